What follows belongs to an exercise in optimizing a design on an open flow for small area and a short achievable clock period; a production flow would make more cautious choices.
At most, simulation tests tie the RTL to the original design; equivalence was not proved.
Order is by start time. A run may have started before the one above it ended, and the first run may already hold edits.
Some runs may be left out. An edit can pass the tests and still lose a function that they never use.
For runs 1, 5 to 7, 10, 18 and 22, only the layout was checked, not whether the RTL still works.
No driver is modelled on the clock port, so clocking that relies on it looks cheaper here than on a real chip.
Power is estimated from default activity; no workload was simulated.

### design/flow/design.v
`default_nettype none
package video_pkg;
	localparam int H_TOTAL  = 24;  
	localparam int H_SYNC   = 2;   
	localparam int H_BPORCH = 4;   
	localparam int H_RES    = 16;  
	localparam int V_TOTAL  = 8;   
	localparam int V_SYNC   = 1;   
	localparam int V_BPORCH = 2;   
	localparam int V_RES    = 4;   
	localparam logic HS_POL = 1'b1;
	localparam logic VS_POL = 1'b1;
	localparam int ALIGN_DEPTH = 2;
	localparam int CNT_W = 5;
	typedef enum logic [1:0] {
		PH_SYNC,    
		PH_BPORCH,  
		PH_ACTIVE,  
		PH_FPORCH   
	} line_phase_t;
	typedef struct packed {
		logic [7:0] r;
		logic [7:0] g;
		logic [7:0] b;
	} rgb888_t;
endpackage
`default_nettype wire
`default_nettype none
package buffer_pkg;
	typedef struct packed {
		logic [4:0] r;  
		logic [5:0] g;  
		logic [4:0] b;  
	} rgb565_t;
	localparam int FIFO_DEPTH = 64;  
	localparam int FIFO_AW    = 6;   
endpackage
`default_nettype wire
`timescale 1ns/1ps
`default_nettype none
module input_packer (
	input  wire                 I_clk,
	input  wire                 rst_n1,
	input  wire                 de_in,     
	input  wire                 vs_n_in,   
	input  wire  [7:0]          r_in,
	input  wire  [7:0]          g_in,
	input  wire  [7:0]          b_in,
	output logic                wr_en,     
	output buffer_pkg::rgb565_t wr_pixel
);
	logic               vs_n_d;       
	logic               armed;        
	logic               frame_start;  
	video_pkg::rgb888_t pix_in;
	assign frame_start = vs_n_d & ~vs_n_in;
	assign pix_in      = {r_in, g_in, b_in};
	always_ff @(posedge I_clk or negedge rst_n1)
	begin
		if (!rst_n1)
		begin
			vs_n_d <= 1'b1;  
			armed  <= 1'b0;
			wr_en  <= 1'b0;
		end
		else
		begin
			vs_n_d <= vs_n_in;
			if (frame_start)
				armed <= 1'b1;
			wr_en <= de_in & (armed | frame_start);
		end
	end
	always_ff @(posedge I_clk)
	begin
		wr_pixel <= {pix_in.r[7:3], pix_in.g[7:2], pix_in.b[7:3]};
	end
endmodule
`default_nettype wire
`timescale 1ns/1ps
`default_nettype none
module pixel_fifo (
	input  wire                 I_clk,
	input  wire                 rst_n1,
	input  wire                 wr_en,
	input  wire  buffer_pkg::rgb565_t wr_pixel,
	input  wire                 rd_en,      
	output buffer_pkg::rgb565_t rd_pixel,   
	output logic                overflow,   
	output logic                underflow   
);
	logic [15:0]                    mem [0:buffer_pkg::FIFO_DEPTH-1];  
	logic [buffer_pkg::FIFO_AW-1:0] wr_ptr;
	logic [buffer_pkg::FIFO_AW-1:0] rd_ptr;
	logic [buffer_pkg::FIFO_AW:0]   count;   
	logic                           full;
	logic                           empty;
	logic                           wr_ok;
	logic                           rd_ok;
	assign full  = (count == buffer_pkg::FIFO_DEPTH);
	assign empty = (count == '0);
	assign wr_ok = wr_en & ~full;   
	assign rd_ok = rd_en & ~empty;  
	always_ff @(posedge I_clk or negedge rst_n1)
	begin
		if (!rst_n1)
		begin
			wr_ptr    <= '0;
			rd_ptr    <= '0;
			count     <= '0;
			overflow  <= 1'b0;
			underflow <= 1'b0;
		end
		else
		begin
			if (wr_ok)
				wr_ptr <= wr_ptr + 1'b1;  
			if (rd_ok)
				rd_ptr <= rd_ptr + 1'b1;
			case ({wr_ok, rd_ok})
				2'b10:   count <= count + 1'b1;
				2'b01:   count <= count - 1'b1;
				default: count <= count;  
			endcase
			if (wr_en & full)
				overflow <= 1'b1;
			if (rd_en & empty)
				underflow <= 1'b1;
		end
	end
	always_ff @(posedge I_clk)
	begin
		if (wr_ok)
			mem[wr_ptr] <= wr_pixel;  
		rd_pixel <= rd_ok ? mem[rd_ptr] : '0;  
	end
endmodule
`default_nettype wire
`timescale 1ns/1ps
`default_nettype none
module timing_gen (
	input  wire  I_clk,
	input  wire  rst_n1,
	output logic rd_en,   
	output logic hs_raw,  
	output logic vs_raw
);
	logic [video_pkg::CNT_W-1:0] h_cnt;      
	logic [video_pkg::CNT_W-1:0] v_cnt;      
	logic [video_pkg::CNT_W-1:0] h_nxt;
	logic [video_pkg::CNT_W-1:0] v_nxt;
	logic                        h_last;
	logic                        v_last;
	logic [1:0]                  phase;      
	logic [1:0]                  phase_nxt;
	function automatic logic [video_pkg::CNT_W-1:0] cnt_of(input integer n);
		cnt_of = n[video_pkg::CNT_W-1:0];
	endfunction
	function automatic logic [1:0] phase_of(input logic [video_pkg::CNT_W-1:0] h);
		if (h < video_pkg::H_SYNC)
			phase_of = video_pkg::PH_SYNC;
		else if (h < video_pkg::H_SYNC + video_pkg::H_BPORCH)
			phase_of = video_pkg::PH_BPORCH;
		else if (h < video_pkg::H_SYNC + video_pkg::H_BPORCH + video_pkg::H_RES)
			phase_of = video_pkg::PH_ACTIVE;
		else
			phase_of = video_pkg::PH_FPORCH;
	endfunction
	function automatic logic line_active(input logic [video_pkg::CNT_W-1:0] v);
		line_active = (v >= video_pkg::V_SYNC + video_pkg::V_BPORCH) &&
			(v < video_pkg::V_SYNC + video_pkg::V_BPORCH + video_pkg::V_RES);
	endfunction
	assign h_last = (h_cnt == cnt_of(video_pkg::H_TOTAL - 1));
	assign v_last = (v_cnt == cnt_of(video_pkg::V_TOTAL - 1));
	always_comb
	begin
		h_nxt = h_last ? '0 : h_cnt + 1'b1;
		v_nxt = v_cnt;
		if (h_last)
			v_nxt = v_last ? '0 : v_cnt + 1'b1;  
	end
	assign phase     = phase_of(h_cnt);
	assign phase_nxt = phase_of(h_nxt);
	always_ff @(posedge I_clk or negedge rst_n1)
	begin
		if (!rst_n1)
		begin
			h_cnt  <= cnt_of(video_pkg::H_TOTAL - 1);
			v_cnt  <= cnt_of(video_pkg::V_TOTAL - 1);
			rd_en  <= 1'b0;
			hs_raw <= ~video_pkg::HS_POL;
			vs_raw <= ~video_pkg::VS_POL;
		end
		else
		begin
			h_cnt  <= h_nxt;
			v_cnt  <= v_nxt;
			rd_en  <= (phase_nxt == video_pkg::PH_ACTIVE) && line_active(v_nxt);
			hs_raw <= (phase_nxt == video_pkg::PH_SYNC) ? video_pkg::HS_POL : ~video_pkg::HS_POL;
			vs_raw <= (v_nxt < video_pkg::V_SYNC) ? video_pkg::VS_POL : ~video_pkg::VS_POL;
		end
	end
endmodule
`default_nettype wire
`timescale 1ns/1ps
`default_nettype none
module output_align (
	input  wire                 I_clk,
	input  wire                 rst_n1,
	input  wire                 rd_en,     
	input  wire                 hs_raw,
	input  wire                 vs_raw,
	input  wire  buffer_pkg::rgb565_t rd_pixel,
	output logic                de_out,
	output logic                hs_out,
	output logic                vs_out,
	output logic [7:0]          r_out,
	output logic [7:0]          g_out,
	output logic [7:0]          b_out
);
	logic [video_pkg::ALIGN_DEPTH-1:0] de_sr;
	logic [video_pkg::ALIGN_DEPTH-1:0] hs_sr;
	logic [video_pkg::ALIGN_DEPTH-1:0] vs_sr;
	video_pkg::rgb888_t                pix_q;  
	always_ff @(posedge I_clk or negedge rst_n1)
	begin
		if (!rst_n1)
		begin
			de_sr <= '0;
			hs_sr <= {video_pkg::ALIGN_DEPTH{~video_pkg::HS_POL}};  
			vs_sr <= {video_pkg::ALIGN_DEPTH{~video_pkg::VS_POL}};
		end
		else
		begin
			de_sr <= {de_sr[video_pkg::ALIGN_DEPTH-2:0], rd_en};
			hs_sr <= {hs_sr[video_pkg::ALIGN_DEPTH-2:0], hs_raw};
			vs_sr <= {vs_sr[video_pkg::ALIGN_DEPTH-2:0], vs_raw};
		end
	end
	always_ff @(posedge I_clk)
	begin
		pix_q <= {rd_pixel.r, 3'b000, rd_pixel.g, 2'b00, rd_pixel.b, 3'b000};
	end
	assign de_out = de_sr[video_pkg::ALIGN_DEPTH-1];
	assign hs_out = hs_sr[video_pkg::ALIGN_DEPTH-1];
	assign vs_out = vs_sr[video_pkg::ALIGN_DEPTH-1];
	assign r_out  = pix_q.r;
	assign g_out  = pix_q.g;
	assign b_out  = pix_q.b;
endmodule
`default_nettype wire
`timescale 1ns/1ps
`default_nettype none
module video_top (
	input  wire        I_clk,
	input  wire        rst_n1,
	input  wire        de_in,
	input  wire        vs_n_in,    
	input  wire  [7:0] r_in,
	input  wire  [7:0] g_in,
	input  wire  [7:0] b_in,
	output logic       de_out,
	output logic       hs_out,
	output logic       vs_out,
	output logic [7:0] r_out,
	output logic [7:0] g_out,
	output logic [7:0] b_out,
	output logic       overflow,   
	output logic       underflow   
);
	logic                wr_en;
	buffer_pkg::rgb565_t wr_pixel;
	logic                rd_en;
	logic                hs_raw;
	logic                vs_raw;
	buffer_pkg::rgb565_t rd_pixel;
	input_packer input_packer_inst (
		.I_clk    (I_clk),
		.rst_n1   (rst_n1),
		.de_in    (de_in),
		.vs_n_in  (vs_n_in),
		.r_in     (r_in),
		.g_in     (g_in),
		.b_in     (b_in),
		.wr_en    (wr_en),
		.wr_pixel (wr_pixel)
	);
	pixel_fifo pixel_fifo_inst (
		.I_clk     (I_clk),
		.rst_n1    (rst_n1),
		.wr_en     (wr_en),
		.wr_pixel  (wr_pixel),
		.rd_en     (rd_en),      
		.rd_pixel  (rd_pixel),
		.overflow  (overflow),
		.underflow (underflow)
	);
	timing_gen timing_gen_inst (
		.I_clk  (I_clk),
		.rst_n1 (rst_n1),
		.rd_en  (rd_en),
		.hs_raw (hs_raw),
		.vs_raw (vs_raw)
	);
	output_align output_align_inst (
		.I_clk    (I_clk),
		.rst_n1   (rst_n1),
		.rd_en    (rd_en),
		.hs_raw   (hs_raw),
		.vs_raw   (vs_raw),
		.rd_pixel (rd_pixel),
		.de_out   (de_out),
		.hs_out   (hs_out),
		.vs_out   (vs_out),
		.r_out    (r_out),
		.g_out    (g_out),
		.b_out    (b_out)
	);
endmodule
`default_nettype wire
### design/flow/run.sh
#!/bin/bash
# synth_recipe.tcl (not shown) runs the flow's synth.tcl, then flattens the netlist and writes it again
# the make line also repeats each setting of config.mk as NAME=value (left out here)
make -C /OpenROAD-flow-scripts/flow DESIGN_CONFIG=/design/flow/config.mk WORK_HOME=/design/flow/orfs CLKGATE_MAP_FILE= SYNTH_SCRIPT=/design/flow/synth_recipe.tcl finish
### design/flow/config.mk
export PLATFORM = sky130hd
export DESIGN_NAME = video_top
export DESIGN_NICKNAME = video_top
export VERILOG_FILES = /design/flow/design.v
export SDC_FILE = /design/flow/constraint.sdc
export NUM_CORES = 4
export LEC_CHECK = 0
export CAP_MARGIN = 20
export CORE_MARGIN = 2
export CORE_UTILIZATION = 40
export SLEW_MARGIN = 20
### design/flow/constraint.sdc
create_clock -name core_clock -period 4.0 [get_ports {I_clk}]
set_input_delay 0.8000 -clock core_clock [delete_from_list [all_inputs] [get_ports {I_clk}]]
set_output_delay 0.8000 -clock core_clock [all_outputs]
set_load 0.01 [all_outputs]
==> results of run 1 <==
Yosys cell counts, drive strengths merged, types with 9 or more instances:
| cell type | number | area share [%] |
|---|---|---|
| dfxtp | 48 | 2.3 |
| o221ai | 32 | 0.66 |
| a21oi | 53 | 0.63 |
| xor2 | 11 | 0.23 |
| a211oi | 33 | 0.59 |
| edfxtp | 1024 | 73 |
| xnor2 | 12 | 0.25 |
| nor2 | 79 | 0.70 |
| mux4 | 192 | 10 |
| o22ai | 32 | 0.47 |
| a2111oi | 15 | 0.44 |
| nor2b | 9 | 0.13 |
| a22oi | 34 | 0.61 |
| nand2 | 16 | 0.14 |
| a22o | 48 | 1.0 |
| dfrtp | 35 | 2.1 |
| buf | 73 | 1.1 |
| clkbuf | 51 | 0.45 |
| mux2i | 128 | 3.0 |
| nand3 | 11 | 0.13 |
per-layer routing:
metal  wire length (um)  GRT usage, %
met1              40900          24.3
met2              47400          28.9
met3               5010          3.00
met4               3120          5.96
met5                  0             0
flip-flops by register name, summed over array words and instances, names as in the netlist, 2 cells and up:
signal / flops
output_align_inst.de_sr: 2
timing_gen_inst.v_cnt: 5
pixel_fifo_inst.rd_ptr: 6
pixel_fifo_inst.rd_pixel: 16
output_align_inst.vs_sr: 2
output_align_inst.hs_sr: 2
timing_gen_inst.h_cnt: 5
pixel_fifo_inst.mem: 1024
pixel_fifo_inst.count: 7
input_packer_inst.wr_pixel: 16
output_align_inst.pix_q: 16
pixel_fifo_inst.wr_ptr: 6
through the flow:
stage	total power, W	hold slack, ns	setup WS [ns]	instances	utilization (%)
3_5_place_dp	0.0147	0.312	0.767	3477	42.8
2_1_floorplan	0.0142	0.310	1.05	2028	-
4_1_cts	0.0242	0.311	0.745	3678	46.0
5_1_grt	0.0248	0.151	0.383	3678	46.0
3_3_place_gp	0.0146	0.313	0.792	3477	42.8
6_report	0.0241	0.138	0.695	3678	46.0
layout make-up:
class	count	area (um^2)	area share, %
multi-input combinational	783	8750	18.1
clock buffer	147	2910	6.03
clock inverter	54	435	0.902
inverter	6	22.5	0.0467
timing repair buffer	182	1560	3.24
tap	1391	1740	3.61
sequential	1115	32800	68.1
how the worst max path moves through the flow:
stage                              start  slack, ns  cells past startpoint                            to
3_3_place_gp   pixel_fifo_inst.rd_ptr[0]       0.79                      6  pixel_fifo_inst.rd_pixel[15]
4_1_cts         pixel_fifo_inst.count[2]       0.74                     11      pixel_fifo_inst.count[4]
5_1_grt         pixel_fifo_inst.count[1]       0.38                     11      pixel_fifo_inst.count[4]
2_1_floorplan   pixel_fifo_inst.count[2]       1.05                     13      pixel_fifo_inst.count[4]
3_5_place_dp    pixel_fifo_inst.count[2]       0.77                     11      pixel_fifo_inst.count[4]
6_report        pixel_fifo_inst.count[2]       0.70                     11      pixel_fifo_inst.count[4]
kinds of logic (layout without fill, tap and decap cells):
logic type / Yosys count / in the layout
other: 1 / 8
buffers and inverters: 130 / 389
adders and majority gates: 7 / 7
muxes: 325 / 325
xor gates and xnor gates: 23 / 23
DFF: 1115 / 1115
and+or+nand+nor: 151 / 151
AOI/OAI and AO/OA: 269 / 269
power groups by stage:
stage,Combinational [W],Sequential (W),Clock [W]
after CTS,0.000991,0.0134,0.00981
after detailed placement,0.000989,0.0137,0
after global placement,0.000945,0.0137,0
after floorplan,0.000589,0.0136,0
after global routing,0.00106,0.0135,0.0102
final,0.000981,0.0134,0.00963
==> reports/results.env, run 1 <==
RUN_STATUS='no timing/DRC/antenna violations'
INITIAL_CORE_UTIL_PCT=40.2
GRT.OVERFLOW.TOTAL=0
DRV.MAX_CAP_VIOLATION_COUNT=0
CTS_MADE_BUFFERS=107
SYNTH_AREA_PER_CELL_UM2=20.9
CRIT_FANOUT=17
MOST_COMMON_LIBRARY_CELL_IN_THE_LAYOUT_IGNORING_FILL_AND_TAPS='edfxtp_1'
GRT_PASS1_VIAS=20589
CTS_SINKS=1115
FINAL_LAYOUT_SIZE_SUFFIX_GT1_SHARE_PCT=23.0
FINAL.MIN_CLOCK_PERIOD_NS=3.30
SYN_AREA_MM2=0.0422
CP_DATA_REQUIRED_TIME_NS=4.58
SLEW_VIOLATIONS=0
GLOBALPLACE.CONGESTION=0.799
SYNTH.YOSYS.WARNINGS=4
INITIAL_ANTENNA_VIOLATION_COUNT=2
SETUP.REG_TO_REG.WORST_SLACK_NS=0.70
CP.ARRIVAL_NS=3.89
CTS.REPORTEDPATHS.CLKPINSLEW_NS=0.06
FIN_SETUP_TNS_NS=0
CP_NUM_BUF_INV=0
FINAL_ANTENNA_NET_COUNT=0
DESIGN.PORTCOUNT=57
STDCELL_AREA_MM2=0.0483
FIN_NETS=2230
NET-SWITCHING-POWER_W=0.00513
EDFF_COUNT_SYNTH=1024
CRIT_SLOWEST_CELL='ha_1'
WORSTREGTOREGCELLS=11
FLIP_FLOP_AND_LATCH_COUNT_AFTER_SYNTHESIS=1115
CRITICALPATHCATEGORY='reg2reg'
HTREEDEPTH=3
CRIT_PATH_MAX_INCR_DELAY_NS=0.59
HOLD_VIOLATIONS=0
ROOT_BUFFER='clkbuf_16'
CPLARGESTDELAYFAMILY='adder cells'
GRT_MAX_DEGREE=65
REGTOREGSTARTPOINT='pixel_fifo_inst.count[2]'
DRTPASS1ITERATIONS=5
TIMING.FMAX_MHz=303
PORT_BUFFERS=40
VDD.IR_DROP.WORST_mV=0.330
RSZ0062_AT_GRT='no'
CRITICAL_PATH.REG2REG.ENDPOINT='pixel_fifo_inst.count[4]'
CRIT_PATH_CELL_CHAIN='nor2_1 -> nand3_1 -> o21a_1 -> ha_1 -> xor2_1 -> ha_1 -> and3b_1 -> o21ai_0 -> or2_2 -> a21oi_1 -> xor2_1'
POWER.SEQUENTIAL.FRACTION_PCT=55.9
SHARE_COMB_OF_TOTAL_POWER_PCT=4.1
POWER_REPORT.INTERNAL_TOTAL_W=0.0189
TIGHTEST_SLEW_NS=1.05
VIAS_PER_CELL=5.54
CHIPHEIGHT_UM=329
POWER.DENSITY_mW_PER_MM2=499
POWER.LEAKAGE_nW=14.9
SETUP_VIOL=0
CLOCK_LATENCY_NS=0.68
SYN2LAYOUT_AREA_GROWTH_PCT=14.4
DRC_ERRORS=0
NETLIST-CELL-TYPE-COUNT=56
LAYOUT_COMMON_CELLS='1,024 x edfxtp_1, 189 x mux4_2, 135 x buf_4'
SYNTH_XOR_XNOR_AREA_SHARE_PCT=0.478
CTS_RESIZED=0
DRT_ITER0_DRC=1999
FIRST_PASS_GRT_WIRE_LENGTH_MM=140
SYNTH-ADDER-AREA-SHARE_PCT=0.208
POST_SYNTHESIS_COMPOUND_GATE_AREA_FRACTION_PCT=4.78
DIE-WIDTH_UM=329
POSTSYNTH.TOPFLOPCELL='edfxtp_1'
TIMING.CRITICAL_PATH.TO_TYPE='register'
COREAREA_MM2=0.105
CTS-HOLD-FIX-BUFFERS=0
DIE-AREA_MM2=0.108
ROWS=119
GLOBAL_ROUTE.USAGE.TOTAL_PCT=17.8
PART_OF_THE_POWER_IN_THE_CLOCK_NETWORK_PCT=40.0
SYNTH-SEQ-AREA-SHARE_PCT=77.7
LAYOUT_WORST_PATH_CYCLE_SHARE_PCT=82.6
CP_STARTPOINT_KIND='register'
FINAL.FILL_COUNT=8665
INSERTEDDIODECOUNT=0
POST_SYNTH_AND_OR_NAND_NOR_AREA_FRACTION_PCT=1.71
MUXSHAREOFSYNTHAREA_PCT=13.4
ROUTE.VIAS.TOTAL=20373
SWITCHING_SHARE_PCT=21.3
POSTCTSSETUPREPAIRBUFS=0
SLEW-LIMIT-HEADROOM_PCT=30.2
PLACED_AREA_MM2=0.0449
WL_PER_CELL_UM=26.2
SYNTH_COMB_AREA_LEADER='multiplexers'
HPWL_MM=56.0
ASYNC_RESET_FF_SHARE_PCT=3.86
SYNTHCELLS=2021
WORST_HOLD_PATH_TYPE='in2async'
CTS_MAX_PATH_BUFFERS=3
TIMING.CLOCK.SKEW_NS=0.0247
DRT-TOTAL-WL_MM=96.5
CTS_TREE='built'
==> run 2: changes to the inputs <==
==> design/flow/design.v (replaced) <==
`default_nettype none
package video_pkg;
	localparam int H_TOTAL  = 24;  
	localparam int H_SYNC   = 2;   
	localparam int H_BPORCH = 4;   
	localparam int H_RES    = 16;  
	localparam int V_TOTAL  = 8;   
	localparam int V_SYNC   = 1;   
	localparam int V_BPORCH = 2;   
	localparam int V_RES    = 4;   
	localparam logic HS_POL = 1'b1;
	localparam logic VS_POL = 1'b1;
	localparam int ALIGN_DEPTH = 2;
	localparam int CNT_W = 5;
	typedef enum logic [1:0] {
		PH_SYNC,    
		PH_BPORCH,  
		PH_ACTIVE,  
		PH_FPORCH   
	} line_phase_t;
	typedef struct packed {
		logic [7:0] r;
		logic [7:0] g;
		logic [7:0] b;
	} rgb888_t;
endpackage
`default_nettype wire
`default_nettype none
package buffer_pkg;
	typedef struct packed {
		logic [4:0] r;  
		logic [5:0] g;  
		logic [4:0] b;  
	} rgb565_t;
	localparam int FIFO_DEPTH = 64;  
	localparam int FIFO_AW    = 6;   
endpackage
`default_nettype wire
`timescale 1ns/1ps
`default_nettype none
module video_top (
	input  wire        I_clk,
	input  wire        rst_n1,
	input  wire        de_in,
	input  wire        vs_n_in,    
	input  wire  [7:0] r_in,
	input  wire  [7:0] g_in,
	input  wire  [7:0] b_in,
	output logic       de_out,
	output logic       hs_out,
	output logic       vs_out,
	output logic [7:0] r_out,
	output logic [7:0] g_out,
	output logic [7:0] b_out,
	output logic       overflow,   
	output logic       underflow   
);
	logic        vs_n_d;
	logic        armed;
	logic        wr_en;
	logic [15:0] wr_pixel;
	logic        frame_start;
	assign frame_start = vs_n_d & ~vs_n_in;
	always_ff @(posedge I_clk or negedge rst_n1)
	begin
		if (!rst_n1)
		begin
			vs_n_d <= 1'b1;
			armed  <= 1'b0;
			wr_en  <= 1'b0;
		end
		else
		begin
			vs_n_d <= vs_n_in;
			if (frame_start)
				armed <= 1'b1;
			wr_en <= de_in & (armed | frame_start);
		end
	end
	always_ff @(posedge I_clk)
		wr_pixel <= {r_in[7:3], g_in[7:2], b_in[7:3]};
	logic [4:0] h;
	logic [2:0] v;
	logic       rd_en;    
	logic       h_last;
	logic       v_act;
	assign h_last = (h == 5'd23);
	assign v_act  = (v >= 3'd3) && (v < 3'd7);
	always_ff @(posedge I_clk or negedge rst_n1)
	begin
		if (!rst_n1)
		begin
			h      <= 5'd22;  
			v      <= 3'd7;
			rd_en  <= 1'b0;
			de_out <= 1'b0;
			hs_out <= 1'b0;
			vs_out <= 1'b0;
		end
		else
		begin
			h      <= h_last ? 5'd0 : h + 5'd1;
			if (h_last)
				v <= v + 3'd1;  
			rd_en  <= (h >= 5'd4) && (h < 5'd20) && v_act;
			de_out <= (h >= 5'd6) && (h < 5'd22) && v_act;
			hs_out <= (h < 5'd2);
			vs_out <= (v == 3'd0);
		end
	end
	logic [15:0] mem [0:63];
	logic [5:0]  wr_ptr;
	logic [6:0]  count;
	logic        empty;
	logic        full;
	logic        wr_ok;
	logic        rd_ok;
	logic [7:0]  rc;    
	logic [7:0]  rr;    
	logic        blk;   
	assign full  = count[6];
	assign wr_ok = wr_en & ~full;
	assign rd_ok = rd_en & ~empty;
	always_ff @(posedge I_clk or negedge rst_n1)
	begin
		if (!rst_n1)
		begin
			wr_ptr    <= '0;
			count     <= '0;
			empty     <= 1'b1;
			rc        <= 8'h80;  
			rr        <= 8'h80;
			overflow  <= 1'b0;
			underflow <= 1'b0;
		end
		else
		begin
			if (wr_ok)
				wr_ptr <= wr_ptr + 6'd1;
			if (wr_ok & ~rd_ok)
				count <= count + 7'd1;
			else if (rd_ok & ~wr_ok)
				count <= count - 7'd1;
			empty <= (empty & ~wr_ok) | ((count == 7'd1) & rd_ok & ~wr_ok);
			if (rd_ok)
			begin
				rc <= {rc[6:0], rc[7]};
				if (rc[7])
					rr <= {rr[6:0], rr[7]};
			end
			if (wr_en & full)
				overflow <= 1'b1;
			if (rd_en & empty)
				underflow <= 1'b1;
		end
	end
	always_ff @(posedge I_clk)
	begin
		if (wr_ok)
			mem[wr_ptr] <= wr_pixel;
		blk <= empty;
	end
	logic [15:0] rd_data;
	logic [15:0] row_data [0:7];
	always_comb
	begin
		for (int i = 0; i < 8; i++)
		begin
			row_data[i] = '0;
			for (int j = 0; j < 8; j++)
				row_data[i] = row_data[i] | (mem[8*i+j] & {16{rc[j]}});
		end
		rd_data = '0;
		for (int i = 0; i < 8; i++)
			rd_data = rd_data | (row_data[i] & {16{rr[i] & ~blk}});
	end
	logic [15:0] pix_q;
	always_ff @(posedge I_clk)
		pix_q <= rd_data;
	assign r_out = {pix_q[15:11], 3'b000};
	assign g_out = {pix_q[10:5], 2'b00};
	assign b_out = {pix_q[4:0], 3'b000};
endmodule
`default_nettype wire
==> run 2 against run 1 <==
First-iteration DRC count rose by 13%. Critical path depth fell by 6. Non-clock buffer count fell by 34. Still clean on timing, DRC and antenna. Via count rose by 5.9%. Highest routed layer is now met5. Critical endpoint is now pix_q[1]. Synthesized cell count rose by 8.4%. Register-to-register slack improved by 0.59 ns. Clock power rose by 2.6%. Combinational power fell by 21%. Clock skew barely moved.
==> reports/results.env, run 2 <==
RUN_STATUS='no timing/DRC/antenna violations'  # unchanged
CP_DATA_REQUIRED_TIME_NS=4.50  # was 4.58 ns
DRT-TOTAL-WL_MM=102  # was 96.5 mm
REGMOSTFLOPS='mem'  # was pixel_fifo_inst.mem
INITIAL_ANTENNA_VIOLATION_COUNT=5  # was 2
FIN_SETUP_TNS_NS=0  # unchanged
DIE-AREA_MM2=0.102  # was 0.108 mm^2
FINAL_ANTENNA_NET_COUNT=0  # unchanged
TOP_REGS='mem x1024, pix_q x16, wr_pixel x16'
FINALHOLDWORSTSLACK_NS=0.162  # was 0.138 ns
SYNTHDOMINANTAREACELLTYPE='edfxtp_1'  # unchanged
CP_STARTPOINT_KIND='register'  # unchanged
LARGEST_REG_FLOPS=1024  # unchanged
VDD.IR_DROP.WORST_mV=0.417  # was 0.330 mV
GRTUSAGEMET2_PCT=30.9  # was 28.9%
HPWL_MM=55.2  # was 56.0 mm
ASYNC_RESET_FF_SHARE_PCT=4.26  # was 3.86%
GRT.OVERFLOW.TOTAL=0  # unchanged
PORT_BUFFERS=40  # unchanged
GLOBALPLACE.CONGESTION=0.831  # was 0.799
MOST_COMMON_LIBRARY_CELL_IN_THE_LAYOUT_IGNORING_FILL_AND_TAPS='edfxtp_1'  # unchanged
POWER_W=0.0238  # was 0.0241 W
ROWS=115  # was 119
CLOCK_LATENCY_NS=0.67  # was 0.68 ns
SETUP_VIOL=0  # unchanged
CTS_MADE_BUFFERS=110  # was 107
SLEW-LIMIT-HEADROOM_PCT=24.3  # was 30.2%
SYNTH.TOP_CELLS.BY_AREA='edfxtp_1 77%, a22oi_1 9.7%, dfrtp_1 2.3%, dfxtp_1 1.7%, a41oi_1 1.4%'  # was edfxtp_1 73%, mux4_2 10%, mux2i_1 3.0%, dfxtp_1 2.3%, dfrtp_1 2.1%
GRT_USE_MET3_PCT=3.94  # was 3.00%
SLEW_VIOLATIONS=0  # unchanged
CRIT_FANOUT=57  # was 17
TIMING.CLOCK.SKEW_NS=0.0246  # was 0.0247 ns
CTS-HOLD-FIX-BUFFERS=0  # unchanged
TOP_CELLS_BY_COUNT_SYNTH='1,024 x edfxtp_1, 512 x a22oi_1, 106 x clkbuf_1'  # was 1,024 x edfxtp_1, 189 x mux4_2, 128 x mux2i_1
SYNTH-SEQ-AREA-SHARE_PCT=81.9  # was 77.7%
FIRST_PASS_GRT_WIRE_LENGTH_MM=148  # was 140 mm
FLIP_FLOP_AND_LATCH_COUNT_AFTER_SYNTHESIS=1104  # was 1,115
CRITICALPATHCATEGORY='reg2reg'  # unchanged
SYN2LAYOUT_AREA_GROWTH_PCT=14.6  # was 14.4%
GRT_MAX_DEGREE=75  # was 65
USE_MET1_PCT=27.7  # was 24.3%
HTREEDEPTH=3  # unchanged
SYNTH_TOP_CELL_AREA_SHARE_PCT=77.3  # was 72.9%
WORST_HOLD_PATH_TYPE='in2async'  # unchanged
ROOT_BUFFER='clkbuf_16'  # unchanged
POWER.LEAKAGE_nW=13.8  # was 14.9 nW
CHIPHEIGHT_UM=319  # was 329 um
RSZ0062_AT_GRT='no'  # unchanged
FINISH.UTILIZATION_PCT=46.3  # was 46.0%
POSTCTSSETUPREPAIRBUFS=0  # unchanged
TOP_USAGE_LAYER='met2'  # unchanged
FINAL_LAYOUT_SIZE_SUFFIX_GT1_SHARE_PCT=13.6  # was 23.0%
FIN_NETS=2338  # was 2,230
FINAL.FILL_COUNT=8124  # was 8,665
DRTPASS1ITERATIONS=5  # unchanged
CTS.REPORTEDPATHS.CLKPINSLEW_NS=0.06  # about the same
TIMING.FMAX_MHz=368  # was 303 MHz
NETLIST-CELL-TYPE-COUNT=41  # was 56
CTS_SINKS=1104  # was 1,115
SYNTHCELLS=2190  # was 2,021
INITIAL_CORE_UTIL_PCT=40.4  # was 40.2%
SYNTH.YOSYS.WARNINGS=2  # was 4
HOLD_VIOLATIONS=0  # unchanged
CP.ARRIVAL_NS=3.22  # was 3.89 ns
FINAL.MIN_CLOCK_PERIOD_NS=2.72  # was 3.30 ns
WL_PER_CELL_UM=27.7  # was 26.2 um
POWER.DENSITY_mW_PER_MM2=522  # was 499 mW/mm^2
DRC_ERRORS=0  # unchanged
VIAS_PER_CELL=5.86  # was 5.54
LAYOUT_WORST_PATH_CYCLE_SHARE_PCT=67.9  # was 82.6%
GLOBAL_ROUTE.USAGE.TOTAL_PCT=19.7  # was 17.8%
COREAREA_MM2=0.0986  # was 0.105 mm^2
DRT_ITER0_DRC=2264  # was 1,999
CTS_RESIZED=0  # unchanged
TIMING.CRITICAL_PATH.TO_TYPE='register'  # unchanged
SYNTH_AREA_PER_CELL_UM2=18.2  # was 20.9 um^2
POSTSYNTH.TOPFLOPCELL='edfxtp_1'  # unchanged
LAYOUT_COMMON_CELLS='1,024 x edfxtp_1, 512 x a22oi_1, 111 x clkbuf_16'  # was 1,024 x edfxtp_1, 189 x mux4_2, 135 x buf_4
GRT_PASS1_VIAS=21733  # was 20.6k
DIE-WIDTH_UM=319  # was 329 um
CTS_MAX_PATH_BUFFERS=3  # unchanged
EDFF_COUNT_SYNTH=1024  # unchanged
SYNTH_MOST_COMMON_CELL='edfxtp_1'  # unchanged
DESIGN.PORTCOUNT=57  # unchanged
CTS_TREE='built'  # unchanged
SYN_AREA_MM2=0.0398  # was 0.0422 mm^2
ROUTE.VIAS.TOTAL=21575  # was 20.4k
DRV.MAX_CAP_VIOLATION_COUNT=0  # unchanged
TIGHTEST_SLEW_NS=1.14  # was 1.05 ns
==> run 2: cell types whose count changed after synthesis, moves of 48 or more <==
cell | previous run | this run
a22o_1 | 48 | 0
a22oi_1 | 34 | 512
a41oi_1 | 1 | 64
clkbuf_1 | 51 | 106
mux2i_1 | 128 | 1
mux4_2 | 189 | 0
nand4_1 | 4 | 85
==> run 2: metal layers <==
metal,part of all wire (%),routed length (um)
met1,42,42600
met2,47,47700
met3,8.4,8510
met4,3.1,3120
met5,0.023,23
==> run 2: cell type report <==
class                      count  area (um^2)  share of cell area, %
timing repair buffer         148         1310                   2.88
tap                         1287         1610                   3.53
antenna                        1         2.50                0.00549
sequential                  1104        32700                   71.6
inverter                       9         33.8                 0.0741
clock buffer                 143         2940                   6.44
multi-input combinational    927         6530                   14.3
clock inverter                63          538                   1.18
==> run 2: critical path, cell delays in order, from the launching register on <==
cell	delay (ns)
dfrtp_4	0.80
buf_12	0.35
a22oi_1	0.22
nand4_1	0.22
a21oi_1	0.76
nand4_1	0.16
==> run 2: logic make-up after synthesis <==
group / Yosys count / share of synthesized area, %
other: 1 / 0.00942
buffers and inverters: 166 / 1.77
xor gates and xnor gates: 16 / 0.352
AOI/OAI and AO/OA: 655 / 12.1
DFF: 1104 / 81.9
adders and majority gates: 10 / 0.314
muxes: 18 / 0.506
and+or+nand+nor: 220 / 3.02
==> run 2: path summary, 6_finish.rpt <==
check	slack, ns	endpoint	cells past startpoint	from
max in group asynchronous	3.06	empty	2	rst_n1
setup / recovery	1.28	pix_q[1]	5	rc[6]
min in group core_clock	0.45	blk	0	empty
hold / removal	0.16	armed	1	rst_n1
hold reg to reg	0.45	blk	0	empty
setup reg to reg	1.28	pix_q[1]	5	rc[6]
==> run 2: stage by stage <==
step	setup WS, ns	cell area (um^2)	instances
floorplan	0.911	39800	2197
global placement	1.32	42100	3474
detailed placement	1.27	42100	3474
CTS	1.28	45600	3680
global route	1.20	45600	3681
finish	1.28	45600	3682
==> run 2: report_power, final <==
| group | total [W] | internal [W] | switching (W) |
|---|---|---|---|
| clock | 0.00988 | 0.00564 | 0.00425 |
| combinational | 0.000773 | 0.000200 | 0.000573 |
| sequential | 0.0132 | 0.0129 | 0.000236 |
| total | 0.0238 | 0.0188 | 0.00506 |
==> run 3: changes to the inputs <==
--- a/design/flow/config.mk
+++ b/design/flow/config.mk
@@ -8,4 +8,5 @@
 export CAP_MARGIN = 20
 export CORE_MARGIN = 2
 export CORE_UTILIZATION = 40
+export SETUP_SLACK_MARGIN = 2.3
 export SLEW_MARGIN = 20
==> run 3 against run 2 <==
Hold slack lost 0.0017 ns. Via count grew 15%. Clock skew up 0.0032 ns. Combinational power rose to 2.9 times the previous value. Largest cell class unchanged.
==> reports/results.env, run 3 <==
RUN_STATUS='no timing/DRC/antenna violations'  # unchanged
CLOCK_LATENCY_NS=0.68  # was 0.67 ns
GLOBALPLACE.CONGESTION=0.815  # was 0.831
FINAL.MIN_CLOCK_PERIOD_NS=2.22  # was 2.72 ns
TOP_CELLS_BY_COUNT_SYNTH='1,024 x edfxtp_1, 512 x a22oi_1, 106 x clkbuf_1'  # unchanged
WORST_HOLD_PATH_TYPE='in2async'  # unchanged
REGMOSTFLOPS='mem'  # unchanged
ASYNC_RESET_FF_SHARE_PCT=4.26  # unchanged
GRT.OVERFLOW.TOTAL=0  # unchanged
INITIAL_CORE_UTIL_PCT=40.4  # unchanged
PORT_BUFFERS=40  # unchanged
SLEW_VIOLATIONS=0  # unchanged
TIMING.FINAL.WS_SETUP_NS=1.78  # was 1.28 ns
CP_STARTPOINT_KIND='register'  # unchanged
SYNTH-SEQ-AREA-SHARE_PCT=81.9  # unchanged
WL_PER_CELL_UM=32.8  # was 27.7 um
CRITICALPATHCATEGORY='reg2reg'  # unchanged
ROOT_BUFFER='clkbuf_16'  # unchanged
TIMING.FMAX_MHz=451  # was 368 MHz
POWER.LEAKAGE_nW=16.4  # was 13.8 nW
CTS-HOLD-FIX-BUFFERS=0  # unchanged
LAYOUT_WORST_PATH_CYCLE_SHARE_PCT=55.4  # was 67.9%
POWER.DENSITY_mW_PER_MM2=473  # was 522 mW/mm^2
CP_DATA_REQUIRED_TIME_NS=4.39  # was 4.50 ns
SETUP_VIOL=0  # unchanged
GRT_MAX_DEGREE=65  # was 75
SYNTH.TOP_CELLS.BY_AREA='edfxtp_1 77%, a22oi_1 9.7%, dfrtp_1 2.3%, dfxtp_1 1.7%, a41oi_1 1.4%'  # unchanged
TIMING.CLOCK.SKEW_NS=0.0278  # was 0.0246 ns
FINAL.FILL_COUNT=7213  # was 8,124
FIN_SETUP_TNS_NS=0  # unchanged
CRITICAL_PATH.REG2REG.ENDPOINT='mem[48][0]'  # was pix_q[1]
DRT_ITER0_DRC=3509  # was 2,264
SYNTHCELLS=2190  # unchanged
INITIAL_ANTENNA_VIOLATION_COUNT=5  # unchanged
DRT-TOTAL-WL_MM=131  # was 102 mm
TIMING.CRITICAL_PATH.TO_TYPE='register'  # unchanged
CRIT_FANOUT=8  # was 57
SLEW-LIMIT-HEADROOM_PCT=45.3  # was 24.3%
LAYOUT_COMMON_CELLS='1,024 x edfxtp_1, 421 x a22oi_1, 125 x buf_4'  # was 1,024 x edfxtp_1, 512 x a22oi_1, 111 x clkbuf_16
NETLIST-CELL-TYPE-COUNT=41  # unchanged
WORST_SETUP_PATH_STARTPOINT='wr_ptr[3]'  # was rc[6]
RSZ0062_AT_GRT='yes'  # was no
HTREEDEPTH=3  # unchanged
DRC_ERRORS=0  # unchanged
HOLD_VIOLATIONS=0  # unchanged
CHIPHEIGHT_UM=319  # unchanged
DIE-WIDTH_UM=319  # unchanged
VIAS_PER_CELL=6.22  # was 5.86
CTS_MADE_BUFFERS=106  # was 110
VDD.IR_DROP.WORST_mV=0.331  # was 0.417 mV
POSTSYNTH.TOPFLOPCELL='edfxtp_1'  # unchanged
FIRST_PASS_GRT_WIRE_LENGTH_MM=176  # was 148 mm
DESIGN.PORTCOUNT=57  # unchanged
SYNTH_TOP_CELL_AREA_SHARE_PCT=77.3  # unchanged
EDFF_COUNT_SYNTH=1024  # unchanged
CTS_TREE='built'  # unchanged
FINAL_ANTENNA_NET_COUNT=0  # unchanged
SYNTH_AREA_PER_CELL_UM2=18.2  # unchanged
HPWL_MM=55.0  # was 55.2 mm
DRTPASS1ITERATIONS=6  # was 5
GRT_PASS1_VIAS=23799  # was 21.7k
FIN_NETS=2651  # was 2,338
CTS_MAX_PATH_BUFFERS=3  # unchanged
CTS_SINKS=1104  # unchanged
SYNTHDOMINANTAREACELLTYPE='edfxtp_1'  # unchanged
FINAL_LAYOUT_SIZE_SUFFIX_GT1_SHARE_PCT=35.1  # was 13.6%
REGTOREGSTARTPOINT='wr_ptr[3]'  # was rc[6]
LARGEST_REG_FLOPS=1024  # unchanged
COREAREA_MM2=0.0986  # unchanged
TIGHTEST_SLEW_NS=0.821  # was 1.14 ns
DIE-AREA_MM2=0.102  # unchanged
FLIP_FLOP_AND_LATCH_COUNT_AFTER_SYNTHESIS=1104  # unchanged
SYN2LAYOUT_AREA_GROWTH_PCT=32.9  # was 14.6%
TOP_REGS='mem x1024, pix_q x16, wr_pixel x16'  # unchanged
GLOBAL_ROUTE.USAGE.TOTAL_PCT=24.2  # was 19.7%
SYNTH_MOST_COMMON_CELL='edfxtp_1'  # unchanged
SYN_AREA_MM2=0.0398  # unchanged
DRV.MAX_CAP_VIOLATION_COUNT=0  # unchanged
CTS.REPORTEDPATHS.CLKPINSLEW_NS=0.07  # was 0.06 ns
ROUTE.VIAS.TOTAL=24826  # was 21.6k
SETUP.REG_TO_REG.WORST_SLACK_NS=1.78  # was 1.28 ns
WORSTREGTOREGCELLS=7  # was 5
PRECTSSETUPSLACK_NS=1.11  # was 1.27 ns
SYNTH.YOSYS.WARNINGS=2  # unchanged
MOST_COMMON_LIBRARY_CELL_IN_THE_LAYOUT_IGNORING_FILL_AND_TAPS='edfxtp_1'  # unchanged
CP.ARRIVAL_NS=2.61  # was 3.22 ns
ROWS=115  # unchanged
run 3: through the flow:
step / utilization (%) / instances / power (W) / area, um^2 / hold WS [ns]
floorplan: - / 2197 / 0.0141 / 40300 / 0.411
global placement: 42.8 / 3445 / 0.0143 / 42200 / 0.428
detailed placement: 42.8 / 3445 / 0.0143 / 42200 / 0.426
CTS: 51.8 / 3920 / 0.0247 / 51100 / 0.355
global route: 53.7 / 3991 / 0.0256 / 52900 / 0.190
finish: 53.7 / 3994 / 0.0250 / 52900 / 0.160
run 3: critical path, cell delays in order, from the launching register on:
cell and delay (ns):
dfrtp_2 0.44, nand3b_1 0.22, or3b_4 0.44, buf_6 0.14, buf_6 0.12, nor4_4 0.21, buf_6 0.20, buf_12 0.15
run 3: power breakdown:
part | switching (W) | leakage (nW) | internal [W]
combinational | 0.00121 | 4.72 | 0.00100
sequential | 0.000207 | 10.0 | 0.0129
clock | 0.00429 | 1.63 | 0.00538
total | 0.00571 | 16.4 | 0.0193
run 3: cell families (layout without fill, tap and decap cells):
kind of cell	count (synthesis)	in the layout	synth area share (%)
multiplexers	18	18	0.506
buffers and inverters	166	673	1.77
AND/OR/NAND/NOR	220	220	3.02
AO/OA/AOI/OAI	655	655	12.1
adder cells (fa/ha/maj)	10	10	0.314
flip-flops	1104	1104	81.9
XOR/XNOR	16	16	0.352
other	1	11	0.00942
run 3: per-layer routing:
metal	vias to the layer above	GRT usage [%]	wire length, um
met2	1717	37.9	60800
met5	-	0	11
met4	2	9.64	6540
met3	369	5.00	15500
li1	10012	-	-
met1	12726	33.2	48000
run 3: worst max path at each step:
stage	end	slack, ns	cells past startpoint
floorplan	mem[59][0]	1.80	5
global placement	mem[58][9]	1.16	4
detailed placement	mem[58][11]	1.11	4
CTS	mem[10][0]	1.89	5
global route	mem[48][4]	1.75	7
finish	mem[48][0]	1.78	7
run 3: final cells by class:
| class | count | area [um^2] | area share [%] |
|---|---|---|---|
| Antenna cell | 3 | 7.51 | 0.0142 |
| Timing Repair Buffer | 465 | 6840 | 12.9 |
| Multi-Input combinational cell | 927 | 8380 | 15.8 |
| Clock inverter | 69 | 512 | 0.968 |
| Inverter | 9 | 33.8 | 0.0639 |
| Tap cell | 1287 | 1610 | 3.04 |
| Clock buffer | 130 | 2810 | 5.32 |
| Sequential cell | 1104 | 32700 | 61.8 |
run 3: what timing repair did:
action | in CTS | in global routing
hold endpoints to repair | 0 | 0
setup endpoints to repair | 1079 | 1073
pin swaps | 111 | 120
resized for setup | 529 | 195
gates cloned | 50 | 14
setup buffers | 226 | 57
==> run 4: changes to the inputs <==
--- a/design/flow/design.v
+++ b/design/flow/design.v
@@ -108,19 +108,37 @@
 			vs_out <= (v == 3'd0);
 		end
 	end
-	logic [15:0] mem [0:63];
+	logic [16:0] s [0:63];
 	logic [5:0]  wr_ptr;
 	logic [6:0]  count;
 	logic        empty;
 	logic        full;
+	logic        c63;
 	logic        wr_ok;
 	logic        rd_ok;
-	logic [7:0]  rc;    
-	logic [7:0]  rr;    
-	logic        blk;   
+	logic [7:0]  hc;    
+	logic [7:0]  hr;    
+	logic        clr_k;   
+	logic        clr_k1;  
+	logic [63:0] sel;
+	logic [63:0] rsel;
+	logic [16:0] ce;    
+	logic [16:0] co;    
 	assign full  = count[6];
+	assign c63   = (count == 7'd63);
 	assign wr_ok = wr_en & ~full;
 	assign rd_ok = rd_en & ~empty;
+	assign clr_k  = ~full | rd_ok;
+	assign clr_k1 = wr_ok & (~c63 | rd_ok);
+	always_comb
+	begin
+		for (int i = 0; i < 64; i++)
+			sel[i] = (wr_ptr == i[5:0]);
+		for (int i = 0; i < 64; i++)
+			rsel[i] = (sel[i] & clr_k) | (sel[(i + 63) % 64] & clr_k1);
+		ce = (wr_ok & ~wr_ptr[0]) ? {1'b0, wr_pixel} : '1;
+		co = (wr_ok &  wr_ptr[0]) ? {1'b0, wr_pixel} : '1;
+	end
 	always_ff @(posedge I_clk or negedge rst_n1)
 	begin
 		if (!rst_n1)
@@ -128,8 +146,8 @@
 			wr_ptr    <= '0;
 			count     <= '0;
 			empty     <= 1'b1;
-			rc        <= 8'h80;  
-			rr        <= 8'h80;
+			hc        <= 8'h01;
+			hr        <= 8'h01;
 			overflow  <= 1'b0;
 			underflow <= 1'b0;
 		end
@@ -144,9 +162,9 @@
 			empty <= (empty & ~wr_ok) | ((count == 7'd1) & rd_ok & ~wr_ok);
 			if (rd_ok)
 			begin
-				rc <= {rc[6:0], rc[7]};
-				if (rc[7])
-					rr <= {rr[6:0], rr[7]};
+				hc <= {hc[6:0], hc[7]};
+				if (hc[7])
+					hr <= {hr[6:0], hr[7]};
 			end
 			if (wr_en & full)
 				overflow <= 1'b1;
@@ -156,27 +174,32 @@
 	end
 	always_ff @(posedge I_clk)
 	begin
-		if (wr_ok)
-			mem[wr_ptr] <= wr_pixel;
-		blk <= empty;
-	end
-	logic [15:0] rd_data;
-	logic [15:0] row_data [0:7];
+		for (int i = 0; i < 64; i++)
+			s[i] <= ~(s[i] | ({17{rsel[i]}} & ((i % 2 == 0) ? ce : co)));
+	end
+	logic [16:0] rd_raw;
+	logic [16:0] rd_raw_d;
+	logic [16:0] row_data [0:7];
+	logic        okd;
 	always_comb
 	begin
 		for (int i = 0; i < 8; i++)
 		begin
 			row_data[i] = '0;
 			for (int j = 0; j < 8; j++)
-				row_data[i] = row_data[i] | (mem[8*i+j] & {16{rc[j]}});
-		end
-		rd_data = '0;
+				row_data[i] = row_data[i] | (s[8*i+j] & {17{hc[j]}});
+		end
+		rd_raw_d = '0;
 		for (int i = 0; i < 8; i++)
-			rd_data = rd_data | (row_data[i] & {16{rr[i] & ~blk}});
+			rd_raw_d = rd_raw_d | (row_data[i] & {17{hr[i]}});
 	end
 	logic [15:0] pix_q;
 	always_ff @(posedge I_clk)
-		pix_q <= rd_data;
+	begin
+		rd_raw <= rd_raw_d;
+		okd    <= rd_ok;
+		pix_q  <= okd ? (rd_raw[15:0] ^ {16{rd_raw[16]}}) : 16'd0;  
+	end
 	assign r_out = {pix_q[15:11], 3'b000};
 	assign g_out = {pix_q[10:5], 2'b00};
 	assign b_out = {pix_q[4:0], 3'b000};
--- a/design/flow/config.mk
+++ b/design/flow/config.mk
@@ -8,5 +8,4 @@
 export CAP_MARGIN = 20
 export CORE_MARGIN = 2
 export CORE_UTILIZATION = 40
-export SETUP_SLACK_MARGIN = 2.3
 export SLEW_MARGIN = 20
==> run 4 against run 3 <==
Still clean on timing, DRC and antenna. Sequential cell count is 81 higher. Synthesized cell count up 68%. Utilization decreased by 8.6 points. Clock skew decreased by 0.0092 ns. First-iteration DRC count grew 5.0%. Hold slack got worse by 0.062 ns. Combinational power is 82% higher. Non-clock buffer count decreased by 343. Global-route usage rose by 1.1 points. Largest power group unchanged.
==> reports/results.env, run 4 <==
PART_OF_THE_POWER_IN_THE_CLOCK_NETWORK_PCT=35.1  # was 38.6%
POSTCTSSETUPREPAIRBUFS=0  # was 226
RSZ0062_AT_GRT='no'  # was yes
TOP_LAYER_USED='met5'  # unchanged
SYNTH_TOP_CELL_AREA_SHARE_PCT=57.7  # was 77.3%
DRC_ERRORS=0  # unchanged
FLIP_FLOP_AND_LATCH_COUNT_AFTER_SYNTHESIS=1185  # was 1,104
CTS_TREE='built'  # unchanged
REGMOSTFLOPS='s'  # was mem
FINISH.UTILIZATION_PCT=45.1  # was 53.7%
TIMING.CLOCK.SKEW_NS=0.0185  # was 0.0278 ns
VDD.IR_DROP.WORST_mV=0.347  # was 0.331 mV
SYN2LAYOUT_AREA_GROWTH_PCT=12.2  # was 32.9%
FINAL_ANTENNA_NET_COUNT=0  # unchanged
SYN_AREA_MM2=0.0395  # was 0.0398 mm^2
SYNTH.TOP_CELLS.BY_AREA='dfxtp_1 58%, a21oi_1 14%, a22oi_1 12%, clkbuf_1 2.7%, nand4_1 2.5%'  # was edfxtp_1 77%, a22oi_1 9.7%, dfrtp_1 2.3%, dfxtp_1 1.7%, a41oi_1 1.4%
POWER_REPORT.INTERNAL_TOTAL_W=0.0224  # was 0.0193 W
MET1_LENGTH_MM=57.4  # was 48.0 mm
GRT_PASS1_VIAS=28966  # was 23.8k
POWER.LEAKAGE_nW=17.5  # was 16.4 nW
TOP_REGS='s x1088, rd_raw x17'  # was mem x1024, pix_q x16, wr_pixel x16
FIN_SETUP_TNS_NS=0  # unchanged
SYNTHCELLS=3687  # was 2,190
CRITICAL_PATH.REG2REG.ENDPOINT='rd_raw[0]'  # was mem[48][0]
POWER.DENSITY_mW_PER_MM2=706  # was 473 mW/mm^2
DRT-TOTAL-WL_MM=132  # was 131 mm
TIMING.CRITICAL_PATH.TO_TYPE='register'  # unchanged
DRT_ITER0_DRC=3686  # was 3,509
CTS-HOLD-FIX-BUFFERS=0  # unchanged
ASYNC_RESET_FF_SHARE_PCT=3.97  # was 4.26%
CP_DATA_REQUIRED_TIME_NS=4.49  # was 4.39 ns
MOST_COMMON_LIBRARY_CELL_IN_THE_LAYOUT_IGNORING_FILL_AND_TAPS='dfxtp_1'  # was edfxtp_1
LAYOUT_WORST_PATH_CYCLE_SHARE_PCT=75.1  # was 55.4%
DIE-WIDTH_UM=318  # was 319 um
SYNTH_AREA_PER_CELL_UM2=10.7  # was 18.2 um^2
SWITCHING_SHARE_PCT=28.5  # was 22.8%
ROUTE.VIAS.TOTAL=30085  # was 24.8k
HTREEDEPTH=3  # unchanged
LAYOUT_COMMON_CELLS='1,138 x dfxtp_1, 1,090 x a21oi_1, 612 x a22oi_1'  # was 1,024 x edfxtp_1, 421 x a22oi_1, 125 x buf_4
FIN_NETS=3602  # was 2,651
CTS_RESIZED=0  # was 529
CP_STARTPOINT_KIND='register'  # unchanged
INITIAL_CORE_UTIL_PCT=40.2  # was 40.4%
CLOCK_LATENCY_NS=0.69  # was 0.68 ns
FINAL.MIN_CLOCK_PERIOD_NS=3.01  # was 2.22 ns
INITIAL_ANTENNA_VIOLATION_COUNT=5  # unchanged
SYNTH.YOSYS.WARNINGS=3  # was 2
FINAL_LAYOUT_SIZE_SUFFIX_GT1_SHARE_PCT=11.4  # was 35.1%
SYNTHDOMINANTAREACELLTYPE='dfxtp_1'  # was edfxtp_1
SYNTH_MOST_COMMON_CELL='dfxtp_1'  # was edfxtp_1
CTS_MADE_BUFFERS=113  # was 106
TOP_CELLS_BY_COUNT_SYNTH='1,138 x dfxtp_1, 1,090 x a21oi_1, 612 x a22oi_1'  # was 1,024 x edfxtp_1, 512 x a22oi_1, 106 x clkbuf_1
CTS.REPORTEDPATHS.CLKPINSLEW_NS=0.06  # was 0.07 ns
WL_PER_CELL_UM=26.7  # was 32.8 um
LARGEST_REG_FLOPS=1088  # was 1,024
EDFF_COUNT_SYNTH=0  # was 1,024
CTS_SINKS=1185  # was 1,104
SYNTH-SEQ-AREA-SHARE_PCT=60.7  # was 81.9%
WORST_HOLD_PATH_TYPE='in2async'  # unchanged
COREAREA_MM2=0.0981  # was 0.0986 mm^2
SLEW-LIMIT-HEADROOM_PCT=27.1  # was 45.3%
CRITICALPATHCATEGORY='reg2reg'  # unchanged
CTS_MAX_PATH_BUFFERS=3  # unchanged
SETUP.REG_TO_REG.WORST_SLACK_NS=0.99  # was 1.78 ns
ROWS=115  # unchanged
REGTOREGSTARTPOINT='hc[3]'  # was wr_ptr[3]
POSTSYNTH.TOPFLOPCELL='dfxtp_1'  # was edfxtp_1
WORSTREGTOREGCELLS=6  # was 7
POWER.SEQUENTIAL.FRACTION_PCT=52.1  # was 52.5%
TIGHTEST_SLEW_NS=1.09  # was 0.821 ns
FINAL.FILL_COUNT=9114  # was 7,213
GRT_MAX_DEGREE=67  # was 65
CHIPHEIGHT_UM=318  # was 319 um
RUN_STATUS='no timing/DRC/antenna violations'  # unchanged
HOLD_VIOLATIONS=0  # unchanged
NET-SWITCHING-POWER_W=0.00889  # was 0.00571 W
PORT_BUFFERS=40  # unchanged
MET3ROUTEDLENGTH_MM=12.5  # was 15.5 mm
NETLIST-CELL-TYPE-COUNT=49  # was 41
SLEW_VIOLATIONS=0  # unchanged
ROOT_BUFFER='clkbuf_16'  # unchanged
VIAS_PER_CELL=6.09  # was 6.22
DR_WL_MET2_MM=57.6  # was 60.8 mm
SETUP_VIOL=0  # unchanged
DIE-AREA_MM2=0.101  # was 0.102 mm^2
DRTPASS1ITERATIONS=8  # was 6
HPWL_MM=72.4  # was 55.0 mm
GLOBAL_ROUTE.USAGE.TOTAL_PCT=25.3  # was 24.2%
FIRST_PASS_GRT_WIRE_LENGTH_MM=194  # was 176 mm
TIMING.FMAX_MHz=333  # was 451 MHz
SHARE_COMB_OF_TOTAL_POWER_PCT=12.9  # was 8.8%
GRT.OVERFLOW.TOTAL=0  # unchanged
DESIGN.PORTCOUNT=57  # unchanged
CP.ARRIVAL_NS=3.49  # was 2.61 ns
GLOBALPLACE.CONGESTION=0.830  # was 0.815
DRV.MAX_CAP_VIOLATION_COUNT=0  # unchanged
CRIT_FANOUT=51  # was 8
POWER_W=0.0312  # was 0.0250 W
run 4: cell count changes in the layout (fill, tap and decap cells not counted), sizes merged, moves of 17 or more:
| cell | delta |
|---|---|
| dfxtp | +1105 |
| a21oi | +1024 |
| edfxtp | -1024 |
| buf | -343 |
| a22oi | +100 |
| nand4 | +72 |
| nor2 | -64 |
| o22ai | +64 |
| a41oi | -63 |
| clkinv | -38 |
| or2 | +31 |
| clkbuf | +27 |
| clkdlybuf4s50 | +21 |
| xor2 | +17 |
run 4: area by class of cell:
class                      count  area, um^2  share of cell area, %
inverter                      15        56.3                  0.127
clock buffer                 174        3480                   7.87
timing repair buffer         122        1130                   2.55
multi-input combinational   2124       13600                   30.8
antenna                        1        2.50                0.00565
clock inverter                30         348                  0.786
tap                         1287        1610                   3.64
sequential                  1185       24000                   54.2
run 4: logic make-up (layout without fill, tap and decap cells):
kind of cell,after synthesis,count (layout),share of synthesized area [%]
compound gates,1791,1791,28.8
flops,1185,1185,60.7
buf+inv,385,341,4.80
simple gates,265,265,4.14
xor+xnor,32,32,0.710
mux,15,15,0.428
fa+ha+maj,13,13,0.412
other cells,1,9,0.00950
run 4: power by group through the flow:
stage	combinational [W]	clock, W	sequential [W]
after global placement	0.00381	0	0.0164
after floorplan	0.00291	0	0.0161
after CTS	0.00395	0.0110	0.0162
after detailed placement	0.00397	0	0.0164
final	0.00402	0.0110	0.0163
after global routing	0.00435	0.0115	0.0165
run 4: worst max-delay path by stage:
stage               startpoint         to  slack (ns)  depth (start not counted)
floorplan                rd_en   count[5]        1.55                         10
finish                   hc[3]  rd_raw[0]        0.99                          6
global route             hc[3]  rd_raw[2]        1.00                          6
global placement         hc[3]  rd_raw[4]        1.14                          6
CTS                      hc[3]  rd_raw[0]        1.11                          6
detailed placement       hc[3]  rd_raw[0]        1.10                          6
run 4: worst max-delay path, cell delays in order, from the launching register on:
cell and delay [ns]:
dfrtp_4 0.80, buf_4 0.37, buf_4 0.25, a22oi_1 0.20, nand4_1 0.10, a22oi_1 0.77, nand4_1 0.27
run 4: metrics by stage:
step / std cells / area [um^2] / setup slack (ns) / hold WS [ns]
floorplan: 3694 / 39500 / 1.55 / 0.389
global placement: 4732 / 40400 / 1.14 / 0.397
detailed placement: 4732 / 40400 / 1.10 / 0.400
CTS: 4936 / 44300 / 1.11 / 0.0887
global route: 4937 / 44300 / 1.00 / 0.131
finish: 4938 / 44300 / 0.995 / 0.0980
run 4: per-layer routing:
| layer | track usage (%) | vias up |
|---|---|---|
| met3 | 4.92 | 272 |
| met1 | 35.6 | 14792 |
| met4 | 9.15 | 8 |
| li1 | - | 13521 |
| met2 | 38.6 | 1492 |
| met5 | 0 | - |
==> run 5: changes to the inputs <==
==> design/flow/design.v (replaced) <==
`default_nettype none
package video_pkg;
	localparam int H_TOTAL  = 24;  
	localparam int H_SYNC   = 2;   
	localparam int H_BPORCH = 4;   
	localparam int H_RES    = 16;  
	localparam int V_TOTAL  = 8;   
	localparam int V_SYNC   = 1;   
	localparam int V_BPORCH = 2;   
	localparam int V_RES    = 4;   
	localparam logic HS_POL = 1'b1;
	localparam logic VS_POL = 1'b1;
	localparam int ALIGN_DEPTH = 2;
	localparam int CNT_W = 5;
	typedef enum logic [1:0] {
		PH_SYNC,    
		PH_BPORCH,  
		PH_ACTIVE,  
		PH_FPORCH   
	} line_phase_t;
	typedef struct packed {
		logic [7:0] r;
		logic [7:0] g;
		logic [7:0] b;
	} rgb888_t;
endpackage
`default_nettype wire
`default_nettype none
package buffer_pkg;
	typedef struct packed {
		logic [4:0] r;  
		logic [5:0] g;  
		logic [4:0] b;  
	} rgb565_t;
	localparam int FIFO_DEPTH = 64;  
	localparam int FIFO_AW    = 6;   
endpackage
`default_nettype wire
`timescale 1ns/1ps
`default_nettype none
module video_top (
	input  wire        I_clk,
	input  wire        rst_n1,
	input  wire        de_in,
	input  wire        vs_n_in,    
	input  wire  [7:0] r_in,
	input  wire  [7:0] g_in,
	input  wire  [7:0] b_in,
	output logic       de_out,
	output logic       hs_out,
	output logic       vs_out,
	output logic [7:0] r_out,
	output logic [7:0] g_out,
	output logic [7:0] b_out,
	output logic       overflow,   
	output logic       underflow   
);
	logic        vs_n_d;
	logic        armed;
	logic        wr_en_n;   
	logic [15:0] wr_pixel;
	logic        tg;        
	logic        frame_start;
	assign frame_start = vs_n_d & ~vs_n_in;
	assign wr_en_n     = de_in & (armed | frame_start);
	always_ff @(posedge I_clk or negedge rst_n1)
	begin
		if (!rst_n1)
		begin
			vs_n_d <= 1'b1;
			armed  <= 1'b0;
		end
		else
		begin
			vs_n_d <= vs_n_in;
			if (frame_start)
				armed <= 1'b1;
		end
	end
	always_ff @(posedge I_clk)
		wr_pixel <= {r_in[7:3], g_in[7:2], b_in[7:3]} ^ {16{~tg}};
	logic [4:0] h;
	logic [2:0] v;
	logic       rd_en_n;   
	logic       h_last;
	logic       v_act;
	assign h_last  = (h == 5'd23);
	assign v_act   = (v >= 3'd3) && (v < 3'd7);
	assign rd_en_n = (h >= 5'd4) && (h < 5'd20) && v_act;
	always_ff @(posedge I_clk or negedge rst_n1)
	begin
		if (!rst_n1)
		begin
			h      <= 5'd22;  
			v      <= 3'd7;
			de_out <= 1'b0;
			hs_out <= 1'b0;
			vs_out <= 1'b0;
		end
		else
		begin
			h      <= h_last ? 5'd0 : h + 5'd1;
			if (h_last)
				v <= v + 3'd1;  
			de_out <= (h >= 5'd6) && (h < 5'd22) && v_act;
			hs_out <= (h < 5'd2);
			vs_out <= (v == 3'd0);
		end
	end
	logic [15:0] s [0:63];
	logic [6:0]  count;
	logic        wr_ok;     
	logic        rd_ok;     
	logic        clr_k;     
	logic        clr_k1;    
	logic        ce_wr;     
	logic        co_wr;     
	logic        wpar;      
	logic        ovf_ev;    
	logic        unf_ev;    
	logic [7:0]  wc;        
	logic [7:0]  wr;        
	logic [7:0]  hc;        
	logic [7:0]  hr;        
	logic       inc, dec;
	logic       is0, is1, is62, is63, is64;
	logic       full_n, empty_n, c63_n, wr_ok_n, rd_ok_n, wpar_n;
	always_comb
	begin
		inc     = wr_ok & ~rd_ok;
		dec     = rd_ok & ~wr_ok;
		is0     = (count == 7'd0);
		is1     = (count == 7'd1);
		is62    = (count == 7'd62);
		is63    = (count == 7'd63);
		is64    = count[6];
		full_n  = (is64 & ~rd_ok) | (is63 & inc);
		empty_n = (is0 & ~wr_ok) | (is1 & dec);
		c63_n   = (is63 & ~inc & ~dec) | (is62 & inc) | (is64 & dec);
		wr_ok_n = wr_en_n & ~full_n;
		rd_ok_n = rd_en_n & ~empty_n;
		wpar_n  = wpar ^ wr_ok;
	end
	always_ff @(posedge I_clk or negedge rst_n1)
	begin
		if (!rst_n1)
		begin
			tg        <= 1'b0;
			count     <= '0;
			wr_ok     <= 1'b0;
			rd_ok     <= 1'b0;
			clr_k     <= 1'b1;
			clr_k1    <= 1'b0;
			ce_wr     <= 1'b0;
			co_wr     <= 1'b0;
			wpar      <= 1'b0;
			ovf_ev    <= 1'b0;
			unf_ev    <= 1'b0;
			wc        <= 8'h01;
			wr        <= 8'h01;
			hc        <= 8'h01;
			hr        <= 8'h01;
			overflow  <= 1'b0;
			underflow <= 1'b0;
		end
		else
		begin
			tg     <= ~tg;
			if (inc)
				count <= count + 7'd1;
			else if (dec)
				count <= count - 7'd1;
			wr_ok  <= wr_ok_n;
			rd_ok  <= rd_ok_n;
			clr_k  <= ~full_n | rd_ok_n;
			clr_k1 <= wr_ok_n & (~c63_n | rd_ok_n);
			ce_wr  <= wr_ok_n & ~wpar_n;
			co_wr  <= wr_ok_n & wpar_n;
			wpar   <= wpar_n;
			ovf_ev <= wr_en_n & full_n;
			unf_ev <= rd_en_n & empty_n;
			if (wr_ok)
			begin
				wc <= {wc[6:0], wc[7]};
				if (wc[7])
					wr <= {wr[6:0], wr[7]};
			end
			if (rd_ok)
			begin
				hc <= {hc[6:0], hc[7]};
				if (hc[7])
					hr <= {hr[6:0], hr[7]};
			end
			if (ovf_ev)
				overflow <= 1'b1;
			if (unf_ev)
				underflow <= 1'b1;
		end
	end
	logic [7:0]  xk;
	logic [7:0]  xk1;
	logic [7:0]  zc;
	logic [63:0] rsel;
	logic [15:0] ce;    
	logic [15:0] co;    
	always_comb
	begin
		xk  = wc & {8{clr_k}};
		xk1 = wc & {8{clr_k1}};
		zc  = xk | {xk1[6:0], 1'b0};
		for (int a = 0; a < 8; a++)
		begin
			rsel[8*a] = (wr[a] & xk[0]) | (wr[(a + 7) % 8] & xk1[7]);
			for (int b = 1; b < 8; b++)
				rsel[8*a+b] = wr[a] & zc[b];
		end
		ce = {16{~ce_wr}} | wr_pixel;
		co = {16{~co_wr}} | wr_pixel;
	end
	always_ff @(posedge I_clk)
	begin
		for (int i = 0; i < 64; i++)
			s[i] <= ~(s[i] | ({16{rsel[i]}} & ((i % 2 == 0) ? ce : co)));
	end
	logic [15:0] rd_raw;
	logic [15:0] rd_raw_d;
	logic [15:0] row_data [0:7];
	logic        okd;
	always_comb
	begin
		for (int i = 0; i < 8; i++)
		begin
			row_data[i] = '0;
			for (int j = 0; j < 8; j++)
				row_data[i] = row_data[i] | (s[8*i+j] & {16{hc[j]}});
		end
		rd_raw_d = '0;
		for (int i = 0; i < 8; i++)
			rd_raw_d = rd_raw_d | (row_data[i] & {16{hr[i]}});
	end
	logic [15:0] pix_q;
	always_ff @(posedge I_clk)
	begin
		rd_raw <= rd_raw_d;
		okd    <= rd_ok;
		pix_q  <= okd ? (rd_raw ^ {16{~tg}}) : 16'd0;  
	end
	assign r_out = {pix_q[15:11], 3'b000};
	assign g_out = {pix_q[10:5], 2'b00};
	assign b_out = {pix_q[4:0], 3'b000};
endmodule
`default_nettype wire
--- a/design/flow/config.mk
+++ b/design/flow/config.mk
@@ -7,5 +7,6 @@
 export LEC_CHECK = 0
 export CAP_MARGIN = 20
 export CORE_MARGIN = 2
-export CORE_UTILIZATION = 40
+export CORE_UTILIZATION = 60
+export SETUP_SLACK_MARGIN = 2.2
 export SLEW_MARGIN = 20
==> run 5 against run 4 <==
Still clean. Fmax rose by 39%. Hold slack worse by 0.0045 ns. Sequential power decreased by 29%. First-iteration DRC count grew 37%. Non-clock buffer count rose by 159. Cell area increased by 2.6%. Sequential share of layout area fell by 3.3 points. Sequential cell count fell by 48. Routed wire length rose by 5.3%. Clock skew increased by 0.0032 ns. Largest cell class unchanged. Highest routed layer unchanged.
==> reports/results.env, run 5 <==
RUN_STATUS='no timing/DRC/antenna violations'  # unchanged
COREAREA_MM2=0.0615  # was 0.0981 mm^2
INITIAL_ANTENNA_VIOLATION_COUNT=2  # was 5
FINAL.MIN_CLOCK_PERIOD_NS=2.16  # was 3.01 ns
SYN_AREA_MM2=0.0371  # was 0.0395 mm^2
PLACED_AREA_MM2=0.0378  # was 0.0404 mm^2
POSTSYNTH.TOPFLOPCELL='dfxtp_1'  # unchanged
DRTPASS1ITERATIONS=8  # unchanged
FINAL_ANTENNA_NET_COUNT=0  # unchanged
TIMING.FMAX_MHz=462  # was 333 MHz
SYNTH.YOSYS.WARNINGS=3  # unchanged
LAYOUT_COMMON_CELLS='1,065 x dfxtp_1, 1,027 x a21oi_1, 433 x a22oi_1'  # was 1,138 x dfxtp_1, 1,090 x a21oi_1, 612 x a22oi_1
WORST_HOLD_PATH_TYPE='in2async'  # unchanged
VIAS_PER_CELL=7.12  # was 6.09
CP_STARTPOINT_KIND='register'  # unchanged
PLACE.DETAILED.INSTANCES=4102  # was 4,732
NETLIST-CELL-TYPE-COUNT=46  # was 49
SYNTH_XOR_XNOR_AREA_SHARE_PCT=1.04  # was 0.710%
GLOBALPLACE.CONGESTION=0.859  # was 0.830
RSZ0062_AT_GRT='yes'  # was no
CTS_MADE_BUFFERS=108  # was 113
POST_SYNTHESIS_COMPOUND_GATE_AREA_FRACTION_PCT=26.2  # was 28.8%
POWER.LEAKAGE_nW=18.7  # was 17.5 nW
GLOBAL_ROUTE.USAGE.TOTAL_PCT=42.3  # was 25.3%
GRT.OVERFLOW.TOTAL=0  # unchanged
SLEW_VIOLATIONS=0  # unchanged
MOST_COMMON_LIBRARY_CELL_IN_THE_LAYOUT_IGNORING_FILL_AND_TAPS='dfxtp_1'  # unchanged
SYNTH_TOP_CELL_AREA_SHARE_PCT=57.8  # was 57.7%
LARGEST_REG_FLOPS=1024  # was 1,088
INSERTEDDIODECOUNT=0  # was 1
WORSTREGTOREGCELLS=7  # was 6
FLIP_FLOP_AND_LATCH_COUNT_AFTER_SYNTHESIS=1137  # was 1,185
TOP_CELLS_BY_COUNT_SYNTH='1,073 x dfxtp_1, 1,028 x a21oi_1, 576 x a22oi_1'  # was 1,138 x dfxtp_1, 1,090 x a21oi_1, 612 x a22oi_1
REGMOSTFLOPS='s'  # unchanged
CTS_SINKS=1137  # was 1,185
TIGHTEST_SLEW_NS=1.21  # was 1.09 ns
TIMING.FINAL.WS_SETUP_NS=1.84  # was 0.995 ns
HTREEDEPTH=3  # unchanged
LAYOUT_WORST_PATH_CYCLE_SHARE_PCT=54.1  # was 75.1%
HOLD_VIOLATIONS=0  # unchanged
SYNTH_AREA_PER_CELL_UM2=10.5  # was 10.7 um^2
CTS_MAX_PATH_BUFFERS=3  # unchanged
CHIPHEIGHT_UM=253  # was 318 um
DRV.MAX_CAP_VIOLATION_COUNT=0  # unchanged
DRT-TOTAL-WL_MM=139  # was 132 mm
SYNTH.TOP_CELLS.BY_AREA='dfxtp_1 58%, a21oi_1 14%, a22oi_1 12%, dfrtp_1 3.5%, clkbuf_1 2.7%'  # was dfxtp_1 58%, a21oi_1 14%, a22oi_1 12%, clkbuf_1 2.7%, nand4_1 2.5%
TIMING.CLOCK.SKEW_NS=0.0218  # was 0.0185 ns
FIN_NETS=3610  # was 3,602
SYNTH-SEQ-AREA-SHARE_PCT=62.2  # was 60.7%
FINAL_LAYOUT_SIZE_SUFFIX_GT1_SHARE_PCT=19.7  # was 11.4%
EDFF_COUNT_SYNTH=0  # unchanged
SYN2LAYOUT_AREA_GROWTH_PCT=22.3  # was 12.2%
DRC_ERRORS=0  # unchanged
SYNTH_COMB_AREA_LEADER='compound AO/OA/AOI/OAI gates'  # unchanged
SYNTHCELLS=3550  # was 3,687
SLEW-LIMIT-HEADROOM_PCT=19.4  # was 27.1%
PRECTSSETUPSLACK_NS=1.42  # was 1.10 ns
GRT_MAX_DEGREE=35  # was 67
WL_PER_CELL_UM=31.2  # was 26.7 um
CTS-HOLD-FIX-BUFFERS=0  # unchanged
CTS.REPORTEDPATHS.CLKPINSLEW_NS=0.07  # was 0.06 ns
PORT_BUFFERS=40  # unchanged
FINALHOLDWORSTSLACK_NS=0.0935  # was 0.0980 ns
TIMING.CRITICAL_PATH.TO_TYPE='register'  # unchanged
CLOCK_LATENCY_NS=0.68  # was 0.69 ns
CP_DATA_REQUIRED_TIME_NS=4.53  # was 4.49 ns
FINISH.CELL_COUNT_WITHOUT_FILLERS=4456  # was 4,938
CTS_TREE='built'  # unchanged
FIRST_PASS_GRT_WIRE_LENGTH_MM=198  # was 194 mm
DIE-WIDTH_UM=253  # was 318 um
CP.ARRIVAL_NS=2.69  # was 3.49 ns
SYNTH-ADDER-AREA-SHARE_PCT=0.404  # was 0.412%
POWER.DENSITY_mW_PER_MM2=534  # was 706 mW/mm^2
SYNTH_MOST_COMMON_CELL='dfxtp_1'  # unchanged
ROUTE.VIAS.TOTAL=31705  # was 30.1k
INITIAL_CORE_UTIL_PCT=60.4  # was 40.2%
DRT_ITER0_DRC=5055  # was 3,686
GRT_PASS1_VIAS=30456  # was 29.0k
SETUP_VIOL=0  # unchanged
FIN_SETUP_TNS_NS=0  # unchanged
POST_SYNTH_AND_OR_NAND_NOR_AREA_FRACTION_PCT=4.88  # was 4.14%
ROOT_BUFFER='clkbuf_16'  # unchanged
MUXSHAREOFSYNTHAREA_PCT=0.936  # was 0.428%
ASYNC_RESET_FF_SHARE_PCT=5.63  # was 3.97%
SYNTHDOMINANTAREACELLTYPE='dfxtp_1'  # unchanged
HPWL_MM=69.1  # was 72.4 mm
ROWS=91  # was 115
CRITICALPATHCATEGORY='reg2reg'  # unchanged
DESIGN.PORTCOUNT=57  # unchanged
DIE-AREA_MM2=0.0639  # was 0.101 mm^2
CRIT_FANOUT=7  # was 51
VDD.IR_DROP.WORST_mV=0.397  # was 0.347 mV
STDCELL_AREA_MM2=0.0454  # was 0.0443 mm^2
[run 5: cell types whose count changed after synthesis, sizes merged, moves of 29 or more]
cell    previous run  this run
o22ai             64         0
nand2b             1        34
dfxtp           1138      1073
a21oi           1093      1028
nor2b              6        59
or2               32         3
a22oi            612       583
xnor2              7        36
[run 5: power breakdown]
part           switching (W)  internal [W]  leakage, nW
combinational        0.00132      0.000308         6.93
sequential          0.000169        0.0114         9.83
clock                0.00453       0.00651         1.92
[run 5: worst paths after layout]
| path | start | endpoint | slack, ns |
|---|---|---|---|
| worst max-delay path | hc[5] | rd_raw[0] | 1.84 |
| worst min-delay path | rst_n1 | hc[7] | 0.09 |
| worst max register to register | hc[5] | rd_raw[0] | 1.84 |
| worst min register to register | s[36][0] | s[36][0] | 0.41 |
| max in group asynchronous | rst_n1 | hr[0] | 3.12 |
| min in group core_clock | s[36][0] | s[36][0] | 0.41 |
[run 5: final cells by class]
| class | count | area (um^2) |
|---|---|---|
| clock buffers | 145 | 3150 |
| clock inverters | 61 | 742 |
| fillers | 4124 | 16000 |
| inverters | 15 | 60.1 |
| multi-input cells | 2027 | 13500 |
| flip-flops and latches | 1137 | 23100 |
| well taps | 790 | 988 |
| repair buffers | 281 | 3830 |
[run 5: critical path, cell delays in order (launching register included)]
cell and delay, ns:
dfrtp_4 0.50, buf_12 0.17, buf_6 0.13, buf_12 0.13, a22oi_2 0.16, nand4_1 0.28, a22oi_2 0.43, nand4_1 0.18
[run 5: what timing repair did]
| item | CTS | global route |
|---|---|---|
| setup endpoints to repair | 929 | 389 |
| setup buffers | 98 | 18 |
| pin swaps | 114 | 58 |
| gates resized for setup | 369 | 64 |
| cloned | 28 | 3 |
[run 5: through the flow]
step / power (W) / utilization (%)
after floorplan: 0.0125 / -
after global placement: 0.0132 / 61.5
after detailed placement: 0.0132 / 61.5
after CTS: 0.0240 / 73.0
after global routing: 0.0247 / 73.9
final: 0.0242 / 73.9
[run 5: cells by family after synthesis]
group | Yosys count
compound gates | 1636
xor+xnor | 44
fa+ha+maj | 12
buf+inv | 393
flops | 1137
mux | 31
other cells | 1
simple gates | 296
[run 5: layer usage]
metal	share of wire, %	global-route usage (%)
met5	0.017	0
met4	6.1	22.7
met3	13	11.0
met2	42	62.0
met1	39	57.3
==> run 6: changes to the inputs <==
--- a/design/flow/config.mk
+++ b/design/flow/config.mk
@@ -8,5 +8,7 @@
 export CAP_MARGIN = 20
 export CORE_MARGIN = 2
 export CORE_UTILIZATION = 60
+export CTS_CLUSTER_DIAMETER = 100
+export CTS_CLUSTER_SIZE = 25
 export SETUP_SLACK_MARGIN = 2.2
 export SLEW_MARGIN = 20
==> run 6 against run 5 <==
Setup slack improved by 0.071 ns. Cell area decreased by 4.6%. Still clean on timing, DRC and antenna. Critical path type unchanged. Clock skew increased by 0.0021 ns. First-iteration DRC count decreased by 12%. Routed wire length decreased by 2.6%. Die area unchanged.
==> reports/results.env, run 6 <==
RUN_STATUS='no timing/DRC/antenna violations'  # unchanged
WL_PER_CELL_UM=31.3  # was 31.2 um
ASYNC_RESET_FF_SHARE_PCT=5.63  # unchanged
SYN_AREA_MM2=0.0371  # unchanged
TIGHTEST_SLEW_NS=1.21  # about the same
FIN_SETUP_TNS_NS=0  # unchanged
CLOCK_LATENCY_NS=0.65  # was 0.68 ns
SETUP_VIOL=0  # unchanged
INITIAL_ANTENNA_VIOLATION_COUNT=2  # unchanged
GLOBAL_ROUTE.USAGE.TOTAL_PCT=41.1  # was 42.3%
CP_STARTPOINT_KIND='register'  # unchanged
TOP_CELLS_BY_COUNT_SYNTH='1,073 x dfxtp_1, 1,028 x a21oi_1, 576 x a22oi_1'  # unchanged
GRTUSAGEMET2_PCT=61.4  # was 62.0%
PRECTSSETUPSLACK_NS=1.42  # unchanged
FIRST_PASS_GRT_WIRE_LENGTH_MM=193  # was 198 mm
STDCELL_AREA_MM2=0.0434  # was 0.0454 mm^2
ROOT_BUFFER='clkbuf_16'  # unchanged
POSTSYNTH.TOPFLOPCELL='dfxtp_1'  # unchanged
CRITICALPATHCATEGORY='reg2reg'  # unchanged
CTS.REPORTEDPATHS.CLKPINSLEW_NS=0.10  # was 0.07 ns
FINAL.MIN_CLOCK_PERIOD_NS=2.09  # was 2.16 ns
CRIT_PATH_CELL_CHAIN='buf_16 -> buf_16 -> a22oi_2 -> nand4_1 -> a22oi_2 -> nand4_1'  # was buf_12 -> buf_6 -> buf_12 -> a22oi_2 -> nand4_1 -> a22oi_2 -> nand4_1
GRT_MAX_DEGREE=39  # was 35
EDFF_COUNT_SYNTH=0  # unchanged
POWER.LEAKAGE_nW=17.5  # was 18.7 nW
INITIAL_CORE_UTIL_PCT=60.4  # unchanged
CRIT_SLOWEST_CELL='dfrtp_4'  # unchanged
ROWS=91  # unchanged
NETLIST-CELL-TYPE-COUNT=46  # unchanged
POWER.DENSITY_mW_PER_MM2=441  # was 534 mW/mm^2
SYNTH_TOP_CELL_AREA_SHARE_PCT=57.8  # unchanged
CTS_MADE_BUFFERS=51  # was 108
FINISH.CELL_COUNT_WITHOUT_FILLERS=4332  # was 4,456
SYNTH.TOP_CELLS.BY_AREA='dfxtp_1 58%, a21oi_1 14%, a22oi_1 12%, dfrtp_1 3.5%, clkbuf_1 2.7%'  # unchanged
CTS_MAX_PATH_BUFFERS=3  # unchanged
DIE-AREA_MM2=0.0639  # unchanged
HOLD_VIOLATIONS=0  # unchanged
FLIP_FLOP_AND_LATCH_COUNT_AFTER_SYNTHESIS=1137  # unchanged
CRIT_FANOUT=11  # was 7
HPWL_MM=69.1  # unchanged
SLEW-LIMIT-HEADROOM_PCT=19.5  # was 19.4%
FINALHOLDWORSTSLACK_NS=0.0838  # was 0.0935 ns
DIE-WIDTH_UM=253  # unchanged
SYN2LAYOUT_AREA_GROWTH_PCT=16.7  # was 22.3%
DRV.MAX_CAP_VIOLATION_COUNT=0  # unchanged
TIMING.FINAL.WS_SETUP_NS=1.91  # was 1.84 ns
PORT_BUFFERS=40  # unchanged
PLACED_AREA_MM2=0.0378  # unchanged
DRC_ERRORS=0  # unchanged
SYNTH-SEQ-AREA-SHARE_PCT=62.2  # unchanged
TIMING.CLOCK.SKEW_NS=0.0238  # was 0.0218 ns
CTS_TREE='built'  # unchanged
FINAL_ANTENNA_NET_COUNT=0  # unchanged
TIMING.FMAX_MHz=478  # was 462 MHz
HTREEDEPTH=2  # was 3
GRT_PASS1_VIAS=29538  # was 30.5k
LAYOUT_COMMON_CELLS='1,065 x dfxtp_1, 1,027 x a21oi_1, 388 x a22oi_1'  # was 1,065 x dfxtp_1, 1,027 x a21oi_1, 433 x a22oi_1
LAYOUT_WORST_PATH_CYCLE_SHARE_PCT=52.3  # was 54.1%
MOST_COMMON_LIBRARY_CELL_IN_THE_LAYOUT_IGNORING_FILL_AND_TAPS='dfxtp_1'  # unchanged
SYNTHCELLS=3550  # unchanged
DESIGN.PORTCOUNT=57  # unchanged
SYNTH.YOSYS.WARNINGS=3  # unchanged
VIAS_PER_CELL=7.17  # was 7.12
FINAL_LAYOUT_SIZE_SUFFIX_GT1_SHARE_PCT=18.2  # was 19.7%
ROUTE.VIAS.TOTAL=31063  # was 31.7k
SYNTH_MOST_COMMON_CELL='dfxtp_1'  # unchanged
CP_DATA_REQUIRED_TIME_NS=4.52  # was 4.53 ns
RSZ0062_AT_GRT='yes'  # unchanged
SYNTHDOMINANTAREACELLTYPE='dfxtp_1'  # unchanged
DRT_ITER0_DRC=4440  # was 5,055
WORSTREGTOREGCELLS=6  # was 7
COREAREA_MM2=0.0615  # unchanged
GLOBALPLACE.CONGESTION=0.859  # unchanged
REGMOSTFLOPS='s'  # unchanged
PLACE.DETAILED.INSTANCES=4102  # unchanged
CRIT_PATH_MAX_INCR_DELAY_NS=0.58  # was 0.50 ns
LARGEST_REG_FLOPS=1024  # unchanged
USE_MET1_PCT=56.1  # was 57.3%
TIMING.CRITICAL_PATH.TO_TYPE='register'  # unchanged
DRT-TOTAL-WL_MM=136  # was 139 mm
TOP_USAGE_LAYER='met2'  # unchanged
CHIPHEIGHT_UM=253  # unchanged
FIN_NETS=3565  # was 3,610
CTS_SINKS=1137  # unchanged
GRT.OVERFLOW.TOTAL=0  # unchanged
SETUP.REG_TO_REG.WORST_SLACK_NS=1.91  # was 1.84 ns
DRTPASS1ITERATIONS=9  # was 8
SYNTH_AREA_PER_CELL_UM2=10.5  # unchanged
CP.ARRIVAL_NS=2.61  # was 2.69 ns
REGTOREGSTARTPOINT='hc[4]'  # was hc[5]
VDD.IR_DROP.WORST_mV=0.367  # was 0.397 mV
WORST_HOLD_PATH_TYPE='in2async'  # unchanged
CRITICAL_PATH.REG2REG.ENDPOINT='rd_raw[0]'  # unchanged
GRT_USE_MET3_PCT=9.94  # was 11.0%
SLEW_VIOLATIONS=0  # unchanged
## run 6: changes by cell type in the layout (fill, tap and decap cells not counted), moves of 4 or more
cell        delta
inv_6          -4
clkinvlp_4     -8
clkinv_4       -4
a22oi_1       -45
clkbuf_8      -22
clkinv_2      -29
buf_4         -10
a22oi_2       +45
buf_6         +19
bufinv_16     -15
clkbuf_16     -58
## run 6: cell families (layout without fill, tap and decap cells)
kind of cell               after synthesis  count (layout)  synth area share (%)
buffers and inverters                  393             375                  4.32
and+or+nand+nor                        296             296                  4.88
AOI/OAI and AO/OA                     1636            1636                  26.2
DFF                                   1137            1137                  62.2
xor gates and xnor gates                44              44                  1.04
muxes                                   31              31                 0.936
other                                    1              11                0.0101
adders and majority gates               12              12                 0.404
## run 6: what timing repair did
item	in CTS	in global routing
endpoints found under the setup margin	925	504
gates resized for setup	399	98
setup buffers	99	27
gates cloned	27	7
hold buffers	0	0
pin swaps	146	73
## run 6: power by group
group	internal [W]	switching, W	total (W)	leakage (nW)
clock	0.00243	0.00349	0.00591	0.676
combinational	0.000335	0.00133	0.00166	7.04
sequential	0.0114	0.000154	0.0116	9.83
total	0.0142	0.00497	0.0191	17.5
## run 6: layer usage
metal  routed length [um]  vias up
li1                     -    12964
met5                   12        -
met3                17800      426
met4                 7170        2
met1                52600    15347
met2                58000     2324
## run 6: worst max-delay path, delay by kind of cell (launching register included)
family                 cells  cell delay (ns)
buffers and inverters      2             0.35
and+or+nand+nor            2             0.40
DFF                        1             0.58
AOI/OAI and AO/OA          2             0.61
## run 6: how the worst max path moves through the flow
stage / from / depth (start not counted) / end / slack [ns]
6_report: hc[4] / 6 / rd_raw[0] / 1.91
5_1_grt: hc[3] / 7 / rd_raw[11] / 1.94
4_1_cts: hc[3] / 7 / rd_raw[0] / 1.97
3_5_place_dp: hc[4] / 5 / rd_raw[10] / 1.42
3_3_place_gp: hc[4] / 5 / rd_raw[10] / 1.40
2_1_floorplan: rd_ok / 8 / clr_k1 / 2.22
## run 6: final cells by class
| class | count | area [um^2] |
|---|---|---|
| flip-flops and latches | 1137 | 23100 |
| fillers | 4443 | 18100 |
| multi-input cells | 2027 | 13800 |
| repair buffers | 293 | 3990 |
| clock buffers | 66 | 1380 |
| well taps | 790 | 988 |
| inverters | 15 | 60.1 |
| clock inverters | 1 | 16.3 |
| diodes | 3 | 7.51 |
## run 6: stage by stage
stage	power, W	util [%]
after floorplan	0.0125	-
after global placement	0.0132	61.5
after detailed placement	0.0132	61.5
after CTS	0.0189	69.1
after global routing	0.0195	70.5
final	0.0191	70.5
==> run 7: changes to the inputs <==
--- a/design/flow/config.mk
+++ b/design/flow/config.mk
@@ -10,5 +10,5 @@
 export CORE_UTILIZATION = 60
 export CTS_CLUSTER_DIAMETER = 100
 export CTS_CLUSTER_SIZE = 25
-export SETUP_SLACK_MARGIN = 2.2
+export SETUP_SLACK_MARGIN = 2.0
 export SLEW_MARGIN = 20
==> run 7 against run 6 <==
Largest power group unchanged. Register-to-register slack got worse by 0.05 ns. Critical endpoint is now rd_raw[3]. First-iteration DRC count decreased by 4.1%. Clock-buffer cell count decreased by 3. Setup slack lost 0.050 ns. Critical path type unchanged. Utilization decreased by 3.6 points. Cell area shrank 5.1%.
==> reports/results.env, run 7 <==
RUN_STATUS='no timing/DRC/antenna violations'  # unchanged
CLOCK_LATENCY_NS=0.66  # was 0.65 ns
POSTSYNTH.TOPFLOPCELL='dfxtp_1'  # unchanged
SYNTH_COMB_AREA_LEADER='compound AO/OA/AOI/OAI gates'  # unchanged
CRITICALPATHCATEGORY='reg2reg'  # unchanged
CP_NUM_BUF_INV=2  # unchanged
ROWS=91  # unchanged
SYN2LAYOUT_AREA_GROWTH_PCT=10.7  # was 16.7%
SYNTHDOMINANTAREACELLTYPE='dfxtp_1'  # unchanged
CHIPHEIGHT_UM=253  # unchanged
ROUTE.VIAS.TOTAL=30088  # was 31.1k
POST_SYNTH_AND_OR_NAND_NOR_AREA_FRACTION_PCT=4.88  # unchanged
ASYNC_RESET_FF_SHARE_PCT=5.63  # unchanged
SYNTH.TOP_CELLS.BY_AREA='dfxtp_1 58%, a21oi_1 14%, a22oi_1 12%, dfrtp_1 3.5%, clkbuf_1 2.7%'  # unchanged
SYNTH_XOR_XNOR_AREA_SHARE_PCT=1.04  # unchanged
FIN_SETUP_TNS_NS=0  # unchanged
SYNTH.YOSYS.WARNINGS=3  # unchanged
DESIGN.PORTCOUNT=57  # unchanged
DIE-AREA_MM2=0.0639  # unchanged
INITIAL_ANTENNA_VIOLATION_COUNT=3  # was 2
EDFF_COUNT_SYNTH=0  # unchanged
CTS_MADE_BUFFERS=51  # unchanged
SETUP_VIOL=0  # unchanged
MOST_COMMON_LIBRARY_CELL_IN_THE_LAYOUT_IGNORING_FILL_AND_TAPS='dfxtp_1'  # unchanged
SYN_AREA_MM2=0.0371  # unchanged
REGMOSTFLOPS='s'  # unchanged
TIMING.CLOCK.SKEW_NS=0.0289  # was 0.0238 ns
INSERTEDDIODECOUNT=0  # was 3
WL_PER_CELL_UM=30.4  # was 31.3 um
HPWL_MM=67.6  # was 69.1 mm
FINAL_LAYOUT_SIZE_SUFFIX_GT1_SHARE_PCT=12.8  # was 18.2%
CPLARGESTDELAYFAMILY='compound AO/OA/AOI/OAI gates'  # unchanged
CRIT_TOP_CELL='nand4_1'
CTS_MAX_PATH_BUFFERS=3  # unchanged
SYNTHCELLS=3550  # unchanged
CTS-HOLD-FIX-BUFFERS=0  # unchanged
VIAS_PER_CELL=7.08  # was 7.17
CRIT_FANOUT=7  # was 11
TIMING.FMAX_MHz=467  # was 478 MHz
COREAREA_MM2=0.0615  # unchanged
GLOBALPLACE.CONGESTION=0.859  # about the same
CP_STARTPOINT_KIND='register'  # unchanged
CTS_SINKS=1137  # unchanged
RSZ0062_AT_GRT='yes'  # unchanged
CRIT_PATH_MAX_INCR_DELAY_NS=0.60  # was 0.58 ns
GRT.OVERFLOW.TOTAL=0  # unchanged
TIMING.FINAL.WS_SETUP_NS=1.86  # was 1.91 ns
CP_DATA_REQUIRED_TIME_NS=4.50  # was 4.52 ns
FIRST_PASS_GRT_WIRE_LENGTH_MM=184  # was 193 mm
LAYOUT_COMMON_CELLS='1,069 x dfxtp_1, 1,028 x a21oi_1, 483 x a22oi_1'  # was 1,065 x dfxtp_1, 1,027 x a21oi_1, 388 x a22oi_1
TOP_CELLS_BY_COUNT_SYNTH='1,073 x dfxtp_1, 1,028 x a21oi_1, 576 x a22oi_1'  # unchanged
FIN_NETS=3486  # was 3,565
GLOBAL_ROUTE.USAGE.TOTAL_PCT=38.9  # was 41.1%
DRV.MAX_CAP_VIOLATION_COUNT=0  # unchanged
SYNTH_AREA_PER_CELL_UM2=10.5  # unchanged
SYNTH-SEQ-AREA-SHARE_PCT=62.2  # unchanged
FLIP_FLOP_AND_LATCH_COUNT_AFTER_SYNTHESIS=1137  # unchanged
PORT_BUFFERS=40  # unchanged
PRECTSSETUPSLACK_NS=1.41  # was 1.42 ns
SYNTH-ADDER-AREA-SHARE_PCT=0.404  # unchanged
DRC_ERRORS=0  # unchanged
CRIT_SLOWEST_CELL='dfrtp_4'  # unchanged
VDD.IR_DROP.WORST_mV=0.388  # was 0.367 mV
SYNTH_MOST_COMMON_CELL='dfxtp_1'  # unchanged
FINAL_ANTENNA_NET_COUNT=0  # unchanged
SYNTH_TOP_CELL_AREA_SHARE_PCT=57.8  # unchanged
MUXSHAREOFSYNTHAREA_PCT=0.936  # unchanged
NETLIST-CELL-TYPE-COUNT=46  # unchanged
DIE-WIDTH_UM=253  # unchanged
DRT_ITER0_DRC=4260  # was 4,440
HTREEDEPTH=2  # unchanged
INITIAL_CORE_UTIL_PCT=60.4  # unchanged
POST_SYNTHESIS_COMPOUND_GATE_AREA_FRACTION_PCT=26.2  # unchanged
GRT_MAX_DEGREE=68  # was 39
SLEW-LIMIT-HEADROOM_PCT=17.2  # was 19.5%
GRT_PASS1_VIAS=28467  # was 29.5k
POWER.LEAKAGE_nW=16.7  # was 17.5 nW
CP.ARRIVAL_NS=2.64  # was 2.61 ns
CTS_TREE='built'  # unchanged
LAYOUT_WORST_PATH_CYCLE_SHARE_PCT=53.6  # was 52.3%
CTS.REPORTEDPATHS.CLKPINSLEW_NS=0.10  # about the same
POWER.DENSITY_mW_PER_MM2=461  # was 441 mW/mm^2
FINAL.MIN_CLOCK_PERIOD_NS=2.14  # was 2.09 ns
LARGEST_REG_FLOPS=1024  # unchanged
TIMING.CRITICAL_PATH.TO_TYPE='register'  # unchanged
HOLD_VIOLATIONS=0  # unchanged
CRIT_PATH_CELL_CHAIN='buf_12 -> buf_16 -> a22oi_1 -> nand4_1 -> a22oi_2 -> nand4_1'  # was buf_16 -> buf_16 -> a22oi_2 -> nand4_1 -> a22oi_2 -> nand4_1
SLEW_VIOLATIONS=0  # unchanged
WORST_HOLD_PATH_TYPE='in2async'  # unchanged
DRT-TOTAL-WL_MM=129  # was 136 mm
ROOT_BUFFER='clkbuf_16'  # unchanged
TIGHTEST_SLEW_NS=1.24  # was 1.21 ns
DRTPASS1ITERATIONS=6  # was 9
run 7: cell counts after synthesis:
No cell type changed its count.
run 7: routing by layer:
layer | part of all wire, % | global-route usage, % | vias up | wire (um)
met2 | 43 | 57.6 | 2045 | 55000
met5 | 0.026 | 0 | - | 33
met1 | 40 | 53.9 | 14911 | 51300
met4 | 5.1 | 19.3 | 6 | 6610
li1 | - | - | 12772 | -
met3 | 12 | 8.62 | 354 | 16000
run 7: kinds of logic (layout without fill, tap and decap cells):
logic type | Yosys count | in the layout
flip-flops | 1137 | 1137
XOR/XNOR | 44 | 44
AO/OA/AOI/OAI | 1636 | 1636
AND/OR/NAND/NOR | 296 | 296
buffers and inverters | 393 | 293
adder cells (fa/ha/maj) | 12 | 12
other | 1 | 8
multiplexers | 31 | 31
run 7: final cells by class:
cell class / count / area, um^2
well taps: 790 / 988
clock inverters: 1 / 16.3
fillers: 4699 / 20400
flip-flops and latches: 1137 / 23100
inverters: 15 / 57.6
clock buffers: 63 / 1360
multi-input cells: 2027 / 13100
repair buffers: 214 / 2440
run 7: path summary, 6_finish.rpt:
kind	startpoint	endpoint	slack [ns]	depth (start not counted)
max in group asynchronous	rst_n1	hr[0]	2.92	2
max reg2reg	hc[5]	rd_raw[3]	1.86	6
min in group core_clock	s[39][6]	s[39][6]	0.41	1
max	hc[5]	rd_raw[3]	1.86	6
min	rst_n1	hc[6]	0.17	1
min reg2reg	s[39][6]	s[39][6]	0.41	1
run 7: worst reg2reg max path, delay by kind of cell (launching register included):
kind	cells	cell delay, ns
AOI/OAI and AO/OA	2	0.64
and+or+nand+nor	2	0.37
buffers and inverters	2	0.37
DFF	1	0.60
run 7: repair_timing:
item                       in CTS  in global routing
resized for setup             171                 67
setup buffers                  55                 20
cloned                          4                  4
pin swaps                      32                 65
setup endpoints to repair     535                409
run 7: power by group:
group / total (W) / internal, W / switching [W] / leakage (nW)
registers: 0.0116 / 0.0114 / 0.000176 / 9.83
logic: 0.00151 / 0.000269 / 0.00125 / 6.24
clock network: 0.00589 / 0.00241 / 0.00348 / 0.672
run 7: per-stage QoR:
stage	std cells	total power [W]	hold WS, ns	utilization [%]	instance area, um^2
2_1_floorplan	3557	0.0125	0.381	-	37200
3_3_place_gp	4100	0.0132	0.397	61.6	37800
3_5_place_dp	4100	0.0132	0.400	61.6	37800
4_1_cts	4223	0.0189	0.184	65.8	40500
5_1_grt	4247	0.0194	0.221	66.9	41100
6_report	4247	0.0190	0.174	66.9	41100
==> run 8: changes to the inputs <==
--- a/design/flow/design.v
+++ b/design/flow/design.v
@@ -120,7 +120,7 @@
 	logic        unf_ev;    
 	logic [7:0]  wc;        
 	logic [7:0]  wr;        
-	logic [7:0]  hc;        
+	logic [7:0]  hc [0:3];  
 	logic [7:0]  hr;        
 	logic       inc, dec;
 	logic       is0, is1, is62, is63, is64;
@@ -158,7 +158,8 @@
 			unf_ev    <= 1'b0;
 			wc        <= 8'h01;
 			wr        <= 8'h01;
-			hc        <= 8'h01;
+			for (int q = 0; q < 4; q++)
+				hc[q] <= 8'h01;
 			hr        <= 8'h01;
 			overflow  <= 1'b0;
 			underflow <= 1'b0;
@@ -187,8 +188,9 @@
 			end
 			if (rd_ok)
 			begin
-				hc <= {hc[6:0], hc[7]};
-				if (hc[7])
+				for (int q = 0; q < 4; q++)
+					hc[q] <= {hc[q][6:0], hc[q][7]};
+				if (hc[0][7])
 					hr <= {hr[6:0], hr[7]};
 			end
 			if (ovf_ev)
@@ -232,7 +234,7 @@
 		begin
 			row_data[i] = '0;
 			for (int j = 0; j < 8; j++)
-				row_data[i] = row_data[i] | (s[8*i+j] & {16{hc[j]}});
+				row_data[i] = row_data[i] | (s[8*i+j] & {16{hc[i/2][j]}});
 		end
 		rd_raw_d = '0;
 		for (int i = 0; i < 8; i++)
==> run 8 against run 7 <==
Still clean on timing, DRC and antenna. First-iteration DRC count is 9.3% lower. Routed wire length is 4.6% lower. Synthesized cell count is 1.7% higher. Critical path type unchanged. Largest cell class unchanged.
==> reports/results.env, run 8 <==
SYNTH-ADDER-AREA-SHARE_PCT=0.394  # was 0.404%
ASYNC_RESET_FF_SHARE_PCT=7.58  # was 5.63%
CTS_TREE='built'  # unchanged
SYN2LAYOUT_AREA_GROWTH_PCT=8.22  # was 10.7%
FINAL.FILL_COUNT=4983  # was 4,699
POWER_REPORT.INTERNAL_TOTAL_W=0.0144  # was 0.0141 W
MOST_COMMON_LIBRARY_CELL_IN_THE_LAYOUT_IGNORING_FILL_AND_TAPS='dfxtp_1'  # unchanged
PRECTSSETUPSLACK_NS=1.39  # was 1.41 ns
CP_NUM_BUF_INV=1  # was 2
DIE-AREA_MM2=0.0655  # was 0.0639 mm^2
VDD.IR_DROP.WORST_mV=0.362  # was 0.388 mV
GRT.OVERFLOW.TOTAL=0  # unchanged
RUN_STATUS='no timing/DRC/antenna violations'  # unchanged
SYNTHCELLS=3611  # was 3,550
DESIGN.PORTCOUNT=57  # unchanged
POST_SYNTH_AND_OR_NAND_NOR_AREA_FRACTION_PCT=4.76  # was 4.88%
TIMING.FMAX_MHz=482  # was 467 MHz
SYNTHDOMINANTAREACELLTYPE='dfxtp_1'  # unchanged
CP.ARRIVAL_NS=2.56  # was 2.64 ns
CRIT_PATH_CELL_CHAIN='buf_6 -> a22oi_1 -> nand4_1 -> a22oi_2 -> nand4_1'  # was buf_12 -> buf_16 -> a22oi_1 -> nand4_1 -> a22oi_2 -> nand4_1
TIMING.CRITICAL_PATH.TO_TYPE='register'  # unchanged
NETLIST-CELL-TYPE-COUNT=45  # was 46
CRIT_SLOWEST_CELL='a22oi_2'  # was dfrtp_4
DIE-WIDTH_UM=256  # was 253 um
CTS-HOLD-FIX-BUFFERS=0  # unchanged
FIN_NETS=3513  # was 3,486
FINISH.UTILIZATION_PCT=65.5  # was 66.9%
LAYOUT_COMMON_CELLS='1,073 x dfxtp_1, 1,028 x a21oi_1, 535 x a22oi_1'  # was 1,069 x dfxtp_1, 1,028 x a21oi_1, 483 x a22oi_1
EDFF_COUNT_SYNTH=0  # unchanged
DRT_ITER0_DRC=3864  # was 4,260
SYNTH_XOR_XNOR_AREA_SHARE_PCT=1.01  # was 1.04%
CRIT_PATH_MAX_INCR_DELAY_NS=0.55  # was 0.60 ns
REG_AREA_MM2=0.0238  # was 0.0231 mm^2
CP_DATA_REQUIRED_TIME_NS=4.48  # was 4.50 ns
SETUP.REG_TO_REG.WORST_SLACK_NS=1.92  # was 1.86 ns
FINAL.MIN_CLOCK_PERIOD_NS=2.08  # was 2.14 ns
CLOCK_LATENCY_NS=0.66  # about the same
NET-SWITCHING-POWER_W=0.00492  # was 0.00490 W
LARGEST_REG_FLOPS=1024  # unchanged
LAYOUT_WORST_PATH_CYCLE_SHARE_PCT=51.9  # was 53.6%
TIMING.FINAL.WS_SETUP_NS=1.92  # was 1.86 ns
DRT-TOTAL-WL_MM=123  # was 129 mm
SYNTH.TOP_CELLS.BY_AREA='dfxtp_1 56%, a21oi_1 14%, a22oi_1 11%, dfrtp_1 4.8%, clkbuf_1 3.0%'  # was dfxtp_1 58%, a21oi_1 14%, a22oi_1 12%, dfrtp_1 3.5%, clkbuf_1 2.7%
SYNTH.YOSYS.WARNINGS=4  # was 3
CTS_MAX_PATH_BUFFERS=3  # unchanged
SYNTH-SEQ-AREA-SHARE_PCT=62.3  # was 62.2%
FINAL_ANTENNA_NET_COUNT=0  # unchanged
DRV.MAX_CAP_VIOLATION_COUNT=0  # unchanged
RSZ0062_AT_GRT='yes'  # unchanged
CHIPHEIGHT_UM=256  # was 253 um
CRITICALPATHCATEGORY='reg2reg'  # unchanged
CTS_MADE_BUFFERS=52  # was 51
CTS_SINKS=1161  # was 1,137
GLOBAL_ROUTE.USAGE.TOTAL_PCT=35.8  # was 38.9%
POSTSYNTH.TOPFLOPCELL='dfxtp_1'  # unchanged
CP_STARTPOINT_KIND='register'  # unchanged
PORT_BUFFERS=40  # unchanged
CRIT_FANOUT=13  # was 7
FIRST_PASS_GRT_WIRE_LENGTH_MM=178  # was 184 mm
SETUP_VIOL=0  # unchanged
REGMOSTFLOPS='s'  # unchanged
WORST_HOLD_PATH_TYPE='in2async'  # unchanged
COREAREA_MM2=0.0629  # was 0.0615 mm^2
SLEW_VIOLATIONS=0  # unchanged
TOP_CELLS_BY_COUNT_SYNTH='1,073 x dfxtp_1, 1,028 x a21oi_1, 576 x a22oi_1'  # unchanged
POWER.LEAKAGE_nW=16.9  # was 16.7 nW
HOLD_VIOLATIONS=0  # unchanged
SYNTH_TOP_CELL_AREA_SHARE_PCT=56.4  # was 57.8%
INITIAL_ANTENNA_VIOLATION_COUNT=3  # unchanged
HTREEDEPTH=2  # unchanged
INSERTEDDIODECOUNT=0  # unchanged
TOP_REGS='s x1024, hc x32'
GRT_PASS1_VIAS=28369  # was 28.5k
SLEW-LIMIT-HEADROOM_PCT=22.8  # was 17.2%
CRIT_TOP_CELL='nand4_1'  # unchanged
SYNTH_MOST_COMMON_CELL='dfxtp_1'  # unchanged
CPLARGESTDELAYFAMILY='compound AO/OA/AOI/OAI gates'  # unchanged
SHARE_COMB_OF_TOTAL_POWER_PCT=7.9  # was 8.0%
TIGHTEST_SLEW_NS=1.16  # was 1.24 ns
MUXSHAREOFSYNTHAREA_PCT=1.60  # was 0.936%
SYNTH_AREA_PER_CELL_UM2=10.5  # about the same
ROUTE.VIAS.TOTAL=29802  # was 30.1k
DRTPASS1ITERATIONS=6  # unchanged
WL_PER_CELL_UM=28.4  # was 30.4 um
TIMING.CLOCK.SKEW_NS=0.0379  # was 0.0289 ns
SYN_AREA_MM2=0.0381  # was 0.0371 mm^2
SYNTH_COMB_AREA_LEADER='compound AO/OA/AOI/OAI gates'  # unchanged
HPWL_MM=70.6  # was 67.6 mm
DRC_ERRORS=0  # unchanged
FLIP_FLOP_AND_LATCH_COUNT_AFTER_SYNTHESIS=1161  # was 1,137
MULTIINPUTGATEAREA_MM2=0.0132  # was 0.0131 mm^2
SWITCHING_SHARE_PCT=25.5  # was 25.8%
ROWS=92  # was 91
POST_SYNTHESIS_COMPOUND_GATE_AREA_FRACTION_PCT=25.6  # was 26.2%
INITIAL_CORE_UTIL_PCT=60.6  # was 60.4%
POWER.SEQUENTIAL.FRACTION_PCT=61.3  # was 61.0%
GRT_MAX_DEGREE=65  # was 68
GLOBALPLACE.CONGESTION=0.873  # was 0.859
VIAS_PER_CELL=6.88  # was 7.08
ROOT_BUFFER='clkbuf_16'  # unchanged
FINAL_LAYOUT_SIZE_SUFFIX_GT1_SHARE_PCT=12.4  # was 12.8%
PART_OF_THE_POWER_IN_THE_CLOCK_NETWORK_PCT=30.8  # was 31.0%
CTS.REPORTEDPATHS.CLKPINSLEW_NS=0.10  # about the same
FIN_SETUP_TNS_NS=0  # unchanged
POWER.DENSITY_mW_PER_MM2=468  # was 461 mW/mm^2
-- run 8: cell count changes in the layout (fill, tap and decap cells not counted), moves of 14 or more --
cell / before / now
mux2_2: 30 / 54
dfrtp_4: 7 / 21
buf_4: 107 / 134
a22oi_1: 483 / 535
a22oi_2: 100 / 48
buf_12: 37 / 6
-- run 8: layer usage --
metal,GRT usage (%),vias up,share of wire (%)
met5,0,-,0.014
met3,8.08,277,11
met1,48.5,14821,40
met2,55.1,1820,44
met4,16.3,4,4.7
li1,-,12880,-
-- run 8: cells by family (layout without fill, tap and decap cells) --
group / Yosys count / count (layout)
compound gates: 1637 / 1637
xor+xnor: 44 / 44
fa+ha+maj: 12 / 12
buf+inv: 408 / 276
flops: 1161 / 1161
mux: 54 / 54
other cells: 1 / 8
simple gates: 294 / 294
-- run 8: area by class of cell --
| type | instances | share of cell area, % |
|---|---|---|
| clock buffers | 66 | 3.34 |
| clock inverters | 1 | 0.0395 |
| inverters | 12 | 0.109 |
| multi-input cells | 2049 | 31.9 |
| flip-flops and latches | 1161 | 57.8 |
| well taps | 846 | 2.57 |
| repair buffers | 197 | 4.22 |
-- run 8: what timing repair did --
item | 4_1_cts | 5_1_grt
pin swaps | 14 | 19
endpoints found under the setup margin | 704 | 234
setup buffers | 22 | 33
cloned | 0 | 0
gates resized for setup | 171 | 47
-- run 8: final timing paths --
kind                           from    endpoint  depth (start not counted)
setup / recovery           hc[1][2]  rd_raw[13]                          5
hold / removal               rst_n1      hs_out                          1
setup reg to reg           hc[1][2]  rd_raw[13]                          5
hold reg to reg            s[38][3]    s[38][3]                          1
max in group asynchronous    rst_n1      vs_n_d                          2
min in group core_clock    s[38][3]    s[38][3]                          1
-- run 8: metrics by stage --
stage	std cells	total power (W)	instance area (um^2)	hold slack (ns)
floorplan	3618	0.0128	38100	0.386
global placement	4210	0.0135	38800	0.397
detailed placement	4210	0.0135	38800	0.399
CTS	4299	0.0192	40700	0.282
global route	4332	0.0198	41200	0.307
finish	4332	0.0193	41200	0.262
-- run 8: power by group through the flow --
stage	Combinational (W)	Clock [W]	Sequential, W
after detailed placement	0.00142	0	0.0121
after global routing	0.00154	0.00641	0.0118
after floorplan	0.000801	0	0.0120
final	0.00151	0.00594	0.0118
after CTS	0.00142	0.00600	0.0118
after global placement	0.00138	0	0.0121
==> run 9: changes to the inputs <==
--- a/design/flow/config.mk
+++ b/design/flow/config.mk
@@ -7,7 +7,7 @@
 export LEC_CHECK = 0
 export CAP_MARGIN = 20
 export CORE_MARGIN = 2
-export CORE_UTILIZATION = 60
+export CORE_UTILIZATION = 75
 export CTS_CLUSTER_DIAMETER = 100
 export CTS_CLUSTER_SIZE = 25
 export SETUP_SLACK_MARGIN = 2.0
==> run 9 against run 8 <==
Clock-buffer cell count increased by 6. Cell count decreased by 5.0%. Area after synthesis unchanged. Fmax decreased by 3.4%. Global-route usage increased by 8.0 points. Cell area decreased by 1.4%. Register-to-register slack got worse by 0.07 ns.
==> reports/results.env, run 9 <==
RUN_STATUS='no timing/DRC/antenna violations'  # unchanged
LAYOUT_COMMON_CELLS='1,065 x dfxtp_1, 1,028 x a21oi_1, 543 x a22oi_1'  # was 1,073 x dfxtp_1, 1,028 x a21oi_1, 535 x a22oi_1
CRIT_PATH_MAX_INCR_DELAY_NS=0.57  # was 0.55 ns
FINAL.FILL_COUNT=2933  # was 4,983
FINAL_ANTENNA_NET_COUNT=0  # unchanged
CRIT_FANOUT=26  # was 13
HOLD_VIOLATIONS=0  # unchanged
PLACE.DETAILED.INSTANCES=4003  # was 4,210
SYN_AREA_MM2=0.0381  # unchanged
REG_AREA_MM2=0.0238  # about the same
INITIAL_CORE_UTIL_PCT=75.9  # was 60.6%
DRTPASS1ITERATIONS=12  # was 6
GRT_MAX_DEGREE=42  # was 65
CLOCK_LATENCY_NS=0.65  # was 0.66 ns
POWER.DENSITY_mW_PER_MM2=473  # was 468 mW/mm^2
PORT_BUFFERS=40  # unchanged
SYN2LAYOUT_AREA_GROWTH_PCT=6.73  # was 8.22%
SYNTH_AREA_PER_CELL_UM2=10.5  # unchanged
FIN_NETS=3463  # was 3,513
TIMING.FMAX_MHz=465  # was 482 MHz
TIMING.CLOCK.SKEW_NS=0.0221  # was 0.0379 ns
TOP_CELLS_BY_COUNT_SYNTH='1,073 x dfxtp_1, 1,028 x a21oi_1, 576 x a22oi_1'  # unchanged
SETUP_VIOL=0  # unchanged
FINISH.CELL_COUNT_WITHOUT_FILLERS=4115  # was 4,332
SLEW-LIMIT-HEADROOM_PCT=13.8  # was 22.8%
ROOT_BUFFER='clkbuf_16'  # unchanged
LARGEST_REG_FLOPS=1024  # unchanged
FIN_SETUP_TNS_NS=0  # unchanged
FINAL_LAYOUT_SIZE_SUFFIX_GT1_SHARE_PCT=11.4  # was 12.4%
COREAREA_MM2=0.0502  # was 0.0629 mm^2
MULTIINPUTGATEAREA_MM2=0.0133  # was 0.0132 mm^2
REGMOSTFLOPS='s'  # unchanged
TIMING.FINAL.WS_SETUP_NS=1.85  # was 1.92 ns
CRIT_SLOWEST_CELL='dfrtp_1'  # was a22oi_2
ROWS=82  # was 92
SYNTH_TOP_CELL_AREA_SHARE_PCT=56.4  # unchanged
RSZ0062_AT_GRT='yes'  # unchanged
CTS.REPORTEDPATHS.CLKPINSLEW_NS=0.10  # about the same
CP_DATA_REQUIRED_TIME_NS=4.48  # about the same
ASYNC_RESET_FF_SHARE_PCT=7.58  # unchanged
GLOBALPLACE.CONGESTION=0.883  # was 0.873
PRECTSSETUPSLACK_NS=1.57  # was 1.39 ns
DRT-TOTAL-WL_MM=119  # was 123 mm
GRT_PASS1_VIAS=30321  # was 28.4k
DRT_ITER0_DRC=5111  # was 3,864
CRITICALPATHCATEGORY='reg2reg'  # unchanged
FINAL.MIN_CLOCK_PERIOD_NS=2.15  # was 2.08 ns
CTS_MAX_PATH_BUFFERS=3  # unchanged
TIGHTEST_SLEW_NS=1.29  # was 1.16 ns
WORST_HOLD_PATH_TYPE='in2async'  # unchanged
CP_STARTPOINT_KIND='register'  # unchanged
DESIGN.PORTCOUNT=57  # unchanged
WL_PER_CELL_UM=28.9  # was 28.4 um
DIE-AREA_MM2=0.0526  # was 0.0655 mm^2
SLEW_VIOLATIONS=0  # unchanged
CTS_TREE='built'  # unchanged
CRIT_PATH_CELL_CHAIN='buf_4 -> a22oi_1 -> nand4_1 -> a22oi_1 -> nand4_1'  # was buf_6 -> a22oi_1 -> nand4_1 -> a22oi_2 -> nand4_1
POSTSYNTH.TOPFLOPCELL='dfxtp_1'  # unchanged
GRT.OVERFLOW.TOTAL=0  # unchanged
ROUTE.VIAS.TOTAL=30894  # was 29.8k
SYNTH-SEQ-AREA-SHARE_PCT=62.3  # unchanged
TIMING.CRITICAL_PATH.TO_TYPE='register'  # unchanged
DRC_ERRORS=0  # unchanged
CP.ARRIVAL_NS=2.63  # was 2.56 ns
TOP_REGS='s x1024, hc x32'  # unchanged
VIAS_PER_CELL=7.51  # was 6.88
FIRST_PASS_GRT_WIRE_LENGTH_MM=177  # was 178 mm
FLIP_FLOP_AND_LATCH_COUNT_AFTER_SYNTHESIS=1161  # unchanged
SYNTH.YOSYS.WARNINGS=4  # unchanged
CTS_MADE_BUFFERS=52  # unchanged
SYNTHCELLS=3611  # unchanged
LAYOUT_WORST_PATH_CYCLE_SHARE_PCT=53.7  # was 51.9%
SYNTHDOMINANTAREACELLTYPE='dfxtp_1'  # unchanged
INITIAL_ANTENNA_VIOLATION_COUNT=8  # was 3
HPWL_MM=67.9  # was 70.6 mm
POWER.LEAKAGE_nW=16.6  # was 16.9 nW
FINISH.UTILIZATION_PCT=81.0  # was 65.5%
MOST_COMMON_LIBRARY_CELL_IN_THE_LAYOUT_IGNORING_FILL_AND_TAPS='dfxtp_1'  # unchanged
VDD.IR_DROP.WORST_mV=0.460  # was 0.362 mV
NETLIST-CELL-TYPE-COUNT=45  # unchanged
EDFF_COUNT_SYNTH=0  # unchanged
DRV.MAX_CAP_VIOLATION_COUNT=0  # unchanged
CTS_SINKS=1161  # unchanged
SYNTH_MOST_COMMON_CELL='dfxtp_1'  # unchanged
GLOBAL_ROUTE.USAGE.TOTAL_PCT=43.9  # was 35.8%
SYNTH.TOP_CELLS.BY_AREA='dfxtp_1 56%, a21oi_1 14%, a22oi_1 11%, dfrtp_1 4.8%, clkbuf_1 3.0%'  # unchanged
FINALHOLDWORSTSLACK_NS=0.153  # was 0.262 ns
HTREEDEPTH=2  # unchanged
CHIPHEIGHT_UM=229  # was 256 um
DIE-WIDTH_UM=229  # was 256 um
run 9: changes by cell type in the layout (fill, tap and decap cells not counted), sizes merged:
| cell | change |
|---|---|
| buf | -43 |
| clkbuf | +4 |
| clkdlybuf4s15 | -5 |
| diode | +1 |
run 9: stage by stage:
step	total power (W)	area, um^2
after detailed placement	0.0134	38400
after global placement	0.0133	38400
after floorplan	0.0128	38100
after CTS	0.0191	40200
after global routing	0.0196	40600
final	0.0192	40600
run 9: critical path, delay by kind of cell (launching register included):
family / cells / cell delay (ns)
buffers and inverters: 1 / 0.36
flip-flops: 1 / 0.57
AND/OR/NAND/NOR: 2 / 0.36
AO/OA/AOI/OAI: 2 / 0.70
run 9: what timing repair did:
action                                 in CTS  in global routing
gates resized for setup                   168                 50
setup endpoints to repair                 948                481
cloned                                      0                  0
endpoints found under the hold margin       0                  0
hold buffers                                0                  0
setup buffers                              14                 23
pin swaps                                   4                  9
run 9: per-layer routing:
metal	vias up	GRT usage, %	wire [um]
met5	-	0	91
met1	14931	57.1	43100
li1	12794	-	-
met3	519	11.4	16500
met4	14	26.2	7040
met2	2636	66.3	52400
run 9: where the power goes:
part	switching, W	internal [W]
Clock	0.00350	0.00245
Combinational	0.00117	0.000278
Sequential	0.000155	0.0116
Total	0.00483	0.0144
run 9: worst paths after layout:
path | to | depth (start not counted) | slack [ns] | start
worst max-delay path | rd_raw[3] | 5 | 1.85 | hc[3][7]
worst min-delay path | count[6] | 1 | 0.15 | rst_n1
worst max register to register | rd_raw[3] | 5 | 1.85 | hc[3][7]
worst min register to register | s[27][10] | 1 | 0.41 | s[27][10]
max in group asynchronous | hc[3][0] | 2 | 2.95 | rst_n1
min in group core_clock | s[27][10] | 1 | 0.41 | s[27][10]
run 9: cell families (layout without fill, tap and decap cells):
kind of cell    Yosys count  in the layout  share of synthesized area [%]
compound gates         1637           1637                           25.6
flops                  1161           1161                           62.3
buf+inv                 408            232                           4.35
simple gates            294            294                           4.76
mux                      54             54                           1.60
xor+xnor                 44             44                           1.01
fa+ha+maj                12             12                          0.394
other cells               1              9                        0.00985
run 9: final cells by class:
type / count / share of cell area [%]
tap: 672 / 2.07
clock buffer: 72 / 3.44
antenna: 1 / 0.00616
clock inverter: 1 / 0.0400
multi-input combinational: 2049 / 32.8
timing repair buffer: 147 / 3.01
sequential: 1161 / 58.5
inverter: 12 / 0.111
==> run 10: changes to the inputs <==
--- a/design/flow/design.v
+++ b/design/flow/design.v
@@ -111,7 +111,7 @@
 	logic [6:0]  count;
 	logic        wr_ok;     
 	logic        rd_ok;     
-	logic        clr_k;     
+	logic        keep_k;    
 	logic        clr_k1;    
 	logic        ce_wr;     
 	logic        co_wr;     
@@ -149,7 +149,7 @@
 			count     <= '0;
 			wr_ok     <= 1'b0;
 			rd_ok     <= 1'b0;
-			clr_k     <= 1'b1;
+			keep_k    <= 1'b0;
 			clr_k1    <= 1'b0;
 			ce_wr     <= 1'b0;
 			co_wr     <= 1'b0;
@@ -173,7 +173,7 @@
 				count <= count - 7'd1;
 			wr_ok  <= wr_ok_n;
 			rd_ok  <= rd_ok_n;
-			clr_k  <= ~full_n | rd_ok_n;
+			keep_k <= full_n & ~rd_ok_n;
 			clr_k1 <= wr_ok_n & (~c63_n | rd_ok_n);
 			ce_wr  <= wr_ok_n & ~wpar_n;
 			co_wr  <= wr_ok_n & wpar_n;
@@ -207,7 +207,7 @@
 	logic [15:0] co;    
 	always_comb
 	begin
-		xk  = wc & {8{clr_k}};
+		xk  = wc & {8{~keep_k}};
 		xk1 = wc & {8{clr_k1}};
 		zc  = xk | {xk1[6:0], 1'b0};
 		for (int a = 0; a < 8; a++)
--- a/design/flow/config.mk
+++ b/design/flow/config.mk
@@ -7,7 +7,7 @@
 export LEC_CHECK = 0
 export CAP_MARGIN = 20
 export CORE_MARGIN = 2
-export CORE_UTILIZATION = 75
+export CORE_UTILIZATION = 60
 export CTS_CLUSTER_DIAMETER = 100
 export CTS_CLUSTER_SIZE = 25
 export SETUP_SLACK_MARGIN = 2.0
==> run 10 against run 9 <==
Still clean. Sequential cell count stayed put. Register-to-register slack hardly changed. Synthesized cell count hardly changed. Routed wire length is 4.6% higher. Utilization is 16 points lower. Area after synthesis is 0.36% higher. Hold slack better by 0.15 ns. Clock power is 0.7% higher. Critical path depth is 1 lower. Die area is 25% higher. Setup slack better by 0.0084 ns. Critical path type unchanged. Largest power group unchanged.
==> reports/results.env, run 10 <==
CP_DATA_REQUIRED_TIME_NS=4.39  # was 4.48 ns
CLOCK_LATENCY_NS=0.66  # was 0.65 ns
CTS_MAX_PATH_BUFFERS=3  # unchanged
CHIPHEIGHT_UM=256  # was 229 um
WORST_HOLD_PATH_TYPE='in2async'  # unchanged
PORT_BUFFERS=40  # unchanged
SYNTH_MOST_COMMON_CELL='dfxtp_1'  # unchanged
TOP_REGS='s x1024, hc x32'  # unchanged
DRT-TOTAL-WL_MM=125  # was 119 mm
POWER.LEAKAGE_nW=16.8  # was 16.6 nW
FIRST_PASS_GRT_WIRE_LENGTH_MM=180  # was 177 mm
FINALHOLDWORSTSLACK_NS=0.305  # was 0.153 ns
SYNTHCELLS=3612  # was 3,611
HOLD_VIOLATIONS=0  # unchanged
DESIGN.PORTCOUNT=57  # unchanged
FIN_SETUP_TNS_NS=0  # unchanged
HTREEDEPTH=2  # unchanged
LAYOUT_WORST_PATH_CYCLE_SHARE_PCT=53.5  # was 53.7%
TOP_CELLS_BY_COUNT_SYNTH='1,073 x dfxtp_1, 1,028 x a21oi_1, 576 x a22oi_1'  # unchanged
SYNTH.TOP_CELLS.BY_AREA='dfxtp_1 56%, a21oi_1 13%, a22oi_1 11%, dfrtp_1 4.8%, nand4_1 2.4%'  # was dfxtp_1 56%, a21oi_1 14%, a22oi_1 11%, dfrtp_1 4.8%, clkbuf_1 3.0%
INITIAL_ANTENNA_VIOLATION_COUNT=4  # was 8
SYNTH-SEQ-AREA-SHARE_PCT=62.0  # was 62.3%
COREAREA_MM2=0.0630  # was 0.0502 mm^2
CP.ARRIVAL_NS=2.53  # was 2.63 ns
CTS_TREE='built'  # unchanged
GRT_PASS1_VIAS=28809  # was 30.3k
CRIT_SLOWEST_CELL='dfstp_4'  # was dfrtp_1
SLEW_VIOLATIONS=0  # unchanged
SYN2LAYOUT_AREA_GROWTH_PCT=7.05  # was 6.73%
FLIP_FLOP_AND_LATCH_COUNT_AFTER_SYNTHESIS=1161  # unchanged
LAYOUT_COMMON_CELLS='1,066 x dfxtp_1, 1,028 x a21oi_1, 549 x a22oi_1'  # was 1,065 x dfxtp_1, 1,028 x a21oi_1, 543 x a22oi_1
DRC_ERRORS=0  # unchanged
EDFF_COUNT_SYNTH=0  # unchanged
SYNTH_TOP_CELL_AREA_SHARE_PCT=56.2  # was 56.4%
REGTOREGSTARTPOINT='hc[1][0]'  # was hc[3][7]
CRIT_PATH_CELL_CHAIN='a22oi_1 -> nand4_1 -> a22oi_2 -> nand4_1'  # was buf_4 -> a22oi_1 -> nand4_1 -> a22oi_1 -> nand4_1
DIE-WIDTH_UM=256  # was 229 um
CTS_SINKS=1161  # unchanged
SYNTH_AREA_PER_CELL_UM2=10.6  # was 10.5 um^2
CTS.REPORTEDPATHS.CLKPINSLEW_NS=0.10  # about the same
CTS-HOLD-FIX-BUFFERS=0  # unchanged
FINAL.FILL_COUNT=4900  # was 2,933
HPWL_MM=70.0  # was 67.9 mm
FINAL.MIN_CLOCK_PERIOD_NS=2.14  # was 2.15 ns
ROUTE.VIAS.TOTAL=29749  # was 30.9k
SYNTHDOMINANTAREACELLTYPE='dfxtp_1'  # unchanged
DRTPASS1ITERATIONS=6  # was 12
TIGHTEST_SLEW_NS=1.12  # was 1.29 ns
FINAL_LAYOUT_SIZE_SUFFIX_GT1_SHARE_PCT=11.0  # was 11.4%
NETLIST-CELL-TYPE-COUNT=47  # was 45
SYN_AREA_MM2=0.0382  # was 0.0381 mm^2
CRIT_PATH_MAX_INCR_DELAY_NS=0.66  # was 0.57 ns
ROOT_BUFFER='clkbuf_16'  # unchanged
WORST_SETUP_PATH_STARTPOINT='hc[1][0]'  # was hc[3][7]
GLOBAL_ROUTE.USAGE.TOTAL_PCT=36.0  # was 43.9%
CRIT_TOP_CELL='nand4_1'
GLOBALPLACE.CONGESTION=0.857  # was 0.883
CRIT_FANOUT=34  # was 26
CP_STARTPOINT_KIND='register'  # unchanged
RUN_STATUS='no timing/DRC/antenna violations'  # unchanged
TIMING.CLOCK.SKEW_NS=0.0307  # was 0.0221 ns
POWER_W=0.0193  # was 0.0192 W
SYNTH.YOSYS.WARNINGS=4  # unchanged
GRT.OVERFLOW.TOTAL=0  # unchanged
ROWS=92  # was 82
TIMING.CRITICAL_PATH.TO_TYPE='register'  # unchanged
VDD.IR_DROP.WORST_mV=0.388  # was 0.460 mV
CTS_MADE_BUFFERS=52  # unchanged
WL_PER_CELL_UM=29.1  # was 28.9 um
SETUP_VIOL=0  # unchanged
FINAL_ANTENNA_NET_COUNT=0  # unchanged
DRT_ITER0_DRC=4148  # was 5,111
TIMING.FMAX_MHz=467  # was 465 MHz
POSTSYNTH.TOPFLOPCELL='dfxtp_1'  # unchanged
RSZ0062_AT_GRT='yes'  # unchanged
SLEW-LIMIT-HEADROOM_PCT=25.6  # was 13.8%
MOST_COMMON_LIBRARY_CELL_IN_THE_LAYOUT_IGNORING_FILL_AND_TAPS='dfxtp_1'  # unchanged
INITIAL_CORE_UTIL_PCT=60.7  # was 75.9%
REGMOSTFLOPS='s'  # unchanged
GRT_MAX_DEGREE=71  # was 42
FIN_NETS=3454  # was 3,463
POWER.DENSITY_mW_PER_MM2=472  # was 473 mW/mm^2
LARGEST_REG_FLOPS=1024  # unchanged
CRITICALPATHCATEGORY='reg2reg'  # unchanged
ASYNC_RESET_FF_SHARE_PCT=7.58  # unchanged
DRV.MAX_CAP_VIOLATION_COUNT=0  # unchanged
VIAS_PER_CELL=6.96  # was 7.51
DIE-AREA_MM2=0.0657  # was 0.0526 mm^2
## run 10: cell types whose count changed in the layout (fill, tap and decap cells not counted), moves of 4 or more
| cell | delta |
|---|---|
| buf_4 | -21 |
| dfrtp_4 | +15 |
| a22oi_2 | -13 |
| dfrtp_1 | -12 |
| buf_16 | +8 |
| a22oi_4 | +7 |
| clkbuf_1 | -7 |
| a22o_2 | +6 |
| a22o_4 | -6 |
| a22oi_1 | +6 |
| nor2b_4 | -4 |
## run 10: worst max-delay path, delay by kind of cell (launching register included)
kind             cells  cell delay (ns)
AO/OA/AOI/OAI        2             0.66
flip-flops           1             0.66
AND/OR/NAND/NOR      2             0.54
## run 10: routing by layer
layer	part of all wire, %	global-route usage, %	up-vias
met4	3.0	12.3	4
met2	45	57.0	1965
met3	11	7.02	264
li1	-	-	12778
met1	40	49.7	14738
met5	0.017	0	-
## run 10: area by class of cell
| cell class | instances | area [um^2] | share of cell area, % |
|---|---|---|---|
| Timing Repair Buffer | 136 | 1290 | 3.15 |
| Inverter | 13 | 48.8 | 0.119 |
| Antenna cell | 1 | 2.50 | 0.00612 |
| Multi-Input combinational cell | 2050 | 13300 | 32.5 |
| Sequential cell | 1161 | 23800 | 58.3 |
| Clock inverter | 1 | 16.3 | 0.0398 |
| Tap cell | 846 | 1060 | 2.59 |
| Clock buffer | 65 | 1370 | 3.35 |
## run 10: power breakdown
part / total [W] / switching, W / internal, W
Clock: 0.00600 / 0.00357 / 0.00243
Combinational: 0.00154 / 0.00125 / 0.000285
Sequential: 0.0118 / 0.000124 / 0.0116
Total: 0.0193 / 0.00495 / 0.0143
## run 10: what timing repair did
item                                    CTS  global route
setup buffers                             3            30
resized for setup                       181            33
pin swaps                                 1             6
endpoints found under the setup margin  857           157
## run 10: logic make-up after synthesis
kind of cell             Yosys count  share of synthesized area, %
AND/OR/NAND/NOR                  295                          4.74
other                              1                       0.00982
multiplexers                      54                          1.59
flip-flops                      1161                          62.0
adder cells (fa/ha/maj)           12                         0.393
buffers and inverters            408                          4.54
AO/OA/AOI/OAI                   1637                          25.7
XOR/XNOR                          44                          1.01
## run 10: metrics by stage
stage          std cells  area, um^2  utilization (%)  setup WS, ns
3_5_place_dp        4172       38600             61.3          1.61
2_1_floorplan       3619       38200                -          2.03
3_3_place_gp        4172       38600             61.3          1.63
6_report            4273       40900             65.0          1.86
5_1_grt             4272       40900             64.9          1.95
4_1_cts             4241       40400             64.1          1.77
## run 10: worst paths after layout
check | endpoint | slack [ns] | cells past startpoint
min reg2reg | s[46][14] | 0.41 | 1
min | h[3] | 0.31 | 1
max reg2reg | rd_raw[12] | 1.86 | 4
max in group asynchronous | hc[3][0] | 2.80 | 2
max | rd_raw[12] | 1.86 | 4
min in group core_clock | s[46][14] | 0.41 | 1
==> run 11: changes to the inputs <==
--- a/design/flow/design.v
+++ b/design/flow/design.v
@@ -224,8 +224,10 @@
 		for (int i = 0; i < 64; i++)
 			s[i] <= ~(s[i] | ({16{rsel[i]}} & ((i % 2 == 0) ? ce : co)));
 	end
-	logic [15:0] rd_raw;
-	logic [15:0] rd_raw_d;
+	logic [15:0] rd_lo;
+	logic [15:0] rd_hi;
+	logic [15:0] rd_lo_d;
+	logic [15:0] rd_hi_d;
 	logic [15:0] row_data [0:7];
 	logic        okd;
 	always_comb
@@ -236,16 +238,21 @@
 			for (int j = 0; j < 8; j++)
 				row_data[i] = row_data[i] | (s[8*i+j] & {16{hc[i/2][j]}});
 		end
-		rd_raw_d = '0;
-		for (int i = 0; i < 8; i++)
-			rd_raw_d = rd_raw_d | (row_data[i] & {16{hr[i]}});
+		rd_lo_d = '0;
+		rd_hi_d = '0;
+		for (int i = 0; i < 4; i++)
+		begin
+			rd_lo_d = rd_lo_d | (row_data[i] & {16{hr[i]}});
+			rd_hi_d = rd_hi_d | (row_data[i+4] & {16{hr[i+4]}});
+		end
 	end
 	logic [15:0] pix_q;
 	always_ff @(posedge I_clk)
 	begin
-		rd_raw <= rd_raw_d;
-		okd    <= rd_ok;
-		pix_q  <= okd ? (rd_raw ^ {16{~tg}}) : 16'd0;  
+		rd_lo <= rd_lo_d;
+		rd_hi <= rd_hi_d;
+		okd   <= rd_ok;
+		pix_q <= okd ? ((rd_lo | rd_hi) ^ {16{~tg}}) : 16'd0;  
 	end
 	assign r_out = {pix_q[15:11], 3'b000};
 	assign g_out = {pix_q[10:5], 2'b00};
==> run 11 against run 10 <==
Cell count up 0.47%. Still clean. Clock skew grew 0.017 ns. Hold slack lost 0.27 ns. Area after synthesis grew 0.82%. Cell area shrank 0.78%.
==> reports/results.env, run 11 <==
PLACE.DETAILED.INSTANCES=4210  # was 4,172
DIE-AREA_MM2=0.0662  # was 0.0657 mm^2
EDFF_COUNT_SYNTH=0  # unchanged
INSERTEDDIODECOUNT=0  # was 1
SYNTH.YOSYS.WARNINGS=4  # unchanged
LAYOUT_COMMON_CELLS='1,085 x dfxtp_1, 1,026 x a21oi_1, 576 x a22oi_1'  # was 1,066 x dfxtp_1, 1,028 x a21oi_1, 549 x a22oi_1
HOLD_VIOLATIONS=0  # unchanged
CLOCK_LATENCY_NS=0.67  # was 0.66 ns
DIE-WIDTH_UM=257  # was 256 um
CTS_MADE_BUFFERS=53  # was 52
TOP_REGS='s x1024, hc x32'  # unchanged
ROOT_BUFFER='clkbuf_16'  # unchanged
DRTPASS1ITERATIONS=5  # was 6
SLEW-LIMIT-HEADROOM_PCT=18.4  # was 25.6%
SYNTH_AREA_PER_CELL_UM2=10.5  # was 10.6 um^2
DRT-TOTAL-WL_MM=125  # about the same
SYNTH.TOP_CELLS.BY_AREA='dfxtp_1 57%, a21oi_1 13%, a22oi_1 11%, dfrtp_1 4.8%, clkbuf_1 3.1%'  # was dfxtp_1 56%, a21oi_1 13%, a22oi_1 11%, dfrtp_1 4.8%, nand4_1 2.4%
FINAL_ANTENNA_NET_COUNT=0  # unchanged
REGMOSTFLOPS='s'  # unchanged
GLOBAL_ROUTE.USAGE.TOTAL_PCT=36.4  # was 36.0%
DRT_ITER0_DRC=3998  # was 4,148
CRIT_PATH_MAX_INCR_DELAY_NS=0.81  # was 0.66 ns
WORST_HOLD_PATH_TYPE='in2async'  # unchanged
SYNTHDOMINANTAREACELLTYPE='dfxtp_1'  # unchanged
PORT_BUFFERS=40  # unchanged
GRT.OVERFLOW.TOTAL=0  # unchanged
DRC_ERRORS=0  # unchanged
RUN_STATUS='no timing/DRC/antenna violations'  # unchanged
SLEW_VIOLATIONS=0  # unchanged
SYN2LAYOUT_AREA_GROWTH_PCT=5.36  # was 7.05%
FINISH.UTILIZATION_PCT=64.1  # was 65.0%
GRT_MAX_DEGREE=75  # was 71
SYNTH_TOP_CELL_AREA_SHARE_PCT=56.6  # was 56.2%
DRV.MAX_CAP_VIOLATION_COUNT=0  # unchanged
CTS_TREE='built'  # unchanged
PART_OF_THE_POWER_IN_THE_CLOCK_NETWORK_PCT=31.3  # was 31.1%
FLIP_FLOP_AND_LATCH_COUNT_AFTER_SYNTHESIS=1177  # was 1,161
FIN_SETUP_TNS_NS=0  # unchanged
FIN_NETS=3471  # was 3,454
CHIPHEIGHT_UM=257  # was 256 um
CTS.REPORTEDPATHS.CLKPINSLEW_NS=0.10  # about the same
TIMING.FMAX_MHz=490  # was 467 MHz
NET-SWITCHING-POWER_W=0.00507  # was 0.00495 W
GLOBALPLACE.CONGESTION=0.851  # was 0.857
CP_DATA_REQUIRED_TIME_NS=4.55  # was 4.39 ns
FIRST_PASS_GRT_WIRE_LENGTH_MM=182  # was 180 mm
CRIT_SLOWEST_CELL='a22oi_2'  # was dfstp_4
SYNTHCELLS=3668  # was 3,612
TIMING.CLOCK.SKEW_NS=0.0478  # was 0.0307 ns
HPWL_MM=70.1  # was 70.0 mm
MOST_COMMON_LIBRARY_CELL_IN_THE_LAYOUT_IGNORING_FILL_AND_TAPS='dfxtp_1'  # unchanged
INITIAL_ANTENNA_VIOLATION_COUNT=4  # unchanged
REGTOREGSTARTPOINT='keep_k'  # was hc[1][0]
CP_STARTPOINT_KIND='register'  # unchanged
POWER.SEQUENTIAL.FRACTION_PCT=60.9  # about the same
POWER.DENSITY_mW_PER_MM2=484  # was 472 mW/mm^2
CRITICAL_PATH.REG2REG.ENDPOINT='s[23][8]'  # was rd_raw[12]
INITIAL_CORE_UTIL_PCT=60.8  # was 60.7%
TIMING.CRITICAL_PATH.TO_TYPE='register'  # unchanged
FINAL_LAYOUT_SIZE_SUFFIX_GT1_SHARE_PCT=9.20  # was 11.0%
NETLIST-CELL-TYPE-COUNT=48  # was 47
VDD.IR_DROP.WORST_mV=0.424  # was 0.388 mV
CTS_MAX_PATH_BUFFERS=3  # unchanged
POWER.LEAKAGE_nW=16.6  # was 16.8 nW
SETUP.REG_TO_REG.WORST_SLACK_NS=1.96  # was 1.86 ns
TIGHTEST_SLEW_NS=1.22  # was 1.12 ns
SWITCHING_SHARE_PCT=25.8  # was 25.6%
ROUTE.VIAS.TOTAL=29840  # was 29.7k
FINAL.MIN_CLOCK_PERIOD_NS=2.04  # was 2.14 ns
SYN_AREA_MM2=0.0385  # was 0.0382 mm^2
SYNTH_MOST_COMMON_CELL='dfxtp_1'  # unchanged
SYNTH-SEQ-AREA-SHARE_PCT=62.4  # was 62.0%
CP.ARRIVAL_NS=2.59  # was 2.53 ns
FINAL.FILL_COUNT=4971  # was 4,900
RSZ0062_AT_GRT='yes'  # unchanged
WL_PER_CELL_UM=29.0  # was 29.1 um
LARGEST_REG_FLOPS=1024  # unchanged
ASYNC_RESET_FF_SHARE_PCT=7.48  # was 7.58%
COREAREA_MM2=0.0633  # was 0.0630 mm^2
DESIGN.PORTCOUNT=57  # unchanged
HTREEDEPTH=2  # unchanged
ROWS=92  # unchanged
POWER_REPORT.INTERNAL_TOTAL_W=0.0146  # was 0.0143 W
POSTSYNTH.TOPFLOPCELL='dfxtp_1'  # unchanged
VIAS_PER_CELL=6.95  # was 6.96
FINISH.CELL_COUNT_WITHOUT_FILLERS=4293  # was 4,273
CRITICALPATHCATEGORY='reg2reg'  # unchanged
GRT_PASS1_VIAS=28646  # was 28.8k
CRIT_FANOUT=16  # was 34
CRIT_PATH_CELL_CHAIN='inv_2 -> a22oi_2 -> nor2b_4 -> a21oi_1'  # was a22oi_1 -> nand4_1 -> a22oi_2 -> nand4_1
SETUP_VIOL=0  # unchanged
CTS_SINKS=1177  # was 1,161
MULTIINPUTGATEAREA_MM2=0.0131  # was 0.0133 mm^2
LAYOUT_WORST_PATH_CYCLE_SHARE_PCT=51.0  # was 53.5%
TOP_CELLS_BY_COUNT_SYNTH='1,089 x dfxtp_1, 1,026 x a21oi_1, 576 x a22oi_1'  # was 1,073 x dfxtp_1, 1,028 x a21oi_1, 576 x a22oi_1
WORSTREGTOREGCELLS=4  # unchanged
REG_AREA_MM2=0.0241  # was 0.0238 mm^2
SHARE_COMB_OF_TOTAL_POWER_PCT=7.7  # was 8.0%
run 11: layout make-up:
type	count	area share (%)
timing repair buffer	99	1.92
clock buffer	69	3.52
multi-input combinational	2086	32.3
sequential	1177	59.4
clock inverter	2	0.0956
tap	846	2.61
inverter	14	0.130
run 11: worst max path at each step:
stage | from | endpoint | slack (ns)
6_report | keep_k | s[23][8] | 1.96
5_1_grt | clr_k1 | s[16][7] | 1.89
4_1_cts | clr_k1 | s[23][8] | 1.82
2_1_floorplan | rd_ok | count[5] | 2.00
3_5_place_dp | co_wr | s[35][14] | 1.53
3_3_place_gp | co_wr | s[35][14] | 1.63
run 11: repair_timing:
action,in CTS,in global routing
gates resized for setup,122,20
setup buffers,7,4
hold endpoints to repair,0,0
pin swaps,2,0
hold buffers,0,0
setup endpoints to repair,922,547
run 11: cells by family (layout without fill, tap and decap cells):
| family | count (synthesis) | after routing | share of synthesized area [%] |
|---|---|---|---|
| AOI/OAI and AO/OA | 1666 | 1666 | 25.8 |
| DFF | 1177 | 1177 | 62.4 |
| buffers and inverters | 412 | 184 | 4.34 |
| and+or+nand+nor | 316 | 316 | 4.81 |
| muxes | 56 | 56 | 1.63 |
| xor gates and xnor gates | 28 | 28 | 0.637 |
| adders and majority gates | 12 | 12 | 0.390 |
| other | 1 | 8 | 0.00974 |
run 11: power groups by stage:
stage	Clock (W)	Combinational [W]	Sequential, W
2_1_floorplan	0	0.000849	0.0121
3_3_place_gp	0	0.00140	0.0122
3_5_place_dp	0	0.00143	0.0122
4_1_cts	0.00620	0.00144	0.0120
5_1_grt	0.00662	0.00153	0.0120
6_report	0.00615	0.00152	0.0120
run 11: layer usage:
metal	vias to the layer above	share of wire (%)	GRT usage [%]
li1	12884	-	-
met1	14897	41	52.1
met2	1794	44	55.0
met3	263	11	6.66
met4	2	3.9	13.8
met5	-	0.0072	0
run 11: critical path: cells and delay by family, from the launching register on:
family	cells	cell delay, ns
DFF	1	0.43
buffers and inverters	1	0.13
AOI/OAI and AO/OA	2	1.05
and+or+nand+nor	1	0.32
run 11: stage by stage:
stage / hold WS [ns] / cell area, um^2 / power (W) / setup slack (ns)
2_1_floorplan: 0.369 / 38500 / 0.0130 / 2.00
3_3_place_gp: 0.397 / 38900 / 0.0136 / 1.63
3_5_place_dp: 0.400 / 38900 / 0.0137 / 1.53
4_1_cts: 0.313 / 40400 / 0.0196 / 1.82
5_1_grt: 0.0457 / 40600 / 0.0201 / 1.89
6_report: 0.0333 / 40600 / 0.0196 / 1.96
==> run 12: changes to the inputs <==
--- a/design/flow/config.mk
+++ b/design/flow/config.mk
@@ -10,5 +10,5 @@
 export CORE_UTILIZATION = 60
 export CTS_CLUSTER_DIAMETER = 100
 export CTS_CLUSTER_SIZE = 25
-export SETUP_SLACK_MARGIN = 2.0
+export SETUP_SLACK_MARGIN = 2.15
 export SLEW_MARGIN = 20
==> run 12 against run 11 <==
Combinational power is essentially flat. Utilization grew 2.3 points. Critical path depth shrank 3. Area after synthesis is the same. Total power shrank 0.17%. Highest routed layer unchanged. Largest cell class unchanged. Cell count grew 1.4%. Hold slack gained 0.14 ns. Routed wire length grew 4.1%. Still clean on timing, DRC and antenna.
==> reports/results.env, run 12 <==
TIMING.CRITICAL_PATH.TO_TYPE='output port'  # was register
FIN_SETUP_TNS_NS=0  # unchanged
DRV.MAX_CAP_VIOLATION_COUNT=0  # unchanged
TOP_REGS='s x1024, hc x32'  # unchanged
TOP_LAYER_USED='met5'  # unchanged
WORST_SETUP_PATH_STARTPOINT='overflow'  # was keep_k
CTS-HOLD-FIX-BUFFERS=0  # unchanged
POWER.DENSITY_mW_PER_MM2=466  # was 484 mW/mm^2
SYNTH_AREA_PER_CELL_UM2=10.5  # unchanged
LAYOUT_WORST_PATH_CYCLE_SHARE_PCT=49.9  # was 51.0%
TIMING.CLOCK.SKEW_NS=0.0299  # was 0.0478 ns
CP_NUM_BUF_INV=1  # unchanged
CRITICALPATHCATEGORY='reg2out'  # was reg2reg
GRT.OVERFLOW.TOTAL=0  # unchanged
DR_WL_MET2_MM=56.4  # was 55.0 mm
CPLARGESTDELAYFAMILY='flip-flops'  # was compound AO/OA/AOI/OAI gates
DIE-AREA_MM2=0.0662  # unchanged
INSERTEDDIODECOUNT=0  # unchanged
CLOCK_LATENCY_NS=0.65  # was 0.67 ns
SETUP.REG_TO_REG.WORST_SLACK_NS=2.10  # was 1.96 ns
FINAL_LAYOUT_SIZE_SUFFIX_GT1_SHARE_PCT=11.3  # was 9.20%
ROUTE.VIAS.TOTAL=30309  # was 29.8k
SHARE_COMB_OF_TOTAL_POWER_PCT=7.8  # was 7.7%
CRITICAL_PATH.REG2REG.ENDPOINT='rd_lo[15]'  # was s[23][8]
DIE-WIDTH_UM=257  # unchanged
CP_DATA_REQUIRED_TIME_NS=3.20  # was 4.55 ns
WORSTREGTOREGCELLS=4  # unchanged
POWER_REPORT.INTERNAL_TOTAL_W=0.0145  # was 0.0146 W
REGMOSTFLOPS='s'  # unchanged
NET-SWITCHING-POWER_W=0.00508  # was 0.00507 W
GRT_MAX_DEGREE=46  # was 75
DESIGN.PORTCOUNT=57  # unchanged
SETUP_VIOL=0  # unchanged
RUN_STATUS='no timing/DRC/antenna violations'  # unchanged
NETLIST-CELL-TYPE-COUNT=48  # unchanged
CRIT_FANOUT=2  # was 16
SYNTH.TOP_CELLS.BY_AREA='dfxtp_1 57%, a21oi_1 13%, a22oi_1 11%, dfrtp_1 4.8%, clkbuf_1 3.1%'  # unchanged
TOP_CELLS_BY_COUNT_SYNTH='1,089 x dfxtp_1, 1,026 x a21oi_1, 576 x a22oi_1'  # unchanged
SYN_AREA_MM2=0.0385  # unchanged
POWER.SEQUENTIAL.FRACTION_PCT=61.3  # was 60.9%
LAYOUT_COMMON_CELLS='1,077 x dfxtp_1, 1,026 x a21oi_1, 569 x a22oi_1'  # was 1,085 x dfxtp_1, 1,026 x a21oi_1, 576 x a22oi_1
CHIPHEIGHT_UM=257  # unchanged
CP.ARRIVAL_NS=1.20  # was 2.59 ns
INITIAL_CORE_UTIL_PCT=60.8  # unchanged
ASYNC_RESET_FF_SHARE_PCT=7.48  # unchanged
FIRST_PASS_GRT_WIRE_LENGTH_MM=184  # was 182 mm
MET1_LENGTH_MM=52.5  # was 51.5 mm
VDD.IR_DROP.WORST_mV=0.453  # was 0.424 mV
SLEW_VIOLATIONS=0  # unchanged
FINAL.FILL_COUNT=4785  # was 4,971
GLOBAL_ROUTE.USAGE.TOTAL_PCT=36.8  # was 36.4%
SYNTH_TOP_CELL_AREA_SHARE_PCT=56.6  # unchanged
DRC_ERRORS=0  # unchanged
WORST_HOLD_PATH_TYPE='in2async'  # unchanged
SYNTH.YOSYS.WARNINGS=4  # unchanged
SWITCHING_SHARE_PCT=25.9  # was 25.8%
HOLD_VIOLATIONS=0  # unchanged
DRTPASS1ITERATIONS=6  # was 5
PART_OF_THE_POWER_IN_THE_CLOCK_NETWORK_PCT=30.9  # was 31.3%
SYN2LAYOUT_AREA_GROWTH_PCT=9.17  # was 5.36%
ROWS=92  # unchanged
TIMING.FMAX_MHz=501  # was 490 MHz
CTS.REPORTEDPATHS.CLKPINSLEW_NS=0.10  # about the same
VIAS_PER_CELL=6.96  # was 6.95
COREAREA_MM2=0.0633  # unchanged
FINAL.MIN_CLOCK_PERIOD_NS=2.00  # was 2.04 ns
CTS_MADE_BUFFERS=53  # unchanged
TIGHTEST_SLEW_NS=0.811  # was 1.22 ns
CP_STARTPOINT_KIND='register'  # unchanged
FIN_NETS=3531  # was 3,471
POSTSYNTH.TOPFLOPCELL='dfxtp_1'  # unchanged
CTS_SINKS=1177  # unchanged
GRT_PASS1_VIAS=28664  # was 28.6k
HTREEDEPTH=2  # unchanged
WL_PER_CELL_UM=29.8  # was 29.0 um
PORT_BUFFERS=40  # unchanged
RSZ0062_AT_GRT='yes'  # unchanged
SYNTHCELLS=3668  # unchanged
CRIT_PATH_MAX_INCR_DELAY_NS=0.40  # was 0.81 ns
MET3ROUTEDLENGTH_MM=15.3  # was 13.4 mm
FINAL_ANTENNA_NET_COUNT=0  # unchanged
POWER_W=0.0196  # about the same
FINALHOLDWORSTSLACK_NS=0.170  # was 0.0333 ns
SYNTH_MOST_COMMON_CELL='dfxtp_1'  # unchanged
SLEW-LIMIT-HEADROOM_PCT=45.9  # was 18.4%
REG_AREA_MM2=0.0242  # was 0.0241 mm^2
CTS_MAX_PATH_BUFFERS=3  # unchanged
HPWL_MM=70.8  # was 70.1 mm
CRIT_SLOWEST_CELL='dfrtp_1'  # was a22oi_2
CTS_TREE='built'  # unchanged
MULTIINPUTGATEAREA_MM2=0.0134  # was 0.0131 mm^2
GLOBALPLACE.CONGESTION=0.895  # was 0.851
POWER.LEAKAGE_nW=17.3  # was 16.6 nW
DRT-TOTAL-WL_MM=130  # was 125 mm
FLIP_FLOP_AND_LATCH_COUNT_AFTER_SYNTHESIS=1177  # unchanged
INITIAL_ANTENNA_VIOLATION_COUNT=5  # was 4
SYNTHDOMINANTAREACELLTYPE='dfxtp_1'  # unchanged
DRT_ITER0_DRC=4303  # was 3,998
ROOT_BUFFER='clkbuf_16'  # unchanged
REGTOREGSTARTPOINT='hc[1][5]'  # was keep_k
MOST_COMMON_LIBRARY_CELL_IN_THE_LAYOUT_IGNORING_FILL_AND_TAPS='dfxtp_1'  # unchanged
EDFF_COUNT_SYNTH=0  # unchanged
CRIT_PATH_CELL_CHAIN='buf_2'  # was inv_2 -> a22oi_2 -> nor2b_4 -> a21oi_1
SYNTH-SEQ-AREA-SHARE_PCT=62.4  # unchanged
LARGEST_REG_FLOPS=1024  # unchanged
## run 12: cell counts after synthesis
No cell type changed its count.
## run 12: what timing repair did
item,CTS,global route
setup endpoints to repair,1097,224
pin swaps,8,2
gates resized for setup,211,33
setup buffers,25,49
## run 12: layer usage
metal	GRT usage, %	vias to the layer above
li1	-	13016
met1	51.5	15023
met2	55.3	1959
met3	8.65	307
met4	14.6	4
met5	0	-
## run 12: logic make-up after synthesis
logic type / after synthesis / share of synthesized area (%)
buffers and inverters: 412 / 4.34
XOR/XNOR: 28 / 0.637
adder cells (fa/ha/maj): 12 / 0.390
AO/OA/AOI/OAI: 1666 / 25.8
AND/OR/NAND/NOR: 316 / 4.81
multiplexers: 56 / 1.63
other: 1 / 0.00974
flip-flops: 1177 / 62.4
## run 12: power by group through the flow
stage / Clock [W] / Combinational (W) / Sequential [W]
after floorplan: 0 / 0.000859 / 0.0121
after global placement: 0 / 0.00138 / 0.0122
after detailed placement: 0 / 0.00142 / 0.0122
after CTS: 0.00609 / 0.00145 / 0.0120
after global routing: 0.00651 / 0.00156 / 0.0120
final: 0.00606 / 0.00153 / 0.0120
## run 12: area by class of cell
class	count	share of cell area (%)
Inverter	14	0.125
Timing Repair Buffer	159	4.70
Clock buffer	70	3.31
Tap cell	846	2.52
Sequential cell	1177	57.5
Clock inverter	1	0.0714
Multi-Input combinational cell	2086	31.8
## run 12: worst max path at each step
stage	endpoint	slack [ns]	cells after the start
floorplan	co_wr	2.17	9
global placement	s[21][2]	1.55	3
detailed placement	s[11][2]	1.50	3
CTS	s[31][2]	1.93	3
global route	overflow	1.99	1
finish	overflow	2.00	1
## run 12: metrics by stage
step | setup slack (ns) | cells | utilization (%) | cell area, um^2
after floorplan | 2.17 | 3675 | - | 38600
after global placement | 1.55 | 4208 | 61.4 | 38900
after detailed placement | 1.50 | 4208 | 61.4 | 38900
after CTS | 1.93 | 4304 | 64.7 | 41000
after global routing | 1.99 | 4353 | 66.4 | 42000
final | 2.00 | 4353 | 66.4 | 42000
==> run 13: changes to the inputs <==
--- a/design/flow/config.mk
+++ b/design/flow/config.mk
@@ -7,8 +7,9 @@
 export LEC_CHECK = 0
 export CAP_MARGIN = 20
 export CORE_MARGIN = 2
-export CORE_UTILIZATION = 60
+export CORE_UTILIZATION = 55
 export CTS_CLUSTER_DIAMETER = 100
 export CTS_CLUSTER_SIZE = 25
-export SETUP_SLACK_MARGIN = 2.15
+export PLACE_DENSITY = 0.72
+export SETUP_SLACK_MARGIN = 2.0
 export SLEW_MARGIN = 20
==> run 13 against run 12 <==
Clock power rose by 2%. Largest power group unchanged. Cell count up 1.4%. Largest cell class unchanged. Total power about the same. Critical path type is now reg2reg.
==> reports/results.env, run 13 <==
CTS_TREE='built'  # unchanged
DRC_ERRORS=0  # unchanged
GRT_MAX_DEGREE=65  # was 46
POST_SYNTH_AND_OR_NAND_NOR_AREA_FRACTION_PCT=4.81  # unchanged
CTS.REPORTEDPATHS.CLKPINSLEW_NS=0.10  # about the same
POST_SYNTHESIS_COMPOUND_GATE_AREA_FRACTION_PCT=25.8  # unchanged
REGMOSTFLOPS='s'  # unchanged
CP_DATA_REQUIRED_TIME_NS=4.56  # was 3.20 ns
ROUTE.VIAS.TOTAL=29305  # was 30.3k
DESIGN.PORTCOUNT=57  # unchanged
REGTOREGSTARTPOINT='ce_wr'  # was hc[1][5]
FIN_SETUP_TNS_NS=0  # unchanged
INITIAL_ANTENNA_VIOLATION_COUNT=1  # was 5
FIN_NETS=3493  # was 3,531
TIMING.FMAX_MHz=481  # was 501 MHz
SYNTHCELLS=3668  # unchanged
TIGHTEST_SLEW_NS=1.18  # was 0.811 ns
LAYOUT_COMMON_CELLS='1,085 x dfxtp_1, 1,026 x a21oi_1, 572 x a22oi_1'  # was 1,077 x dfxtp_1, 1,026 x a21oi_1, 569 x a22oi_1
HTREEDEPTH=2  # unchanged
HPWL_MM=66.2  # was 70.8 mm
SYN_AREA_MM2=0.0385  # unchanged
POSTSYNTH.TOPFLOPCELL='dfxtp_1'  # unchanged
DRV.MAX_CAP_VIOLATION_COUNT=0  # unchanged
FLIP_FLOP_AND_LATCH_COUNT_AFTER_SYNTHESIS=1177  # unchanged
WORSTREGTOREGCELLS=2  # was 4
COREAREA_MM2=0.0697  # was 0.0633 mm^2
SYNTHDOMINANTAREACELLTYPE='dfxtp_1'  # unchanged
FINAL_LAYOUT_SIZE_SUFFIX_GT1_SHARE_PCT=9.36  # was 11.3%
FINALHOLDWORSTSLACK_NS=0.258  # was 0.170 ns
DRTPASS1ITERATIONS=6  # unchanged
DIE-WIDTH_UM=269  # was 257 um
MUXSHAREOFSYNTHAREA_PCT=1.63  # unchanged
CRITICAL_PATH.REG2REG.ENDPOINT='s[58][6]'  # was rd_lo[15]
HOLD_VIOLATIONS=0  # unchanged
SYNTH_TOP_CELL_AREA_SHARE_PCT=56.6  # unchanged
SYNTH.YOSYS.WARNINGS=4  # unchanged
SLEW_VIOLATIONS=0  # unchanged
ROWS=97  # was 92
VIAS_PER_CELL=6.64  # was 6.96
SYNTH-SEQ-AREA-SHARE_PCT=62.4  # unchanged
LARGEST_REG_FLOPS=1024  # unchanged
SLEW-LIMIT-HEADROOM_PCT=21.5  # was 45.9%
FINAL.MIN_CLOCK_PERIOD_NS=2.08  # was 2.00 ns
SYNTH_COMB_AREA_LEADER='compound AO/OA/AOI/OAI gates'  # unchanged
CHIPHEIGHT_UM=269  # was 257 um
CP_NUM_CELLS=2  # was 1
RSZ0062_AT_GRT='yes'  # unchanged
TOP_REGS='s x1024, hc x32'  # unchanged
TIMING.CLOCK.SKEW_NS=0.0376  # was 0.0299 ns
FIRST_PASS_GRT_WIRE_LENGTH_MM=174  # was 184 mm
POWER.LEAKAGE_nW=16.8  # was 17.3 nW
CPLARGESTDELAYFAMILY='simple AND/OR/NAND/NOR gates'  # was flip-flops
CRIT_FANOUT=32  # was 2
CP_STARTPOINT_KIND='register'  # unchanged
CRIT_SLOWEST_CELL='nand2b_2'  # was dfrtp_1
CP_NUM_BUF_INV=0  # was 1
ROOT_BUFFER='clkbuf_16'  # unchanged
CRIT_PATH_CELL_CHAIN='nand2b_2 -> a21oi_1'  # was buf_2
CRIT_PATH_MAX_INCR_DELAY_NS=0.81  # was 0.40 ns
INITIAL_CORE_UTIL_PCT=55.3  # was 60.8%
SETUP_VIOL=0  # unchanged
GLOBAL_ROUTE.USAGE.TOTAL_PCT=32.0  # was 36.8%
CTS_SINKS=1177  # unchanged
CTS_MAX_PATH_BUFFERS=3  # unchanged
FINAL_ANTENNA_NET_COUNT=0  # unchanged
MOST_COMMON_LIBRARY_CELL_IN_THE_LAYOUT_IGNORING_FILL_AND_TAPS='dfxtp_1'  # unchanged
RUN_STATUS='no timing/DRC/antenna violations'  # unchanged
SYNTH.TOP_CELLS.BY_AREA='dfxtp_1 57%, a21oi_1 13%, a22oi_1 11%, dfrtp_1 4.8%, clkbuf_1 3.1%'  # unchanged
LAYOUT_WORST_PATH_CYCLE_SHARE_PCT=52.0  # was 49.9%
DRT_ITER0_DRC=4015  # was 4,303
GRT_PASS1_VIAS=27115  # was 28.7k
SYN2LAYOUT_AREA_GROWTH_PCT=5.94  # was 9.17%
POWER.DENSITY_mW_PER_MM2=481  # was 466 mW/mm^2
FINISH.UTILIZATION_PCT=58.6  # was 66.4%
SYNTH_MOST_COMMON_CELL='dfxtp_1'  # unchanged
CP.ARRIVAL_NS=2.64  # was 1.20 ns
GLOBALPLACE.CONGESTION=0.865  # was 0.895
ASYNC_RESET_FF_SHARE_PCT=7.48  # unchanged
SETUP.REG_TO_REG.WORST_SLACK_NS=1.92  # was 2.10 ns
GRT.OVERFLOW.TOTAL=0  # unchanged
NETLIST-CELL-TYPE-COUNT=48  # unchanged
WORST_HOLD_PATH_TYPE='in2async'  # unchanged
EDFF_COUNT_SYNTH=0  # unchanged
SYNTH_XOR_XNOR_AREA_SHARE_PCT=0.637  # unchanged
TOP_CELLS_BY_COUNT_SYNTH='1,089 x dfxtp_1, 1,026 x a21oi_1, 576 x a22oi_1'  # unchanged
CRITICALPATHCATEGORY='reg2reg'  # was reg2out
CLOCK_LATENCY_NS=0.66  # was 0.65 ns
SYNTH-ADDER-AREA-SHARE_PCT=0.390  # unchanged
DIE-AREA_MM2=0.0722  # was 0.0662 mm^2
DRT-TOTAL-WL_MM=118  # was 130 mm
SYNTH_AREA_PER_CELL_UM2=10.5  # unchanged
TIMING.CRITICAL_PATH.TO_TYPE='register'  # was output port
WL_PER_CELL_UM=26.8  # was 29.8 um
VDD.IR_DROP.WORST_mV=0.350  # was 0.453 mV
PORT_BUFFERS=40  # unchanged
CTS_MADE_BUFFERS=53  # unchanged
==> run 13: cell counts after synthesis <==
No cell type changed its count.
==> run 13: worst register-to-register path, stage by stage (launching register included) <==
cell and delay [ns]:
dfrtp_2 0.79, nand2b_2 0.83, a21oi_1 0.37
==> run 13: metrics by stage <==
stage,cell area (um^2),power (W),cells,worst slack (ns)
6_report,40800,0.0196,4414,1.92
5_1_grt,40800,0.0201,4413,1.92
4_1_cts,40600,0.0196,4403,1.72
3_5_place_dp,39100,0.0136,4325,1.63
3_3_place_gp,39100,0.0136,4325,1.68
2_1_floorplan,38500,0.0130,3675,2.00
==> run 13: worst max path at each step <==
| stage | slack, ns | to | startpoint |
|---|---|---|---|
| after global routing | 1.92 | s[2][14] | ce_wr |
| final | 1.92 | s[58][6] | ce_wr |
| after floorplan | 2.00 | count[5] | rd_ok |
| after global placement | 1.68 | s[24][12] | wc[0] |
| after detailed placement | 1.63 | s[24][6] | wc[0] |
| after CTS | 1.72 | s[37][12] | co_wr |
==> run 13: cells by family (layout without fill, tap and decap cells) <==
logic type,Yosys count,count (layout)
compound gates,1666,1666
xor+xnor,28,28
fa+ha+maj,12,12
buf+inv,412,210
flops,1177,1177
mux,56,56
other cells,1,9
simple gates,316,316
==> run 13: timing repair <==
action,in CTS,in global routing
resized for setup,106,37
setup endpoints to repair,1032,1032
hold buffers,0,0
pin swaps,0,3
setup buffers,3,10
==> run 13: cell type report <==
type | instances | area (um^2)
clock inverter | 2 | 38.8
timing repair buffer | 121 | 930
fill | 5838 | 28900
antenna | 1 | 2.50
clock buffer | 73 | 1440
multi-input combinational | 2086 | 13100
tap | 940 | 1180
sequential | 1177 | 24100
inverter | 14 | 52.6
==> run 13: metal layers <==
| layer | vias up | wire length [um] | part of all wire, % | GRT usage [%] |
|---|---|---|---|---|
| met3 | 249 | 11300 | 9.6 | 5.32 |
| met4 | 0 | 5200 | 4.4 | 13.2 |
| met2 | 1626 | 51600 | 44 | 48.1 |
| met5 | - | 0 | 0 | 0 |
| met1 | 14482 | 50100 | 42 | 46.0 |
| li1 | 12948 | - | - | - |
==> run 13: report_power, final <==
group / total, W / leakage, nW / internal, W / switching, W
clock: 0.00619 / 0.715 / 0.00254 / 0.00365
combinational: 0.00144 / 5.83 / 0.000227 / 0.00121
sequential: 0.0120 / 10.3 / 0.0118 / 0.000199
total: 0.0196 / 16.8 / 0.0146 / 0.00506
==> run 14: changes to the inputs <==
--- a/design/flow/config.mk
+++ b/design/flow/config.mk
@@ -7,9 +7,8 @@
 export LEC_CHECK = 0
 export CAP_MARGIN = 20
 export CORE_MARGIN = 2
-export CORE_UTILIZATION = 55
+export CORE_UTILIZATION = 60
 export CTS_CLUSTER_DIAMETER = 100
 export CTS_CLUSTER_SIZE = 25
-export PLACE_DENSITY = 0.72
-export SETUP_SLACK_MARGIN = 2.0
+export SETUP_SLACK_MARGIN = 2.35
 export SLEW_MARGIN = 20
==> run 14 against run 13 <==
Still clean. Clock power hardly changed. Routed wire length rose by 20%. Non-clock buffer count up 239. Fmax grew 4.4%. Total power increased by 2.6%. Cell count grew 3.3%. Setup slack improved by 0.087 ns. Sequential cell count unchanged. Clock skew fell by 0.0030 ns. First-iteration DRC count increased by 18%. Critical endpoint is now overflow. Via count rose by 9.7%. Register-to-register slack gained 0.24 ns.
==> reports/results.env, run 14 <==
CRIT_FANOUT=2  # was 32
CRIT_PATH_MAX_INCR_DELAY_NS=0.39  # was 0.81 ns
NET-SWITCHING-POWER_W=0.00533  # was 0.00506 W
COREAREA_MM2=0.0633  # was 0.0697 mm^2
ROOT_BUFFER='clkbuf_16'  # unchanged
FINISH.CELL_COUNT_WITHOUT_FILLERS=4559  # was 4,414
FLIP_FLOP_AND_LATCH_COUNT_AFTER_SYNTHESIS=1177  # unchanged
TOP_CELLS_BY_COUNT_SYNTH='1,089 x dfxtp_1, 1,026 x a21oi_1, 576 x a22oi_1'  # unchanged
DRV.MAX_CAP_VIOLATION_COUNT=0  # unchanged
SYNTHCELLS=3668  # unchanged
ASYNC_RESET_FF_SHARE_PCT=7.48  # unchanged
POWER.LEAKAGE_nW=18.7  # was 16.8 nW
CRIT_PATH_CELL_CHAIN='buf_2'  # was nand2b_2 -> a21oi_1
FIN_NETS=3736  # was 3,493
SLEW-LIMIT-HEADROOM_PCT=33.4  # was 21.5%
PLACE.DETAILED.INSTANCES=4210  # was 4,325
FINAL_ANTENNA_NET_COUNT=0  # unchanged
PLACED_AREA_MM2=0.0389  # was 0.0391 mm^2
CTS_MAX_PATH_BUFFERS=3  # unchanged
SHARE_COMB_OF_TOTAL_POWER_PCT=9.9  # was 7.3%
DESIGN.PORTCOUNT=57  # unchanged
HPWL_MM=70.2  # was 66.2 mm
WL_PER_CELL_UM=31.1  # was 26.8 um
GRT_MAX_DEGREE=44  # was 65
SYNTH_AREA_PER_CELL_UM2=10.5  # unchanged
SETUP.REG_TO_REG.WORST_SLACK_NS=2.16  # was 1.92 ns
PART_OF_THE_POWER_IN_THE_CLOCK_NETWORK_PCT=30.7  # was 31.5%
LARGEST_REG_FLOPS=1024  # unchanged
FINISH.UTILIZATION_PCT=72.1  # was 58.6%
HOLD_VIOLATIONS=0  # unchanged
TIMING.FINAL.WS_SETUP_NS=2.01  # was 1.92 ns
TIMING.CRITICAL_PATH.TO_TYPE='output port'  # was register
POWER.DENSITY_mW_PER_MM2=441  # was 481 mW/mm^2
GRT_PASS1_VIAS=30101  # was 27.1k
CLOCK_LATENCY_NS=0.66  # about the same
GRT.OVERFLOW.TOTAL=0  # unchanged
POWER.SEQUENTIAL.FRACTION_PCT=59.4  # was 61.1%
FIN_SETUP_TNS_NS=0  # unchanged
SYNTHDOMINANTAREACELLTYPE='dfxtp_1'  # unchanged
POSTSYNTH.TOPFLOPCELL='dfxtp_1'  # unchanged
VIAS_PER_CELL=7.05  # was 6.64
DRT_ITER0_DRC=4750  # was 4,015
WORST_SETUP_PATH_STARTPOINT='overflow'  # was ce_wr
GLOBAL_ROUTE.USAGE.TOTAL_PCT=39.0  # was 32.0%
CHIPHEIGHT_UM=257  # was 269 um
SYNTH.TOP_CELLS.BY_AREA='dfxtp_1 57%, a21oi_1 13%, a22oi_1 11%, dfrtp_1 4.8%, clkbuf_1 3.1%'  # unchanged
CP_STARTPOINT_KIND='register'  # unchanged
TIMING.FMAX_MHz=502  # was 481 MHz
NETLIST-CELL-TYPE-COUNT=48  # unchanged
SYNTH-SEQ-AREA-SHARE_PCT=62.4  # unchanged
REGMOSTFLOPS='s'  # unchanged
DRTPASS1ITERATIONS=6  # unchanged
PORT_BUFFERS=40  # unchanged
SWITCHING_SHARE_PCT=26.5  # was 25.8%
STDCELL_AREA_MM2=0.0456  # was 0.0408 mm^2
ROWS=92  # was 97
CP_NUM_BUF_INV=1  # was 0
SYN2LAYOUT_AREA_GROWTH_PCT=18.5  # was 5.94%
SLEW_VIOLATIONS=0  # unchanged
CRIT_SLOWEST_CELL='dfrtp_1'  # was nand2b_2
RSZ0062_AT_GRT='yes'  # unchanged
DRC_ERRORS=0  # unchanged
CRITICALPATHCATEGORY='reg2out'  # was reg2reg
INITIAL_ANTENNA_VIOLATION_COUNT=4  # was 1
RUN_STATUS='no timing/DRC/antenna violations'  # unchanged
FIRST_PASS_GRT_WIRE_LENGTH_MM=194  # was 174 mm
CP.ARRIVAL_NS=1.19  # was 2.64 ns
VDD.IR_DROP.WORST_mV=0.417  # was 0.350 mV
LAYOUT_COMMON_CELLS='1,079 x dfxtp_1, 1,025 x a21oi_1, 404 x a22oi_1'  # was 1,085 x dfxtp_1, 1,026 x a21oi_1, 572 x a22oi_1
MOST_COMMON_LIBRARY_CELL_IN_THE_LAYOUT_IGNORING_FILL_AND_TAPS='dfxtp_1'  # unchanged
FINAL_LAYOUT_SIZE_SUFFIX_GT1_SHARE_PCT=21.5  # was 9.36%
TIGHTEST_SLEW_NS=0.999  # was 1.18 ns
EDFF_COUNT_SYNTH=0  # unchanged
CTS_TREE='built'  # unchanged
CTS.REPORTEDPATHS.CLKPINSLEW_NS=0.10  # about the same
SYN_AREA_MM2=0.0385  # unchanged
TOP_REGS='s x1024, hc x32'  # unchanged
POWER_REPORT.INTERNAL_TOTAL_W=0.0148  # was 0.0146 W
CRITICAL_PATH.REG2REG.ENDPOINT='rd_hi[0]'  # was s[58][6]
DIE-AREA_MM2=0.0662  # was 0.0722 mm^2
FINAL.MIN_CLOCK_PERIOD_NS=1.99  # was 2.08 ns
ROUTE.VIAS.TOTAL=32159  # was 29.3k
CP_NUM_CELLS=1  # was 2
SYNTH_TOP_CELL_AREA_SHARE_PCT=56.6  # unchanged
DIE-WIDTH_UM=257  # was 269 um
SETUP_VIOL=0  # unchanged
CTS-HOLD-FIX-BUFFERS=0  # unchanged
GLOBALPLACE.CONGESTION=0.905  # was 0.865
WORSTSETUPENDPOINT='overflow'  # was s[58][6]
REGTOREGSTARTPOINT='hc[2][3]'  # was ce_wr
HTREEDEPTH=2  # unchanged
PRECTSSETUPSLACK_NS=1.64  # was 1.63 ns
TIMING.CLOCK.SKEW_NS=0.0346  # was 0.0376 ns
INITIAL_CORE_UTIL_PCT=60.8  # was 55.3%
LAYOUT_WORST_PATH_CYCLE_SHARE_PCT=49.8  # was 52.0%
CPLARGESTDELAYFAMILY='flip-flops'  # was simple AND/OR/NAND/NOR gates
INSERTEDDIODECOUNT=0  # was 1
WORSTREGTOREGCELLS=6  # was 2
DRT-TOTAL-WL_MM=142  # was 118 mm
CTS_MADE_BUFFERS=53  # unchanged
CTS_SINKS=1177  # unchanged
WORST_HOLD_PATH_TYPE='in2async'  # unchanged
SYNTH.YOSYS.WARNINGS=4  # unchanged
CP_DATA_REQUIRED_TIME_NS=3.20  # was 4.56 ns
SYNTH_MOST_COMMON_CELL='dfxtp_1'  # unchanged
run 14: cell count changes in the layout (fill, tap and decap cells not counted), sizes merged:
cell / previous run / this run
a22o: 8 / 9
buf: 102 / 331
clkbuf: 73 / 81
clkdlybuf4s15: 1 / 0
diode: 1 / 0
nand2b: 34 / 37
run 14: area by class of cell:
| cell class | count | area (um^2) |
|---|---|---|
| timing repair buffer | 360 | 4470 |
| sequential | 1177 | 24200 |
| fill | 4393 | 17700 |
| clock buffer | 70 | 1430 |
| clock inverter | 2 | 38.8 |
| inverter | 14 | 62.6 |
| multi-input combinational | 2090 | 14400 |
| tap | 846 | 1060 |
run 14: per-layer routing:
metal	vias to the layer above	global-route usage [%]	share of wire, %
met3	349	9.18	13
met1	16000	54.0	39
met4	2	15.9	4.2
met5	-	0	0.0071
met2	2358	59.1	44
li1	13450	-	-
run 14: repair_timing:
action,in CTS,in global routing
resized for setup,287,234
pin swaps,78,167
gates cloned,5,16
setup buffers,158,98
setup endpoints to repair,1125,271
run 14: cells by family (layout without fill, tap and decap cells):
group	count (synthesis)	in the layout	synth area share, %
AOI/OAI and AO/OA	1666	1667	25.8
DFF	1177	1177	62.4
buffers and inverters	412	446	4.34
and+or+nand+nor	316	319	4.81
muxes	56	56	1.63
xor gates and xnor gates	28	28	0.637
adders and majority gates	12	12	0.390
other	1	8	0.00974
run 14: how the worst min path moves through the flow:
stage	start	end	slack, ns	cells after the start
after floorplan	rd_ok	okd	0.39	0
after global placement	s[21][1]	s[21][1]	0.40	1
after detailed placement	s[13][4]	s[13][4]	0.40	1
after CTS	rst_n1	hs_out	0.14	1
after global routing	rst_n1	hs_out	0.17	1
final	rst_n1	hs_out	0.14	1
run 14: metrics by stage:
step	total power [W]	hold WS, ns
after global routing	0.0205	0.170
final	0.0201	0.144
after floorplan	0.0130	0.386
after detailed placement	0.0137	0.400
after CTS	0.0197	0.139
after global placement	0.0136	0.397
run 14: power by group through the flow:
stage / clock network (W) / logic [W] / registers [W]
floorplan: 0 / 0.000874 / 0.0121
global placement: 0 / 0.00138 / 0.0122
detailed placement: 0 / 0.00142 / 0.0122
CTS: 0.00618 / 0.00155 / 0.0120
global route: 0.00658 / 0.00200 / 0.0120
finish: 0.00618 / 0.00199 / 0.0119
==> run 15: changes to the inputs <==
==> design/flow/flow/run.sh (new file) <==
#!/bin/bash
# Standard layout, except that the clock port drives the first level of the
# clock tree directly: after CTS the root buffer CTS puts at the port (which
# drives only the few buffers of the next level) is removed and those
# buffers are connected to the port net. Every register keeps the same
# number of buffer levels from the port, so the tree stays balanced.
set -euo pipefail
here=$(pwd)
res=$here/orfs/results/$FLOW_PLATFORM/video_top/base
bash standard.sh synth > $here/make_synth.log 2>&1
bash standard.sh floorplan place cts > $here/make_place_cts.log 2>&1
FLOW_RES=$res openroad -no_init -exit $here/flow/rootfix.tcl > $here/rootfix.log 2>&1
bash standard.sh finish > $here/make_finish.log 2>&1
==> design/flow/flow/rootfix.tcl (new file) <==
set res $::env(FLOW_RES)
read_db $res/4_cts.odb
set block [ord::get_db_block]
set clk [$block findBTerm I_clk]
set inet [$clk getNet]
set loads {}
foreach it [$inet getITerms] { lappend loads $it }
if {[llength $loads] != 1} {
  puts "rootfix: port net has [llength $loads] loads, left as is"
  exit 0
}
set root [[lindex $loads 0] getInst]
set master [[$root getMaster] getName]
if {![string match "sky130_fd_sc_hd__clkbuf_*" $master]} {
  puts "rootfix: port load $master is not a clock buffer, left as is"
  exit 0
}
set onet ""
foreach it [$root getITerms] {
  if {[$it isOutputSignal]} { set onet [$it getNet] }
}
set sinks {}
foreach it [$onet getITerms] {
  if {[$it isInputSignal]} { lappend sinks $it }
}
if {[llength $sinks] > 4} {
  puts "rootfix: root drives [llength $sinks] pins, left as is"
  exit 0
}
foreach it $sinks {
  set m [[[$it getInst] getMaster] getName]
  if {![string match "sky130_fd_sc_hd__clkbuf_*" $m]} {
    puts "rootfix: root drives $m, left as is"
    exit 0
  }
}
puts "rootfix: removing [$root getName] ($master), port now drives [llength $sinks] buffers"
foreach it $sinks {
  $it disconnect
  $it connect $inet
}
odb::dbInst_destroy $root
odb::dbNet_destroy $onet
write_db $res/4_cts.odb
==> design/flow/standard.sh (new file) <==
#!/bin/bash
# synth_recipe.tcl (not shown) runs the flow's synth.tcl, then flattens the netlist and writes it again
# the make line also repeats each setting of config.mk as NAME=value (left out here)
make -C /OpenROAD-flow-scripts/flow DESIGN_CONFIG=/design/flow/config.mk WORK_HOME=/design/flow/orfs CLKGATE_MAP_FILE= SYNTH_SCRIPT=/design/flow/synth_recipe.tcl "${@:-finish}"
--- a/design/flow/config.mk
+++ b/design/flow/config.mk
@@ -10,5 +10,5 @@
 export CORE_UTILIZATION = 60
 export CTS_CLUSTER_DIAMETER = 100
 export CTS_CLUSTER_SIZE = 25
-export SETUP_SLACK_MARGIN = 2.35
+export SETUP_SLACK_MARGIN = 2.3
 export SLEW_MARGIN = 20
removed: design/flow/run.sh
==> run 15 against run 14 <==
Still clean. Area after synthesis unchanged. Fmax up 8.7%. Sequential cell count unchanged. Synthesized cell count unchanged. Sequential power about the same. Critical endpoint is now rd_hi[14]. Highest routed layer unchanged.
==> reports/results.env, run 15 <==
SLEW_VIOLATIONS=0  # unchanged
POWER.LEAKAGE_nW=18.4  # was 18.7 nW
TOP_REGS='s x1024, hc x32'  # unchanged
REGMOSTFLOPS='s'  # unchanged
SYNTH_COMB_AREA_LEADER='compound AO/OA/AOI/OAI gates'  # unchanged
TIMING.FINAL.WS_SETUP_NS=2.17  # was 2.01 ns
PRECTSSETUPSLACK_NS=1.65  # was 1.64 ns
FIN_NETS=3690  # was 3,736
SYN_AREA_MM2=0.0385  # unchanged
DIE-AREA_MM2=0.0662  # unchanged
CTS_MAX_PATH_BUFFERS=3  # unchanged
GRT_PASS1_VIAS=29919  # was 30.1k
SYNTHDOMINANTAREACELLTYPE='dfxtp_1'  # unchanged
FINAL_ANTENNA_NET_COUNT=0  # unchanged
CTS_MADE_BUFFERS=53  # unchanged
FINAL_LAYOUT_SIZE_SUFFIX_GT1_SHARE_PCT=18.8  # was 21.5%
GRT.OVERFLOW.TOTAL=0  # unchanged
INITIAL_CORE_UTIL_PCT=60.8  # unchanged
FLIP_FLOP_AND_LATCH_COUNT_AFTER_SYNTHESIS=1177  # unchanged
SETUP_VIOL=0  # unchanged
SYNTH.YOSYS.WARNINGS=4  # unchanged
LAYOUT_COMMON_CELLS='1,078 x dfxtp_1, 1,025 x a21oi_1, 469 x a22oi_1'  # was 1,079 x dfxtp_1, 1,025 x a21oi_1, 404 x a22oi_1
MUXSHAREOFSYNTHAREA_PCT=1.63  # unchanged
HOLD_VIOLATIONS=0  # unchanged
SYN2LAYOUT_AREA_GROWTH_PCT=15.8  # was 18.5%
SYNTHCELLS=3668  # unchanged
TIMING.CLOCK.SKEW_NS=0.0316  # was 0.0346 ns
SYNTH_TOP_CELL_AREA_SHARE_PCT=56.6  # unchanged
DRV.MAX_CAP_VIOLATION_COUNT=0  # unchanged
ROWS=92  # unchanged
INITIAL_ANTENNA_VIOLATION_COUNT=3  # was 4
LARGEST_REG_FLOPS=1024  # unchanged
MOST_COMMON_LIBRARY_CELL_IN_THE_LAYOUT_IGNORING_FILL_AND_TAPS='dfxtp_1'  # unchanged
WORST_HOLD_PATH_TYPE='in2async'  # unchanged
SLEW-LIMIT-HEADROOM_PCT=40.2  # was 33.4%
CRIT_PATH_MAX_INCR_DELAY_NS=0.52  # was 0.39 ns
POST_SYNTHESIS_COMPOUND_GATE_AREA_FRACTION_PCT=25.8  # unchanged
WORSTREGTOREGCELLS=6  # unchanged
HPWL_MM=70.0  # was 70.2 mm
DRC_ERRORS=0  # unchanged
TIMING.CRITICAL_PATH.TO_TYPE='register'  # was output port
CRITICAL_PATH.REG2REG.ENDPOINT='rd_hi[14]'  # was rd_hi[0]
CRIT_FANOUT=17  # was 2
SYNTH.TOP_CELLS.BY_AREA='dfxtp_1 57%, a21oi_1 13%, a22oi_1 11%, dfrtp_1 4.8%, clkbuf_1 3.1%'  # unchanged
CTS.REPORTEDPATHS.CLKPINSLEW_NS=0.10  # about the same
TOP_CELLS_BY_COUNT_SYNTH='1,089 x dfxtp_1, 1,026 x a21oi_1, 576 x a22oi_1'  # unchanged
LAYOUT_WORST_PATH_CYCLE_SHARE_PCT=45.8  # was 49.8%
DIE-WIDTH_UM=257  # unchanged
SYNTH-ADDER-AREA-SHARE_PCT=0.390  # unchanged
POWER_REPORT.INTERNAL_TOTAL_W=0.0146  # was 0.0148 W
SYNTH_MOST_COMMON_CELL='dfxtp_1'  # unchanged
WL_PER_CELL_UM=30.1  # was 31.1 um
REGTOREGSTARTPOINT='hc[2][4]'  # was hc[2][3]
FIRST_PASS_GRT_WIRE_LENGTH_MM=191  # was 194 mm
CP_STARTPOINT_KIND='register'  # unchanged
CHIPHEIGHT_UM=257  # unchanged
PART_OF_THE_POWER_IN_THE_CLOCK_NETWORK_PCT=30.8  # was 30.7%
POWER_W=0.0197  # was 0.0201 W
COREAREA_MM2=0.0633  # unchanged
DRTPASS1ITERATIONS=6  # unchanged
WORST_SETUP_PATH_STARTPOINT='hc[2][4]'  # was overflow
GRT_MAX_DEGREE=70  # was 44
CLOCK_LATENCY_NS=0.47  # was 0.66 ns
WORSTSETUPENDPOINT='rd_hi[14]'  # was overflow
RSZ0062_AT_GRT='yes'  # unchanged
SYNTH-SEQ-AREA-SHARE_PCT=62.4  # unchanged
DESIGN.PORTCOUNT=57  # unchanged
DRT_ITER0_DRC=4581  # was 4,750
NETLIST-CELL-TYPE-COUNT=48  # unchanged
CP_DATA_REQUIRED_TIME_NS=4.34  # was 3.20 ns
SYNTH_AREA_PER_CELL_UM2=10.5  # unchanged
FINISH.UTILIZATION_PCT=70.4  # was 72.1%
CTS_SINKS=1177  # unchanged
CRITICALPATHCATEGORY='reg2reg'  # was reg2out
GLOBALPLACE.CONGESTION=0.931  # was 0.905
SETUP.REG_TO_REG.WORST_SLACK_NS=2.17  # was 2.16 ns
SYNTH_XOR_XNOR_AREA_SHARE_PCT=0.637  # unchanged
SWITCHING_SHARE_PCT=26.0  # was 26.5%
SHARE_COMB_OF_TOTAL_POWER_PCT=8.2  # was 9.9%
INSERTEDDIODECOUNT=0  # unchanged
VIAS_PER_CELL=6.96  # was 7.05
CRIT_PATH_CELL_CHAIN='buf_6 -> buf_8 -> a22oi_1 -> nand4_1 -> a22oi_1 -> nand2_1'  # was buf_2
DRT-TOTAL-WL_MM=136  # was 142 mm
GLOBAL_ROUTE.USAGE.TOTAL_PCT=38.4  # was 39.0%
VDD.IR_DROP.WORST_mV=0.385  # was 0.417 mV
ROOT_BUFFER='clkbuf_16'  # unchanged
ASYNC_RESET_FF_SHARE_PCT=7.48  # unchanged
TIGHTEST_SLEW_NS=0.896  # was 0.999 ns
ROUTE.VIAS.TOTAL=31427  # was 32.2k
CP.ARRIVAL_NS=2.18  # was 1.19 ns
HTREEDEPTH=2  # unchanged
POST_SYNTH_AND_OR_NAND_NOR_AREA_FRACTION_PCT=4.81  # unchanged
CTS_TREE='built'  # unchanged
NET-SWITCHING-POWER_W=0.00512  # was 0.00533 W
FINALHOLDWORSTSLACK_NS=0.245  # was 0.144 ns
CRIT_TOP_CELL='a22oi_1'
POWER.DENSITY_mW_PER_MM2=442  # was 441 mW/mm^2
PORT_BUFFERS=40  # unchanged
POWER.SEQUENTIAL.FRACTION_PCT=61.0  # was 59.4%
CRIT_SLOWEST_CELL='dfrtp_4'  # was dfrtp_1
TIMING.FMAX_MHz=545  # was 502 MHz
CTS-HOLD-FIX-BUFFERS=0  # unchanged
RUN_STATUS='no timing/DRC/antenna violations'  # unchanged
POSTSYNTH.TOPFLOPCELL='dfxtp_1'  # unchanged
EDFF_COUNT_SYNTH=0  # unchanged
FIN_SETUP_TNS_NS=0  # unchanged
FINAL.MIN_CLOCK_PERIOD_NS=1.83  # was 1.99 ns
-- run 15: cell count changes in the layout (fill, tap and decap cells not counted), sizes merged --
cell and delta:
a22o -1, buf -33, clkbuf -9, nand2b -3
-- run 15: cell type report --
cell class                      instances  area (um^2)
Fill cell                            4559        18700
Clock buffer                           69         1410
Timing Repair Buffer                  319         3830
Clock inverter                          2         38.8
Tap cell                              846         1060
Multi-Input combinational cell       2086        14000
Sequential cell                      1177        24200
Inverter                               14         60.1
-- run 15: what timing repair did --
item                       4_1_cts  5_1_grt
gates cloned                     5        5
gates resized for setup        285      169
setup endpoints to repair     1110      489
setup buffers                  151       82
pin swaps                       50       96
-- run 15: worst min-delay path by stage --
stage / startpoint / cells past startpoint / endpoint
floorplan: rd_ok / 0 / okd
global placement: s[46][4] / 1 / s[46][4]
detailed placement: s[32][14] / 1 / s[32][14]
CTS: rst_n1 / 1 / vs_out
global route: rst_n1 / 1 / vs_out
finish: rst_n1 / 1 / ovf_ev
-- run 15: cell families after synthesis --
family | Yosys count
flops | 1177
other cells | 1
buf+inv | 412
compound gates | 1666
fa+ha+maj | 12
simple gates | 316
mux | 56
xor+xnor | 28
-- run 15: routing by layer --
| layer | routed length (um) | track usage (%) | up-vias |
|---|---|---|---|
| met5 | 23 | 0 | - |
| met4 | 5660 | 16.8 | 4 |
| met3 | 15700 | 9.04 | 311 |
| met2 | 60400 | 57.7 | 2120 |
| met1 | 54200 | 53.0 | 15655 |
| li1 | - | - | 13337 |
-- run 15: power by group through the flow --
stage	Clock, W	Combinational (W)	Sequential (W)
floorplan	0	0.000860	0.0121
global placement	0	0.00136	0.0122
detailed placement	0	0.00139	0.0122
CTS	0.00619	0.00144	0.0120
global route	0.00646	0.00162	0.0120
finish	0.00607	0.00161	0.0120
-- run 15: critical path, delay by kind of cell, from the launching register on --
family / cells / cell delay (ns)
AOI/OAI and AO/OA: 2 / 0.46
buffers and inverters: 2 / 0.31
DFF: 1 / 0.52
and+or+nand+nor: 2 / 0.41
-- run 15: stage by stage --
step | cell area [um^2] | instances
CTS | 43100 | 4427
global route | 44600 | 4513
floorplan | 38600 | 3675
finish | 44600 | 4513
global placement | 38900 | 4199
detailed placement | 38900 | 4199
==> run 16: changes to the inputs <==
--- a/design/flow/config.mk
+++ b/design/flow/config.mk
@@ -10,5 +10,5 @@
 export CORE_UTILIZATION = 60
 export CTS_CLUSTER_DIAMETER = 100
 export CTS_CLUSTER_SIZE = 25
-export SETUP_SLACK_MARGIN = 2.3
+export SETUP_SLACK_MARGIN = 2.15
 export SLEW_MARGIN = 20
==> run 16 against run 15 <==
Register-to-register slack worse by 0.07 ns. Combinational power down 4%. Non-clock buffer count down 162. Cell count down 3.6%. Clock skew down 0.0010 ns. Fmax down 3.6%. Critical path type unchanged. Highest routed layer unchanged. Largest power group unchanged. Global-route usage down 1.7 points. Critical endpoint is now rd_lo[8]. Largest cell class unchanged. Synthesized cell count unchanged. Setup slack worse by 0.069 ns.
==> reports/results.env, run 16 <==
RUN_STATUS='no timing/DRC/antenna violations'  # unchanged
CP_DATA_REQUIRED_TIME_NS=4.33  # was 4.34 ns
TIMING.FMAX_MHz=525  # was 545 MHz
MET1_LENGTH_MM=52.7  # was 54.2 mm
CTS_SINKS=1177  # unchanged
MET3ROUTEDLENGTH_MM=15.0  # was 15.7 mm
CPLARGESTDELAYFAMILY='flip-flops'  # unchanged
HTREEDEPTH=2  # unchanged
CLOCK_LATENCY_NS=0.45  # was 0.47 ns
CRIT_SLOWEST_CELL='dfrtp_4'  # unchanged
REGMOSTFLOPS='s'  # unchanged
FIRST_PASS_GRT_WIRE_LENGTH_MM=184  # was 191 mm
PORT_BUFFERS=40  # unchanged
FINAL_LAYOUT_SIZE_SUFFIX_GT1_SHARE_PCT=11.0  # was 18.8%
SYNTH_MOST_COMMON_CELL='dfxtp_1'  # unchanged
CRITICALPATHCATEGORY='reg2reg'  # unchanged
DRV.MAX_CAP_VIOLATION_COUNT=0  # unchanged
CRITICAL_PATH.REG2REG.ENDPOINT='rd_lo[8]'  # was rd_hi[14]
CTS_MADE_BUFFERS=53  # unchanged
CRIT_PATH_CELL_CHAIN='a22oi_1 -> nand4_1 -> a22oi_1 -> nand2_1'  # was buf_6 -> buf_8 -> a22oi_1 -> nand4_1 -> a22oi_1 -> nand2_1
CHIPHEIGHT_UM=257  # unchanged
CRIT_FANOUT=34  # was 17
CTS.REPORTEDPATHS.CLKPINSLEW_NS=0.10  # about the same
MULTIINPUTGATEAREA_MM2=0.0134  # was 0.0140 mm^2
RSZ0062_AT_GRT='yes'  # unchanged
SYNTH_AREA_PER_CELL_UM2=10.5  # unchanged
CP.ARRIVAL_NS=2.24  # was 2.18 ns
LARGEST_REG_FLOPS=1024  # unchanged
REGTOREGSTARTPOINT='hc[1][5]'  # was hc[2][4]
REG_AREA_MM2=0.0242  # about the same
INITIAL_CORE_UTIL_PCT=60.8  # unchanged
FLIP_FLOP_AND_LATCH_COUNT_AFTER_SYNTHESIS=1177  # unchanged
TOP_LAYER_USED='met5'  # unchanged
CTS_TREE='built'  # unchanged
NETLIST-CELL-TYPE-COUNT=48  # unchanged
FINAL.FILL_COUNT=4798  # was 4,559
ROUTE.VIAS.TOTAL=30292  # was 31.4k
TOP_REGS='s x1024, hc x32'  # unchanged
POWER.LEAKAGE_nW=17.2  # was 18.4 nW
WORSTREGTOREGCELLS=4  # was 6
INITIAL_ANTENNA_VIOLATION_COUNT=5  # was 3
POWER.DENSITY_mW_PER_MM2=465  # was 442 mW/mm^2
CP_NUM_CELLS=4  # was 6
SYNTH.TOP_CELLS.BY_AREA='dfxtp_1 57%, a21oi_1 13%, a22oi_1 11%, dfrtp_1 4.8%, clkbuf_1 3.1%'  # unchanged
TIGHTEST_SLEW_NS=0.800  # was 0.896 ns
SYNTH_TOP_CELL_AREA_SHARE_PCT=56.6  # unchanged
DIE-AREA_MM2=0.0662  # unchanged
HOLD_VIOLATIONS=0  # unchanged
TOP_CELLS_BY_COUNT_SYNTH='1,089 x dfxtp_1, 1,026 x a21oi_1, 576 x a22oi_1'  # unchanged
DIE-WIDTH_UM=257  # unchanged
ROWS=92  # unchanged
INSERTEDDIODECOUNT=0  # unchanged
SYNTH-SEQ-AREA-SHARE_PCT=62.4  # unchanged
DESIGN.PORTCOUNT=57  # unchanged
GLOBAL_ROUTE.USAGE.TOTAL_PCT=36.7  # was 38.4%
DRT_ITER0_DRC=4212  # was 4,581
GRT_MAX_DEGREE=46  # was 70
SETUP.REG_TO_REG.WORST_SLACK_NS=2.10  # was 2.17 ns
GLOBALPLACE.CONGESTION=0.895  # was 0.931
DRTPASS1ITERATIONS=6  # unchanged
CP_NUM_BUF_INV=0  # was 2
DRT-TOTAL-WL_MM=130  # was 136 mm
CP_STARTPOINT_KIND='register'  # unchanged
HPWL_MM=70.8  # was 70.0 mm
TIMING.CRITICAL_PATH.TO_TYPE='register'  # unchanged
CTS_MAX_PATH_BUFFERS=3  # unchanged
WORST_SETUP_PATH_STARTPOINT='hc[1][5]'  # was hc[2][4]
ROOT_BUFFER='clkbuf_16'  # unchanged
SYNTH.YOSYS.WARNINGS=4  # unchanged
DR_WL_MET2_MM=56.7  # was 60.4 mm
FIN_NETS=3528  # was 3,690
FINALHOLDWORSTSLACK_NS=0.374  # was 0.245 ns
SYN2LAYOUT_AREA_GROWTH_PCT=8.91  # was 15.8%
GRT.OVERFLOW.TOTAL=0  # unchanged
WORST_HOLD_PATH_TYPE='in2async'  # unchanged
TIMING.CLOCK.SKEW_NS=0.0306  # was 0.0316 ns
CRIT_PATH_MAX_INCR_DELAY_NS=0.71  # was 0.52 ns
FIN_SETUP_TNS_NS=0  # unchanged
GRT_PASS1_VIAS=28671  # was 29.9k
LAYOUT_WORST_PATH_CYCLE_SHARE_PCT=47.6  # was 45.8%
FINISH.UTILIZATION_PCT=66.3  # was 70.4%
SYNTHDOMINANTAREACELLTYPE='dfxtp_1'  # unchanged
SETUP_VIOL=0  # unchanged
SYNTHCELLS=3668  # unchanged
COREAREA_MM2=0.0633  # unchanged
FINAL_ANTENNA_NET_COUNT=0  # unchanged
DRC_ERRORS=0  # unchanged
ASYNC_RESET_FF_SHARE_PCT=7.48  # unchanged
LAYOUT_COMMON_CELLS='1,084 x dfxtp_1, 1,026 x a21oi_1, 570 x a22oi_1'  # was 1,078 x dfxtp_1, 1,025 x a21oi_1, 469 x a22oi_1
MOST_COMMON_LIBRARY_CELL_IN_THE_LAYOUT_IGNORING_FILL_AND_TAPS='dfxtp_1'  # unchanged
WORSTSETUPENDPOINT='rd_lo[8]'  # was rd_hi[14]
SLEW_VIOLATIONS=0  # unchanged
VDD.IR_DROP.WORST_mV=0.450  # was 0.385 mV
SLEW-LIMIT-HEADROOM_PCT=46.6  # was 40.2%
VIAS_PER_CELL=6.96  # about the same
FINAL.MIN_CLOCK_PERIOD_NS=1.90  # was 1.83 ns
CRIT_TOP_CELL='a22oi_1'  # unchanged
EDFF_COUNT_SYNTH=0  # unchanged
WL_PER_CELL_UM=29.8  # was 30.1 um
POSTSYNTH.TOPFLOPCELL='dfxtp_1'  # unchanged
SYN_AREA_MM2=0.0385  # unchanged
==> run 16: cell counts after synthesis <==
No cell type changed its count.
==> run 16: cell type report <==
type | count | area share, %
sequential | 1177 | 57.6
multi-input combinational | 2086 | 31.9
timing repair buffer | 157 | 4.56
clock buffer | 69 | 3.25
tap | 846 | 2.52
inverter | 14 | 0.125
clock inverter | 1 | 0.0716
==> run 16: cells by family after synthesis <==
kind of cell / synth area share (%)
simple gates: 4.81
mux: 1.63
xor+xnor: 0.637
compound gates: 25.8
flops: 62.4
other cells: 0.00974
fa+ha+maj: 0.390
buf+inv: 4.34
==> run 16: how the worst min path moves through the flow <==
stage,start,to
after detailed placement,s[52][13],s[52][13]
final,rst_n1,wr_ok
after global placement,s[18][2],s[18][2]
after CTS,rst_n1,count[3]
after global routing,rst_n1,vs_out
after floorplan,rd_ok,okd
==> run 16: metal layers <==
layer,GRT usage [%],vias to the layer above
met3,8.66,291
met1,51.2,15024
met4,14.6,4
met5,0,-
li1,-,13010
met2,55.3,1963
==> run 16: worst register-to-register path, delay by kind of cell (launching register included) <==
kind | cells | cell delay [ns]
AOI/OAI and AO/OA | 2 | 0.70
DFF | 1 | 0.71
and+or+nand+nor | 2 | 0.38
==> run 16: stage by stage <==
| stage | setup WS [ns] | cells | power (W) | area (um^2) |
|---|---|---|---|---|
| 3_3_place_gp | 1.55 | 4208 | 0.0136 | 38900 |
| 3_5_place_dp | 1.50 | 4208 | 0.0136 | 38900 |
| 2_1_floorplan | 2.17 | 3675 | 0.0130 | 38600 |
| 4_1_cts | 1.93 | 4304 | 0.0195 | 41000 |
| 6_report | 2.10 | 4350 | 0.0195 | 41900 |
| 5_1_grt | 2.12 | 4350 | 0.0200 | 41900 |
==> run 16: repair_timing <==
item	CTS	global route
gates resized for setup	211	17
pin swaps	8	2
setup buffers	25	47
endpoints found under the setup margin	1097	202
hold buffers	0	0
==> run 16: report_power, final <==
group | internal (W) | leakage (nW) | switching [W]
sequential | 0.0118 | 10.2 | 0.000206
clock | 0.00241 | 0.672 | 0.00354
combinational | 0.000268 | 6.32 | 0.00127
total | 0.0145 | 17.2 | 0.00502
==> run 17: changes to the inputs <==
==> design/flow/flow/rootfix.tcl (replaced) <==
set res $::env(FLOW_RES)
read_db $res/4_cts.odb
set block [ord::get_db_block]
set clk [$block findBTerm I_clk]
set inet [$clk getNet]
set loads {}
foreach it [$inet getITerms] { lappend loads $it }
proc try_remove_root {block inet loads} {
  if {[llength $loads] != 1} {
    puts "rootfix: port net has [llength $loads] loads, left as is"
    return
  }
  set root [[lindex $loads 0] getInst]
  set master [[$root getMaster] getName]
  if {![string match "sky130_fd_sc_hd__clkbuf_*" $master]} {
    puts "rootfix: port load $master is not a clock buffer, left as is"
    return
  }
  set onet ""
  foreach it [$root getITerms] {
    if {[$it isOutputSignal]} { set onet [$it getNet] }
  }
  set sinks {}
  foreach it [$onet getITerms] {
    if {[$it isInputSignal]} { lappend sinks $it }
  }
  if {[llength $sinks] > 4} {
    puts "rootfix: root drives [llength $sinks] pins, left as is"
    return
  }
  foreach it $sinks {
    set m [[[$it getInst] getMaster] getName]
    if {![string match "sky130_fd_sc_hd__clkbuf_*" $m]} {
      puts "rootfix: root drives $m, left as is"
      return
    }
  }
  puts "rootfix: removing [$root getName] ($master), port now drives [llength $sinks] buffers"
  foreach it $sinks {
    $it disconnect
    $it connect $inet
  }
  odb::dbInst_destroy $root
  odb::dbNet_destroy $onet
}
try_remove_root $block $inet $loads

# two clkbuf_1 in series in front of each read register's clock pin
set db [ord::get_db]
set bufm [$db findMaster sky130_fd_sc_hd__clkbuf_1]
set n 0
foreach inst [$block getInsts] {
  set nm [$inst getName]
  if {![string match "rd_lo*" $nm] && ![string match "rd_hi*" $nm]} { continue }
  set ck [$inst findITerm CLK]
  if {$ck eq "NULL" || $ck eq ""} { continue }
  set cnet [$ck getNet]
  set loc [$inst getLocation]
  set prev $cnet
  for {set k 0} {$k < 2} {incr k} {
    set b [odb::dbInst_create $block $bufm "rdskew_${n}_$k"]
    set bn [odb::dbNet_create $block "rdskew_net_${n}_$k"]
    $bn setSigType CLOCK
    [$b findITerm A] connect $prev
    [$b findITerm X] connect $bn
    $b setLocation [lindex $loc 0] [lindex $loc 1]
    $b setPlacementStatus PLACED
    set prev $bn
  }
  $ck disconnect
  $ck connect $prev
  incr n
}
puts "rootfix: delayed the clock of $n read registers"
global_connect
detailed_placement
check_placement
write_db $res/4_cts.odb
==> run 17 against run 16 <==
Critical path depth is 1 higher. Non-clock buffer count rose by 34. Total power is 2.3% higher. Sequential power is essentially flat. Highest routed layer unchanged. Routed wire length down 2.2%. Synthesized cell count unchanged. Clock skew is 0.22 ns higher. Still clean.
==> reports/results.env, run 17 <==
SETUP.REG_TO_REG.WORST_SLACK_NS=2.18  # was 2.10 ns
DIE-WIDTH_UM=257  # unchanged
HPWL_MM=70.8  # unchanged
SETUP_VIOL=0  # unchanged
POWER.DENSITY_mW_PER_MM2=480  # was 465 mW/mm^2
CTS_MAX_PATH_BUFFERS=3  # unchanged
SYNTHDOMINANTAREACELLTYPE='dfxtp_1'  # unchanged
CRIT_SLOWEST_CELL='nor2b_4'  # was dfrtp_4
CRIT_PATH_CELL_CHAIN='inv_2 -> a22oi_2 -> buf_4 -> nor2b_4 -> a21oi_1'  # was a22oi_1 -> nand4_1 -> a22oi_1 -> nand2_1
COREAREA_MM2=0.0633  # unchanged
CHIPHEIGHT_UM=257  # unchanged
CP_DATA_REQUIRED_TIME_NS=4.31  # was 4.33 ns
GRT_MAX_DEGREE=46  # unchanged
RSZ0062_AT_GRT='no'  # was yes
DRV.MAX_CAP_VIOLATION_COUNT=0  # unchanged
CRIT_PATH_MAX_INCR_DELAY_NS=0.51  # was 0.71 ns
ROUTE.VIAS.TOTAL=30224  # was 30.3k
ROOT_BUFFER='clkbuf_16'  # unchanged
REGMOSTFLOPS='s'  # unchanged
DRC_ERRORS=0  # unchanged
TIMING.FMAX_MHz=549  # was 525 MHz
CTS_SINKS=1177  # unchanged
VIAS_PER_CELL=6.89  # was 6.96
PLACED_AREA_MM2=0.0389  # unchanged
FIN_NETS=3562  # was 3,528
WL_PER_CELL_UM=28.9  # was 29.8 um
LAYOUT_WORST_PATH_CYCLE_SHARE_PCT=45.5  # was 47.6%
CP.ARRIVAL_NS=2.14  # was 2.24 ns
SYNTHCELLS=3668  # unchanged
TIMING.CLOCK.SKEW_NS=0.249  # was 0.0306 ns
NETLIST-CELL-TYPE-COUNT=48  # unchanged
CTS_MADE_BUFFERS=53  # unchanged
HTREEDEPTH=2  # unchanged
DIE-AREA_MM2=0.0662  # unchanged
FIRST_PASS_GRT_WIRE_LENGTH_MM=184  # about the same
FINAL_ANTENNA_NET_COUNT=0  # unchanged
CTS_TREE='built'  # unchanged
WORST_HOLD_PATH_TYPE='in2async'  # unchanged
RUN_STATUS='no timing/DRC/antenna violations'  # unchanged
FINAL_LAYOUT_SIZE_SUFFIX_GT1_SHARE_PCT=9.92  # was 11.0%
SLEW_VIOLATIONS=0  # unchanged
STDCELL_AREA_MM2=0.0415  # was 0.0419 mm^2
EDFF_COUNT_SYNTH=0  # unchanged
TOP_REGS='s x1024, hc x32'  # unchanged
GLOBAL_ROUTE.USAGE.TOTAL_PCT=36.9  # was 36.7%
GLOBALPLACE.CONGESTION=0.895  # unchanged
SYN2LAYOUT_AREA_GROWTH_PCT=7.82  # was 8.91%
CTS.REPORTEDPATHS.CLKPINSLEW_NS=0.10  # about the same
GRT_PASS1_VIAS=29092  # was 28.7k
HOLD_VIOLATIONS=0  # unchanged
ROWS=92  # unchanged
DESIGN.PORTCOUNT=57  # unchanged
TIMING.CRITICAL_PATH.TO_TYPE='register'  # unchanged
LAYOUT_COMMON_CELLS='1,084 x dfxtp_1, 1,026 x a21oi_1, 575 x a22oi_1'  # was 1,084 x dfxtp_1, 1,026 x a21oi_1, 570 x a22oi_1
GRT.OVERFLOW.TOTAL=0  # unchanged
SYNTH.YOSYS.WARNINGS=4  # unchanged
LARGEST_REG_FLOPS=1024  # unchanged
PORT_BUFFERS=40  # unchanged
TOP_CELLS_BY_COUNT_SYNTH='1,089 x dfxtp_1, 1,026 x a21oi_1, 576 x a22oi_1'  # unchanged
SYN_AREA_MM2=0.0385  # unchanged
FINAL.MIN_CLOCK_PERIOD_NS=1.82  # was 1.90 ns
CP_STARTPOINT_KIND='register'  # unchanged
CLOCK_LATENCY_NS=0.69  # was 0.45 ns
SYNTH.TOP_CELLS.BY_AREA='dfxtp_1 57%, a21oi_1 13%, a22oi_1 11%, dfrtp_1 4.8%, clkbuf_1 3.1%'  # unchanged
FIN_SETUP_TNS_NS=0  # unchanged
DRTPASS1ITERATIONS=6  # unchanged
CP_NUM_BUF_INV=2  # was 0
POWER.LEAKAGE_nW=17.0  # was 17.2 nW
SYNTH-SEQ-AREA-SHARE_PCT=62.4  # unchanged
INITIAL_CORE_UTIL_PCT=60.8  # unchanged
MOST_COMMON_LIBRARY_CELL_IN_THE_LAYOUT_IGNORING_FILL_AND_TAPS='dfxtp_1'  # unchanged
DRT-TOTAL-WL_MM=127  # was 130 mm
ASYNC_RESET_FF_SHARE_PCT=7.48  # unchanged
CRIT_FANOUT=16  # was 34
SYNTH_TOP_CELL_AREA_SHARE_PCT=56.6  # unchanged
VDD.IR_DROP.WORST_mV=0.455  # was 0.450 mV
SLEW-LIMIT-HEADROOM_PCT=39.6  # was 46.6%
CPLARGESTDELAYFAMILY='simple AND/OR/NAND/NOR gates'  # was flip-flops
SYNTH_MOST_COMMON_CELL='dfxtp_1'  # unchanged
POSTSYNTH.TOPFLOPCELL='dfxtp_1'  # unchanged
INITIAL_ANTENNA_VIOLATION_COUNT=4  # was 5
POWER_W=0.0199  # was 0.0195 W
TIGHTEST_SLEW_NS=0.907  # was 0.800 ns
CRITICALPATHCATEGORY='reg2reg'  # unchanged
FLIP_FLOP_AND_LATCH_COUNT_AFTER_SYNTHESIS=1177  # unchanged
DRT_ITER0_DRC=4298  # was 4,212
SYNTH_AREA_PER_CELL_UM2=10.5  # unchanged
[run 17: cell families (layout without fill, tap and decap cells)]
logic type / count (synthesis) / after routing / synth area share (%)
other cells: 1 / 10 / 0.00974
xor+xnor: 28 / 28 / 0.637
fa+ha+maj: 12 / 12 / 0.390
flops: 1177 / 1177 / 62.4
buf+inv: 412 / 275 / 4.34
simple gates: 316 / 316 / 4.81
mux: 56 / 56 / 1.63
compound gates: 1666 / 1666 / 25.8
[run 17: layout make-up]
class	instances	area (um^2)
Antenna cell	2	5.00
Buffer	64	240
Clock buffer	69	1370
Clock inverter	1	30.0
Fill cell	4877	21800
Inverter	14	52.6
Multi-Input combinational cell	2086	13300
Sequential cell	1177	24200
Tap cell	846	1060
Timing Repair Buffer	127	1270
[run 17: repair_timing]
item / in CTS / in global routing
setup endpoints to repair: 1097 / 178
gates resized for setup: 211 / 10
pin swaps: 8 / 0
hold endpoints to repair: 0 / 0
hold buffers: 0 / 0
setup buffers: 25 / 17
gates cloned: 0 / 0
[run 17: power by group]
part / internal (W) / switching (W)
clock network: 0.00266 / 0.00373
logic: 0.000268 / 0.00127
registers: 0.0118 / 0.000207
[run 17: path summary, 6_finish.rpt]
path	from	end	cells after the start
setup / recovery	keep_k	s[20][13]	5
hold / removal	rst_n1	wr_ok	1
setup reg to reg	keep_k	s[20][13]	5
hold reg to reg	s[23][12]	s[23][12]	1
max in group asynchronous	rst_n1	hc[3][0]	2
min in group core_clock	s[23][12]	s[23][12]	1
[run 17: per-layer routing]
metal | up-vias | track usage (%) | share of wire (%)
met3 | 281 | 8.88 | 11
li1 | 13063 | - | -
met4 | 4 | 14.8 | 4.0
met2 | 1906 | 55.6 | 44
met1 | 14970 | 51.2 | 41
met5 | - | 0 | 0.036
[run 17: per-stage QoR]
| stage | worst slack (ns) | cells | hold WS (ns) | util (%) |
|---|---|---|---|---|
| after global placement | 1.55 | 4208 | 0.397 | 61.4 |
| after global routing | 2.15 | 4384 | 0.408 | 65.6 |
| after floorplan | 2.17 | 3675 | 0.370 | - |
| after CTS | 1.93 | 4304 | 0.168 | 64.7 |
| final | 2.18 | 4386 | 0.375 | 65.6 |
| after detailed placement | 1.50 | 4208 | 0.400 | 61.4 |
==> run 18: changes to the inputs <==
--- a/design/flow/design.v
+++ b/design/flow/design.v
@@ -111,8 +111,8 @@
 	logic [6:0]  count;
 	logic        wr_ok;     
 	logic        rd_ok;     
-	logic        keep_k;    
-	logic        clr_k1;    
+	logic [7:0]  xk;        
+	logic [7:0]  xk1;       
 	logic        ce_wr;     
 	logic        co_wr;     
 	logic        wpar;      
@@ -125,6 +125,7 @@
 	logic       inc, dec;
 	logic       is0, is1, is62, is63, is64;
 	logic       full_n, empty_n, c63_n, wr_ok_n, rd_ok_n, wpar_n;
+	logic [7:0] wc_n;
 	always_comb
 	begin
 		inc     = wr_ok & ~rd_ok;
@@ -140,6 +141,7 @@
 		wr_ok_n = wr_en_n & ~full_n;
 		rd_ok_n = rd_en_n & ~empty_n;
 		wpar_n  = wpar ^ wr_ok;
+		wc_n    = wr_ok ? {wc[6:0], wc[7]} : wc;
 	end
 	always_ff @(posedge I_clk or negedge rst_n1)
 	begin
@@ -149,8 +151,8 @@
 			count     <= '0;
 			wr_ok     <= 1'b0;
 			rd_ok     <= 1'b0;
-			keep_k    <= 1'b0;
-			clr_k1    <= 1'b0;
+			xk        <= 8'h01;
+			xk1       <= 8'h00;
 			ce_wr     <= 1'b0;
 			co_wr     <= 1'b0;
 			wpar      <= 1'b0;
@@ -173,8 +175,8 @@
 				count <= count - 7'd1;
 			wr_ok  <= wr_ok_n;
 			rd_ok  <= rd_ok_n;
-			keep_k <= full_n & ~rd_ok_n;
-			clr_k1 <= wr_ok_n & (~c63_n | rd_ok_n);
+			xk     <= wc_n & {8{~(full_n & ~rd_ok_n)}};
+			xk1    <= wc_n & {8{wr_ok_n & (~c63_n | rd_ok_n)}};
 			ce_wr  <= wr_ok_n & ~wpar_n;
 			co_wr  <= wr_ok_n & wpar_n;
 			wpar   <= wpar_n;
@@ -199,16 +201,12 @@
 				underflow <= 1'b1;
 		end
 	end
-	logic [7:0]  xk;
-	logic [7:0]  xk1;
 	logic [7:0]  zc;
 	logic [63:0] rsel;
 	logic [15:0] ce;    
 	logic [15:0] co;    
 	always_comb
 	begin
-		xk  = wc & {8{~keep_k}};
-		xk1 = wc & {8{clr_k1}};
 		zc  = xk | {xk1[6:0], 1'b0};
 		for (int a = 0; a < 8; a++)
 		begin
==> run 18 against run 17 <==
Sequential power is essentially flat. Largest cell class unchanged. Clock skew down 0.016 ns. Critical endpoint is now xk1[4]. Setup slack got worse by 0.11 ns. Clock-buffer cell count grew 3. Synthesized cell count rose by 0.82%. Utilization is 0.36 points lower. Cell count is 1.5% higher. Global-route usage barely moved. Still clean. Combinational power is 5% higher. Fmax shrank 5.6%.
==> reports/results.env, run 18 <==
RUN_STATUS='no timing/DRC/antenna violations'  # unchanged
GLOBALPLACE.CONGESTION=0.873  # was 0.895
SYNTH.YOSYS.WARNINGS=4  # unchanged
TOP_REGS='s x1024, hc x32'  # unchanged
SYNTH_AREA_PER_CELL_UM2=10.5  # about the same
CRIT_FANOUT=8  # was 16
TOP_CELLS_BY_COUNT_SYNTH='1,089 x dfxtp_1, 1,027 x a21oi_1, 576 x a22oi_1'  # was 1,089 x dfxtp_1, 1,026 x a21oi_1, 576 x a22oi_1
TIMING.FINAL.WS_SETUP_NS=2.07  # was 2.18 ns
SYNTH_MOST_COMMON_CELL='dfxtp_1'  # unchanged
CLOCK_LATENCY_NS=0.66  # was 0.69 ns
SETUP_VIOL=0  # unchanged
CRIT_PATH_MAX_INCR_DELAY_NS=0.47  # was 0.51 ns
CTS_MAX_PATH_BUFFERS=3  # unchanged
TIGHTEST_SLEW_NS=1.12  # was 0.907 ns
SYN_AREA_MM2=0.0388  # was 0.0385 mm^2
SYNTH-SEQ-AREA-SHARE_PCT=62.8  # was 62.4%
INITIAL_ANTENNA_VIOLATION_COUNT=5  # was 4
REGMOSTFLOPS='s'  # unchanged
INSERTEDDIODECOUNT=0  # was 2
FINALHOLDWORSTSLACK_NS=0.377  # was 0.375 ns
SYN2LAYOUT_AREA_GROWTH_PCT=7.99  # was 7.82%
DRT_ITER0_DRC=3887  # was 4,298
SYNTHDOMINANTAREACELLTYPE='dfxtp_1'  # unchanged
PLACED_AREA_MM2=0.0395  # was 0.0389 mm^2
EDFF_COUNT_SYNTH=0  # unchanged
GRT_PASS1_VIAS=29462  # was 29.1k
FIN_SETUP_TNS_NS=0  # unchanged
CRIT_SLOWEST_CELL='dfrtp_2'  # was nor2b_4
GRT.OVERFLOW.TOTAL=0  # unchanged
PORT_BUFFERS=40  # unchanged
SYNTH_TOP_CELL_AREA_SHARE_PCT=56.2  # was 56.6%
FINAL.MIN_CLOCK_PERIOD_NS=1.93  # was 1.82 ns
CRIT_PATH_CELL_CHAIN='buf_8 -> ha_4 -> or3b_4 -> a211o_1 -> a22oi_4 -> buf_12 -> nor3_1'  # was inv_2 -> a22oi_2 -> buf_4 -> nor2b_4 -> a21oi_1
ROWS=93  # was 92
FIN_NETS=3618  # was 3,562
CTS_TREE='built'  # unchanged
CTS-HOLD-FIX-BUFFERS=0  # unchanged
LAYOUT_COMMON_CELLS='1,084 x dfxtp_1, 1,026 x a21oi_1, 565 x a22oi_1'  # was 1,084 x dfxtp_1, 1,026 x a21oi_1, 575 x a22oi_1
COREAREA_MM2=0.0642  # was 0.0633 mm^2
SLEW-LIMIT-HEADROOM_PCT=25.3  # was 39.6%
CP_DATA_REQUIRED_TIME_NS=4.31  # about the same
CPLARGESTDELAYFAMILY='flip-flops'  # was simple AND/OR/NAND/NOR gates
TIMING.FMAX_MHz=518  # was 549 MHz
GRT_MAX_DEGREE=54  # was 46
DIE-AREA_MM2=0.0667  # was 0.0662 mm^2
CTS.REPORTEDPATHS.CLKPINSLEW_NS=0.10  # about the same
NETLIST-CELL-TYPE-COUNT=48  # unchanged
POWER_W=0.0202  # was 0.0199 W
CTS_SINKS=1191  # was 1,177
GLOBAL_ROUTE.USAGE.TOTAL_PCT=36.8  # was 36.9%
FINAL.FILL_COUNT=5011  # was 4,877
POWER.DENSITY_mW_PER_MM2=482  # was 480 mW/mm^2
DESIGN.PORTCOUNT=57  # unchanged
VDD.IR_DROP.WORST_mV=0.391  # was 0.455 mV
HOLD_VIOLATIONS=0  # unchanged
MOST_COMMON_LIBRARY_CELL_IN_THE_LAYOUT_IGNORING_FILL_AND_TAPS='dfxtp_1'  # unchanged
INITIAL_CORE_UTIL_PCT=60.4  # was 60.8%
FLIP_FLOP_AND_LATCH_COUNT_AFTER_SYNTHESIS=1191  # was 1,177
TIMING.CRITICAL_PATH.TO_TYPE='register'  # unchanged
SYNTH.TOP_CELLS.BY_AREA='dfxtp_1 56%, a21oi_1 13%, a22oi_1 11%, dfrtp_1 5.6%, clkbuf_1 3.7%'  # was dfxtp_1 57%, a21oi_1 13%, a22oi_1 11%, dfrtp_1 4.8%, clkbuf_1 3.1%
TIMING.CLOCK.SKEW_NS=0.234  # was 0.249 ns
SLEW_VIOLATIONS=0  # unchanged
HPWL_MM=73.2  # was 70.8 mm
PRECTSSETUPSLACK_NS=1.59  # was 1.50 ns
HTREEDEPTH=2  # unchanged
ROOT_BUFFER='clkbuf_16'  # unchanged
CP_STARTPOINT_KIND='register'  # unchanged
DRTPASS1ITERATIONS=7  # was 6
ASYNC_RESET_FF_SHARE_PCT=8.56  # was 7.48%
LARGEST_REG_FLOPS=1024  # unchanged
DIE-WIDTH_UM=258  # was 257 um
CRITICALPATHCATEGORY='reg2reg'  # unchanged
FIRST_PASS_GRT_WIRE_LENGTH_MM=186  # was 184 mm
WORST_HOLD_PATH_TYPE='in2async'  # unchanged
CHIPHEIGHT_UM=258  # was 257 um
RSZ0062_AT_GRT='yes'  # was no
LAYOUT_WORST_PATH_CYCLE_SHARE_PCT=48.2  # was 45.5%
CTS_MADE_BUFFERS=53  # unchanged
WL_PER_CELL_UM=28.4  # was 28.9 um
DRT-TOTAL-WL_MM=127  # about the same
FINAL_LAYOUT_SIZE_SUFFIX_GT1_SHARE_PCT=10.5  # was 9.92%
POWER.LEAKAGE_nW=17.3  # was 17.0 nW
POSTSYNTH.TOPFLOPCELL='dfxtp_1'  # unchanged
CP.ARRIVAL_NS=2.24  # was 2.14 ns
VIAS_PER_CELL=6.85  # was 6.89
ROUTE.VIAS.TOTAL=30503  # was 30.2k
SYNTHCELLS=3698  # was 3,668
STDCELL_AREA_MM2=0.0419  # was 0.0415 mm^2
DRV.MAX_CAP_VIOLATION_COUNT=0  # unchanged
DRC_ERRORS=0  # unchanged
FINAL_ANTENNA_NET_COUNT=0  # unchanged
CP_NUM_BUF_INV=2  # unchanged
-- run 18: final timing paths --
kind | startpoint | end | slack, ns | cells past startpoint
setup / recovery | rd_ok | xk1[4] | 2.07 | 7
hold / removal | rst_n1 | hc[1][3] | 0.38 | 1
setup reg to reg | rd_ok | xk1[4] | 2.07 | 7
hold reg to reg | s[11][12] | s[11][12] | 0.41 | 1
max in group asynchronous | rst_n1 | wc[0] | 2.72 | 2
min in group core_clock | s[11][12] | s[11][12] | 0.41 | 1
-- run 18: power breakdown --
group / internal [W] / total, W / switching (W)
clock network: 0.00275 / 0.00649 / 0.00374
logic: 0.000338 / 0.00161 / 0.00127
registers: 0.0119 / 0.0121 / 0.000157
-- run 18: final cells by class --
type	instances	area (um^2)	area share, %
buffer	64	240	0.573
clock buffer	72	1420	3.39
clock inverter	2	20.0	0.0478
inverter	21	81.3	0.194
multi-input combinational	2097	13300	31.6
sequential	1191	24500	58.5
tap	855	1070	2.55
timing repair buffer	151	1320	3.14
-- run 18: worst reg2reg max path, delay by kind of cell (launching register included) --
family,cells,cell delay [ns]
AOI/OAI and AO/OA,2,0.46
and+or+nand+nor,2,0.43
DFF,1,0.47
adders and majority gates,1,0.16
buffers and inverters,2,0.30
-- run 18: metrics by stage --
step           util (%)  std cells
6_report           65.2       4453
5_1_grt            65.2       4453
4_1_cts            64.6       4387
3_5_place_dp       61.6       4287
3_3_place_gp       61.6       4287
2_1_floorplan         -       3705
-- run 18: logic make-up after synthesis --
| logic type | after synthesis | share of synthesized area [%] |
|---|---|---|
| compound gates | 1660 | 25.5 |
| mux | 54 | 1.54 |
| simple gates | 335 | 5.02 |
| buf+inv | 417 | 4.12 |
| flops | 1191 | 62.8 |
| xor+xnor | 28 | 0.632 |
| fa+ha+maj | 12 | 0.387 |
| other cells | 1 | 0.00967 |
-- run 18: repair_timing --
action / 4_1_cts / 5_1_grt
endpoints found under the setup margin: 641 / 144
resized for setup: 188 / 37
setup buffers: 24 / 3
pin swaps: 12 / 4
gates cloned: 1 / 0
-- run 18: routing by layer --
layer  track usage [%]  wire length [um]  share of wire (%)  vias up
li1                  -                 -                  -    13210
met1              51.9             52200                 41    15162
met2              56.6             56300                 45     1804
met3              5.74             12100                9.6      323
met4              16.3              5860                4.6        4
met5                 0                22              0.017        -
==> run 19: changes to the inputs <==
--- a/design/flow/design.v
+++ b/design/flow/design.v
@@ -111,8 +111,8 @@
 	logic [6:0]  count;
 	logic        wr_ok;     
 	logic        rd_ok;     
-	logic [7:0]  xk;        
-	logic [7:0]  xk1;       
+	logic        keep_k;    
+	logic        clr_k1;    
 	logic        ce_wr;     
 	logic        co_wr;     
 	logic        wpar;      
@@ -125,7 +125,6 @@
 	logic       inc, dec;
 	logic       is0, is1, is62, is63, is64;
 	logic       full_n, empty_n, c63_n, wr_ok_n, rd_ok_n, wpar_n;
-	logic [7:0] wc_n;
 	always_comb
 	begin
 		inc     = wr_ok & ~rd_ok;
@@ -141,7 +140,6 @@
 		wr_ok_n = wr_en_n & ~full_n;
 		rd_ok_n = rd_en_n & ~empty_n;
 		wpar_n  = wpar ^ wr_ok;
-		wc_n    = wr_ok ? {wc[6:0], wc[7]} : wc;
 	end
 	always_ff @(posedge I_clk or negedge rst_n1)
 	begin
@@ -151,8 +149,8 @@
 			count     <= '0;
 			wr_ok     <= 1'b0;
 			rd_ok     <= 1'b0;
-			xk        <= 8'h01;
-			xk1       <= 8'h00;
+			keep_k    <= 1'b0;
+			clr_k1    <= 1'b0;
 			ce_wr     <= 1'b0;
 			co_wr     <= 1'b0;
 			wpar      <= 1'b0;
@@ -175,8 +173,8 @@
 				count <= count - 7'd1;
 			wr_ok  <= wr_ok_n;
 			rd_ok  <= rd_ok_n;
-			xk     <= wc_n & {8{~(full_n & ~rd_ok_n)}};
-			xk1    <= wc_n & {8{wr_ok_n & (~c63_n | rd_ok_n)}};
+			keep_k <= full_n & ~rd_ok_n;
+			clr_k1 <= wr_ok_n & (~c63_n | rd_ok_n);
 			ce_wr  <= wr_ok_n & ~wpar_n;
 			co_wr  <= wr_ok_n & wpar_n;
 			wpar   <= wpar_n;
@@ -201,12 +199,16 @@
 				underflow <= 1'b1;
 		end
 	end
+	logic [7:0]  xk;
+	logic [7:0]  xk1;
 	logic [7:0]  zc;
 	logic [63:0] rsel;
 	logic [15:0] ce;    
 	logic [15:0] co;    
 	always_comb
 	begin
+		xk  = wc & {8{~keep_k}};
+		xk1 = wc & {8{clr_k1}};
 		zc  = xk | {xk1[6:0], 1'b0};
 		for (int a = 0; a < 8; a++)
 		begin
--- a/design/flow/config.mk
+++ b/design/flow/config.mk
@@ -10,5 +10,5 @@
 export CORE_UTILIZATION = 60
 export CTS_CLUSTER_DIAMETER = 100
 export CTS_CLUSTER_SIZE = 25
-export SETUP_SLACK_MARGIN = 2.15
+export SETUP_SLACK_MARGIN = 2.25
 export SLEW_MARGIN = 20
==> run 19 against run 18 <==
Global-route usage rose by 0.74 points. Combinational power is essentially flat. Sequential cell count down 14. Register-to-register slack better by 0.15 ns. Clock-buffer cell count decreased by 4. Die area is 0.72% lower. Synthesized cell count down 0.81%. Critical endpoint is now overflow. Highest routed layer is now met4.
==> reports/results.env, run 19 <==
SETUP.REG_TO_REG.WORST_SLACK_NS=2.22  # was 2.07 ns
SYN_AREA_MM2=0.0385  # was 0.0388 mm^2
CTS_MAX_PATH_BUFFERS=3  # unchanged
SYNTHCELLS=3668  # was 3,698
GRT.OVERFLOW.TOTAL=0  # unchanged
ROWS=92  # was 93
CRITICALPATHCATEGORY='reg2out'  # was reg2reg
SYNTH.TOP_CELLS.BY_AREA='dfxtp_1 57%, a21oi_1 13%, a22oi_1 11%, dfrtp_1 4.8%, clkbuf_1 3.1%'  # was dfxtp_1 56%, a21oi_1 13%, a22oi_1 11%, dfrtp_1 5.6%, clkbuf_1 3.7%
SWITCHING_SHARE_PCT=26.2  # was 25.6%
SLEW-LIMIT-HEADROOM_PCT=47.2  # was 25.3%
FINAL_LAYOUT_SIZE_SUFFIX_GT1_SHARE_PCT=11.3  # was 10.5%
TIMING.FMAX_MHz=561  # was 518 MHz
PLACED_AREA_MM2=0.0389  # was 0.0395 mm^2
CP.ARRIVAL_NS=0.98  # was 2.24 ns
WORST_HOLD_PATH.ENDPOINT='s[6][4]'
CP_NUM_BUF_INV=1  # was 2
RSZ0062_AT_GRT='yes'  # unchanged
CRIT_PATH_MAX_INCR_DELAY_NS=0.39  # was 0.47 ns
CP_NUM_CELLS=1  # was 7
CTS_MADE_BUFFERS=53  # unchanged
DRT-TOTAL-WL_MM=129  # was 127 mm
DRV.MAX_CAP_VIOLATION_COUNT=0  # unchanged
CPLARGESTDELAYFAMILY='flip-flops'  # unchanged
CTS_SINKS=1177  # was 1,191
TIMING.CLOCK.SKEW_NS=0.238  # was 0.234 ns
STDCELL_AREA_MM2=0.0421  # was 0.0419 mm^2
POSTSYNTH.TOPFLOPCELL='dfxtp_1'  # unchanged
PORT_BUFFERS=40  # unchanged
TIGHTEST_SLEW_NS=0.792  # was 1.12 ns
SYNTHDOMINANTAREACELLTYPE='dfxtp_1'  # unchanged
NET-SWITCHING-POWER_W=0.00523  # was 0.00517 W
HTREEDEPTH=2  # unchanged
FIN_SETUP_TNS_NS=0  # unchanged
CRITICAL_PATH.REG2REG.ENDPOINT='pix_q[6]'  # was xk1[4]
ASYNC_RESET_FF_SHARE_PCT=7.48  # was 8.56%
TOP_REGS='s x1024, hc x32'  # unchanged
POWER.DENSITY_mW_PER_MM2=475  # was 482 mW/mm^2
INITIAL_CORE_UTIL_PCT=60.8  # was 60.4%
VDD.IR_DROP.WORST_mV=0.497  # was 0.391 mV
ROUTE.VIAS.TOTAL=30717  # was 30.5k
EDFF_COUNT_SYNTH=0  # unchanged
DRTPASS1ITERATIONS=6  # was 7
HOLD_VIOLATIONS=0  # unchanged
FINAL_ANTENNA_NET_COUNT=0  # unchanged
SLEW_VIOLATIONS=0  # unchanged
FIRST_PASS_GRT_WIRE_LENGTH_MM=188  # was 186 mm
FIN_NETS=3603  # was 3,618
STARTPOINT_OF_THE_LOWEST_SLACK_HOLD_PATH='s[6][4]'
DESIGN.PORTCOUNT=57  # unchanged
SYNTH-SEQ-AREA-SHARE_PCT=62.4  # was 62.8%
VIAS_PER_CELL=6.94  # was 6.85
CP_STARTPOINT_KIND='register'  # unchanged
HPWL_MM=70.9  # was 73.2 mm
MOST_COMMON_LIBRARY_CELL_IN_THE_LAYOUT_IGNORING_FILL_AND_TAPS='dfxtp_1'  # unchanged
REGMOSTFLOPS='s'  # unchanged
CRIT_SLOWEST_CELL='dfrtp_1'  # was dfrtp_2
ROOT_BUFFER='clkbuf_16'  # unchanged
SYNTH_AREA_PER_CELL_UM2=10.5  # about the same
DRT_ITER0_DRC=4272  # was 3,887
FINALHOLDWORSTSLACK_NS=0.411  # was 0.377 ns
SYNTH_MOST_COMMON_CELL='dfxtp_1'  # unchanged
POWER_REPORT.INTERNAL_TOTAL_W=0.0148  # was 0.0150 W
TOP_CELLS_BY_COUNT_SYNTH='1,089 x dfxtp_1, 1,026 x a21oi_1, 576 x a22oi_1'  # was 1,089 x dfxtp_1, 1,027 x a21oi_1, 576 x a22oi_1
NETLIST-CELL-TYPE-COUNT=48  # unchanged
POWER.LEAKAGE_nW=17.3  # about the same
WORST_HOLD_PATH.NUM_CELLS=1
TIMING.CRITICAL_PATH.TO_TYPE='output port'  # was register
CRIT_PATH_CELL_CHAIN='buf_2'  # was buf_8 -> ha_4 -> or3b_4 -> a211o_1 -> a22oi_4 -> buf_12 -> nor3_1
FLIP_FLOP_AND_LATCH_COUNT_AFTER_SYNTHESIS=1177  # was 1,191
CRIT_FANOUT=2  # was 8
CLOCK_LATENCY_NS=0.67  # was 0.66 ns
WL_PER_CELL_UM=29.2  # was 28.4 um
LAYOUT_COMMON_CELLS='1,081 x dfxtp_1, 1,026 x a21oi_1, 572 x a22oi_1'  # was 1,084 x dfxtp_1, 1,026 x a21oi_1, 565 x a22oi_1
LAYOUT_WORST_PATH_CYCLE_SHARE_PCT=44.6  # was 48.2%
SYNTH.YOSYS.WARNINGS=4  # unchanged
GRT_PASS1_VIAS=29675  # was 29.5k
DIE-WIDTH_UM=257  # was 258 um
SYNTH_TOP_CELL_AREA_SHARE_PCT=56.6  # was 56.2%
CHIPHEIGHT_UM=257  # was 258 um
INITIAL_ANTENNA_VIOLATION_COUNT=4  # was 5
CTS.REPORTEDPATHS.CLKPINSLEW_NS=0.10  # about the same
FINAL.MIN_CLOCK_PERIOD_NS=1.78  # was 1.93 ns
POWER.SEQUENTIAL.FRACTION_PCT=60.1  # was 59.9%
PART_OF_THE_POWER_IN_THE_CLOCK_NETWORK_PCT=31.8  # was 32.1%
WORST_HOLD_PATH_TYPE='reg2reg'  # was in2async
FINISH.UTILIZATION_PCT=66.5  # was 65.2%
SYN2LAYOUT_AREA_GROWTH_PCT=9.30  # was 7.99%
RUN_STATUS='no timing/DRC/antenna violations'  # unchanged
REGTOREGSTARTPOINT='tg'  # was rd_ok
LARGEST_REG_FLOPS=1024  # unchanged
CP_DATA_REQUIRED_TIME_NS=3.20  # was 4.31 ns
SETUP_VIOL=0  # unchanged
GLOBALPLACE.CONGESTION=0.887  # was 0.873
GLOBAL_ROUTE.USAGE.TOTAL_PCT=37.6  # was 36.8%
DRC_ERRORS=0  # unchanged
COREAREA_MM2=0.0633  # was 0.0642 mm^2
CTS_TREE='built'  # unchanged
DIE-AREA_MM2=0.0662  # was 0.0667 mm^2
FINAL.FILL_COUNT=4770  # was 5,011
SHARE_COMB_OF_TOTAL_POWER_PCT=8.1  # was 8.0%
GRT_MAX_DEGREE=52  # was 54
WORSTREGTOREGCELLS=2  # was 7
==> run 19: changes by cell type after synthesis, moves of 7 or more <==
cell	change
mux2_2	+7
buf_2	+69
nor2_1	-10
clkbuf_1	-65
a22oi_2	+7
inv_1	-8
dfrtp_1	-13
==> run 19: logic make-up after synthesis <==
logic type,synth area share [%]
buf+inv,4.34
other cells,0.00974
flops,62.4
fa+ha+maj,0.390
compound gates,25.8
xor+xnor,0.637
simple gates,4.81
mux,1.63
==> run 19: layout make-up <==
class / instances / area [um^2] / share of cell area [%]
Sequential cell: 1177 / 24200 / 57.4
Multi-Input combinational cell: 2086 / 13400 / 31.8
Timing Repair Buffer: 168 / 1790 / 4.26
Clock buffer: 68 / 1360 / 3.23
Tap cell: 846 / 1060 / 2.51
Buffer: 64 / 240 / 0.571
Inverter: 14 / 57.6 / 0.137
Clock inverter: 1 / 30.0 / 0.0713
Antenna cell: 1 / 2.50 / 0.00594
==> run 19: repair_timing <==
| item | in CTS | in global routing |
|---|---|---|
| endpoints found under the setup margin | 1098 | 516 |
| cloned | 0 | 1 |
| pin swaps | 10 | 5 |
| gates resized for setup | 216 | 34 |
| hold endpoints to repair | 0 | 0 |
| hold buffers | 0 | 0 |
| setup buffers | 68 | 9 |
==> run 19: power by group through the flow <==
| stage | Combinational [W] | Sequential (W) | Clock [W] |
|---|---|---|---|
| floorplan | 0.000859 | 0.0121 | 0 |
| CTS | 0.00146 | 0.0120 | 0.00608 |
| finish | 0.00161 | 0.0120 | 0.00637 |
| global route | 0.00164 | 0.0120 | 0.00684 |
| global placement | 0.00137 | 0.0122 | 0 |
| detailed placement | 0.00141 | 0.0122 | 0 |
==> run 19: how the worst max path moves through the flow <==
stage / start / end / slack, ns
5_1_grt: overflow / overflow / 2.19
3_3_place_gp: co_wr / s[37][1] / 1.57
4_1_cts: co_wr / s[59][12] / 1.96
3_5_place_dp: co_wr / s[33][1] / 1.48
2_1_floorplan: rd_ok / count[5] / 2.21
6_report: overflow / overflow / 2.22
==> run 19: per-layer routing <==
layer / wire length (um) / GRT usage, % / vias to the layer above
met5: 0 / 0 / -
met4: 5380 / 15.6 / 0
met3: 14100 / 7.02 / 301
met2: 57100 / 57.1 / 1917
met1: 52600 / 52.9 / 15342
li1: - / - / 13157
==> run 19: through the flow <==
step | setup slack (ns) | instances | power, W
after global placement | 1.57 | 4213 | 0.0136
after floorplan | 2.21 | 3675 | 0.0130
final | 2.22 | 4425 | 0.0200
after detailed placement | 1.48 | 4213 | 0.0136
after global routing | 2.19 | 4424 | 0.0205
after CTS | 1.96 | 4351 | 0.0195
==> run 20: changes to the inputs <==
--- a/design/flow/config.mk
+++ b/design/flow/config.mk
@@ -10,5 +10,5 @@
 export CORE_UTILIZATION = 60
 export CTS_CLUSTER_DIAMETER = 100
 export CTS_CLUSTER_SIZE = 25
-export SETUP_SLACK_MARGIN = 2.25
+export SETUP_SLACK_MARGIN = 2.35
 export SLEW_MARGIN = 20
==> run 20 against run 19 <==
Largest cell class unchanged. Critical endpoint unchanged. Fmax shrank 2.1%. Clock skew rose by 0.0059 ns. Clock power grew 2%. Setup slack lost 0.038 ns. Combinational power up 15%. Hold slack got worse by 0.077 ns. Via count increased by 3.3%. Non-clock buffer count increased by 109. Highest routed layer is now met5.
==> reports/results.env, run 20 <==
TIGHTEST_SLEW_NS=0.897  # was 0.792 ns
SETUP_VIOL=0  # unchanged
SYNTH_XOR_XNOR_AREA_SHARE_PCT=0.637  # unchanged
POWER.DENSITY_mW_PER_MM2=461  # was 475 mW/mm^2
MUXSHAREOFSYNTHAREA_PCT=1.63  # unchanged
FIN_NETS=3715  # was 3,603
POSTSYNTH.TOPFLOPCELL='dfxtp_1'  # unchanged
RUN_STATUS='no timing/DRC/antenna violations'  # unchanged
HOLD_VIOLATIONS=0  # unchanged
TIMING.CLOCK.SKEW_NS=0.244  # was 0.238 ns
HTREEDEPTH=2  # unchanged
CTS_MAX_PATH_BUFFERS=3  # unchanged
DRTPASS1ITERATIONS=8  # was 6
TOP_REGS='s x1024, hc x32'  # unchanged
CPLARGESTDELAYFAMILY='flip-flops'  # unchanged
GRT_MAX_DEGREE=44  # was 52
FIN_SETUP_TNS_NS=0  # unchanged
VIAS_PER_CELL=6.99  # was 6.94
CHIPHEIGHT_UM=257  # unchanged
CRIT_PATH_MAX_INCR_DELAY_NS=0.41  # was 0.39 ns
TOP_CELLS_BY_COUNT_SYNTH='1,089 x dfxtp_1, 1,026 x a21oi_1, 576 x a22oi_1'  # unchanged
CLOCK_LATENCY_NS=0.68  # was 0.67 ns
FINAL_LAYOUT_SIZE_SUFFIX_GT1_SHARE_PCT=15.8  # was 11.3%
CTS_TREE='built'  # unchanged
TIMING.CRITICAL_PATH.TO_TYPE='output port'  # unchanged
FINAL.FILL_COUNT=4576  # was 4,770
CRIT_SLOWEST_CELL='dfrtp_1'  # unchanged
SLEW_VIOLATIONS=0  # unchanged
REGMOSTFLOPS='s'  # unchanged
CP_DATA_REQUIRED_TIME_NS=3.20  # about the same
DIE-AREA_MM2=0.0662  # unchanged
LAYOUT_WORST_PATH_CYCLE_SHARE_PCT=45.5  # was 44.6%
GLOBAL_ROUTE.USAGE.TOTAL_PCT=39.1  # was 37.6%
SYNTH-SEQ-AREA-SHARE_PCT=62.4  # unchanged
DRT-TOTAL-WL_MM=137  # was 129 mm
SYN2LAYOUT_AREA_GROWTH_PCT=14.5  # was 9.30%
SYNTHCELLS=3668  # unchanged
CRIT_PATH_CELL_CHAIN='buf_2'  # unchanged
SYNTH_TOP_CELL_AREA_SHARE_PCT=56.6  # unchanged
CP_NUM_BUF_INV=1  # unchanged
VDD.IR_DROP.WORST_mV=0.430  # was 0.497 mV
FINALHOLDWORSTSLACK_NS=0.334  # was 0.411 ns
INITIAL_ANTENNA_VIOLATION_COUNT=3  # was 4
ROUTE.VIAS.TOTAL=31729  # was 30.7k
CTS_SINKS=1177  # unchanged
DIE-WIDTH_UM=257  # unchanged
SYNTH.YOSYS.WARNINGS=4  # unchanged
SWITCHING_SHARE_PCT=26.4  # was 26.2%
POST_SYNTH_AND_OR_NAND_NOR_AREA_FRACTION_PCT=4.81  # unchanged
FLIP_FLOP_AND_LATCH_COUNT_AFTER_SYNTHESIS=1177  # unchanged
CTS_MADE_BUFFERS=53  # unchanged
NETLIST-CELL-TYPE-COUNT=48  # unchanged
HPWL_MM=70.2  # was 70.9 mm
PART_OF_THE_POWER_IN_THE_CLOCK_NETWORK_PCT=32.0  # was 31.8%
TIMING.FMAX_MHz=549  # was 561 MHz
CTS-HOLD-FIX-BUFFERS=0  # unchanged
DRV.MAX_CAP_VIOLATION_COUNT=0  # unchanged
FINAL_ANTENNA_NET_COUNT=0  # unchanged
EDFF_COUNT_SYNTH=0  # unchanged
SYNTHDOMINANTAREACELLTYPE='dfxtp_1'  # unchanged
GLOBALPLACE.CONGESTION=0.905  # was 0.887
RSZ0062_AT_GRT='yes'  # unchanged
DRC_ERRORS=0  # unchanged
SHARE_COMB_OF_TOTAL_POWER_PCT=9.1  # was 8.1%
GRT_PASS1_VIAS=30496  # was 29.7k
COREAREA_MM2=0.0633  # unchanged
POWER.SEQUENTIAL.FRACTION_PCT=58.9  # was 60.1%
POWER.LEAKAGE_nW=18.2  # was 17.3 nW
SYNTH.TOP_CELLS.BY_AREA='dfxtp_1 57%, a21oi_1 13%, a22oi_1 11%, dfrtp_1 4.8%, clkbuf_1 3.1%'  # unchanged
DESIGN.PORTCOUNT=57  # unchanged
MOST_COMMON_LIBRARY_CELL_IN_THE_LAYOUT_IGNORING_FILL_AND_TAPS='dfxtp_1'  # unchanged
FIRST_PASS_GRT_WIRE_LENGTH_MM=195  # was 188 mm
CRIT_FANOUT=2  # unchanged
SYNTH_MOST_COMMON_CELL='dfxtp_1'  # unchanged
SLEW-LIMIT-HEADROOM_PCT=40.2  # was 47.2%
WORST_HOLD_PATH_TYPE='in2async'  # was reg2reg
WL_PER_CELL_UM=30.1  # was 29.2 um
PORT_BUFFERS=40  # unchanged
SYNTH_COMB_AREA_LEADER='compound AO/OA/AOI/OAI gates'  # unchanged
DRT_ITER0_DRC=4710  # was 4,272
CRITICALPATHCATEGORY='reg2out'  # unchanged
POWER_REPORT.INTERNAL_TOTAL_W=0.0150  # was 0.0148 W
INITIAL_CORE_UTIL_PCT=60.8  # unchanged
ROWS=92  # unchanged
CP_STARTPOINT_KIND='register'  # unchanged
CP.ARRIVAL_NS=1.02  # was 0.98 ns
FINAL.MIN_CLOCK_PERIOD_NS=1.82  # was 1.78 ns
SYNTH_AREA_PER_CELL_UM2=10.5  # unchanged
LARGEST_REG_FLOPS=1024  # unchanged
SYNTH-ADDER-AREA-SHARE_PCT=0.390  # unchanged
NET-SWITCHING-POWER_W=0.00537  # was 0.00523 W
CTS.REPORTEDPATHS.CLKPINSLEW_NS=0.10  # about the same
GRT.OVERFLOW.TOTAL=0  # unchanged
POST_SYNTHESIS_COMPOUND_GATE_AREA_FRACTION_PCT=25.8  # unchanged
LAYOUT_COMMON_CELLS='1,079 x dfxtp_1, 1,025 x a21oi_1, 528 x a22oi_1'  # was 1,081 x dfxtp_1, 1,026 x a21oi_1, 572 x a22oi_1
ROOT_BUFFER='clkbuf_16'  # unchanged
ASYNC_RESET_FF_SHARE_PCT=7.48  # unchanged
SYN_AREA_MM2=0.0385  # unchanged
[run 20: cell counts after synthesis]
Identical to the previous run, type by type.
[run 20: cells by family (layout without fill, tap and decap cells)]
logic type,after synthesis,after routing
AOI/OAI and AO/OA,1666,1667
DFF,1177,1177
buffers and inverters,412,426
and+or+nand+nor,316,318
muxes,56,56
xor gates and xnor gates,28,28
adders and majority gates,12,12
other,1,11
[run 20: what timing repair did]
| action | CTS | global route |
|---|---|---|
| pin swaps | 78 | 20 |
| setup endpoints to repair | 1125 | 240 |
| setup buffers | 158 | 23 |
| gates cloned | 5 | 7 |
| resized for setup | 287 | 65 |
[run 20: path summary, 6_finish.rpt]
| kind | end | slack (ns) | startpoint | cells after the start |
|---|---|---|---|---|
| min | wpar | 0.33 | rst_n1 | 1 |
| min reg2reg | s[61][9] | 0.41 | s[61][9] | 1 |
| max reg2reg | pix_q[5] | 2.26 | tg | 2 |
| max in group asynchronous | hc[1][7] | 2.75 | rst_n1 | 2 |
| min in group core_clock | s[61][9] | 0.41 | s[61][9] | 1 |
| max | overflow | 2.18 | overflow | 1 |
[run 20: per-stage QoR]
step	util [%]	setup WS [ns]	cell area [um^2]	power, W	instances
6_report	69.7	2.18	44100	0.0203	4541
5_1_grt	69.7	2.17	44100	0.0208	4538
4_1_cts	68.5	1.98	43400	0.0197	4445
3_5_place_dp	61.5	1.64	38900	0.0137	4210
3_3_place_gp	61.5	1.73	38900	0.0136	4210
2_1_floorplan	-	2.34	38600	0.0130	3675
[run 20: power groups by stage]
stage	sequential (W)	clock, W	combinational [W]
2_1_floorplan	0.0121	0	0.000874
3_3_place_gp	0.0122	0	0.00138
3_5_place_dp	0.0122	0	0.00142
4_1_cts	0.0120	0.00618	0.00155
5_1_grt	0.0120	0.00693	0.00187
6_report	0.0120	0.00649	0.00185
[run 20: final cells by class]
class | count | area (um^2) | share of cell area, %
sequential | 1177 | 24200 | 54.8
multi-input combinational | 2089 | 13700 | 31.2
timing repair buffer | 277 | 3380 | 7.67
clock buffer | 69 | 1410 | 3.19
tap | 846 | 1060 | 2.40
buffer | 64 | 240 | 0.545
inverter | 14 | 60.1 | 0.136
clock inverter | 2 | 38.8 | 0.0879
antenna | 3 | 7.51 | 0.0170
[run 20: routing by layer]
metal	wire, um	track usage (%)	vias to the layer above
met5	14	0	-
li1	-	-	13409
met4	5860	16.0	2
met3	16400	8.82	377
met2	59600	59.4	2205
met1	54600	54.1	15736
==> run 21: changes to the inputs <==
--- a/design/flow/design.v
+++ b/design/flow/design.v
@@ -120,7 +120,7 @@
 	logic        unf_ev;    
 	logic [7:0]  wc;        
 	logic [7:0]  wr;        
-	logic [7:0]  hc [0:3];  
+	logic [7:0]  hc [0:1];  
 	logic [7:0]  hr;        
 	logic       inc, dec;
 	logic       is0, is1, is62, is63, is64;
@@ -158,7 +158,7 @@
 			unf_ev    <= 1'b0;
 			wc        <= 8'h01;
 			wr        <= 8'h01;
-			for (int q = 0; q < 4; q++)
+			for (int q = 0; q < 2; q++)
 				hc[q] <= 8'h01;
 			hr        <= 8'h01;
 			overflow  <= 1'b0;
@@ -188,7 +188,7 @@
 			end
 			if (rd_ok)
 			begin
-				for (int q = 0; q < 4; q++)
+				for (int q = 0; q < 2; q++)
 					hc[q] <= {hc[q][6:0], hc[q][7]};
 				if (hc[0][7])
 					hr <= {hr[6:0], hr[7]};
@@ -236,7 +236,7 @@
 		begin
 			row_data[i] = '0;
 			for (int j = 0; j < 8; j++)
-				row_data[i] = row_data[i] | (s[8*i+j] & {16{hc[i/2][j]}});
+				row_data[i] = row_data[i] | (s[8*i+j] & {16{hc[i/4][j]}});
 		end
 		rd_lo_d = '0;
 		rd_hi_d = '0;
--- a/design/flow/config.mk
+++ b/design/flow/config.mk
@@ -10,5 +10,5 @@
 export CORE_UTILIZATION = 60
 export CTS_CLUSTER_DIAMETER = 100
 export CTS_CLUSTER_SIZE = 25
-export SETUP_SLACK_MARGIN = 2.35
+export SETUP_SLACK_MARGIN = 2.25
 export SLEW_MARGIN = 20
==> run 21 against run 20 <==
Sequential cell count down 16. Clock skew down 0.026 ns. Cell area down 5.4%. Clock-buffer cell count down 9. Clock power down 3.7%. Sequential share of layout area up 2.0 points. Total power down 4.1%. Cell count down 2.1%. Routed wire length down 11%. Hold slack better by 0.079 ns. Fmax up 2.3%. Critical path type unchanged. Largest power group unchanged. Highest routed layer is now met4.
==> reports/results.env, run 21 <==
RUN_STATUS='no timing/DRC/antenna violations'  # unchanged
TIMING.CLOCK.SKEW_NS=0.218  # was 0.244 ns
SETUP_VIOL=0  # unchanged
CLOCK_LATENCY_NS=0.66  # was 0.68 ns
DRT_ITER0_DRC=3723  # was 4,710
VIAS_PER_CELL=6.77  # was 6.99
SYNTH_MOST_COMMON_CELL='dfxtp_1'  # unchanged
NETLIST-CELL-TYPE-COUNT=47  # was 48
FLIP_FLOP_AND_LATCH_COUNT_AFTER_SYNTHESIS=1161  # was 1,177
CPLARGESTDELAYFAMILY='flip-flops'  # unchanged
SYNTH_COMB_AREA_LEADER='compound AO/OA/AOI/OAI gates'  # unchanged
ROOT_BUFFER='clkbuf_16'  # unchanged
FIRST_PASS_GRT_WIRE_LENGTH_MM=178  # was 195 mm
GLOBAL_ROUTE.USAGE.TOTAL_PCT=36.4  # was 39.1%
SYNTH_XOR_XNOR_AREA_SHARE_PCT=0.648  # was 0.637%
GRT_MAX_DEGREE=73  # was 44
CRIT_FANOUT=2  # unchanged
MUXSHAREOFSYNTHAREA_PCT=1.18  # was 1.63%
FINAL_ANTENNA_NET_COUNT=0  # unchanged
CTS_TREE='built'  # unchanged
DRV.MAX_CAP_VIOLATION_COUNT=0  # unchanged
TIMING.FMAX_MHz=562  # was 549 MHz
DRTPASS1ITERATIONS=5  # was 8
DIE-WIDTH_UM=255  # was 257 um
GRT.OVERFLOW.TOTAL=0  # unchanged
FINAL.FILL_COUNT=4788  # was 4,576
HOLD_VIOLATIONS=0  # unchanged
REGMOSTFLOPS='s'  # unchanged
CTS_MADE_BUFFERS=52  # was 53
COREAREA_MM2=0.0627  # was 0.0633 mm^2
SYNTHDOMINANTAREACELLTYPE='dfxtp_1'  # unchanged
DIE-AREA_MM2=0.0651  # was 0.0662 mm^2
GLOBALPLACE.CONGESTION=0.855  # was 0.905
DRT-TOTAL-WL_MM=121  # was 137 mm
CHIPHEIGHT_UM=255  # was 257 um
CRITICALPATHCATEGORY='reg2out'  # unchanged
LAYOUT_WORST_PATH_CYCLE_SHARE_PCT=44.5  # was 45.5%
POST_SYNTH_AND_OR_NAND_NOR_AREA_FRACTION_PCT=4.89  # was 4.81%
SWITCHING_SHARE_PCT=25.2  # was 26.4%
POWER.LEAKAGE_nW=17.2  # was 18.2 nW
REG_AREA_MM2=0.0237  # was 0.0242 mm^2
POSTSYNTH.TOPFLOPCELL='dfxtp_1'  # unchanged
POWER_W=0.0195  # was 0.0203 W
ROUTE.VIAS.TOTAL=30119  # was 31.7k
POWER_REPORT.INTERNAL_TOTAL_W=0.0146  # was 0.0150 W
POWER.DENSITY_mW_PER_MM2=467  # was 461 mW/mm^2
LAYOUT_COMMON_CELLS='1,079 x dfxtp_1, 1,025 x a21oi_1, 550 x a22oi_1'  # was 1,079 x dfxtp_1, 1,025 x a21oi_1, 528 x a22oi_1
NET-SWITCHING-POWER_W=0.00490  # was 0.00537 W
INSERTEDDIODECOUNT=0  # was 3
CP.ARRIVAL_NS=0.98  # was 1.02 ns
CTS.REPORTEDPATHS.CLKPINSLEW_NS=0.10  # about the same
TIMING.CRITICAL_PATH.TO_TYPE='output port'  # unchanged
SYNTH-ADDER-AREA-SHARE_PCT=0.396  # was 0.390%
EDFF_COUNT_SYNTH=0  # unchanged
HPWL_MM=69.6  # was 70.2 mm
RSZ0062_AT_GRT='yes'  # unchanged
SYNTH_AREA_PER_CELL_UM2=10.5  # about the same
MULTIINPUTGATEAREA_MM2=0.0130  # was 0.0137 mm^2
SLEW_VIOLATIONS=0  # unchanged
FIN_NETS=3631  # was 3,715
CRIT_PATH_MAX_INCR_DELAY_NS=0.39  # was 0.41 ns
LARGEST_REG_FLOPS=1024  # unchanged
ASYNC_RESET_FF_SHARE_PCT=6.20  # was 7.48%
CP_DATA_REQUIRED_TIME_NS=3.20  # about the same
INITIAL_CORE_UTIL_PCT=60.4  # was 60.8%
SHARE_COMB_OF_TOTAL_POWER_PCT=7.3  # was 9.1%
TIGHTEST_SLEW_NS=1.17  # was 0.897 ns
SYNTH_TOP_CELL_AREA_SHARE_PCT=57.6  # was 56.6%
PART_OF_THE_POWER_IN_THE_CLOCK_NETWORK_PCT=32.1  # was 32.0%
FINAL_LAYOUT_SIZE_SUFFIX_GT1_SHARE_PCT=11.9  # was 15.8%
GRT_PASS1_VIAS=28947  # was 30.5k
CTS-HOLD-FIX-BUFFERS=0  # unchanged
SYNTH-SEQ-AREA-SHARE_PCT=62.4  # about the same
WORST_HOLD_PATH_TYPE='reg2reg'  # was in2async
DRC_ERRORS=0  # unchanged
CRIT_SLOWEST_CELL='dfrtp_1'  # unchanged
SYNTH.TOP_CELLS.BY_AREA='dfxtp_1 58%, a21oi_1 14%, a22oi_1 11%, dfrtp_1 4.0%, clkbuf_1 2.5%'  # was dfxtp_1 57%, a21oi_1 13%, a22oi_1 11%, dfrtp_1 4.8%, clkbuf_1 3.1%
ROWS=92  # unchanged
MOST_COMMON_LIBRARY_CELL_IN_THE_LAYOUT_IGNORING_FILL_AND_TAPS='dfxtp_1'  # unchanged
FINAL.MIN_CLOCK_PERIOD_NS=1.78  # was 1.82 ns
SYNTHCELLS=3618  # was 3,668
SLEW-LIMIT-HEADROOM_PCT=21.9  # was 40.2%
SYNTH.YOSYS.WARNINGS=4  # unchanged
WL_PER_CELL_UM=27.3  # was 30.1 um
CRIT_PATH_CELL_CHAIN='buf_2'  # unchanged
SYN2LAYOUT_AREA_GROWTH_PCT=10.2  # was 14.5%
PORT_BUFFERS=40  # unchanged
CP_NUM_BUF_INV=1  # unchanged
DESIGN.PORTCOUNT=57  # unchanged
TOP_CELLS_BY_COUNT_SYNTH='1,089 x dfxtp_1, 1,026 x a21oi_1, 576 x a22oi_1'  # unchanged
FIN_SETUP_TNS_NS=0  # unchanged
HTREEDEPTH=2  # unchanged
CTS_SINKS=1161  # was 1,177
INITIAL_ANTENNA_VIOLATION_COUNT=1  # was 3
VDD.IR_DROP.WORST_mV=0.369  # was 0.430 mV
FINISH.UTILIZATION_PCT=66.5  # was 69.7%
CP_STARTPOINT_KIND='register'  # unchanged
CTS_MAX_PATH_BUFFERS=3  # unchanged
POST_SYNTHESIS_COMPOUND_GATE_AREA_FRACTION_PCT=26.3  # was 25.8%
SYN_AREA_MM2=0.0379  # was 0.0385 mm^2
POWER.SEQUENTIAL.FRACTION_PCT=60.6  # was 58.9%
[run 21: cell count changes after synthesis, moves of 2 or more]
cell      delta
clkbuf_1    -58
buf_1       +34
mux2_2      -16
dfrtp_1     -14
buf_2        +6
dfstp_2      -2
[run 21: timing repair]
action	in CTS	in global routing
setup buffers	62	7
gates cloned	1	0
gates resized for setup	216	24
pin swaps	17	3
endpoints found under the setup margin	1035	245
[run 21: stage by stage]
step                      hold slack (ns)  cells  setup WS (ns)  area [um^2]
after floorplan                     0.372   3625           2.20        37900
after global placement              0.397   4250           1.54        38800
after detailed placement            0.400   4250           1.52        38800
after CTS                           0.284   4377           1.98        41400
after global routing                0.418   4447           2.17        41700
final                               0.413   4447           2.22        41700
[run 21: cells by family (layout without fill, tap and decap cells)]
group,Yosys count,count (layout)
AO/OA/AOI/OAI,1666,1666
buffers and inverters,394,370
multiplexers,40,40
other,1,8
AND/OR/NAND/NOR,316,316
flip-flops,1161,1161
XOR/XNOR,28,28
adder cells (fa/ha/maj),12,12
[run 21: power by group through the flow]
stage	combinational, W	sequential (W)	clock, W
6_report	0.00143	0.0118	0.00625
4_1_cts	0.00137	0.0118	0.00600
3_5_place_dp	0.00134	0.0121	0
3_3_place_gp	0.00130	0.0121	0
5_1_grt	0.00147	0.0118	0.00676
2_1_floorplan	0.000859	0.0120	0
[run 21: layer usage]
| metal | GRT usage, % | part of all wire, % | wire, um | vias to the layer above |
|---|---|---|---|---|
| met5 | 0 | 0 | 0 | - |
| met4 | 19.9 | 5.6 | 6800 | 0 |
| met3 | 5.44 | 9.3 | 11300 | 360 |
| met2 | 59.1 | 46 | 56200 | 1758 |
| met1 | 46.9 | 39 | 47100 | 14819 |
| li1 | - | - | - | 13182 |
[run 21: worst paths after layout]
kind | from | to | slack, ns | depth (start not counted)
worst max-delay path | overflow | overflow | 2.22 | 1
worst min-delay path | s[7][15] | s[7][15] | 0.41 | 1
worst max register to register | keep_k | s[53][7] | 2.28 | 6
worst min register to register | s[7][15] | s[7][15] | 0.41 | 1
max in group asynchronous | rst_n1 | ce_wr | 2.83 | 1
min in group asynchronous | rst_n1 | h[0] | 0.45 | 1
[run 21: cell type report]
class                           count  share of cell area (%)
Buffer                             64                   0.576
Clock buffer                       60                    3.19
Clock inverter                      3                  0.0809
Inverter                           14                   0.126
Multi-Input combinational cell   2070                    31.2
Sequential cell                  1161                    56.8
Tap cell                          846                    2.54
Timing Repair Buffer              229                    5.53
==> run 22: changes to the inputs <==
--- a/design/flow/design.v
+++ b/design/flow/design.v
@@ -120,7 +120,7 @@
 	logic        unf_ev;    
 	logic [7:0]  wc;        
 	logic [7:0]  wr;        
-	logic [7:0]  hc [0:1];  
+	logic [7:0]  hc [0:0];  
 	logic [7:0]  hr;        
 	logic       inc, dec;
 	logic       is0, is1, is62, is63, is64;
@@ -158,7 +158,7 @@
 			unf_ev    <= 1'b0;
 			wc        <= 8'h01;
 			wr        <= 8'h01;
-			for (int q = 0; q < 2; q++)
+			for (int q = 0; q < 1; q++)
 				hc[q] <= 8'h01;
 			hr        <= 8'h01;
 			overflow  <= 1'b0;
@@ -188,7 +188,7 @@
 			end
 			if (rd_ok)
 			begin
-				for (int q = 0; q < 2; q++)
+				for (int q = 0; q < 1; q++)
 					hc[q] <= {hc[q][6:0], hc[q][7]};
 				if (hc[0][7])
 					hr <= {hr[6:0], hr[7]};
@@ -236,7 +236,7 @@
 		begin
 			row_data[i] = '0;
 			for (int j = 0; j < 8; j++)
-				row_data[i] = row_data[i] | (s[8*i+j] & {16{hc[i/4][j]}});
+				row_data[i] = row_data[i] | (s[8*i+j] & {16{hc[0][j]}});
 		end
 		rd_lo_d = '0;
 		rd_hi_d = '0;
==> run 22 against run 21 <==
Still clean. Combinational power up about 10%. Cell area is 2.4% higher. Synthesized cell count fell by 0.47%. Sequential share of layout area fell by 1.9 points. Largest power group unchanged.
==> reports/results.env, run 22 <==
SYNTHDOMINANTAREACELLTYPE='dfxtp_1'  # unchanged
SYNTH-SEQ-AREA-SHARE_PCT=62.3  # was 62.4%
HOLD_VIOLATIONS=0  # unchanged
SYNTH.YOSYS.WARNINGS=4  # unchanged
CTS_TREE='built'  # unchanged
ROOT_BUFFER='clkbuf_16'  # unchanged
CHIPHEIGHT_UM=254  # was 255 um
CP_NUM_BUF_INV=1  # unchanged
POWER_W=0.0196  # was 0.0195 W
ROWS=91  # was 92
GLOBALPLACE.CONGESTION=0.811  # was 0.855
GRT.OVERFLOW.TOTAL=0  # unchanged
DRC_ERRORS=0  # unchanged
EDFF_COUNT_SYNTH=0  # unchanged
INITIAL_ANTENNA_VIOLATION_COUNT=2  # was 1
GRT_MAX_DEGREE=47  # was 73
SYNTH_MOST_COMMON_CELL='dfxtp_1'  # unchanged
CTS.REPORTEDPATHS.CLKPINSLEW_NS=0.10  # about the same
FINAL_ANTENNA_NET_COUNT=0  # unchanged
RUN_STATUS='no timing/DRC/antenna violations'  # unchanged
DRT_ITER0_DRC=4723  # was 3,723
LARGEST_REG_FLOPS=1024  # unchanged
CTS_SINKS=1153  # was 1,161
COREAREA_MM2=0.0618  # was 0.0627 mm^2
DRTPASS1ITERATIONS=6  # was 5
CRIT_PATH_MAX_INCR_DELAY_NS=0.40  # was 0.39 ns
SYN_AREA_MM2=0.0376  # was 0.0379 mm^2
CRIT_SLOWEST_CELL='dfrtp_1'  # unchanged
SYNTHCELLS=3601  # was 3,618
CTS_MAX_PATH_BUFFERS=3  # unchanged
VIAS_PER_CELL=7.04  # was 6.77
WORST_HOLD_PATH_TYPE='in2async'  # was reg2reg
SYNTH_AREA_PER_CELL_UM2=10.4  # was 10.5 um^2
SYN2LAYOUT_AREA_GROWTH_PCT=13.8  # was 10.2%
CRITICALPATHCATEGORY='reg2out'  # unchanged
FLIP_FLOP_AND_LATCH_COUNT_AFTER_SYNTHESIS=1153  # was 1,161
FIN_NETS=3652  # was 3,631
DIE-WIDTH_UM=254  # was 255 um
SETUP_VIOL=0  # unchanged
SYNTH_TOP_CELL_AREA_SHARE_PCT=58.0  # was 57.6%
TIMING.FMAX_MHz=561  # was 562 MHz
CP_NUM_CELLS=1  # unchanged
CRIT_FANOUT=2  # unchanged
GRT_USE_MET3_PCT=9.56  # was 5.44%
FIRST_PASS_GRT_WIRE_LENGTH_MM=196  # was 178 mm
USE_MET1_PCT=56.2  # was 46.9%
NETLIST-CELL-TYPE-COUNT=48  # was 47
TOP_USAGE_LAYER='met2'  # unchanged
TIMING.CLOCK.SKEW_NS=0.240  # was 0.218 ns
POSTSYNTH.TOPFLOPCELL='dfxtp_1'  # unchanged
ROUTE.VIAS.TOTAL=31445  # was 30.1k
PORT_BUFFERS=40  # unchanged
CTS-HOLD-FIX-BUFFERS=0  # unchanged
GLOBAL_ROUTE.USAGE.TOTAL_PCT=41.3  # was 36.4%
CP_STARTPOINT_KIND='register'  # unchanged
HTREEDEPTH=2  # unchanged
GRTUSAGEMET2_PCT=61.8  # was 59.1%
MOST_COMMON_LIBRARY_CELL_IN_THE_LAYOUT_IGNORING_FILL_AND_TAPS='dfxtp_1'  # unchanged
FIN_SETUP_TNS_NS=0  # unchanged
FINAL.MIN_CLOCK_PERIOD_NS=1.78  # about the same
FINISH.CELL_COUNT_WITHOUT_FILLERS=4467  # was 4,447
FINAL_LAYOUT_SIZE_SUFFIX_GT1_SHARE_PCT=14.0  # was 11.9%
PLACE.DETAILED.INSTANCES=4222  # was 4,250
CP_DATA_REQUIRED_TIME_NS=3.20  # about the same
INITIAL_CORE_UTIL_PCT=60.8  # was 60.4%
HPWL_MM=69.1  # was 69.6 mm
POWER.DENSITY_mW_PER_MM2=459  # was 467 mW/mm^2
VDD.IR_DROP.WORST_mV=0.456  # was 0.369 mV
CLOCK_LATENCY_NS=0.67  # was 0.66 ns
SYNTH.TOP_CELLS.BY_AREA='dfxtp_1 58%, a21oi_1 14%, a22oi_1 12%, dfrtp_1 3.5%, clkbuf_1 2.8%'  # was dfxtp_1 58%, a21oi_1 14%, a22oi_1 11%, dfrtp_1 4.0%, clkbuf_1 2.5%
CRIT_PATH_CELL_CHAIN='buf_2'  # unchanged
LAYOUT_WORST_PATH_CYCLE_SHARE_PCT=44.6  # was 44.5%
WL_PER_CELL_UM=30.6  # was 27.3 um
GRT_PASS1_VIAS=30027  # was 28.9k
RSZ0062_AT_GRT='yes'  # unchanged
DIE-AREA_MM2=0.0646  # was 0.0651 mm^2
TIMING.CRITICAL_PATH.TO_TYPE='output port'  # unchanged
POWER.LEAKAGE_nW=17.5  # was 17.2 nW
DRV.MAX_CAP_VIOLATION_COUNT=0  # unchanged
CP.ARRIVAL_NS=0.98  # about the same
SLEW_VIOLATIONS=0  # unchanged
DRT-TOTAL-WL_MM=137  # was 121 mm
ASYNC_RESET_FF_SHARE_PCT=5.55  # was 6.20%
CPLARGESTDELAYFAMILY='flip-flops'  # unchanged
TOP_CELLS_BY_COUNT_SYNTH='1,089 x dfxtp_1, 1,026 x a21oi_1, 576 x a22oi_1'  # unchanged
SLEW-LIMIT-HEADROOM_PCT=16.8  # was 21.9%
REGMOSTFLOPS='s'  # unchanged
LAYOUT_COMMON_CELLS='1,085 x dfxtp_1, 1,025 x a21oi_1, 481 x a22oi_1'  # was 1,079 x dfxtp_1, 1,025 x a21oi_1, 550 x a22oi_1
CTS_MADE_BUFFERS=52  # unchanged
WORSTREGTOREGCELLS=3  # was 6
TIGHTEST_SLEW_NS=1.25  # was 1.17 ns
DESIGN.PORTCOUNT=57  # unchanged
==> run 22: cell types whose count changed in the layout (fill, tap and decap cells not counted), sizes merged <==
cell | previous run | this run
buf | 210 | 240
mux2 | 38 | 30
bufbuf | 1 | 8
dfrtp | 60 | 53
diode | 0 | 7
clkbuf | 124 | 127
inv | 17 | 14
clkinv | 0 | 1
dfstp | 12 | 11
==> run 22: kinds of logic (layout without fill, tap and decap cells) <==
family | after synthesis | in the layout | synth area share [%]
compound gates | 1666 | 1666 | 26.5
xor+xnor | 28 | 28 | 0.653
fa+ha+maj | 12 | 12 | 0.400
buf+inv | 393 | 408 | 4.28
flops | 1153 | 1153 | 62.3
mux | 32 | 32 | 0.952
other cells | 1 | 15 | 0.00998
simple gates | 316 | 316 | 4.93
==> run 22: what timing repair did <==
item,in CTS,in global routing
gates cloned,22,0
setup buffers,73,15
pin swaps,69,13
hold endpoints to repair,0,0
gates resized for setup,298,28
endpoints found under the setup margin,775,317
==> run 22: cell type report <==
cell class	instances	area, um^2
Antenna cell	7	17.5
Buffer	64	240
Clock buffer	63	1340
Clock inverter	1	30.0
Fill cell	4532	19100
Inverter	14	52.6
Multi-Input combinational cell	2062	13300
Sequential cell	1153	23500
Tap cell	837	1050
Timing Repair Buffer	266	3290
==> run 22: stage by stage <==
stage                     worst slack, ns  cell area [um^2]  util [%]  hold slack (ns)
after floorplan                      2.29             37600         -            0.382
after global placement               1.52             38500      62.3            0.397
after detailed placement             1.45             38500      62.3            0.400
after CTS                            1.98             42300      68.4            0.359
after global routing                 2.18             42700      69.1            0.394
final                                2.22             42800      69.2            0.363
==> run 22: report_power, final <==
group          switching, W  total [W]  internal [W]
combinational       0.00124    0.00158      0.000346
sequential         0.000176     0.0117        0.0116
clock               0.00366    0.00630       0.00264
total               0.00508     0.0196        0.0145
==> run 22: path summary, 6_finish.rpt <==
check,slack (ns),to,start
worst min-delay path,0.36,h[0],rst_n1
worst max-delay path,2.22,underflow,underflow
max in group asynchronous,2.86,hc[0][0],rst_n1
min in group core_clock,0.41,s[53][13],s[53][13]
worst min register to register,0.41,s[53][13],s[53][13]
worst max register to register,2.23,s[0][8],clr_k1
==> run 22: routing by layer <==
metal / share of wire [%] / up-vias
met5: 0 / -
met4: 5.5 / 0
met3: 12 / 432
met2: 43 / 2305
met1: 39 / 15505
li1: - / 13203

==> port drivers added, routing unchanged <==
How much do the figures lean on ideal ports? The routed layouts below were timed once more, with nothing changed but the port constraints.
Step 1, drivers: a clkbuf_16 drives I_clk and a buf_2 each remaining input, both assumed.
Step 2 adds t to the input delays and takes it off the output delays; t is the mean of the earliest and latest rising clock arrival at the registers after step 1. Input paths then give back, and output paths get back, about the clock's delay inside the block.
a / b / c = no drivers / after step 1 / after step 2; a / b = the first two.
run	t, ns	setup slack, ns	hold slack, ns	worst setup path at the end	latest minus earliest clock arrival (ns)	pins driven straight from the clock port
run 1	0.730	0.695 / 0.695 / 0.695	0.138 / 0.094 / 0.326	register to register	0.027 / 0.027	1
run 2	0.721	1.283 / 1.283 / 1.283	0.162 / 0.124 / 0.451	register to register	0.025 / 0.024	1
run 3	0.735	1.783 / 1.783 / 1.783	0.160 / 0.117 / 0.427	register to register	0.028 / 0.028	1
run 4	0.748	0.995 / 0.995 / 0.995	0.098 / 0.047 / 0.406	register to register	0.021 / 0.022	1
run 5	0.742	1.837 / 1.837 / 1.788	0.094 / 0.046 / 0.407	input to register	0.025 / 0.025	1
run 6	0.710	1.908 / 1.908 / 1.837	0.084 / 0.039 / 0.412	input to register	0.025 / 0.025	1
run 7	0.706	1.858 / 1.858 / 1.858	0.174 / 0.146 / 0.411	register to register	0.030 / 0.029	1
run 8	0.702	1.925 / 1.925 / 1.925	0.262 / 0.223 / 0.411	register to register	0.038 / 0.039	1
run 9	0.704	1.852 / 1.852 / 1.720	0.153 / 0.114 / 0.413	input to register	0.024 / 0.025	1
run 10	0.708	1.860 / 1.860 / 1.769	0.305 / 0.263 / 0.413	input to register	0.031 / 0.031	1
run 11	0.711	1.961 / 1.937 / 1.800	0.033 / -0.005 / 0.411	input to register	0.051 / 0.051	1
run 12	0.707	2.005 / 1.937 / 1.820	0.170 / 0.129 / 0.412	input to register	0.030 / 0.030	1
run 13	0.712	1.920 / 1.920 / 1.920	0.258 / 0.216 / 0.412	register to register	0.045 / 0.045	1
run 14	0.712	2.007 / 1.941 / 1.808	0.144 / 0.105 / 0.412	input to register	0.036 / 0.035	1
run 15	0.584	2.166 / 2.076 / 1.903	0.245 / 0.139 / 0.412	input to register	0.041 / 0.042	4
run 16	0.574	2.097 / 2.070 / 1.795	0.374 / 0.266 / 0.411	input to register	0.031 / 0.030	4
run 17	0.690	2.179 / 2.085 / 1.695	0.375 / 0.268 / 0.412	input to register	0.267 / 0.267	4
run 18	0.683	2.071 / 2.071 / 1.610	0.377 / 0.301 / 0.412	input to register	0.240 / 0.240	4
run 19	0.683	2.216 / 2.083 / 1.814	0.411 / 0.320 / 0.411	input to register	0.252 / 0.251	4
run 20	0.694	2.178 / 2.040 / 1.878	0.334 / 0.222 / 0.411	input to register	0.243 / 0.244	4
run 21	0.679	2.220 / 2.085 / 1.916	0.413 / 0.339 / 0.413	input to register	0.227 / 0.227	4
run 22	0.675	2.218 / 2.086 / 1.875	0.363 / 0.256 / 0.413	input to register	0.251 / 0.251	4
After both steps every run listed still meets setup and hold. The setup slack of run 17, which loses most, moves by -0.094 ns with the drivers and by -0.484 ns with both steps.
